Context: an optimization exercise on an open-source flow, tuned for small area. The choices shown serve that exercise and are no tape-out recipe. RTL that was checked went through simulation tests only; none was proved equivalent to the original. Runs are listed by start time; runs that overlapped did not see each other's results, and the first one shown may already differ from the original design. The series may have gaps, and a smaller design here may also do less where the tests do not look. The RTL of runs 2 to 5 was laid out without a check of its function. The clock port is modelled as an ideal driver; clocking choices that lean on that would not hold on a real chip. No activity file was given, so power comes from the tool's default toggle rates.

===== flow/config.mk =====
export PLATFORM = sky130hd
export DESIGN_NAME = pwm_duty_temperature_converter_top
export DESIGN_NICKNAME = pwm_duty_temperature_converter_top
export VERILOG_FILES = /design/flow/design.v
export SDC_FILE = /design/flow/constraint.sdc
export NUM_CORES = 4
export LEC_CHECK = 0
export ABC_AREA = 1
export CAP_MARGIN = 20
export CORE_MARGIN = 2
export CORE_UTILIZATION = 40
export SLEW_MARGIN = 20

===== flow/constraint.sdc =====
create_clock -name core_clock -period 10.0 [get_ports {clk}]
set_input_delay 2.0000 -clock core_clock [delete_from_list [all_inputs] [get_ports {clk}]]
set_output_delay 2.0000 -clock core_clock [all_outputs]
set_load 0.01 [all_outputs]

===== flow/design.v =====
`timescale 1ns / 1ps
module pwm_duty_temperature_converter_top (
  input  logic               clk,
  input  logic               rst_n,
  input  logic               in_valid,
  output logic               in_stall,
  input  logic               in_pin_level,
  output logic               out_valid,
  input  logic               out_stall,
  output logic signed [14:0] out_temperature_centi,
  output logic [12:0]        out_voltage_mv,
  output logic [2:0]         out_segment,
  input  logic               cfg_valid,
  output logic               cfg_ready,
  input  logic [2:0]         cfg_index,
  input  logic [15:0]        cfg_wdata
);
  localparam logic [3:0] S_RST  = 4'd0,  S_CNT  = 4'd1,  S_VCMP = 4'd2,  S_HORN = 4'd3,
                         S_DIV  = 4'd4,  S_VPK  = 4'd5,  S_TSW  = 4'd6,  S_TS   = 4'd7,
                         S_TN   = 4'd8,  S_TD   = 4'd9,  S_TOV  = 4'd10, S_TC   = 4'd11,
                         S_TCMP = 4'd12, S_TCL  = 4'd13, S_DISP = 4'd14;
  localparam logic [15:0] W_RST  = 16'd40000;
  localparam logic [95:0] BX_RST = {16'd11312, 16'd20964, 16'd28817,
                                    16'd35015, 16'd39705, 16'd43133};
  localparam logic [127:0] BASE  = {16'd0, 16'd0, 16'd6000, 16'd5000,
                                    16'd4000, 16'd3000, 16'd2000, 16'd1000};
  localparam logic [13:0] M_V = 14'd10000;    
  localparam logic [10:0] M_T = 11'd2000;
  logic [3:0]  st;
  logic [3:0]  cnt;
  logic        tph;
  logic [4:0]  ph;
  logic [2:0]  wc;
  logic [15:0] wr, hr, sr;
  logic [95:0] br;
  logic [31:0] acc;
  logic        c, dly, e, cs, ch, zc, act, cw;
  logic        vcl, sn, sd, dz, ovf, ct, clamp;
  logic [2:0]  k;
  wire [3:0] p    = ph[3:0];
  wire       wend = (p == 4'd15);
  wire       pend = (ph == 5'd31);
  wire       lo   = ~ph[4];
  wire w0 = wr[0];
  wire h0 = hr[0];
  wire s0 = sr[0];
  wire a0 = acc[0];
  wire bA = br[0];
  wire bB = br[16] & (wc != 3'd5);
  wire sb   = s0 & ~zc;
  wire hb   = h0 & ~zc;
  wire snew = sb ^ cs;
  wire hnew = hb ^ ch;
  wire m_bit = tph ? M_T[4'd10 - cnt] : M_V[4'd13 - cnt];
  wire sub   = ~e;
  wire es    = sub ^ sd;
  wire neg   = (sn ^ sd) & ~dz;
  wire kmatch = (wc == k);
  wire kpass  = (wc[2:1] == k[2:1]);
  wire [15:0] cmpk = neg ? 16'hF830 : 16'h2EE1;
  wire [15:0] clk_ = neg ? 16'hF830 : 16'h2EE0;
  logic x, y, init, ival;
  wire  cin  = init ? ival : c;
  wire  sum  = x ^ y ^ cin;
  wire  cout = (x & y) | (x & cin) | (y & cin);
  logic acc_in, hr_in, sr_in;
  always_comb begin
    x      = 1'b0;
    y      = 1'b0;
    init   = 1'b0;
    ival   = 1'b0;
    acc_in = a0;
    hr_in  = h0;
    sr_in  = s0;
    case (st)
      S_CNT: begin
        x    = snew;
        y    = ~w0;
        init = (p == 4'd0);
        ival = 1'b1;
        if (act) begin
          sr_in = snew;
          hr_in = hnew;
        end
      end
      S_VCMP: begin
        x    = h0;
        y    = ~w0;
        init = (ph == 5'd16);
        ival = 1'b1;
      end
      S_HORN: begin
        x    = (cnt == 4'd0 || ph == 5'd0) ? 1'b0 : dly;
        y    = m_bit & lo & (tph ? (h0 ^ sn) : (vcl ? w0 : h0));
        init = (ph == 5'd0);
        ival = tph & m_bit & sn;
        acc_in = sum;
      end
      S_DIV: begin
        if (lo) begin
          x = (ph == 5'd0) ? ~e : dly;
          init = (ph == 5'd0);
          ival = 1'b0;
        end else begin
          x = dly;
          y = (tph ? h0 : w0) ^ es;
          init = (ph == 5'd16);
          ival = es;
        end
        acc_in = sum;
      end
      S_TOV: begin
        x    = a0;
        y    = h0 ^ es;
        init = (ph == 5'd16);
        ival = es;
        if (!lo) acc_in = sum;
      end
      S_VPK: begin
        x    = a0 & (p != 4'd15);
        init = (ph == 5'd0);
        ival = ~e;
        if (lo) sr_in = sum;
      end
      S_TS, S_TN, S_TD: begin
        x    = bA;
        y    = ~((st == S_TD) ? bB : h0);
        init = (p == 4'd0);
        ival = (st != S_TS);
        if (st != S_TS && kmatch) hr_in = sum;
      end
      S_TC: begin
        x    = BASE[{k, p}];
        y    = (~dz & a0 & (p != 4'd15)) ^ neg;
        init = (ph == 5'd0);
        ival = (~dz & ~e) ^ neg;
        acc_in = lo ? sum : s0;
      end
      S_TCMP: begin
        x    = a0;
        y    = ~cmpk[p];
        init = (ph == 5'd0);
        ival = 1'b1;
      end
      S_TCL: begin
        if (lo && clamp) acc_in = clk_[p];
      end
      default: ;
    endcase
  end
  wire cnt_st   = (st == S_CNT);
  wire close_now = act & cout;
  wire can_acc  = cnt_st & wend & ~cw & ~close_now;
  wire accept   = can_acc & in_valid;
  wire cmatch   = (cfg_index == 3'd0) | (cfg_index == 3'd7) | (wc == cfg_index - 3'd1);
  wire wr_w     = cnt_st & cw & (cfg_index == 3'd0);
  wire wr_b     = cnt_st & cw & (cfg_index != 3'd0) & (wc == cfg_index - 3'd1);
  wire wbit     = cfg_wdata[p] | ((p == 4'd0) & (cfg_wdata == 16'd0));
  assign in_stall  = ~can_acc;
  assign cfg_ready = cnt_st & cw & wend & cmatch;
  assign out_valid = (st == S_DISP);
  assign out_temperature_centi = acc[14:0];
  assign out_voltage_mv        = acc[28:16];
  assign out_segment           = k;
  always_ff @(posedge clk) begin
    wr  <= {(st == S_RST) ? W_RST[p] : (wr_w ? wbit : w0), wr[15:1]};
    br  <= {(st == S_RST) ? BX_RST[{wc, p}] : (wr_b ? cfg_wdata[p] : bA), br[95:1]};
    hr  <= {hr_in, hr[15:1]};
    sr  <= {sr_in, sr[15:1]};
    dly <= a0;
    c   <= cout;
  end
  always_ff @(posedge clk) begin
    if (st != S_DISP) acc <= {acc_in, acc[31:1]};
  end
  always_ff @(posedge clk) begin
    if (!rst_n) begin
      st  <= S_RST;
      ph  <= 5'd0;
      wc  <= 3'd0;
      zc  <= 1'b1;
      act <= 1'b0;
      cw  <= 1'b0;
      tph <= 1'b0;
    end else begin
      ph <= ph + 5'd1;
      if (wend) wc <= (wc == 3'd5) ? 3'd0 : wc + 3'd1;
      case (st)
        S_RST: if (wend && wc == 3'd5) st <= S_CNT;
        S_CNT: begin
          if (wend) begin
            act <= accept;
            if (act) zc <= cout;
            if (close_now) begin
              st  <= S_VCMP;
              tph <= 1'b0;
            end
            if (cw && cmatch) cw <= 1'b0;
            else if (cfg_valid && !close_now) cw <= 1'b1;
          end
          if (accept) begin
            cs <= 1'b1;
            ch <= in_pin_level;
          end else if (act) begin
            cs <= sb & cs;
            ch <= hb & ch;
          end
        end
        S_VCMP: begin
          e  <= 1'b0;
          sd <= 1'b0;
          if (pend) begin
            vcl <= cout;
            st  <= S_HORN;
            cnt <= 4'd0;
          end
        end
        S_HORN: if (pend) begin
          cnt <= cnt + 4'd1;
          if (cnt == (tph ? 4'd10 : 4'd13)) begin
            st  <= tph ? S_TD : S_DIV;
            cnt <= 4'd0;
          end
        end
        S_DIV: if (pend) begin
          e   <= a0 ^ sub ^ cout;
          cnt <= cnt + 4'd1;
          if (cnt == 4'd15) st <= tph ? S_TC : S_VPK;
        end
        S_VPK: if (pend) begin
          st  <= S_TSW;
          tph <= 1'b1;
        end
        S_TSW: begin
          k <= 3'd5;
          if (pend && wc == 3'd5) st <= S_TS;
        end
        S_TS: begin
          if (wend && wc != 3'd0 && !cout && k == 3'd5) k <= wc - 3'd1;
          if (pend && wc == 3'd5) st <= S_TN;
        end
        S_TN: begin
          if (wend && kmatch) sn <= ~cout;
          if (pend && kpass) begin
            st  <= S_HORN;
            cnt <= 4'd0;
          end
        end
        S_TD: begin
          e <= 1'b0;
          if (kmatch) dz <= ((p == 4'd0) | dz) & ~sum;
          if (wend && kmatch) sd <= ~cout;
          if (pend && kpass) st <= S_TOV;
        end
        S_TOV: if (pend) begin
          e   <= ~cout;
          ovf <= cout;
          st  <= S_DIV;
          cnt <= 4'd0;
        end
        S_TC: begin
          if (ph == 5'd15) ct <= cout;
          if (pend) st <= S_TCMP;
        end
        S_TCMP: begin
          if (ph == 5'd15)
            clamp <= (ovf & ~dz) | (neg ? (~ct & ~cout) : (ct | cout));
          if (pend) st <= S_TCL;
        end
        S_TCL: if (pend) st <= S_DISP;
        S_DISP: if (!out_stall) st <= S_CNT;
        default: st <= S_RST;
      endcase
    end
  end
endmodule

===== flow/run.sh =====
#!/bin/bash
# synth_recipe.tcl (not shown) runs the flow's synth.tcl, then flattens the netlist and writes it again
# the make line also repeats each setting of config.mk as NAME=value (left out here)
make -C /OpenROAD-flow-scripts/flow DESIGN_CONFIG=/design/flow/config.mk WORK_HOME=/design/flow/orfs CLKGATE_MAP_FILE= SYNTH_SCRIPT=/design/flow/synth_recipe.tcl finish

==> out/qor.txt, run 1 <==
synthesized-area fraction occupied by ao, oa, aoi and oai cells - 6.50%
wire per inst - 14.8 um
Ys Warns - 1
hold path cells - 0
area of the multi-input gates - 0.00236 mm^2
final max-slew violation count - 0
FMAX - 158 MHz
Seq/Total Area, Yosys - 61.5%
clock skew - 0.00883 ns
Sw Ratio - 28.1%
hold-fix buffers at CTS - 0
grt met3 use - 3.03%
pre-CTS setup slack - 3.88 ns
XOR/XNOR share of the synthesized area - 1.83%
Slew @ Worst Pin - 0.748 ns
Mapped Cells - 786
PwrDens - 276 mW/mm^2
area share of fa/ha/maj cells after synthesis - 5.32%
number of global-route vias before repair - 4957
Vias/cell - 4.82
mux contribution to synthesized area - 0.131%
Worst EP arrival - 4.33 ns
Net Sw Power - 0.000699 W
Critical R2R Launch - ph[0]
most frequent cells in the layout - dfxtp_1, nand2_1, inv_1
later-pin clock latency in the skew report - 0.50 ns
H-tree level count - 1
total number of vias - 5199
Post-Syn Area - 0.00766 mm^2
initial antenna violation count - 0
Yosys cell types - 39
die height - 142 um
crit share post-route - 63.3%
outcome - no timing/DRC/antenna violations
Gate power share - 19.4%
crit end category - output port
clock share of power - 32.1%
Slew HR - 50.1%
clk buf depth - 3
peak fanout along the critical path - 16
starting DRC count in detailed routing - 293
die area - 0.0203 mm^2
P&R area growth vs syn - 17.7%
FF+latch count, synth - 211
site row count - 50
internal power - 0.00179 W
Layout fillers - 1782
FF/Latch Area - 0.00471 mm^2
largest family of logic cells by synthesized area - simple AND/OR/NAND/NOR gates
Pre-Repair DR Iteration Count - 4
Hold Path Class - flop to flop
commonest non-fill, non-tap cell in the layout - dfxtp_1
startpoint class of the critical path - flop
setup tns final - 0 ns
R2R cell count - 14
root buf cell - clkbuf_16
Worst-path clk slew - 0.06 ns
Syn Area/Cell - 9.75 um^2
Routed Antenna Nets - 0
core area - 0.0188 mm^2
GR Util All Layers - 16.0%
post-CTS setup buffer count - 0
Buffers on Ports - 58
met1 GRT Util - 21.8%
remaining global-route overflow - 0
Final Wtd Congestion - 0.939
share of cells above drive strength 1 - 5.33%
diodes inserted - 0
DRC Markers - 0
Worst Path Required - 8.00 ns
fin nets - 886
RSZ-0062 raised after global routing - no
Ports - 59
clock sinks - 211
Final setup viols - 0
r2r setup slk - 5.74 ns
cts repair resizes - 0
Flop pwr share - 48.5%
final setup margin - 3.67 ns
Max IR drop VDD - 122 uV
post-synthesis net count - 843
Max-Cap Viols - 0
Initial Util - 40.8%
crit path kind - flop to output port
Post-Route Utilization - 48.1%
DRT Wirelength - 15900 um
r2r endpoint - cs
die width - 142 um
first-pass GRT wire length - 25600 um
Lkg Pwr - 3.87 nW
hold endpoint - br[7]
min-delay src - br[8]
Simple-Gate Fraction of Synth Area - 17.0%
largest net degree at the start of global routing - 33
Tmin final - 6.33 ns
final hold violation count - 0
GR peak layer - met2
Final HPWL DP - 11400 um
CTS tree - done
CTS buffer count - 22
met2 GRT Util - 25.0%
-- through the flow --
stage | instances | hold WS (ns) | cell area [um^2] | power [W]
CTS | 1079 | 0.319 | 9020 | 0.00251
floorplan | 786 | 0.310 | 7660 | 0.00154
global placement | 1039 | 0.310 | 8290 | 0.00170
detailed placement | 1039 | 0.312 | 8290 | 0.00171
finish | 1079 | 0.322 | 9020 | 0.00249
global route | 1079 | 0.330 | 9020 | 0.00263
-- routing by layer --
layer	vias up	wire, um
met5	-	0
met4	0	622
met3	37	970
met2	162	6810
met1	2380	7530
li1	2620	-
-- logic make-up after synthesis --
logic type      after synthesis
compound gates               88
simple gates                310
fa+ha+maj                    32
flops                       211
xor+xnor                     16
buf+inv                     128
mux                           1
-- worst max-delay path, cell delays in order, from the launching register on --
cell and delay, ns:
dfxtp_1 0.67, clkinv_1 0.50, ha_1 0.41, nand3_1 0.18, inv_1 0.13, nand2_1 0.09
inv_1 0.05, nand2_1 0.06, a21oi_1 0.06, nor2_1 0.10, nand3_1 0.11, fa_1 0.62
nand2_1 0.23, nand3_1 0.11, clkdlybuf4s50_1 0.50
-- cells in the mapped netlist, drive strengths merged --
cell type,count,area [um^2]
a22oi,2,15.0
xnor2,5,43.8
xor2,11,96.3
a311oi,1,8.76
or2,1,6.26
a31oi,3,18.8
o21ai,38,190
a21oi,28,140
o211ai,7,52.6
nand3b,2,15.0
o21a,1,7.51
a211oi,3,22.5
o311ai,1,8.76
nand3,43,220
clkinv,1,3.75
clkbuf,9,35.0
buf,32,230
a21boi,1,7.51
nor2,87,342
nor3,13,65.1
o2111ai,1,8.76
nand2,150,566
a221oi,1,8.76
mux2i,1,10.0
edfxtp,49,1470
o221ai,1,8.76
ha,31,388
dfxtp,162,3240
fa,1,20.0
inv,86,323
nand4,11,68.8
nor4,3,18.8
-- sequential cells by signal, summed over array words and instances, names as in the netlist, 3 cells and up --
name / flops
acc: 32
br: 96
cnt: 4
hr: 16
k: 3
ph: 5
sr: 16
st: 4
wc: 3
wr: 16
-- how the worst max path moves through the flow --
stage	slack [ns]	start	depth (start not counted)	end
finish	3.67	ph[0]	14	in_stall
global placement	3.92	cfg_index[0]	8	cfg_ready
detailed placement	3.88	cfg_index[0]	8	cfg_ready
floorplan	5.01	cfg_index[0]	6	cfg_ready
global route	3.32	ph[0]	14	in_stall
CTS	3.69	ph[0]	14	in_stall
-- final cells by class --
class                           count  share of cell area (%)
Clock buffer                       33                    7.48
Clock inverter                      7                   0.666
Inverter                           87                    3.62
Multi-Input combinational cell    447                    26.1
Sequential cell                   211                    52.3
Tap cell                          234                    3.25
Timing Repair Buffer               60                    6.60
-- power groups by stage --
stage               Clock, W  Combinational (W)  Sequential, W
finish              0.000798           0.000484        0.00121
global route        0.000856           0.000538        0.00123
CTS                 0.000821           0.000480        0.00121
detailed placement         0           0.000478        0.00123
global placement           0           0.000481        0.00122
floorplan                  0           0.000355        0.00119
==> run 2: changes to the inputs <==
==> flow/design.v (replaced) <==
`timescale 1ns / 1ps
module pwm_duty_temperature_converter_top (
  input  logic               clk,
  input  logic               rst_n,
  input  logic               in_valid,
  output logic               in_stall,
  input  logic               in_pin_level,
  output logic               out_valid,
  input  logic               out_stall,
  output logic signed [14:0] out_temperature_centi,
  output logic [12:0]        out_voltage_mv,
  output logic [2:0]         out_segment,
  input  logic               cfg_valid,
  output logic               cfg_ready,
  input  logic [2:0]         cfg_index,
  input  logic [15:0]        cfg_wdata
);
  localparam logic [3:0] S_RST  = 4'd0,  S_CNT  = 4'd1,  S_VCMP = 4'd2,  S_HORN = 4'd3,
                         S_DIV  = 4'd4,  S_VPK  = 4'd5,  S_TSW  = 4'd6,  S_TS   = 4'd7,
                         S_TN   = 4'd8,  S_TD   = 4'd9,  S_TOV  = 4'd10, S_TC   = 4'd11,
                         S_TCMP = 4'd12, S_TCL  = 4'd13, S_DISP = 4'd14;
  localparam logic [15:0] W_RST  = 16'd40000;
  localparam logic [95:0] BX_RST = {16'd11312, 16'd20964, 16'd28817,
                                    16'd35015, 16'd39705, 16'd43133};
  localparam logic [13:0] M_V = 14'd10000;    
  localparam logic [10:0] M_T = 11'd2000;
  logic [3:0]  st;
  logic [3:0]  cnt;
  logic        tph;
  logic [3:0]  p;
  logic [2:0]  wc;
  logic [15:0] wr, hr, sr;
  logic [95:0] br;
  logic [31:0] acc;
  logic        c, dly, e, cs, ch, zc, act, cw;
  logic        sg, sd, dz, ct, clamp;
  logic [2:0]  k;
  wire wend = (p == 4'd15);
  wire lo   = ~wc[0];
  wire pend = wend & wc[0];
  wire p0   = (p == 4'd0);
  wire w0 = wr[0];
  wire h0 = hr[0];
  wire s0 = sr[0];
  wire a0 = acc[0];
  wire bA = br[0];
  wire bB = br[16] & (wc != 3'd5);
  wire sb   = s0 & ~zc;
  wire hb   = h0 & ~zc;
  wire snew = sb ^ cs;
  wire hnew = hb ^ ch;
  wire m_bit = tph ? M_T[cnt] : M_V[cnt];
  wire sub   = ~e;
  wire es    = sub ^ sd;
  wire neg   = (sg ^ sd) & ~dz;
  wire kmatch = (wc == k);
  wire kpass  = (wc[2:1] == k[2:1]);
  logic [12:0] base;
  always_comb begin
    case (k)
      3'd0:    base = 13'd1000;
      3'd1:    base = 13'd2000;
      3'd2:    base = 13'd3000;
      3'd3:    base = 13'd4000;
      3'd4:    base = 13'd5000;
      default: base = 13'd6000;
    endcase
  end
  wire base_b = (p < 4'd13) & base[p];
  wire [15:0] kcon = neg ? 16'hF830 : 16'h2EE0;
  logic x, y, init, ival;
  wire  cin  = init ? ival : c;
  wire  sum  = x ^ y ^ cin;
  wire  cout = (x & y) | (x & cin) | (y & cin);
  logic acc_in, hr_in, sr_in;
  always_comb begin
    x      = 1'b0;
    y      = 1'b0;
    init   = p0;
    ival   = 1'b0;
    acc_in = a0;
    hr_in  = h0;
    sr_in  = s0;
    case (st)
      S_CNT: begin
        x    = snew;
        y    = ~w0;
        ival = 1'b1;
        if (act) begin
          sr_in = snew;
          hr_in = hnew;
        end
      end
      S_VCMP: begin
        x    = h0;
        y    = ~w0;
        ival = 1'b1;
      end
      S_HORN: begin
        x    = (cnt == (tph ? 4'd10 : 4'd13) || (p0 && lo)) ? 1'b0 : dly;
        y    = m_bit & lo & (tph ? (h0 ^ sg) : (sg ? w0 : h0));
        init = p0 & lo;
        ival = tph & m_bit & sg;
        acc_in = sum;
      end
      S_DIV: begin
        if (lo) begin
          x = p0 ? ~e : dly;
        end else begin
          x = dly;
          y = (tph ? h0 : w0) ^ es;
          ival = es;
        end
        acc_in = sum;
      end
      S_TOV: begin
        x    = a0;
        y    = h0 ^ es;
        ival = es;
        if (!lo) acc_in = sum;
      end
      S_VPK: begin
        x    = a0 & ~wend;
        ival = ~e;
        if (lo) sr_in = sum;
      end
      S_TS, S_TN, S_TD: begin
        x    = bA;
        y    = ~((st == S_TD) ? bB : h0);
        ival = (st != S_TS);
        if (st != S_TS && kmatch) hr_in = sum;
      end
      S_TC: begin
        x    = base_b;
        y    = (~dz & a0 & ~wend) ^ neg;
        ival = (~dz & ~e) ^ neg;
        acc_in = lo ? sum : s0;
      end
      S_TCMP: begin
        x    = a0;
        y    = ~(kcon[p] | (p0 & ~neg));
        ival = 1'b1;
      end
      S_TCL: begin
        if (lo && clamp) acc_in = kcon[p];
      end
      default: ;
    endcase
  end
  wire cnt_st    = (st == S_CNT);
  wire close_now = act & cout;
  wire can_acc   = cnt_st & wend & ~cw & ~close_now;
  wire accept    = can_acc & in_valid;
  wire bmatch    = (wc + 3'd1 == cfg_index);
  wire cmatch    = (cfg_index == 3'd0) | (cfg_index == 3'd7) | bmatch;
  wire wr_w      = cnt_st & cw & (cfg_index == 3'd0);
  wire wr_b      = cnt_st & cw & bmatch;
  wire wbit      = cfg_wdata[p] | (p0 & (cfg_wdata == 16'd0));
  assign in_stall  = ~can_acc;
  assign cfg_ready = cnt_st & cw & wend & cmatch;
  assign out_valid = (st == S_DISP);
  assign out_temperature_centi = acc[14:0];
  assign out_voltage_mv        = acc[28:16];
  assign out_segment           = k;
  always_ff @(posedge clk) begin
    wr  <= {(st == S_RST) ? W_RST[p] : (wr_w ? wbit : w0), wr[15:1]};
    br  <= {(st == S_RST) ? BX_RST[{wc, p}] : (wr_b ? cfg_wdata[p] : bA), br[95:1]};
    hr  <= {hr_in, hr[15:1]};
    sr  <= {sr_in, sr[15:1]};
    dly <= a0;
    c   <= cout;
  end
  always_ff @(posedge clk) begin
    if (st != S_DISP) acc <= {acc_in, acc[31:1]};
  end
  always_ff @(posedge clk) begin
    if (!rst_n) begin
      st  <= S_RST;
      p   <= 4'd0;
      wc  <= 3'd0;
      zc  <= 1'b1;
      act <= 1'b0;
      cw  <= 1'b0;
      tph <= 1'b0;
    end else begin
      p <= p + 4'd1;
      if (wend) wc <= (wc == 3'd5) ? 3'd0 : wc + 3'd1;
      case (st)
        S_RST: if (wend && wc == 3'd5) st <= S_CNT;
        S_CNT: begin
          if (wend) begin
            act <= accept;
            if (act) zc <= cout;
            if (close_now) begin
              st  <= S_VCMP;
              tph <= 1'b0;
            end
            if (cw && cmatch) cw <= 1'b0;
            else if (cfg_valid && !close_now) cw <= 1'b1;
          end
          if (accept) begin
            cs <= 1'b1;
            ch <= in_pin_level;
          end else if (act) begin
            cs <= sb & cs;
            ch <= hb & ch;
          end
        end
        S_VCMP: begin
          e  <= 1'b0;
          sd <= 1'b0;
          if (wend) sg <= cout;
          if (pend) begin
            st  <= S_HORN;
            cnt <= 4'd13;
          end
        end
        S_HORN: if (pend) begin
          cnt <= cnt - 4'd1;
          if (cnt == 4'd0) begin
            st  <= tph ? S_TD : S_DIV;
            cnt <= 4'd15;
          end
        end
        S_DIV: if (pend) begin
          e   <= a0 ^ sub ^ cout;
          cnt <= cnt - 4'd1;
          if (cnt == 4'd0) st <= tph ? S_TC : S_VPK;
        end
        S_VPK: if (pend) begin
          st  <= S_TSW;
          tph <= 1'b1;
        end
        S_TSW: begin
          k <= 3'd5;
          if (pend && wc == 3'd5) st <= S_TS;
        end
        S_TS: begin
          if (wend && wc != 3'd0 && !cout && k == 3'd5) k <= wc - 3'd1;
          if (pend && wc == 3'd5) st <= S_TN;
        end
        S_TN: begin
          if (wend && kmatch) sg <= ~cout;
          if (pend && kpass) begin
            st  <= S_HORN;
            cnt <= 4'd10;
          end
        end
        S_TD: begin
          e <= 1'b0;
          if (kmatch) dz <= (p0 | dz) & ~sum;
          if (wend && kmatch) sd <= ~cout;
          if (pend && kpass) st <= S_TOV;
        end
        S_TOV: if (pend) begin
          e     <= ~cout;
          clamp <= cout;
          st    <= S_DIV;
          cnt   <= 4'd15;
        end
        S_TC: begin
          if (wend && lo) ct <= cout;
          if (pend) st <= S_TCMP;
        end
        S_TCMP: begin
          if (wend && lo)
            clamp <= (clamp & ~dz) | (neg ? (~ct & ~cout) : (ct | cout));
          if (pend) st <= S_TCL;
        end
        S_TCL: if (pend) st <= S_DISP;
        S_DISP: if (!out_stall) st <= S_CNT;
        default: st <= S_RST;
      endcase
    end
  end
endmodule
--- a/flow/config.mk
+++ b/flow/config.mk
@@ -9,4 +9,6 @@
 export CAP_MARGIN = 20
 export CORE_MARGIN = 2
 export CORE_UTILIZATION = 40
+export CTS_BUF_LIST = sky130_fd_sc_hd__clkbuf_2
+export CTS_CLUSTER_SIZE = 20
 export SLEW_MARGIN = 20
==> run 2 against run 1 <==
  * Final cell count fell by 0.56%
  * Synthesized cell count fell by 6.1%
  * Clock power fell by 37%
  * Non-clock buffer count fell by 2
  * Routed wire length fell by 1.4%
  * Largest cell class unchanged
  * Still clean on timing, DRC and antenna
  * Flip-flop and latch count fell by 3
  * Hold slack got worse by 0.013 ns
  * Setup slack got worse by 0.14 ns
  * Maximum frequency fell by 2.1%
  * Area after synthesis fell by 3.6%
  * Die area fell by 3.5%
  * Core utilization fell by 1.4 points
==> out/qor.txt, run 2 <==
outcome - no timing/DRC/antenna violations (unchanged)
Mapped Cells - 738 (was 786)
clock skew - 0.0371 ns (was 0.00883 ns)
count leader, synth - dfxtp_1 (unchanged)
area of the multi-input gates - 0.00221 mm^2 (was 0.00236 mm^2)
Post-Route Utilization - 46.7% (was 48.1%)
wire per inst - 14.6 um (was 14.8 um)
Seq/Total Area, Yosys - 62.7% (was 61.5%)
Post-synth top flop - dfxtp_1 (unchanged)
Vias/cell - 4.75 (was 4.82)
Final Wtd Congestion - 0.870 (was 0.939)
largest net degree at the start of global routing - 33 (unchanged)
fin nets - 854 (was 886)
Hold Path Class - flop to flop (unchanged)
CTS buffer count - 50 (was 22)
Tmin final - 6.47 ns (was 6.33 ns)
min-delay src - sr[3] (was br[8])
crit end category - output port (unchanged)
origin of the worst setup path - p[0] (was ph[0])
# placed instances - 988 (was 1039)
Initial Util - 41.0% (was 40.8%)
Buffers on Ports - 58 (unchanged)
Flop pwr share - 55.5% (was 48.5%)
FF+latch count, synth - 208 (was 211)
r2r endpoint - k[2] (was cs)
top cell type's share of synthesized area - 43.6% (was 42.3%)
startpoint class of the critical path - flop (unchanged)
Max-Cap Viols - 0 (unchanged)
Design Area, Final - 0.00842 mm^2 (was 0.00902 mm^2)
Post-Syn Area - 0.00739 mm^2 (was 0.00766 mm^2)
synth cell count leaders - dfxtp_1, nand2_1, inv_1 (unchanged)
cts repair resizes - 0 (unchanged)
site row count - 49 (was 50)
internal power - 0.00147 W (was 0.00179 W)
post-CTS setup buffer count - 0 (unchanged)
Syn Area/Cell - 10.0 um^2 (was 9.75 um^2)
DRT Wirelength - 15700 um (was 15900 um)
CTS tree - done (unchanged)
peak fanout along the critical path - 18 (was 16)
RSZ-0062 raised after global routing - no (unchanged)
initial antenna violation count - 0 (unchanged)
Slew @ Worst Pin - 0.810 ns (was 0.748 ns)
Worst EP arrival - 4.47 ns (was 4.33 ns)
P&R area growth vs syn - 13.9% (was 17.7%)
first-pass GRT wire length - 25700 um (was 25600 um)
clock sinks - 208 (was 211)
Worst-path clk slew - 0.12 ns (was 0.06 ns)
max reg flops - 96 (unchanged)
top cells by area, synth - dfxtp_1, edfxtp_1, nand2_1 (unchanged)
total number of vias - 5097 (was 5199)
Net Sw Power - 0.000647 W (was 0.000699 W)
final max-slew violation count - 0 (unchanged)
Ys Warns - 1 (unchanged)
clk buf depth - 3 (unchanged)
later-pin clock latency in the skew report - 0.75 ns (was 0.50 ns)
DRC Markers - 0 (unchanged)
met1 GRT Util - 22.2% (was 21.8%)
Routed Antenna Nets - 0 (unchanged)
die width - 140 um (was 142 um)
r2r setup slk - 6.16 ns (was 5.74 ns)
Worst Path Required - 8.00 ns (about the same)
root buf cell - clkbuf_2 (was clkbuf_16)
setup tns final - 0 ns (unchanged)
Slowest-stage cell, CP - dfxtp_1 (unchanged)
GR Util All Layers - 16.3% (was 16.0%)
number of global-route vias before repair - 5117 (was 4957)
Critical R2R Launch - p[0] (was ph[0])
number of synthesized flops with an enable pin - 47 (was 49)
share of cells above drive strength 1 - 13.5% (was 5.33%)
PwrDens - 252 mW/mm^2 (was 276 mW/mm^2)
H-tree level count - 2 (was 1)
final hold violation count - 0 (unchanged)
Largest Register - br (unchanged)
crit share post-route - 64.7% (was 63.3%)
Placed Area - 0.00800 mm^2 (was 0.00829 mm^2)
starting DRC count in detailed routing - 267 (was 293)
Pre-Repair DR Iteration Count - 4 (unchanged)
Lkg Pwr - 3.68 nW (was 3.87 nW)
clock share of power - 23.6% (was 32.1%)
Final HPWL DP - 11200 um (was 11400 um)
post-synthesis net count - 781 (was 843)
Layout fillers - 1748 (was 1782)
core area - 0.0180 mm^2 (was 0.0188 mm^2)
Crit path top cell by count - nand2_1
die area - 0.0196 mm^2 (was 0.0203 mm^2)
CP Cell Sequence - clkinv_1 > ha_1 > nand2_1 > inv_1 > nand2_1 > nand2_1 > o21ai_0 > nand2_1 > nand2_1 > nor2_1 > nand2_1 > inv_1 > fa_1 > nor2_1 > inv_1 > nand3_2 > clkdlybuf4s50_1 (was clkinv_1 > ha_1 > nand3_1 > inv_1 > nand2_1 > inv_1 > nand2_1 > a21oi_1 > nor2_1 > nand3_1 > fa_1 > nand2_1 > nand3_1 > clkdlybuf4s50_1)
crit path kind - flop to output port (unchanged)
R2R cell count - 16 (was 14)
Worst path max stage delay - 0.71 ns (was 0.67 ns)
FMAX - 154 MHz (was 158 MHz)
Gate power share - 20.9% (was 19.4%)
Slew HR - 45.9% (was 50.1%)
hold-fix buffers at CTS - 0 (unchanged)
FF/Latch Area - 0.00463 mm^2 (was 0.00471 mm^2)
Final setup viols - 0 (unchanged)
die height - 140 um (was 142 um)
Ports - 59 (unchanged)
diodes inserted - 0 (unchanged)
grt met3 use - 4.41% (was 3.03%)
Worst setup endpoint - in_stall (unchanged)
final cell count without fillers - 1073 (was 1079)
met2 GRT Util - 25.0% (about the same)
most frequent cells in the layout - dfxtp_1, nand2_1, clkbuf_2 (was dfxtp_1, nand2_1, inv_1)
Max IR drop VDD - 165 uV (was 122 uV)
post-synthesis async set-or-reset flop share - 0% (unchanged)
remaining global-route overflow - 0 (unchanged)
Sw Ratio - 30.5% (was 28.1%)
GR peak layer - met2 (unchanged)
biggest regs - br (96), acc (32) (unchanged)
largest area contributor in the netlist - dfxtp_1 (unchanged)
commonest non-fill, non-tap cell in the layout - dfxtp_1 (unchanged)
Yosys cell types - 44 (was 39)
## run 2: power by group through the flow
stage	Clock (W)	Combinational [W]	Sequential [W]
CTS	0.000529	0.000445	0.00118
floorplan	0	0.000329	0.00116
global placement	0	0.000443	0.00119
detailed placement	0	0.000443	0.00120
global route	0.000574	0.000489	0.00120
finish	0.000501	0.000443	0.00118
## run 2: worst min-delay path by stage
stage	end	slack, ns	cells after the start
CTS	br[65]	0.30	0
finish	sr[2]	0.31	0
detailed placement	br[91]	0.31	0
global route	sr[0]	0.32	0
floorplan	br[0]	0.31	0
global placement	hr[1]	0.31	0
## run 2: cell type report
cell class,instances,share of cell area [%]
clock buffer,74,4.40
clock inverter,11,0.595
inverter,75,3.34
multi-input combinational,418,26.3
sequential,208,55.1
tap,229,3.40
timing repair buffer,58,6.90
## run 2: per-stage QoR
step                hold slack [ns]  power (W)  setup WS [ns]
CTS                           0.304    0.00216           3.50
global route                  0.316    0.00227           3.11
detailed placement            0.312    0.00164           4.32
floorplan                     0.310    0.00149           5.41
finish                        0.309    0.00212           3.53
global placement              0.310    0.00163           4.42
## run 2: kinds of logic after synthesis
family | count (synthesis) | share of synthesized area, %
DFF | 208 | 62.7
and+or+nand+nor | 287 | 17.3
xor gates and xnor gates | 14 | 1.66
adders and majority gates | 18 | 3.15
buffers and inverters | 112 | 7.30
AOI/OAI and AO/OA | 99 | 7.83
## run 2: worst max-delay path, delay by kind of cell (launching register included)
kind	cells	cell delay, ns
fa+ha+maj	2	0.87
simple gates	9	0.84
flops	1	0.71
buf+inv	5	1.23
compound gates	1	0.08
## run 2: metal layers
layer / vias to the layer above / wire, um
met5: - / 0
met4: 0 / 326
met3: 29 / 868
met2: 139 / 6950
met1: 2356 / 7550
li1: 2573 / -
==> run 3: changes to the inputs <==
--- a/flow/config.mk
+++ b/flow/config.mk
@@ -9,6 +9,6 @@
 export CAP_MARGIN = 20
 export CORE_MARGIN = 2
 export CORE_UTILIZATION = 40
-export CTS_BUF_LIST = sky130_fd_sc_hd__clkbuf_2
-export CTS_CLUSTER_SIZE = 20
+export CTS_BUF_LIST = sky130_fd_sc_hd__clkbuf_4
+export CTS_CLUSTER_SIZE = 12
 export SLEW_MARGIN = 20
==> run 3 against run 2 <==
  * Still clean
  * Cell area up 3.3%
  * Clock skew down 0.0098 ns
  * Die area unchanged
  * Sequential power about the same
  * Routed wire length is 0.74% higher
  * Hold slack improved by 0.0022 ns
  * Critical path type unchanged
  * Critical endpoint unchanged
  * Largest cell class unchanged
  * Highest routed layer unchanged
==> out/qor.txt, run 3 <==
peak fanout along the critical path - 18 (unchanged)
final hold violation count - 0 (unchanged)
Final HPWL DP - 11200 um (unchanged)
Seq/Total Area, Yosys - 62.7% (unchanged)
synthesized-area fraction occupied by ao, oa, aoi and oai cells - 7.83% (unchanged)
largest net degree at the start of global routing - 33 (unchanged)
root buf cell - clkbuf_4 (was clkbuf_2)
Largest Register - br (unchanged)
number of synthesized flops with an enable pin - 47 (unchanged)
Vias/cell - 4.74 (was 4.75)
wire per inst - 14.6 um (about the same)
die area - 0.0196 mm^2 (unchanged)
Buffers on Ports - 58 (unchanged)
XOR/XNOR share of the synthesized area - 1.66% (unchanged)
met2 routed WL - 7020 um (was 6950 um)
die height - 140 um (unchanged)
Max-Cap Viols - 0 (unchanged)
biggest regs - br (96), acc (32) (unchanged)
Slew HR - 45.2% (was 45.9%)
Post-synth top flop - dfxtp_1 (unchanged)
hold-fix buffers at CTS - 0 (unchanged)
post-synthesis net count - 781 (unchanged)
clock sinks - 208 (unchanged)
Post-Syn Area - 0.00739 mm^2 (unchanged)
Crit path top cell by count - nand2_1 (unchanged)
post-synthesis async set-or-reset flop share - 0% (unchanged)
crit end category - output port (unchanged)
Hold Path Class - flop to flop (unchanged)
Worst EP arrival - 4.32 ns (was 4.47 ns)
hold slack - 0.311 ns (was 0.309 ns)
Tmin final - 6.32 ns (was 6.47 ns)
later-pin clock latency in the skew report - 0.64 ns (was 0.75 ns)
CTS tree - done (unchanged)
Pre-Repair DR Iteration Count - 5 (was 4)
fin nets - 856 (was 854)
site row count - 49 (unchanged)
area share of fa/ha/maj cells after synthesis - 3.15% (unchanged)
most frequent cells in the layout - dfxtp_1, nand2_1, clkbuf_4 (was dfxtp_1, nand2_1, clkbuf_2)
die width - 140 um (unchanged)
Ports - 59 (unchanged)
total number of vias - 5140 (was 5097)
first-pass GRT wire length - 25900 um (was 25700 um)
Mapped Cells - 738 (unchanged)
remaining global-route overflow - 0 (unchanged)
met3 wire length - 847 um (was 868 um)
max reg flops - 96 (unchanged)
Yosys cell types - 44 (unchanged)
FF+latch count, synth - 208 (unchanged)
synth cell count leaders - dfxtp_1, nand2_1, inv_1 (unchanged)
Final setup viols - 0 (unchanged)
crit path kind - flop to output port (unchanged)
FMAX - 158 MHz (was 154 MHz)
setup tns final - 0 ns (unchanged)
largest area contributor in the netlist - dfxtp_1 (unchanged)
Routed Antenna Nets - 0 (unchanged)
starting DRC count in detailed routing - 291 (was 267)
DRT Wirelength - 15800 um (was 15700 um)
H-tree level count - 2 (unchanged)
Max IR drop VDD - 174 uV (was 165 uV)
Slowest-stage cell, CP - dfxtp_1 (unchanged)
clock skew - 0.0274 ns (was 0.0371 ns)
RSZ-0062 raised after global routing - no (unchanged)
Syn Area/Cell - 10.0 um^2 (unchanged)
DRC Markers - 0 (unchanged)
Lkg Pwr - 3.77 nW (was 3.68 nW)
Ys Warns - 1 (unchanged)
GR Util All Layers - 16.5% (was 16.3%)
crit share post-route - 63.2% (was 64.7%)
clk buf depth - 3 (unchanged)
mux contribution to synthesized area - 0% (unchanged)
top routing layer in use - met4 (unchanged)
PwrDens - 269 mW/mm^2 (was 252 mW/mm^2)
count leader, synth - dfxtp_1 (unchanged)
Slew @ Worst Pin - 0.821 ns (was 0.810 ns)
Initial Util - 41.0% (unchanged)
Worst-path clk slew - 0.07 ns (was 0.12 ns)
top cell type's share of synthesized area - 43.6% (unchanged)
initial antenna violation count - 0 (unchanged)
outcome - no timing/DRC/antenna violations (unchanged)
M1 WL - 7600 um (was 7550 um)
Final Wtd Congestion - 0.870 (unchanged)
Simple-Gate Fraction of Synth Area - 17.3% (unchanged)
cts repair resizes - 0 (unchanged)
post-CTS setup buffer count - 0 (unchanged)
core area - 0.0180 mm^2 (unchanged)
commonest non-fill, non-tap cell in the layout - dfxtp_1 (unchanged)
largest family of logic cells by synthesized area - simple AND/OR/NAND/NOR gates (unchanged)
CP Cell Sequence - clkinv_1 > ha_1 > nand2_1 > inv_1 > nand2_1 > nand2_1 > o21ai_0 > nand2_1 > nand2_1 > nor2_1 > nand2_1 > inv_1 > fa_1 > nor2_1 > inv_1 > nand3_2 > clkdlybuf4s50_1 (unchanged)
top cells by area, synth - dfxtp_1, edfxtp_1, nand2_1 (unchanged)
final max-slew violation count - 0 (unchanged)
Worst Path Required - 8.00 ns (about the same)
startpoint class of the critical path - flop (unchanged)
CTS buffer count - 52 (was 50)
share of cells above drive strength 1 - 14.3% (was 13.5%)
Worst path max stage delay - 0.69 ns (was 0.71 ns)
number of global-route vias before repair - 5145 (was 5117)
diodes inserted - 0 (unchanged)
P&R area growth vs syn - 17.8% (was 13.9%)
-- run 3: cell counts after synthesis --
Identical to the previous run, type by type.
-- run 3: layout make-up --
| cell class | count | area, um^2 |
|---|---|---|
| clock buffer | 81 | 608 |
| clock inverter | 16 | 93.8 |
| fill | 1724 | 9330 |
| inverter | 75 | 282 |
| multi-input combinational | 418 | 2210 |
| sequential | 208 | 4630 |
| tap | 229 | 287 |
| timing repair buffer | 58 | 581 |
-- run 3: metrics by stage --
stage          util [%]  area, um^2  total power [W]  setup WS (ns)  std cells
4_1_cts            48.3        8700          0.00238           3.64       1085
5_1_grt            48.3        8700          0.00249           3.26       1085
2_1_floorplan         -        7390          0.00149           5.41        738
3_3_place_gp       44.4        8000          0.00163           4.42        988
6_report           48.3        8700          0.00234           3.68       1085
3_5_place_dp       44.4        8000          0.00164           4.32        988
-- run 3: logic make-up after synthesis --
group,after synthesis
and+or+nand+nor,287
DFF,208
buffers and inverters,112
AOI/OAI and AO/OA,99
adders and majority gates,18
xor gates and xnor gates,14
-- run 3: per-layer routing --
layer / vias to the layer above / global-route usage (%)
met5: - / 0
met4: 0 / 6.63
met3: 27 / 4.75
met2: 141 / 25.1
met1: 2384 / 22.1
li1: 2588 / -
-- run 3: where the power goes --
part	internal, W	switching [W]	total [W]
clock network	0.000397	0.000320	0.000717
registers	0.00109	0.0000848	0.00118
logic	0.000185	0.000258	0.000444
total	0.00168	0.000664	0.00234
-- run 3: path summary, 6_finish.rpt --
check               from       end  slack (ns)  cells past startpoint
setup reg to reg    p[0]      k[1]        6.20                     16
setup / recovery    p[0]  in_stall        3.68                     17
hold / removal    br[62]    br[61]        0.31                      0
hold reg to reg   br[62]    br[61]        0.31                      0
-- run 3: critical path: cells and delay by family (launching register included) --
kind,cells,cell delay [ns]
AOI/OAI and AO/OA,1,0.08
adders and majority gates,2,0.86
buffers and inverters,5,1.21
DFF,1,0.69
and+or+nand+nor,9,0.83
==> run 4: changes to the inputs <==
--- a/flow/design.v
+++ b/flow/design.v
@@ -52,7 +52,7 @@
   wire m_bit = tph ? M_T[cnt] : M_V[cnt];
   wire sub   = ~e;
   wire es    = sub ^ sd;
-  wire neg   = (sg ^ sd) & ~dz;
+  wire neg   = tph & (sg ^ sd) & ~dz;
   wire kmatch = (wc == k);
   wire kpass  = (wc[2:1] == k[2:1]);
   logic [12:0] base;
@@ -83,18 +83,16 @@
     sr_in  = s0;
     case (st)
       S_CNT: begin
-        x    = snew;
-        y    = ~w0;
-        ival = 1'b1;
+        x    = w0;
+        y    = ~snew;
         if (act) begin
           sr_in = snew;
           hr_in = hnew;
         end
       end
       S_VCMP: begin
-        x    = h0;
-        y    = ~w0;
-        ival = 1'b1;
+        x    = w0;
+        y    = ~h0;
       end
       S_HORN: begin
         x    = (cnt == (tph ? 4'd10 : 4'd13) || (p0 && lo)) ? 1'b0 : dly;
@@ -119,11 +117,6 @@
         ival = es;
         if (!lo) acc_in = sum;
       end
-      S_VPK: begin
-        x    = a0 & ~wend;
-        ival = ~e;
-        if (lo) sr_in = sum;
-      end
       S_TS, S_TN, S_TD: begin
         x    = bA;
         y    = ~((st == S_TD) ? bB : h0);
@@ -131,10 +124,11 @@
         if (st != S_TS && kmatch) hr_in = sum;
       end
       S_TC: begin
-        x    = base_b;
+        x    = tph & base_b;
         y    = (~dz & a0 & ~wend) ^ neg;
         ival = (~dz & ~e) ^ neg;
-        acc_in = lo ? sum : s0;
+        if (tph) acc_in = lo ? sum : s0;
+        else if (lo) sr_in = sum;
       end
       S_TCMP: begin
         x    = a0;
@@ -148,7 +142,7 @@
     endcase
   end
   wire cnt_st    = (st == S_CNT);
-  wire close_now = act & cout;
+  wire close_now = act & ~cout;
   wire can_acc   = cnt_st & wend & ~cw & ~close_now;
   wire accept    = can_acc & in_valid;
   wire bmatch    = (wc + 3'd1 == cfg_index);
@@ -171,7 +165,12 @@
     c   <= cout;
   end
   always_ff @(posedge clk) begin
-    if (st != S_DISP) acc <= {acc_in, acc[31:1]};
+    acc[31:29] <= {acc_in, acc[31:30]};
+    acc[15]    <= acc[16];
+    if (st != S_DISP) begin
+      acc[28:16] <= acc[29:17];
+      acc[14:0]  <= acc[15:1];
+    end
   end
   always_ff @(posedge clk) begin
     if (!rst_n) begin
@@ -190,7 +189,7 @@
         S_CNT: begin
           if (wend) begin
             act <= accept;
-            if (act) zc <= cout;
+            if (act) zc <= ~cout;
             if (close_now) begin
               st  <= S_VCMP;
               tph <= 1'b0;
@@ -209,7 +208,8 @@
         S_VCMP: begin
           e  <= 1'b0;
           sd <= 1'b0;
-          if (wend) sg <= cout;
+          dz <= 1'b0;
+          if (wend) sg <= ~cout;
           if (pend) begin
             st  <= S_HORN;
             cnt <= 4'd13;
@@ -225,11 +225,7 @@
         S_DIV: if (pend) begin
           e   <= a0 ^ sub ^ cout;
           cnt <= cnt - 4'd1;
-          if (cnt == 4'd0) st <= tph ? S_TC : S_VPK;
-        end
-        S_VPK: if (pend) begin
-          st  <= S_TSW;
-          tph <= 1'b1;
+          if (cnt == 4'd0) st <= S_TC;
         end
         S_TSW: begin
           k <= 3'd5;
@@ -260,7 +256,10 @@
         end
         S_TC: begin
           if (wend && lo) ct <= cout;
-          if (pend) st <= S_TCMP;
+          if (pend) begin
+            st  <= tph ? S_TCMP : S_TSW;
+            tph <= 1'b1;
+          end
         end
         S_TCMP: begin
           if (wend && lo)
==> flow/flow/run.sh (new file) <==
#!/bin/bash
set -euo pipefail
export BUFFER_PORTS_ARGS="-buffer_cell sky130_fd_sc_hd__buf_1"
export CTS_ARGS="-sink_clustering_enable -repair_clock_nets -buf_list sky130_fd_sc_hd__clkbuf_4 -sink_clustering_size 10 -sink_clustering_max_diameter 30 -dont_use_dummy_load"
bash standard.sh > standard.log 2>&1
==> flow/standard.sh (new file) <==
#!/bin/bash
# synth_recipe.tcl (not shown) runs the flow's synth.tcl, then flattens the netlist and writes it again
# the make line also repeats each setting of config.mk as NAME=value (left out here)
make -C /OpenROAD-flow-scripts/flow DESIGN_CONFIG=/design/flow/config.mk WORK_HOME=/design/flow/orfs CLKGATE_MAP_FILE= SYNTH_SCRIPT=/design/flow/synth_recipe.tcl "${@:-finish}"
--- a/flow/config.mk
+++ b/flow/config.mk
@@ -9,6 +9,4 @@
 export CAP_MARGIN = 20
 export CORE_MARGIN = 2
 export CORE_UTILIZATION = 40
-export CTS_BUF_LIST = sky130_fd_sc_hd__clkbuf_4
-export CTS_CLUSTER_SIZE = 12
 export SLEW_MARGIN = 20
removed: flow/run.sh
==> run 4 against run 3 <==
  * Die area is 0.39% lower
  * Non-clock buffer count unchanged
  * First-iteration DRC count up 28%
  * Sequential power about the same
  * Via count shrank 0.16%
  * Global-route usage down 0.70 points
  * Setup slack better by 0.63 ns
  * Still clean on timing, DRC and antenna
  * Final cell count shrank 5.2%
  * Register-to-register slack improved by 0.05 ns
  * Largest cell class unchanged
  * Hold slack lost 0.020 ns
  * Highest routed layer unchanged
==> out/qor.txt, run 4 <==
outcome - no timing/DRC/antenna violations (unchanged)
peak fanout along the critical path - 13 (was 18)
Worst Path Required - 8.00 ns (about the same)
Net Sw Power - 0.000569 W (was 0.000664 W)
clock skew - 0.0717 ns (was 0.0274 ns)
number of synthesized flops with an enable pin - 43 (was 47)
Ports - 59 (unchanged)
largest area contributor in the netlist - dfxtp_1 (unchanged)
fin nets - 843 (was 856)
biggest regs - br (96), acc (32) (unchanged)
core area - 0.0180 mm^2 (unchanged)
Worst path max stage delay - 0.62 ns (was 0.69 ns)
Routed Antenna Nets - 0 (unchanged)
origin of the worst setup path - p[0] (unchanged)
Buffers on Ports - 58 (unchanged)
Vias/cell - 4.99 (was 4.74)
Critical R2R Launch - p[0] (unchanged)
Max IR drop VDD - 135 uV (was 174 uV)
Yosys cell types - 45 (was 44)
clock share of power - 22.5% (was 30.7%)
Syn Area/Cell - 9.89 um^2 (was 10.0 um^2)
H-tree level count - 2 (unchanged)
Largest Register - br (unchanged)
number of global-route vias before repair - 4918 (was 5145)
Ys Warns - 1 (unchanged)
Worst path depth - 13 (was 17)
Layout fillers - 1790 (was 1724)
Worst EP arrival - 3.70 ns (was 4.32 ns)
commonest non-fill, non-tap cell in the layout - dfxtp_1 (unchanged)
total number of vias - 5132 (was 5140)
Tmin final - 5.70 ns (was 6.32 ns)
first-pass GRT wire length - 24500 um (was 25900 um)
FMAX - 176 MHz (was 158 MHz)
die width - 140 um (about the same)
Mapped Cells - 744 (was 738)
die area - 0.0195 mm^2 (was 0.0196 mm^2)
post-synthesis async set-or-reset flop share - 0% (unchanged)
final hold violation count - 0 (unchanged)
hold-fix buffers at CTS - 0 (unchanged)
Lkg Pwr - 3.31 nW (was 3.77 nW)
diodes inserted - 0 (unchanged)
later-pin clock latency in the skew report - 0.63 ns (was 0.64 ns)
Worst setup endpoint - in_stall (unchanged)
post-CTS setup buffer count - 0 (unchanged)
max reg flops - 96 (unchanged)
top cells by area, synth - dfxtp_1, edfxtp_1, nand2_1 (unchanged)
DRT Wirelength - 15200 um (was 15800 um)
CTS tree - done (unchanged)
Max-Cap Viols - 0 (unchanged)
die height - 140 um (about the same)
post-synthesis net count - 785 (was 781)
largest net degree at the start of global routing - 29 (was 33)
most frequent cells in the layout - dfxtp_1, nand2_1, nor2_1 (was dfxtp_1, nand2_1, clkbuf_4)
clk buf depth - 3 (unchanged)
Sw Ratio - 29.4% (was 28.4%)
Initial Util - 40.8% (was 41.0%)
site row count - 49 (unchanged)
Seq/Total Area, Yosys - 62.4% (was 62.7%)
crit path kind - flop to output port (unchanged)
GR Util All Layers - 15.8% (was 16.5%)
Gate power share - 17.4% (was 19.0%)
RSZ-0062 raised after global routing - no (unchanged)
Final HPWL DP - 10800 um (was 11200 um)
initial antenna violation count - 0 (unchanged)
P&R area growth vs syn - 7.02% (was 17.8%)
share of cells above drive strength 1 - 9.00% (was 14.3%)
FF+latch count, synth - 208 (unchanged)
Post-Syn Area - 0.00736 mm^2 (was 0.00739 mm^2)
wire per inst - 14.8 um (was 14.6 um)
Final Wtd Congestion - 0.956 (was 0.870)
internal power - 0.00137 W (was 0.00168 W)
Pre-Repair DR Iteration Count - 5 (unchanged)
PwrDens - 246 mW/mm^2 (was 269 mW/mm^2)
CTS buffer count - 39 (was 52)
Hold Path Class - flop to flop (unchanged)
top cell type's share of synthesized area - 44.9% (was 43.6%)
Buf+Inv Stages, Crit Path - 4 (was 5)
Post-synth top flop - dfxtp_1 (unchanged)
Worst-path clk slew - 0.05 ns (was 0.07 ns)
r2r setup slk - 6.25 ns (was 6.20 ns)
crit share post-route - 57.0% (was 63.2%)
startpoint class of the critical path - flop (unchanged)
setup tns final - 0 ns (unchanged)
count leader, synth - dfxtp_1 (unchanged)
r2r endpoint - st[2] (was k[1])
CP Cell Sequence - inv_1 > ha_1 > nand2_1 > inv_1 > nand3_1 > a21oi_1 > nor2_1 > nand2_1 > fa_1 > inv_1 > nand2_1 > nand3_2 > buf_1 (was clkinv_1 > ha_1 > nand2_1 > inv_1 > nand2_1 > nand2_1 > o21ai_0 > nand2_1 > nand2_1 > nor2_1 > nand2_1 > inv_1 > fa_1 > nor2_1 > inv_1 > nand3_2 > clkdlybuf4s50_1)
Slowest-stage cell, CP - fa_1 (was dfxtp_1)
DRC Markers - 0 (unchanged)
clock sinks - 208 (unchanged)
Slew HR - 34.0% (was 45.2%)
remaining global-route overflow - 0 (unchanged)
final max-slew violation count - 0 (unchanged)
R2R cell count - 19 (was 16)
crit end category - output port (unchanged)
synth cell count leaders - dfxtp_1, nand2_1, nor2_1 (was dfxtp_1, nand2_1, inv_1)
root buf cell - clkbuf_4 (unchanged)
Final setup viols - 0 (unchanged)
Slew @ Worst Pin - 0.988 ns (was 0.821 ns)
PnR Total Power - 0.00194 W (was 0.00234 W)
crit-path leading delay family - adder cells (was buffers and inverters)
starting DRC count in detailed routing - 373 (was 291)
cts repair resizes - 0 (unchanged)
Flop pwr share - 60.1% (was 50.4%)
run 4: changes by cell type after synthesis, moves of 3 or more:
cell,change
nand2_1,-13
dfxtp_1,+4
o21ai_0,-7
o211ai_1,+3
nor3_1,-3
o21ai_1,+3
nor2_1,+18
o2111ai_1,-4
nand4_1,+5
edfxtp_1,-4
nand3_1,+6
run 4: cells by family (layout without fill, tap and decap cells):
logic type	count (synthesis)	in the layout	share of synthesized area, %
DFF	208	208	62.4
AOI/OAI and AO/OA	96	96	7.62
adders and majority gates	16	16	2.82
and+or+nand+nor	300	300	18.3
buffers and inverters	113	169	7.48
xor gates and xnor gates	11	11	1.31
run 4: routing by layer:
| layer | vias to the layer above | track usage, % | share of wire (%) |
|---|---|---|---|
| li1 | 2518 | - | - |
| met1 | 2360 | 22.0 | 47 |
| met2 | 215 | 23.4 | 42 |
| met3 | 39 | 3.92 | 7.7 |
| met4 | 0 | 6.79 | 2.9 |
| met5 | - | 0 | 0 |
run 4: how the worst min path moves through the flow:
stage                 start  endpoint  slack [ns]  cells past startpoint
finish               br[15]    br[14]        0.29                      0
global route         br[15]    br[14]        0.28                      0
CTS                  br[15]    br[14]        0.26                      0
detailed placement   br[64]    br[63]        0.31                      0
global placement     hr[15]    hr[14]        0.31                      0
floorplan           acc[30]   acc[29]        0.31                      0
run 4: area by class of cell:
type	count	area [um^2]	area share, %
Inverter	72	270	3.43
Tap cell	229	287	3.64
Multi-Input combinational cell	423	2210	28.1
Timing Repair Buffer	58	218	2.76
Sequential cell	208	4590	58.4
Clock buffer	39	293	3.72
run 4: power groups by stage:
stage | clock network (W) | registers, W | logic (W)
CTS | 0.000465 | 0.00117 | 0.000334
finish | 0.000435 | 0.00116 | 0.000336
global route | 0.000499 | 0.00119 | 0.000378
detailed placement | 0 | 0.00118 | 0.000333
floorplan | 0 | 0.00114 | 0.000301
global placement | 0 | 0.00118 | 0.000332
run 4: worst reg2reg max path: cells and delay by family, from the launching register on:
kind                       cells  cell delay, ns
AOI/OAI and AO/OA              1            0.07
adders and majority gates      2            0.94
buffers and inverters          3            0.58
DFF                            1            0.60
and+or+nand+nor               13            1.39
run 4: per-stage QoR:
| step | instances | setup slack, ns | util (%) | hold WS, ns | instance area [um^2] |
|---|---|---|---|---|---|
| finish | 1029 | 4.30 | 43.7 | 0.291 | 7870 |
| global route | 1029 | 4.00 | 43.7 | 0.277 | 7870 |
| CTS | 1029 | 4.32 | 43.7 | 0.265 | 7870 |
| detailed placement | 990 | 4.96 | 42.1 | 0.312 | 7580 |
| global placement | 990 | 5.07 | 42.1 | 0.310 | 7580 |
| floorplan | 744 | 5.40 | - | 0.310 | 7360 |
==> run 5: changes to the inputs <==
==> flow/flow/run.sh (replaced) <==
#!/bin/bash
set -euo pipefail
export BUFFER_PORTS_ARGS="-buffer_cell sky130_fd_sc_hd__buf_1"
export CTS_ARGS="-sink_clustering_enable -repair_clock_nets -buf_list sky130_fd_sc_hd__clkbuf_8 -sink_clustering_size 16 -sink_clustering_max_diameter 40 -dont_use_dummy_load"
bash standard.sh > standard.log 2>&1
==> run 5 against run 4 <==
  * Still clean on timing, DRC and antenna
  * Global-route usage fell by 0.58 points
  * Critical path depth stayed put
  * Hold slack got worse by 0.020 ns
  * Final cell count decreased by 1.4%
  * Clock skew decreased by 0.018 ns
  * Core utilization rose by 0.28 points
  * Area after synthesis is the same
  * Via count decreased by 1.8%
  * Largest power group unchanged
==> out/qor.txt, run 5 <==
clock skew - 0.0541 ns (was 0.0717 ns)
number of global-route vias before repair - 4778 (was 4918)
CTS buffer count - 25 (was 39)
remaining global-route overflow - 0 (unchanged)
peak fanout along the critical path - 13 (unchanged)
Final setup viols - 0 (unchanged)
top cell type's share of synthesized area - 44.9% (unchanged)
first-pass GRT wire length - 24000 um (was 24500 um)
Slew HR - 34.1% (was 34.0%)
FF+latch count, synth - 208 (unchanged)
Hold Path Class - flop to flop (unchanged)
cts repair resizes - 0 (unchanged)
Worst-path clk slew - 0.07 ns (was 0.05 ns)
Final Wtd Congestion - 0.956 (unchanged)
Final HPWL DP - 10800 um (unchanged)
GR peak layer - met2 (unchanged)
Routed Antenna Nets - 0 (unchanged)
site row count - 49 (unchanged)
Worst Path Required - 8.00 ns (about the same)
Gate power share - 17.1% (was 17.4%)
final setup margin - 4.42 ns (was 4.30 ns)
die width - 140 um (unchanged)
synth cell count leaders - dfxtp_1, nand2_1, nor2_1 (unchanged)
fin nets - 829 (was 843)
startpoint class of the critical path - flop (unchanged)
grt met3 use - 2.86% (was 3.92%)
Slew @ Worst Pin - 0.987 ns (was 0.988 ns)
clock share of power - 23.9% (was 22.5%)
met2 GRT Util - 23.5% (was 23.4%)
hold slack - 0.271 ns (was 0.291 ns)
Flop pwr share - 59.0% (was 60.1%)
Yosys cell types - 45 (unchanged)
Post-synth top flop - dfxtp_1 (unchanged)
Max IR drop VDD - 158 uV (was 135 uV)
biggest regs - br (96), acc (32) (unchanged)
top cells by area, synth - dfxtp_1, edfxtp_1, nand2_1 (unchanged)
number of synthesized flops with an enable pin - 43 (unchanged)
internal power - 0.00141 W (was 0.00137 W)
Mapped Cells - 744 (unchanged)
Largest Register - br (unchanged)
Sw Ratio - 28.5% (was 29.4%)
later-pin clock latency in the skew report - 0.53 ns (was 0.63 ns)
final hold violation count - 0 (unchanged)
pre-CTS setup slack - 4.96 ns (unchanged)
outcome - no timing/DRC/antenna violations (unchanged)
Pre-Repair DR Iteration Count - 5 (unchanged)
Max-Cap Viols - 0 (unchanged)
wire per inst - 14.8 um (about the same)
share of cells above drive strength 1 - 7.38% (was 9.00%)
CTS tree - done (unchanged)
initial antenna violation count - 0 (unchanged)
DRT Wirelength - 15100 um (was 15200 um)
die height - 140 um (unchanged)
Post-Syn Area - 0.00736 mm^2 (unchanged)
Vias/cell - 4.97 (was 4.99)
Seq/Total Area, Yosys - 62.4% (unchanged)
max reg flops - 96 (unchanged)
Lkg Pwr - 3.31 nW (about the same)
crit-path leading delay family - adder cells (unchanged)
FMAX - 179 MHz (was 176 MHz)
Tmin final - 5.58 ns (was 5.70 ns)
hold-fix buffers at CTS - 0 (unchanged)
crit end category - output port (unchanged)
root buf cell - clkbuf_8 (was clkbuf_4)
Placed Area - 0.00758 mm^2 (unchanged)
largest net degree at the start of global routing - 29 (unchanged)
post-synthesis async set-or-reset flop share - 0% (unchanged)
Buffers on Ports - 58 (unchanged)
clock sinks - 208 (unchanged)
setup tns final - 0 ns (unchanged)
diodes inserted - 0 (unchanged)
Ys Warns - 1 (unchanged)
Initial Util - 40.8% (unchanged)
core area - 0.0180 mm^2 (unchanged)
post-CTS setup buffer count - 0 (unchanged)
DRC Markers - 0 (unchanged)
CP Cell Sequence - inv_1 > ha_1 > nand2_1 > inv_1 > nand3_1 > a21oi_1 > nor2_1 > nand2_1 > fa_1 > inv_1 > nand2_1 > nand3_2 > buf_1 (unchanged)
H-tree level count - 1 (was 2)
final max-slew violation count - 0 (unchanged)
Design Area, Final - 0.00793 mm^2 (was 0.00787 mm^2)
Slowest-stage cell, CP - fa_1 (unchanged)
clk buf depth - 3 (unchanged)
most frequent cells in the layout - dfxtp_1, nand2_1, nor2_1 (unchanged)
met1 GRT Util - 21.7% (was 22.0%)
Ports - 59 (unchanged)
P&R area growth vs syn - 7.72% (was 7.02%)
commonest non-fill, non-tap cell in the layout - dfxtp_1 (unchanged)
Worst path max stage delay - 0.61 ns (was 0.62 ns)
starting DRC count in detailed routing - 422 (was 373)
Net Sw Power - 0.000563 W (was 0.000569 W)
PwrDens - 249 mW/mm^2 (was 246 mW/mm^2)
count leader, synth - dfxtp_1 (unchanged)
Syn Area/Cell - 9.89 um^2 (unchanged)
die area - 0.0195 mm^2 (unchanged)
Buf+Inv Stages, Crit Path - 4 (unchanged)
Layout fillers - 1764 (was 1790)
crit share post-route - 55.8% (was 57.0%)
crit path kind - flop to output port (unchanged)
Worst EP arrival - 3.58 ns (was 3.70 ns)
RSZ-0062 raised after global routing - no (unchanged)
total number of vias - 5042 (was 5132)
GR Util All Layers - 15.2% (was 15.8%)
post-synthesis net count - 785 (unchanged)
largest area contributor in the netlist - dfxtp_1 (unchanged)
[run 5: worst reg2reg max path, stage by stage, from the launching register on]
cell     delay, ns
dfxtp_1       0.60
inv_1         0.32
ha_1          0.32
nand2_1       0.18
inv_1         0.11
nand3_1       0.09
a21oi_1       0.07
nor2_1        0.11
nand2_1       0.08
fa_1          0.61
inv_1         0.14
nand2_1       0.16
nand3_1       0.13
nand2_1       0.06
nor2_1        0.12
nand3_2       0.13
nor2_4        0.19
nand2_1       0.07
nand2_1       0.07
nor2_1        0.04
[run 5: path summary, 6_finish.rpt]
path | startpoint | endpoint | slack, ns | cells after the start
worst max-delay path | p[0] | in_stall | 4.42 | 13
worst min-delay path | br[15] | br[14] | 0.27 | 0
worst max register to register | p[0] | st[2] | 6.27 | 19
worst min register to register | br[15] | br[14] | 0.27 | 0
[run 5: layout make-up]
type	instances	area, um^2	share of cell area (%)
Clock buffer	25	344	4.34
Inverter	72	270	3.41
Multi-Input combinational cell	423	2210	27.9
Sequential cell	208	4590	58.0
Tap cell	229	287	3.62
Timing Repair Buffer	58	218	2.75
[run 5: kinds of logic (layout without fill, tap and decap cells)]
kind of cell | Yosys count | after routing | synth area share (%)
buf+inv | 113 | 155 | 7.48
compound gates | 96 | 96 | 7.62
simple gates | 300 | 300 | 18.3
fa+ha+maj | 16 | 16 | 2.82
xor+xnor | 11 | 11 | 1.31
flops | 208 | 208 | 62.4
[run 5: per-layer routing]
layer	share of wire (%)	wire, um	up-vias
li1	-	-	2486
met1	48	7200	2355
met2	43	6480	171
met3	7.0	1050	30
met4	2.1	321	0
met5	0	0	-
[run 5: per-stage QoR]
| step | util [%] | power (W) | instances |
|---|---|---|---|
| 6_report | 44.0 | 0.00197 | 1015 |
| 5_1_grt | 44.0 | 0.00209 | 1015 |
| 4_1_cts | 44.0 | 0.00200 | 1015 |
| 3_5_place_dp | 42.1 | 0.00152 | 990 |
| 3_3_place_gp | 42.1 | 0.00152 | 990 |
| 2_1_floorplan | - | 0.00145 | 744 |
[run 5: power by group through the flow]
stage          Combinational, W  Sequential [W]  Clock (W)
2_1_floorplan          0.000301         0.00114          0
3_3_place_gp           0.000332         0.00118          0
3_5_place_dp           0.000333         0.00118          0
4_1_cts                0.000334         0.00117   0.000497
5_1_grt                0.000378         0.00119   0.000522
6_report               0.000336         0.00116   0.000471
==> run 6: changes to the inputs <==
--- a/flow/design.v
+++ b/flow/design.v
@@ -32,7 +32,7 @@
   logic [15:0] wr, hr, sr;
   logic [95:0] br;
   logic [31:0] acc;
-  logic        c, dly, e, cs, ch, zc, act, cw;
+  logic        c, dly, e, cs, ch, act, cw;
   logic        sg, sd, dz, ct, clamp;
   logic [2:0]  k;
   wire wend = (p == 4'd15);
@@ -45,8 +45,8 @@
   wire a0 = acc[0];
   wire bA = br[0];
   wire bB = br[16] & (wc != 3'd5);
-  wire sb   = s0 & ~zc;
-  wire hb   = h0 & ~zc;
+  wire sb   = s0;
+  wire hb   = h0;
   wire snew = sb ^ cs;
   wire hnew = hb ^ ch;
   wire m_bit = tph ? M_T[cnt] : M_V[cnt];
@@ -135,8 +135,10 @@
         y    = ~(kcon[p] | (p0 & ~neg));
         ival = 1'b1;
       end
-      S_TCL: begin
-        if (lo && clamp) acc_in = kcon[p];
+      S_TCL, S_RST: begin
+        hr_in = 1'b0;
+        sr_in = 1'b0;
+        if (lo && clamp && st == S_TCL) acc_in = kcon[p];
       end
       default: ;
     endcase
@@ -177,7 +179,6 @@
       st  <= S_RST;
       p   <= 4'd0;
       wc  <= 3'd0;
-      zc  <= 1'b1;
       act <= 1'b0;
       cw  <= 1'b0;
       tph <= 1'b0;
@@ -189,7 +190,6 @@
         S_CNT: begin
           if (wend) begin
             act <= accept;
-            if (act) zc <= ~cout;
             if (close_now) begin
               st  <= S_VCMP;
               tph <= 1'b0;
==> flow/flow/run.sh (replaced) <==
#!/bin/bash
set -euo pipefail
export BUFFER_PORTS_ARGS="-buffer_cell sky130_fd_sc_hd__buf_1"
export CTS_ARGS="-sink_clustering_enable -repair_clock_nets -buf_list sky130_fd_sc_hd__clkbuf_4 -sink_clustering_size 10 -sink_clustering_max_diameter 30 -dont_use_dummy_load"
bash standard.sh > standard.log 2>&1
==> run 6 against run 5 <==
  * Still clean on timing, DRC and antenna
  * Register-to-register slack got worse by 0.29 ns
  * Cell area fell by 0.33%
  * First-iteration DRC count fell by 15%
  * Maximum frequency fell by 5.6%
  * Final cell count rose by 2.4%
  * Setup slack got worse by 0.33 ns
  * Sequential power fell by 3%
  * Critical path depth rose by 2
  * Clock power fell by 14%
  * Non-clock buffer count rose by 2
  * Critical endpoint unchanged
==> out/qor.txt, run 6 <==
Tmin final - 5.92 ns (was 5.58 ns)
FF+latch count, synth - 207 (was 208)
Pre-Repair DR Iteration Count - 5 (unchanged)
Mapped Cells - 754 (was 744)
startpoint class of the critical path - flop (unchanged)
die height - 140 um (about the same)
clock sinks - 207 (was 208)
# placed instances - 1003 (was 990)
Initial Util - 41.0% (was 40.8%)
Buffers on Ports - 58 (unchanged)
remaining global-route overflow - 0 (unchanged)
fin nets - 854 (was 829)
site row count - 49 (unchanged)
PwrDens - 236 mW/mm^2 (was 249 mW/mm^2)
number of global-route vias before repair - 4831 (was 4778)
biggest regs - br (96), acc (32) (unchanged)
crit end category - output port (unchanged)
clock skew - 0.0494 ns (was 0.0541 ns)
Ys Warns - 1 (unchanged)
Critical R2R Launch - p[0] (unchanged)
die width - 140 um (about the same)
setup tns final - 0 ns (unchanged)
crit share post-route - 59.2% (was 55.8%)
Largest Register - br (unchanged)
Yosys cell types - 44 (was 45)
DRC Markers - 0 (unchanged)
FMAX - 169 MHz (was 179 MHz)
Crit path top cell by count - nand2_1
CTS buffer count - 35 (was 25)
Final HPWL DP - 10800 um (about the same)
starting DRC count in detailed routing - 359 (was 422)
FF/Latch Area - 0.00457 mm^2 (was 0.00459 mm^2)
number of synthesized flops with an enable pin - 43 (unchanged)
commonest non-fill, non-tap cell in the layout - dfxtp_1 (unchanged)
r2r setup slk - 5.98 ns (was 6.27 ns)
first-pass GRT wire length - 24300 um (was 24000 um)
top cells by area, synth - dfxtp_1, edfxtp_1, nand2_1 (unchanged)
Lkg Pwr - 3.35 nW (was 3.31 nW)
crit-path leading delay family - adder cells (unchanged)
CTS tree - done (unchanged)
Vias/cell - 4.81 (was 4.97)
GR Util All Layers - 15.6% (was 15.2%)
Worst Path Required - 8.00 ns (about the same)
post-CTS setup buffer count - 0 (unchanged)
Ports - 59 (unchanged)
area of the multi-input gates - 0.00225 mm^2 (was 0.00221 mm^2)
share of cells above drive strength 1 - 9.77% (was 7.38%)
post-synthesis async set-or-reset flop share - 0% (unchanged)
most frequent cells in the layout - dfxtp_1, nand2_1, nor2_1 (unchanged)
Post-synth top flop - dfxtp_1 (unchanged)
root buf cell - clkbuf_4 (was clkbuf_8)
RSZ-0062 raised after global routing - no (unchanged)
final hold violation count - 0 (unchanged)
clk buf depth - 3 (unchanged)
Worst path depth - 15 (was 13)
core area - 0.0180 mm^2 (unchanged)
initial antenna violation count - 1 (was 0)
DRT Wirelength - 15100 um (about the same)
final cell count without fillers - 1039 (was 1015)
later-pin clock latency in the skew report - 0.59 ns (was 0.53 ns)
Worst-path clk slew - 0.08 ns (was 0.07 ns)
top cell type's share of synthesized area - 44.4% (was 44.9%)
count leader, synth - dfxtp_1 (unchanged)
total number of vias - 4998 (was 5042)
Buf+Inv Stages, Crit Path - 4 (unchanged)
synth cell count leaders - dfxtp_1, nand2_1, nor2_1 (unchanged)
cts repair resizes - 0 (unchanged)
final max-slew violation count - 0 (unchanged)
H-tree level count - 2 (was 1)
Slew @ Worst Pin - 1.02 ns (was 0.987 ns)
Worst EP arrival - 3.92 ns (was 3.58 ns)
outcome - no timing/DRC/antenna violations (unchanged)
Hold Path Class - flop to flop (unchanged)
crit path kind - flop to output port (unchanged)
post-synthesis net count - 797 (was 785)
origin of the worst setup path - p[0] (unchanged)
r2r endpoint - st[2] (unchanged)
Final setup viols - 0 (unchanged)
largest area contributor in the netlist - dfxtp_1 (unchanged)
Syn Area/Cell - 9.80 um^2 (was 9.89 um^2)
Slowest-stage cell, CP - dfxtp_1 (was fa_1)
Slew HR - 32.0% (was 34.1%)
largest net degree at the start of global routing - 29 (unchanged)
peak fanout along the critical path - 18 (was 13)
Routed Antenna Nets - 0 (unchanged)
CP Cell Sequence - clkinv_1 > ha_1 > nand2_1 > inv_1 > nand2_1 > o21ai_0 > nand2_1 > o21ai_0 > nor2_1 > nand3_1 > fa_1 > inv_2 > nand2_1 > nand3_1 > buf_1 (was inv_1 > ha_1 > nand2_1 > inv_1 > nand3_1 > a21oi_1 > nor2_1 > nand2_1 > fa_1 > inv_1 > nand2_1 > nand3_2 > buf_1)
hold-fix buffers at CTS - 0 (unchanged)
P&R area growth vs syn - 6.86% (was 7.72%)
Worst setup endpoint - in_stall (unchanged)
Max-Cap Viols - 0 (unchanged)
die area - 0.0196 mm^2 (was 0.0195 mm^2)
Final Wtd Congestion - 0.932 (was 0.956)
Max IR drop VDD - 135 uV (was 158 uV)
R2R cell count - 21 (was 19)
Layout fillers - 1741 (was 1764)
max reg flops - 96 (unchanged)
Seq/Total Area, Yosys - 61.9% (was 62.4%)
Post-Syn Area - 0.00739 mm^2 (was 0.00736 mm^2)
Worst path max stage delay - 0.68 ns (was 0.61 ns)
hold slack - 0.281 ns (was 0.271 ns)
wire per inst - 14.5 um (was 14.8 um)
[run 6: cells by family after synthesis]
family                     share of synthesized area (%)
and+or+nand+nor                                     19.8
buffers and inverters                               7.72
DFF                                                 61.9
xor gates and xnor gates                            1.42
adders and majority gates                           3.15
AOI/OAI and AO/OA                                   6.06
[run 6: worst min path at each step]
stage	from	endpoint	slack [ns]	cells past startpoint
after floorplan	acc[30]	acc[29]	0.31	0
after global placement	br[84]	br[83]	0.31	0
after detailed placement	br[27]	br[26]	0.31	0
after CTS	br[43]	br[42]	0.28	0
after global routing	hr[15]	hr[14]	0.27	0
final	br[43]	br[42]	0.28	0
[run 6: power by group]
part           switching [W]  internal (W)
Sequential         0.0000770       0.00105
Clock               0.000245      0.000161
Combinational       0.000229      0.000110
[run 6: metal layers]
| metal | GRT usage, % | part of all wire [%] | vias up | wire (um) |
|---|---|---|---|---|
| li1 | - | - | 2540 | - |
| met5 | 0 | 0 | - | 0 |
| met4 | 6.84 | 3.1 | 0 | 468 |
| met2 | 23.8 | 42 | 142 | 6410 |
| met3 | 3.73 | 6.2 | 42 | 933 |
| met1 | 21.3 | 48 | 2274 | 7290 |
[run 6: area by class of cell]
cell class                      instances  share of cell area, %
Tap cell                              229                   3.63
Timing Repair Buffer                   60                   2.95
Multi-Input combinational cell        429                   28.4
Clock buffer                           35                   3.33
Antenna cell                            1                 0.0317
Sequential cell                       207                   57.9
Inverter                               78                   3.71
[run 6: metrics by stage]
step | worst slack, ns | power [W] | util (%) | area [um^2]
after global placement | 4.72 | 0.00148 | 42.4 | 7630
after CTS | 4.05 | 0.00189 | 43.8 | 7900
after detailed placement | 4.65 | 0.00148 | 42.4 | 7630
after floorplan | 5.47 | 0.00141 | - | 7390
after global routing | 3.67 | 0.00199 | 43.8 | 7900
final | 4.08 | 0.00187 | 43.8 | 7900
[run 6: worst reg2reg max path: stages (launching register included)]
cell	delay, ns
dfxtp_1	0.68
clkinv_1	0.44
ha_1	0.38
nand2_1	0.16
inv_1	0.10
nand2_1	0.08
o21ai_0	0.09
nand2_1	0.06
o21ai_0	0.07
nor2_1	0.09
nand3_1	0.10
fa_1	0.60
inv_2	0.11
nand2_1	0.13
nor2_1	0.13
nor2_1	0.06
nor2_2	0.18
nand2_2	0.09
nor2_4	0.11
nand2_2	0.09
nor2_1	0.11
nor2_1	0.06
==> run 7: changes to the inputs <==
==> flow/flow/run.sh (replaced) <==
#!/bin/bash
set -euo pipefail
HERE=$(cd "$(dirname "$0")" && pwd)
export POST_FLOORPLAN_TCL="$HERE/downsize.tcl"
export BUFFER_PORTS_ARGS="-buffer_cell sky130_fd_sc_hd__buf_1"
export CTS_ARGS="-sink_clustering_enable -repair_clock_nets -buf_list sky130_fd_sc_hd__clkbuf_4 -sink_clustering_size 10 -sink_clustering_max_diameter 30 -dont_use_dummy_load"
bash standard.sh > standard.log 2>&1
==> flow/flow/downsize.tcl (new file) <==
# Swap every logic cell that synthesis sized up for the smallest cell of the
# same function (drive strength _0 or _1); timing has ample slack at 10 ns.
set db [ord::get_db]
set n 0
foreach inst [[ord::get_db_block] getInsts] {
  set name [[$inst getMaster] getName]
  if {![regexp {^(sky130_fd_sc_hd__[a-z0-9]+)_([0-9]+)$} $name -> base size]} { continue }
  if {[regexp {df|dl|clk|buf|tap|fill|decap|conb|diode} $base]} { continue }
  set best [$inst getMaster]
  set barea [expr {[$best getWidth] * [$best getHeight]}]
  foreach s {0 1} {
    set m [$db findMaster ${base}_$s]
    if {$m == "NULL"} { continue }
    set a [expr {[$m getWidth] * [$m getHeight]}]
    if {$a < $barea} { set best $m; set barea $a }
  }
  if {[$best getName] != $name} { $inst swapMaster $best; incr n }
}
puts "downsize.tcl: swapped $n cells"
==> run 7 against run 6 <==
  * Routed wire length down 2.6%
  * Core utilization down 0.73 points
  * Combinational power down 5%
  * Global-route usage down 0.097 points
  * Sequential share of layout area up 0.98 points
  * First-iteration DRC count up 12%
  * Critical path depth unchanged
==> out/qor.txt, run 7 <==
DRC Markers - 0 (unchanged)
area share of fa/ha/maj cells after synthesis - 3.15% (unchanged)
most frequent cells in the layout - dfxtp_1, nand2_1, nor2_1 (unchanged)
Lkg Pwr - 3.30 nW (was 3.35 nW)
mux contribution to synthesized area - 0% (unchanged)
final setup margin - 4.06 ns (was 4.08 ns)
Max-Cap Viols - 0 (unchanged)
XOR/XNOR share of the synthesized area - 1.42% (unchanged)
post-synthesis async set-or-reset flop share - 0% (unchanged)
biggest regs - br (96), acc (32) (unchanged)
largest area contributor in the netlist - dfxtp_1 (unchanged)
fin nets - 853 (was 854)
PwrDens - 237 mW/mm^2 (was 236 mW/mm^2)
initial antenna violation count - 1 (unchanged)
GR Util All Layers - 15.5% (was 15.6%)
P&R area growth vs syn - 5.08% (was 6.86%)
top cell type's share of synthesized area - 44.4% (unchanged)
Worst EP arrival - 3.94 ns (was 3.92 ns)
final hold violation count - 0 (unchanged)
post-synthesis net count - 797 (unchanged)
Crit path top cell by count - nand2_1 (unchanged)
die width - 140 um (unchanged)
root buf cell - clkbuf_4 (unchanged)
outcome - no timing/DRC/antenna violations (unchanged)
Simple-Gate Fraction of Synth Area - 19.8% (unchanged)
remaining global-route overflow - 0 (unchanged)
RSZ-0062 raised after global routing - no (unchanged)
number of synthesized flops with an enable pin - 43 (unchanged)
H-tree level count - 2 (unchanged)
top cells by area, synth - dfxtp_1, edfxtp_1, nand2_1 (unchanged)
Worst path max stage delay - 0.69 ns (was 0.68 ns)
later-pin clock latency in the skew report - 0.59 ns (about the same)
clock sinks - 207 (unchanged)
clk buf depth - 3 (unchanged)
CTS buffer count - 34 (was 35)
final max-slew violation count - 0 (unchanged)
CTS tree - done (unchanged)
site row count - 49 (unchanged)
Worst path depth - 15 (unchanged)
Worst Path Required - 8.00 ns (about the same)
Routed Antenna Nets - 0 (unchanged)
cts repair resizes - 0 (unchanged)
Seq/Total Area, Yosys - 61.9% (unchanged)
Buffers on Ports - 58 (unchanged)
r2r endpoint - st[2] (unchanged)
commonest non-fill, non-tap cell in the layout - dfxtp_1 (unchanged)
crit share post-route - 59.4% (was 59.2%)
Initial Util - 41.0% (unchanged)
Vias/cell - 4.82 (was 4.81)
startpoint class of the critical path - flop (unchanged)
starting DRC count in detailed routing - 401 (was 359)
Post-synth top flop - dfxtp_1 (unchanged)
Largest Register - br (unchanged)
Hold Path Class - flop to flop (unchanged)
Post-Syn Area - 0.00739 mm^2 (unchanged)
crit end category - output port (unchanged)
die area - 0.0196 mm^2 (unchanged)
Slew @ Worst Pin - 0.974 ns (was 1.02 ns)
Final Wtd Congestion - 0.983 (was 0.932)
synthesized-area fraction occupied by ao, oa, aoi and oai cells - 6.06% (unchanged)
Final HPWL DP - 10500 um (was 10800 um)
wire per inst - 14.2 um (was 14.5 um)
Tmin final - 5.94 ns (was 5.92 ns)
Final setup viols - 0 (unchanged)
die height - 140 um (unchanged)
Pre-Repair DR Iteration Count - 7 (was 5)
CP Cell Sequence - clkinv_1 > ha_1 > nand2_1 > inv_1 > nand2_1 > o21ai_0 > nand2_1 > o21ai_0 > nor2_1 > nand3_1 > fa_1 > inv_2 > nand2_1 > nand3_1 > buf_1 (unchanged)
largest family of logic cells by synthesized area - simple AND/OR/NAND/NOR gates (unchanged)
max reg flops - 96 (unchanged)
origin of the worst setup path - p[0] (unchanged)
Max IR drop VDD - 148 uV (was 135 uV)
hold-fix buffers at CTS - 0 (unchanged)
Syn Area/Cell - 9.80 um^2 (unchanged)
total number of vias - 5006 (was 4998)
Buf+Inv Stages, Crit Path - 4 (unchanged)
number of global-route vias before repair - 4900 (was 4831)
R2R cell count - 21 (unchanged)
setup tns final - 0 ns (unchanged)
peak fanout along the critical path - 18 (unchanged)
Worst-path clk slew - 0.10 ns (was 0.08 ns)
DRT Wirelength - 14700 um (was 15100 um)
count leader, synth - dfxtp_1 (unchanged)
largest net degree at the start of global routing - 29 (unchanged)
Slowest-stage cell, CP - dfxtp_1 (unchanged)
FMAX - 168 MHz (was 169 MHz)
share of cells above drive strength 1 - 6.44% (was 9.77%)
Yosys cell types - 44 (unchanged)
Ys Warns - 1 (unchanged)
Slew HR - 35.0% (was 32.0%)
Ports - 59 (unchanged)
core area - 0.0180 mm^2 (unchanged)
Critical R2R Launch - p[0] (unchanged)
pre-CTS setup slack - 4.66 ns (was 4.65 ns)
Worst setup endpoint - in_stall (unchanged)
synth cell count leaders - dfxtp_1, nand2_1, nor2_1 (unchanged)
post-CTS setup buffer count - 0 (unchanged)
FF+latch count, synth - 207 (unchanged)
clock skew - 0.0539 ns (was 0.0494 ns)
Layout fillers - 1799 (was 1741)
crit path kind - flop to output port (unchanged)
Mapped Cells - 754 (unchanged)
r2r setup slk - 5.70 ns (was 5.98 ns)
first-pass GRT wire length - 24300 um (about the same)
crit-path leading delay family - adder cells (unchanged)
-- run 7: cell counts after synthesis --
Identical to the previous run, type by type.
-- run 7: worst min path at each step --
stage	endpoint	cells past startpoint	from	slack [ns]
3_5_place_dp	br[21]	0	br[22]	0.31
6_report	acc[29]	0	acc[30]	0.27
3_3_place_gp	sr[2]	0	sr[3]	0.31
5_1_grt	acc[29]	0	acc[30]	0.26
4_1_cts	sr[0]	0	sr[1]	0.26
2_1_floorplan	acc[29]	0	acc[30]	0.31
-- run 7: metal layers --
metal / up-vias / routed length [um] / part of all wire, % / global-route usage [%]
li1: 2530 / - / - / -
met4: 0 / 442 / 3.0 / 6.68
met2: 147 / 6210 / 42 / 22.8
met5: - / 0 / 0 / 0
met3: 37 / 1090 / 7.4 / 4.62
met1: 2292 / 6980 / 47 / 21.3
-- run 7: cell families (layout without fill, tap and decap cells) --
group                      after synthesis  in the layout
AOI/OAI and AO/OA                       79             79
xor gates and xnor gates                12             12
adders and majority gates               18             18
buffers and inverters                  118            172
DFF                                    207            207
other                                    0              1
and+or+nand+nor                        320            320
-- run 7: through the flow --
stage	hold slack (ns)	cells	power [W]	instance area (um^2)	utilization [%]
6_report	0.269	1038	0.00184	7770	43.1
5_1_grt	0.258	1038	0.00196	7770	43.1
4_1_cts	0.264	1037	0.00187	7760	43.1
3_5_place_dp	0.312	1003	0.00146	7510	41.7
3_3_place_gp	0.310	1003	0.00145	7510	41.7
2_1_floorplan	0.310	754	0.00141	7390	-
-- run 7: worst register-to-register path, delay by kind of cell, from the launching register on --
family	cells	cell delay, ns
adder cells (fa/ha/maj)	2	0.99
AND/OR/NAND/NOR	14	1.70
AO/OA/AOI/OAI	2	0.15
flip-flops	1	0.69
buffers and inverters	3	0.65
-- run 7: where the power goes --
group / internal [W] / switching (W)
Clock: 0.000157 / 0.000243
Combinational: 0.000102 / 0.000219
Sequential: 0.00105 / 0.0000726
-- run 7: layout make-up --
type	instances	area, um^2	share of cell area, %
clock buffers	34	255	3.29
flip-flops and latches	207	4570	58.9
inverters	78	293	3.77
well taps	229	287	3.69
diodes	1	2.50	0.0322
multi-input cells	429	2120	27.3
repair buffers	60	233	3.00
==> run 8: changes to the inputs <==
==> flow/flow/run.sh (replaced) <==
#!/bin/bash
set -euo pipefail
export BUFFER_PORTS_ARGS="-buffer_cell sky130_fd_sc_hd__buf_1"
export CTS_ARGS="-sink_clustering_enable -repair_clock_nets -buf_list sky130_fd_sc_hd__clkbuf_16 -sink_clustering_size 30 -sink_clustering_max_diameter 50 -dont_use_dummy_load"
bash standard.sh > standard.log 2>&1
removed: flow/flow/downsize.tcl
==> run 8 against run 7 <==
  * Sequential share of layout area shrank 1.8 points
  * Critical path depth is the same
  * Non-clock buffer count is the same
  * Sequential power is essentially flat
  * Global-route usage shrank 0.37 points
  * Maximum frequency grew 2.3%
  * Power grew 7.1%
  * Final cell count shrank 1.9%
  * Via count shrank 1.6%
  * Critical path type unchanged
  * Critical endpoint unchanged
  * Largest cell class unchanged
  * Highest routed layer unchanged
==> out/qor.txt, run 8 <==
Pre-Repair DR Iteration Count - 5 (was 7)
max reg flops - 96 (unchanged)
Critical R2R Launch - p[0] (unchanged)
P&R area growth vs syn - 8.34% (was 5.08%)
number of global-route vias before repair - 4669 (was 4900)
cts repair resizes - 0 (unchanged)
die height - 140 um (unchanged)
Largest Register - br (unchanged)
site row count - 49 (unchanged)
Slew HR - 32.0% (was 35.0%)
number of synthesized flops with an enable pin - 43 (unchanged)
root buf cell - clkbuf_16 (was clkbuf_4)
DRT Wirelength - 14900 um (was 14700 um)
outcome - no timing/DRC/antenna violations (unchanged)
die width - 140 um (unchanged)
r2r setup slk - 5.99 ns (was 5.70 ns)
top cell type's share of synthesized area - 44.4% (unchanged)
Routed Antenna Nets - 0 (unchanged)
Buffers on Ports - 58 (unchanged)
Lkg Pwr - 3.37 nW (was 3.30 nW)
final setup margin - 4.20 ns (was 4.06 ns)
grt met3 use - 3.11% (was 4.62%)
most frequent cells in the layout - dfxtp_1, nand2_1, nor2_1 (unchanged)
CP Cell Sequence - clkinv_1 > ha_1 > nand2_1 > inv_1 > nand2_1 > o21ai_0 > nand2_1 > o21ai_0 > nor2_1 > nand3_1 > fa_1 > inv_2 > nand2_1 > nand3_1 > buf_1 (unchanged)
hold endpoint - sr[9] (was acc[29])
Final setup viols - 0 (unchanged)
later-pin clock latency in the skew report - 0.48 ns (was 0.59 ns)
FF+latch count, synth - 207 (unchanged)
synth cell count leaders - dfxtp_1, nand2_1, nor2_1 (unchanged)
CTS tree - done (unchanged)
post-synthesis async set-or-reset flop share - 0% (unchanged)
final max-slew violation count - 0 (unchanged)
initial antenna violation count - 0 (was 1)
hold path cells - 0 (unchanged)
met2 GRT Util - 23.4% (was 22.8%)
R2R cell count - 21 (unchanged)
remaining global-route overflow - 0 (unchanged)
crit end category - output port (unchanged)
Worst-path clk slew - 0.09 ns (was 0.10 ns)
pre-CTS setup slack - 4.65 ns (was 4.66 ns)
PwrDens - 246 mW/mm^2 (was 237 mW/mm^2)
Max IR drop VDD - 232 uV (was 148 uV)
die area - 0.0196 mm^2 (unchanged)
Ys Warns - 1 (unchanged)
crit path kind - flop to output port (unchanged)
clk buf depth - 3 (unchanged)
starting DRC count in detailed routing - 424 (was 401)
Worst path max stage delay - 0.68 ns (was 0.69 ns)
Max-Cap Viols - 0 (unchanged)
Final HPWL DP - 10800 um (was 10500 um)
largest area contributor in the netlist - dfxtp_1 (unchanged)
Worst Path Required - 8.00 ns (about the same)
final hold violation count - 0 (unchanged)
Mapped Cells - 754 (unchanged)
biggest regs - br (96), acc (32) (unchanged)
Tmin final - 5.80 ns (was 5.94 ns)
Ports - 59 (unchanged)
FF/Latch Area - 0.00457 mm^2 (unchanged)
startpoint class of the critical path - flop (unchanged)
GR Util All Layers - 15.1% (was 15.5%)
Post-Syn Area - 0.00739 mm^2 (unchanged)
Worst EP arrival - 3.80 ns (was 3.94 ns)
FMAX - 172 MHz (was 168 MHz)
count leader, synth - dfxtp_1 (unchanged)
GR peak layer - met2 (unchanged)
met1 GRT Util - 21.4% (was 21.3%)
largest net degree at the start of global routing - 31 (was 29)
crit-path leading delay family - adder cells (unchanged)
first-pass GRT wire length - 23900 um (was 24300 um)
Vias/cell - 4.84 (was 4.82)
Slew @ Worst Pin - 1.02 ns (was 0.974 ns)
clock skew - 0.0615 ns (was 0.0539 ns)
DRC Markers - 0 (unchanged)
Buf+Inv Stages, Crit Path - 4 (unchanged)
Placed Area - 0.00763 mm^2 (was 0.00751 mm^2)
Post-Route Utilization - 44.4% (was 43.1%)
clock sinks - 207 (unchanged)
min-delay src - sr[10] (was acc[30])
total number of vias - 4928 (was 5006)
Slowest-stage cell, CP - dfxtp_1 (unchanged)
Hold Path Class - flop to flop (unchanged)
hold-fix buffers at CTS - 0 (unchanged)
commonest non-fill, non-tap cell in the layout - dfxtp_1 (unchanged)
share of cells above drive strength 1 - 7.48% (was 6.44%)
Crit path top cell by count - nand2_1 (unchanged)
r2r endpoint - st[2] (unchanged)
crit share post-route - 58.0% (was 59.4%)
peak fanout along the critical path - 18 (unchanged)
post-CTS setup buffer count - 0 (unchanged)
wire per inst - 14.6 um (was 14.2 um)
CTS buffer count - 15 (was 34)
core area - 0.0180 mm^2 (unchanged)
Layout fillers - 1718 (was 1799)
Post-synth top flop - dfxtp_1 (unchanged)
diodes inserted - 0 (was 1)
top cells by area, synth - dfxtp_1, edfxtp_1, nand2_1 (unchanged)
Seq/Total Area, Yosys - 61.9% (unchanged)
Syn Area/Cell - 9.80 um^2 (unchanged)
setup tns final - 0 ns (unchanged)
area of the multi-input gates - 0.00225 mm^2 (was 0.00212 mm^2)
Final Wtd Congestion - 0.932 (was 0.983)
Design Area, Final - 0.00801 mm^2 (was 0.00777 mm^2)
post-synthesis net count - 797 (unchanged)
Initial Util - 41.0% (unchanged)
RSZ-0062 raised after global routing - no (unchanged)
fin nets - 834 (was 853)
H-tree level count - 1 (was 2)
Yosys cell types - 44 (unchanged)
run 8: cell count changes in the layout (fill, tap and decap cells not counted), moves of 6 or more:
cell,before,now
clkbuf_4,34,0
clkbuf_16,0,15
nor2_2,0,6
nand2_2,0,8
nor2_1,83,72
nand2_1,145,136
run 8: cells by family (layout without fill, tap and decap cells):
kind of cell,count (synthesis),in the layout,share of synthesized area (%)
compound gates,79,79,6.06
xor+xnor,12,12,1.42
fa+ha+maj,18,18,3.15
buf+inv,118,153,7.72
flops,207,207,61.9
simple gates,320,320,19.8
run 8: metrics by stage:
step | std cells | hold slack [ns] | power, W
2_1_floorplan | 754 | 0.310 | 0.00141
3_3_place_gp | 1003 | 0.311 | 0.00148
6_report | 1018 | 0.288 | 0.00197
4_1_cts | 1018 | 0.288 | 0.00200
5_1_grt | 1018 | 0.285 | 0.00209
3_5_place_dp | 1003 | 0.312 | 0.00148
run 8: layer usage:
metal	vias to the layer above	share of wire [%]	routed length [um]
met5	-	0	0
met2	141	42	6270
li1	2491	-	-
met3	38	6.6	978
met4	0	3.3	497
met1	2258	48	7110
run 8: report_power, final:
part	internal (W)	switching [W]
Combinational	0.000110	0.000230
Clock	0.000266	0.000243
Sequential	0.00105	0.0000769
run 8: final cells by class:
| type | count | share of cell area, % |
|---|---|---|
| Multi-Input combinational cell | 429 | 28.1 |
| Tap cell | 229 | 3.58 |
| Timing Repair Buffer | 60 | 2.91 |
| Clock buffer | 15 | 4.69 |
| Sequential cell | 207 | 57.1 |
| Inverter | 78 | 3.66 |
run 8: worst max path at each step:
stage | startpoint | endpoint | slack (ns) | depth (start not counted)
after floorplan | cfg_index[1] | cfg_ready | 5.47 | 6
after global placement | p[0] | in_stall | 4.72 | 15
after detailed placement | p[0] | in_stall | 4.65 | 15
after CTS | p[0] | in_stall | 4.18 | 15
after global routing | p[0] | in_stall | 3.79 | 15
final | p[0] | in_stall | 4.20 | 15
==> run 9: changes to the inputs <==
==> flow/flow/run.sh (replaced) <==
#!/bin/bash
set -euo pipefail
HERE=$(cd "$(dirname "$0")" && pwd)
export POST_FLOORPLAN_TCL="$HERE/downsize.tcl"
export BUFFER_PORTS_ARGS="-buffer_cell sky130_fd_sc_hd__buf_1"
export CTS_ARGS="-sink_clustering_enable -repair_clock_nets -buf_list sky130_fd_sc_hd__clkbuf_2 -sink_clustering_size 6 -sink_clustering_max_diameter 20 -dont_use_dummy_load"
bash standard.sh > standard.log 2>&1
==> flow/flow/downsize.tcl (new file) <==
# Swap every logic cell that synthesis sized up for the smallest cell of the
# same function (drive strength _0 or _1); timing has ample slack at 10 ns.
set db [ord::get_db]
set n 0
foreach inst [[ord::get_db_block] getInsts] {
  set name [[$inst getMaster] getName]
  if {![regexp {^(sky130_fd_sc_hd__[a-z0-9]+)_([0-9]+)$} $name -> base size]} { continue }
  if {[regexp {df|dl|clk|buf|tap|fill|decap|conb|diode} $base]} { continue }
  set best [$inst getMaster]
  set barea [expr {[$best getWidth] * [$best getHeight]}]
  foreach s {0 1} {
    set m [$db findMaster ${base}_$s]
    if {$m == "NULL"} { continue }
    set a [expr {[$m getWidth] * [$m getHeight]}]
    if {$a < $barea} { set best $m; set barea $a }
  }
  if {[$best getName] != $name} { $inst swapMaster $best; incr n }
}
puts "downsize.tcl: swapped $n cells"
==> run 9 against run 8 <==
  * Non-clock buffer count unchanged
  * Global-route usage grew 0.59 points
  * Register-to-register slack worse by 0.27 ns
  * Routed wire length up 0.61%
  * Combinational power decreased by 5%
  * Power fell by 6.1%
  * Highest routed layer unchanged
==> out/qor.txt, run 9 <==
commonest non-fill, non-tap cell in the layout - dfxtp_1 (unchanged)
Routed Antenna Nets - 0 (unchanged)
DRT Wirelength - 14900 um (about the same)
Max-Cap Viols - 0 (unchanged)
Final Wtd Congestion - 0.983 (was 0.932)
share of cells above drive strength 1 - 8.81% (was 7.48%)
setup tns final - 0 ns (unchanged)
largest area contributor in the netlist - dfxtp_1 (unchanged)
crit end category - output port (unchanged)
hold slack - 0.229 ns (was 0.288 ns)
total number of vias - 5077 (was 4928)
Vias/cell - 4.80 (was 4.84)
H-tree level count - 2 (was 1)
count leader, synth - dfxtp_1 (unchanged)
first-pass GRT wire length - 24700 um (was 23900 um)
Post-synth top flop - dfxtp_1 (unchanged)
initial antenna violation count - 0 (unchanged)
Worst path depth - 15 (unchanged)
Post-Syn Area - 0.00739 mm^2 (unchanged)
Final HPWL DP - 10500 um (was 10800 um)
synth cell count leaders - dfxtp_1, nand2_1, nor2_1 (unchanged)
post-synthesis async set-or-reset flop share - 0% (unchanged)
Slew @ Worst Pin - 0.998 ns (was 1.02 ns)
Initial Util - 41.0% (unchanged)
wire per inst - 14.1 um (was 14.6 um)
startpoint class of the critical path - flop (unchanged)
Worst path max stage delay - 0.70 ns (was 0.68 ns)
Hold Path Class - flop to flop (unchanged)
hold path cells - 0 (unchanged)
starting DRC count in detailed routing - 401 (was 424)
FF+latch count, synth - 207 (unchanged)
Largest Register - br (unchanged)
DRC Markers - 0 (unchanged)
origin of the worst setup path - p[0] (unchanged)
Mapped Cells - 754 (unchanged)
crit path kind - flop to output port (unchanged)
Layout fillers - 1805 (was 1718)
internal power - 0.00129 W (was 0.00142 W)
number of synthesized flops with an enable pin - 43 (unchanged)
most frequent cells in the layout - dfxtp_1, nand2_1, nor2_1 (unchanged)
Yosys cell types - 44 (unchanged)
Design Area, Final - 0.00778 mm^2 (was 0.00801 mm^2)
final hold violation count - 0 (unchanged)
Worst EP arrival - 4.16 ns (was 3.80 ns)
root buf cell - clkbuf_2 (was clkbuf_16)
die width - 140 um (unchanged)
remaining global-route overflow - 0 (unchanged)
FMAX - 162 MHz (was 172 MHz)
r2r setup slk - 5.72 ns (was 5.99 ns)
Syn Area/Cell - 9.80 um^2 (unchanged)
Tmin final - 6.16 ns (was 5.80 ns)
Worst Path Required - 8.00 ns (about the same)
Buffers on Ports - 58 (unchanged)
crit share post-route - 61.6% (was 58.0%)
Worst-path clk slew - 0.10 ns (was 0.09 ns)
Critical R2R Launch - p[0] (unchanged)
clk buf depth - 3 (unchanged)
fin nets - 874 (was 834)
cts repair resizes - 0 (unchanged)
clock sinks - 207 (unchanged)
CTS tree - done (unchanged)
number of global-route vias before repair - 5072 (was 4669)
largest net degree at the start of global routing - 29 (was 31)
P&R area growth vs syn - 5.31% (was 8.34%)
Gate power share - 17.4% (was 17.2%)
GR Util All Layers - 15.7% (was 15.1%)
diodes inserted - 0 (unchanged)
Pre-Repair DR Iteration Count - 5 (unchanged)
Ports - 59 (unchanged)
Post-Route Utilization - 43.2% (was 44.4%)
Seq/Total Area, Yosys - 61.9% (unchanged)
later-pin clock latency in the skew report - 0.76 ns (was 0.48 ns)
Net Sw Power - 0.000560 W (was 0.000549 W)
top cell type's share of synthesized area - 44.4% (unchanged)
R2R cell count - 21 (unchanged)
outcome - no timing/DRC/antenna violations (unchanged)
Max IR drop VDD - 135 uV (was 232 uV)
CP Cell Sequence - clkinv_1 > ha_1 > nand2_1 > inv_1 > nand2_1 > o21ai_0 > nand2_1 > o21ai_0 > nor2_1 > nand3_1 > fa_1 > inv_2 > nand2_1 > nand3_1 > buf_1 (unchanged)
biggest regs - br (96), acc (32) (unchanged)
hold-fix buffers at CTS - 0 (unchanged)
PwrDens - 238 mW/mm^2 (was 246 mW/mm^2)
Slew HR - 33.4% (was 32.0%)
post-CTS setup buffer count - 0 (unchanged)
Crit path top cell by count - nand2_1 (unchanged)
clock skew - 0.133 ns (was 0.0615 ns)
Slowest-stage cell, CP - dfxtp_1 (unchanged)
Lkg Pwr - 3.37 nW (about the same)
CTS buffer count - 55 (was 15)
final max-slew violation count - 0 (unchanged)
Final setup viols - 0 (unchanged)
peak fanout along the critical path - 18 (unchanged)
min-delay src - sr[14] (was sr[10])
site row count - 49 (unchanged)
max reg flops - 96 (unchanged)
Ys Warns - 1 (unchanged)
Sw Ratio - 30.2% (was 27.9%)
post-synthesis net count - 797 (unchanged)
die area - 0.0196 mm^2 (unchanged)
RSZ-0062 raised after global routing - no (unchanged)
clock share of power - 22.1% (was 25.8%)
top cells by area, synth - dfxtp_1, edfxtp_1, nand2_1 (unchanged)
crit-path leading delay family - adder cells (unchanged)
Placed Area - 0.00751 mm^2 (was 0.00763 mm^2)
Flop pwr share - 60.5% (was 57.0%)
Buf+Inv Stages, Crit Path - 4 (unchanged)
die height - 140 um (unchanged)
core area - 0.0180 mm^2 (unchanged)
==> run 9: cell types whose count changed in the layout (fill, tap and decap cells not counted), moves of 2 or more <==
cell,change
clkbuf_16,-15
clkbuf_2,+55
nand2_1,+9
nand2_2,-8
nand3_1,+3
nand3_2,-2
nor2_1,+11
nor2_2,-6
nor2_4,-4
==> run 9: final timing paths <==
check                                end
worst min-delay path              sr[13]
worst max-delay path            in_stall
worst min register to register    sr[13]
worst max register to register     st[3]
==> run 9: cell type report <==
cell class	instances	area [um^2]	share of cell area (%)
well taps	229	287	3.68
flip-flops and latches	207	4570	58.8
clock buffers	55	275	3.54
repair buffers	60	233	2.99
multi-input cells	429	2120	27.3
inverters	78	293	3.76
==> run 9: metrics by stage <==
stage | power [W] | instances | setup slack [ns]
5_1_grt | 0.00198 | 1058 | 3.45
3_5_place_dp | 0.00146 | 1003 | 4.66
3_3_place_gp | 0.00145 | 1003 | 4.78
4_1_cts | 0.00188 | 1058 | 3.82
2_1_floorplan | 0.00141 | 754 | 5.47
6_report | 0.00185 | 1058 | 3.84
==> run 9: cells by family after synthesis <==
logic type / after synthesis / share of synthesized area, %
flops: 207 / 61.9
simple gates: 320 / 19.8
buf+inv: 118 / 7.72
fa+ha+maj: 18 / 3.15
compound gates: 79 / 6.06
xor+xnor: 12 / 1.42
==> run 9: worst register-to-register path, stage by stage, from the launching register on <==
cell	delay, ns
dfxtp_1	0.70
clkinv_1	0.46
ha_1	0.38
nand2_1	0.18
inv_1	0.10
nand2_1	0.08
o21ai_0	0.08
nand2_1	0.06
o21ai_0	0.07
nor2_1	0.09
nand3_1	0.11
fa_1	0.60
inv_2	0.10
nand2_1	0.11
nor2_1	0.12
nor2_1	0.05
nor2_1	0.28
nand2_1	0.09
nor2_1	0.20
nand2_1	0.16
nor2_1	0.12
nor2_1	0.05
==> run 9: power by group through the flow <==
stage                     combinational [W]  sequential, W  clock, W
after floorplan                    0.000303        0.00111         0
after global placement             0.000317        0.00114         0
after detailed placement           0.000318        0.00114         0
after CTS                          0.000319        0.00112  0.000436
after global routing               0.000362        0.00114  0.000477
final                              0.000322        0.00112  0.000409
==> run 9: per-layer routing <==
layer / share of wire [%] / GRT usage (%) / vias to the layer above
li1: - / - / 2573
met1: 48 / 21.0 / 2320
met2: 42 / 23.2 / 150
met3: 6.6 / 5.03 / 34
met4: 2.8 / 7.68 / 0
met5: 0 / 0 / -
==> run 10: changes to the inputs <==
==> flow/flow/run.sh (replaced) <==
#!/bin/bash
set -euo pipefail
HERE=$(cd "$(dirname "$0")" && pwd)
export POST_FLOORPLAN_TCL="$HERE/downsize.tcl"
export BUFFER_PORTS_ARGS="-buffer_cell sky130_fd_sc_hd__buf_1"
export CTS_ARGS="-sink_clustering_enable -repair_clock_nets -buf_list sky130_fd_sc_hd__clkbuf_4 -sink_clustering_size 13 -sink_clustering_max_diameter 30 -dont_use_dummy_load"
bash standard.sh > standard.log 2>&1
==> run 10 against run 9 <==
  * Largest power group unchanged
  * Area after synthesis unchanged
  * Non-clock buffer count unchanged
  * Final cell count down 2.3%
  * Critical path depth unchanged
  * Core utilization down 0.26 points
  * Critical path type unchanged
  * First-iteration DRC count up 7.5%
  * Setup slack better by 0.14 ns
  * Hold slack better by 0.0057 ns
  * Flip-flop and latch count unchanged
  * Combinational power about the same
  * Synthesized cell count unchanged
==> out/qor.txt, run 10 <==
count leader, synth - dfxtp_1 (unchanged)
final hold violation count - 0 (unchanged)
Final HPWL DP - 10500 um (unchanged)
r2r setup slk - 5.74 ns (was 5.72 ns)
Lkg Pwr - 3.28 nW (was 3.37 nW)
Largest Register - br (unchanged)
Max IR drop VDD - 150 uV (was 135 uV)
Syn Area/Cell - 9.80 um^2 (unchanged)
Worst EP arrival - 4.01 ns (was 4.16 ns)
largest area contributor in the netlist - dfxtp_1 (unchanged)
crit end category - output port (unchanged)
core area - 0.0180 mm^2 (unchanged)
share of cells above drive strength 1 - 5.97% (was 8.81%)
P&R area growth vs syn - 4.67% (was 5.31%)
Final setup viols - 0 (unchanged)
hold endpoint - sr[0] (was sr[13])
synth cell count leaders - dfxtp_1, nand2_1, nor2_1 (unchanged)
root buf cell - clkbuf_4 (was clkbuf_2)
CTS tree - done (unchanged)
Flop pwr share - 61.7% (was 60.5%)
Seq/Total Area, Yosys - 61.9% (unchanged)
Net Sw Power - 0.000528 W (was 0.000560 W)
hold path cells - 0 (unchanged)
cts repair resizes - 0 (unchanged)
post-synthesis net count - 797 (unchanged)
largest net degree at the start of global routing - 29 (unchanged)
Slew HR - 34.0% (was 33.4%)
r2r endpoint - st[2] (was st[3])
Hold Path Class - flop to flop (unchanged)
peak fanout along the critical path - 18 (unchanged)
startpoint class of the critical path - flop (unchanged)
Post-synth top flop - dfxtp_1 (unchanged)
Routed Antenna Nets - 0 (unchanged)
number of synthesized flops with an enable pin - 43 (unchanged)
crit share post-route - 60.1% (was 61.6%)
Mapped Cells - 754 (unchanged)
Worst-path clk slew - 0.12 ns (was 0.10 ns)
remaining global-route overflow - 0 (unchanged)
setup tns final - 0 ns (unchanged)
Slew @ Worst Pin - 0.988 ns (was 0.998 ns)
H-tree level count - 1 (was 2)
clock skew - 0.0958 ns (was 0.133 ns)
Vias/cell - 4.84 (was 4.80)
Max-Cap Viols - 0 (unchanged)
Ys Warns - 1 (unchanged)
Post-Syn Area - 0.00739 mm^2 (unchanged)
number of global-route vias before repair - 4855 (was 5072)
Buffers on Ports - 58 (unchanged)
commonest non-fill, non-tap cell in the layout - dfxtp_1 (unchanged)
Tmin final - 6.01 ns (was 6.16 ns)
first-pass GRT wire length - 24200 um (was 24700 um)
Pre-Repair DR Iteration Count - 7 (was 5)
DRT Wirelength - 14700 um (was 14900 um)
top cells by area, synth - dfxtp_1, edfxtp_1, nand2_1 (unchanged)
Ports - 59 (unchanged)
Worst Path Required - 8.00 ns (about the same)
clk buf depth - 3 (unchanged)
min-delay src - sr[1] (was sr[14])
clock share of power - 20.5% (was 22.1%)
starting DRC count in detailed routing - 431 (was 401)
Final Wtd Congestion - 0.983 (unchanged)
post-CTS setup buffer count - 0 (unchanged)
origin of the worst setup path - p[0] (unchanged)
wire per inst - 14.2 um (was 14.1 um)
Gate power share - 17.7% (was 17.4%)
outcome - no timing/DRC/antenna violations (unchanged)
R2R cell count - 21 (unchanged)
CTS buffer count - 30 (was 55)
site row count - 49 (unchanged)
die width - 140 um (unchanged)
fin nets - 849 (was 874)
Layout fillers - 1795 (was 1805)
biggest regs - br (96), acc (32) (unchanged)
total number of vias - 5002 (was 5077)
internal power - 0.00129 W (about the same)
top cell type's share of synthesized area - 44.4% (unchanged)
FF+latch count, synth - 207 (unchanged)
PwrDens - 234 mW/mm^2 (was 238 mW/mm^2)
Critical R2R Launch - p[0] (unchanged)
RSZ-0062 raised after global routing - no (unchanged)
GR Util All Layers - 15.2% (was 15.7%)
clock sinks - 207 (unchanged)
Sw Ratio - 29.1% (was 30.2%)
FMAX - 166 MHz (was 162 MHz)
die height - 140 um (unchanged)
post-synthesis async set-or-reset flop share - 0% (unchanged)
later-pin clock latency in the skew report - 0.67 ns (was 0.76 ns)
initial antenna violation count - 1 (was 0)
max reg flops - 96 (unchanged)
hold-fix buffers at CTS - 0 (unchanged)
final max-slew violation count - 0 (unchanged)
Initial Util - 41.0% (unchanged)
Yosys cell types - 44 (unchanged)
DRC Markers - 0 (unchanged)
die area - 0.0196 mm^2 (unchanged)
most frequent cells in the layout - dfxtp_1, nand2_1, nor2_1 (unchanged)
final cell count without fillers - 1034 (was 1058)
crit path kind - flop to output port (unchanged)
# placed instances - 1003 (unchanged)
run 10: changes by cell type in the layout (fill, tap and decap cells not counted), sizes merged:
cell | previous run | this run
clkbuf | 55 | 30
diode | 0 | 1
run 10: metrics by stage:
step / area, um^2 / util [%] / setup slack [ns] / hold WS, ns / total power, W
floorplan: 7390 / - / 5.47 / 0.310 / 0.00141
global placement: 7510 / 41.7 / 4.78 / 0.310 / 0.00145
detailed placement: 7510 / 41.7 / 4.66 / 0.312 / 0.00146
CTS: 7730 / 42.9 / 3.99 / 0.228 / 0.00184
global route: 7740 / 42.9 / 3.64 / 0.209 / 0.00193
finish: 7740 / 42.9 / 3.99 / 0.234 / 0.00181
run 10: worst max-delay path by stage:
stage                            to
final                      in_stall
after global routing       in_stall
after CTS                  in_stall
after detailed placement   in_stall
after global placement     in_stall
after floorplan           cfg_ready
run 10: critical path, cell delays in order (launching register included):
cell      delay [ns]
dfxtp_1         0.70
clkinv_1        0.46
ha_1            0.38
nand2_1         0.18
inv_1           0.09
nand2_1         0.08
o21ai_0         0.08
nand2_1         0.06
o21ai_0         0.07
nor2_1          0.09
nand3_1         0.11
fa_1            0.60
inv_2           0.10
nand2_1         0.11
nand3_1         0.11
buf_1           0.19
run 10: kinds of logic (layout without fill, tap and decap cells):
group,Yosys count,in the layout,synth area share [%]
AND/OR/NAND/NOR,320,320,19.8
flip-flops,207,207,61.9
buffers and inverters,118,168,7.72
AO/OA/AOI/OAI,79,79,6.06
adder cells (fa/ha/maj),18,18,3.15
XOR/XNOR,12,12,1.42
other,0,1,0
run 10: layout make-up:
cell class	instances	area, um^2	share of cell area (%)
flip-flops and latches	207	4570	59.1
multi-input cells	429	2120	27.4
inverters	78	293	3.78
well taps	229	287	3.70
repair buffers	60	233	3.01
clock buffers	30	225	2.91
diodes	1	2.50	0.0323
run 10: routing by layer:
| layer | vias up | share of wire [%] | global-route usage (%) |
|---|---|---|---|
| met1 | 2263 | 48 | 21.2 |
| met5 | - | 0 | 0 |
| met2 | 175 | 42 | 22.8 |
| met4 | 0 | 2.9 | 5.53 |
| li1 | 2523 | - | - |
| met3 | 41 | 7.4 | 4.24 |
run 10: power groups by stage:
stage	logic, W	clock network, W	registers (W)
2_1_floorplan	0.000303	0	0.00111
3_3_place_gp	0.000317	0	0.00114
3_5_place_dp	0.000318	0	0.00114
4_1_cts	0.000319	0.000396	0.00112
5_1_grt	0.000362	0.000430	0.00114
6_report	0.000322	0.000372	0.00112
==> run 11: changes to the inputs <==
--- a/flow/design.v
+++ b/flow/design.v
@@ -165,6 +165,8 @@
     sr  <= {sr_in, sr[15:1]};
     dly <= a0;
     c   <= cout;
+    cs  <= accept | (sb & cs);
+    ch  <= accept ? in_pin_level : (hb & ch);
   end
   always_ff @(posedge clk) begin
     acc[31:29] <= {acc_in, acc[31:30]};
@@ -197,13 +199,6 @@
             if (cw && cmatch) cw <= 1'b0;
             else if (cfg_valid && !close_now) cw <= 1'b1;
           end
-          if (accept) begin
-            cs <= 1'b1;
-            ch <= in_pin_level;
-          end else if (act) begin
-            cs <= sb & cs;
-            ch <= hb & ch;
-          end
         end
         S_VCMP: begin
           e  <= 1'b0;
==> flow/flow/run.sh (replaced) <==
#!/bin/bash
set -euo pipefail
HERE=$(cd "$(dirname "$0")" && pwd)
export POST_FLOORPLAN_TCL="$HERE/downsize.tcl"
export BUFFER_PORTS_ARGS="-buffer_cell sky130_fd_sc_hd__buf_1"
export CTS_ARGS="-sink_clustering_enable -repair_clock_nets -buf_list sky130_fd_sc_hd__clkbuf_4 -sink_clustering_size 10 -sink_clustering_max_diameter 30 -dont_use_dummy_load"
bash standard.sh > standard.log 2>&1
==> run 11 against run 10 <==
  * Sequential share of layout area grew 0.78 points
  * Sequential power grew 8%
  * Clock power grew 12%
  * Setup slack gained 0.15 ns
  * Flip-flop and latch count is the same
  * Largest cell class unchanged
  * Still clean
  * First-iteration DRC count shrank 7.4%
  * Global-route usage grew 0.14 points
  * Routed wire length grew 0.18%
  * Via count shrank 0.64%
==> out/qor.txt, run 11 <==
die area - 0.0192 mm^2 (was 0.0196 mm^2)
Post-Syn Area - 0.00725 mm^2 (was 0.00739 mm^2)
Final setup viols - 0 (unchanged)
Slew HR - 32.1% (was 34.0%)
top cells by area, synth - dfxtp_1, edfxtp_1, nand2_1 (unchanged)
final hold violation count - 0 (unchanged)
RSZ-0062 raised after global routing - no (unchanged)
Post-synth top flop - dfxtp_1 (unchanged)
Vias/cell - 5.00 (was 4.84)
commonest non-fill, non-tap cell in the layout - dfxtp_1 (unchanged)
Ports - 59 (unchanged)
clk buf depth - 3 (unchanged)
cts repair resizes - 0 (unchanged)
DRC Markers - 0 (unchanged)
clock skew - 0.0856 ns (was 0.0958 ns)
Seq/Total Area, Yosys - 62.9% (was 61.9%)
Final Wtd Congestion - 0.938 (was 0.983)
Max IR drop VDD - 156 uV (was 150 uV)
Slew @ Worst Pin - 1.02 ns (was 0.988 ns)
post-CTS setup buffer count - 0 (unchanged)
CTS tree - done (unchanged)
Layout fillers - 1722 (was 1795)
setup tns final - 0 ns (unchanged)
FMAX - 170 MHz (was 166 MHz)
FF+latch count, synth - 207 (unchanged)
number of synthesized flops with an enable pin - 41 (was 43)
crit share post-route - 58.7% (was 60.1%)
Yosys cell types - 48 (was 44)
Syn Area/Cell - 10.3 um^2 (was 9.80 um^2)
synth cell count leaders - dfxtp_1, nand2_1, nor2_1 (unchanged)
P&R area growth vs syn - 4.94% (was 4.67%)
Buffers on Ports - 58 (unchanged)
initial antenna violation count - 0 (was 1)
post-synthesis net count - 747 (was 797)
largest net degree at the start of global routing - 29 (unchanged)
count leader, synth - dfxtp_1 (unchanged)
Tmin final - 5.87 ns (was 6.01 ns)
CTS buffer count - 37 (was 30)
number of global-route vias before repair - 4643 (was 4855)
startpoint class of the critical path - flop (unchanged)
share of cells above drive strength 1 - 7.06% (was 5.97%)
pre-CTS setup slack - 4.76 ns (was 4.66 ns)
clock sinks - 207 (unchanged)
remaining global-route overflow - 0 (unchanged)
max reg flops - 96 (unchanged)
site row count - 49 (unchanged)
wire per inst - 14.8 um (was 14.2 um)
core area - 0.0178 mm^2 (was 0.0180 mm^2)
GR Util All Layers - 15.4% (was 15.2%)
die height - 139 um (was 140 um)
fin nets - 808 (was 849)
final setup margin - 4.13 ns (was 3.99 ns)
total number of vias - 4970 (was 5002)
hold-fix buffers at CTS - 0 (unchanged)
Final HPWL DP - 10400 um (was 10500 um)
outcome - no timing/DRC/antenna violations (unchanged)
starting DRC count in detailed routing - 399 (was 431)
H-tree level count - 2 (was 1)
diodes inserted - 0 (was 1)
Mapped Cells - 706 (was 754)
PwrDens - 263 mW/mm^2 (was 234 mW/mm^2)
biggest regs - br (96), acc (32) (unchanged)
DRT Wirelength - 14700 um (about the same)
final max-slew violation count - 0 (unchanged)
most frequent cells in the layout - dfxtp_1, nand2_1, nor2_1 (unchanged)
largest area contributor in the netlist - dfxtp_1 (unchanged)
Worst EP arrival - 3.87 ns (was 4.01 ns)
peak fanout along the critical path - 15 (was 18)
Worst-path clk slew - 0.09 ns (was 0.12 ns)
later-pin clock latency in the skew report - 0.61 ns (was 0.67 ns)
die width - 139 um (was 140 um)
Max-Cap Viols - 0 (unchanged)
first-pass GRT wire length - 23600 um (was 24200 um)
root buf cell - clkbuf_4 (unchanged)
Initial Util - 40.6% (was 41.0%)
crit path kind - flop to output port (unchanged)
Lkg Pwr - 3.14 nW (was 3.28 nW)
Routed Antenna Nets - 0 (unchanged)
Ys Warns - 1 (unchanged)
Pre-Repair DR Iteration Count - 5 (was 7)
post-synthesis async set-or-reset flop share - 0% (unchanged)
top cell type's share of synthesized area - 45.9% (was 44.4%)
Worst Path Required - 8.00 ns (about the same)
Largest Register - br (unchanged)
crit end category - output port (unchanged)
Hold Path Class - flop to flop (unchanged)
## run 11: final cells by class
class                      count  area (um^2)  area share [%]
clock buffer                  37          278            3.65
inverter                      62          233            3.06
multi-input combinational    399         2020            26.6
sequential                   207         4550            59.9
tap                          229          287            3.77
timing repair buffer          60          233            3.06
## run 11: logic make-up after synthesis
group / count (synthesis) / synth area share [%]
adders and majority gates: 16 / 2.87
DFF: 207 / 62.9
AOI/OAI and AO/OA: 100 / 7.98
xor gates and xnor gates: 13 / 1.57
and+or+nand+nor: 269 / 17.6
muxes: 1 / 0.155
buffers and inverters: 100 / 6.99
## run 11: where the power goes
part	switching (W)	total, W	internal (W)
Combinational	0.000253	0.000372	0.000119
Sequential	0.0000896	0.00121	0.00112
Clock	0.000248	0.000418	0.000169
Total	0.000591	0.00200	0.00141
## run 11: worst paths after layout
| kind | from | endpoint | slack, ns | cells past startpoint |
|---|---|---|---|---|
| worst min-delay path | hr[2] | hr[1] | 0.28 | 0 |
| worst max register to register | p[0] | st[3] | 6.19 | 20 |
| worst min register to register | hr[2] | hr[1] | 0.28 | 0 |
| worst max-delay path | p[0] | in_stall | 4.13 | 15 |
## run 11: critical path, cell delays in order, from the launching register on
cell and delay, ns:
dfxtp_1 0.61, clkinv_1 0.42, ha_1 0.36, nand2_1 0.20
inv_1 0.08, nand2_1 0.08, o21ai_0 0.08, nand2_1 0.06
nand2_1 0.05, nor2_1 0.10, nand2_1 0.08, fa_1 0.59
nor2_1 0.25, nor2_1 0.12, nand3_1 0.08, buf_1 0.15
## run 11: routing by layer
layer | part of all wire (%) | wire [um] | vias up | GRT usage, %
li1 | - | - | 2420 | -
met5 | 0 | 0 | - | 0
met3 | 8.9 | 1310 | 52 | 4.25
met4 | 3.6 | 527 | 0 | 7.73
met2 | 40 | 5940 | 224 | 21.8
met1 | 47 | 6910 | 2274 | 21.6
## run 11: metrics by stage
step	power [W]	cell area [um^2]	std cells	utilization, %	hold slack [ns]
final	0.00200	7600	994	42.6	0.284
after global routing	0.00213	7600	994	42.6	0.283
after CTS	0.00203	7600	994	42.6	0.282
after detailed placement	0.00159	7330	957	41.1	0.312
after global placement	0.00160	7330	957	41.1	0.310
after floorplan	0.00154	7250	706	-	0.310
==> run 12: changes to the inputs <==
==> flow/flow/run.sh (replaced) <==
#!/bin/bash
set -euo pipefail
HERE=$(cd "$(dirname "$0")" && pwd)
export POST_FLOORPLAN_TCL="$HERE/downsize.tcl"
export BUFFER_PORTS_ARGS="-buffer_cell sky130_fd_sc_hd__buf_1"
export CTS_ARGS="-sink_clustering_enable -repair_clock_nets -buf_list sky130_fd_sc_hd__clkbuf_4 -sink_clustering_size 12 -sink_clustering_max_diameter 30 -dont_use_dummy_load"
bash standard.sh > standard.log 2>&1
==> run 12 against run 11 <==
  * Largest cell class unchanged
  * Synthesized cell count unchanged
  * Cell area stayed put
  * Still clean on timing, DRC and antenna
  * Sequential share of layout area did not move
  * Via count about the same
  * Global-route usage barely moved
  * Combinational power hardly changed
  * Maximum frequency about the same
  * Sequential power is essentially flat
  * Setup slack gained 0.0050 ns
==> out/qor.txt, run 12 <==
Worst EP arrival - 3.86 ns (was 3.87 ns)
CTS buffer count - 37 (unchanged)
share of cells above drive strength 1 - 7.06% (unchanged)
starting DRC count in detailed routing - 440 (was 399)
synth cell count leaders - dfxtp_1, nand2_1, nor2_1 (unchanged)
Ys Warns - 1 (unchanged)
R2R cell count - 20 (unchanged)
peak fanout along the critical path - 15 (unchanged)
Tmin final - 5.86 ns (was 5.87 ns)
PnR Total Power - 0.00200 W (about the same)
final hold violation count - 0 (unchanged)
post-CTS setup buffer count - 0 (unchanged)
die height - 139 um (unchanged)
diodes inserted - 0 (unchanged)
number of global-route vias before repair - 4645 (was 4643)
P&R area growth vs syn - 4.94% (unchanged)
DRT Wirelength - 14700 um (about the same)
number of synthesized flops with an enable pin - 41 (unchanged)
core area - 0.0178 mm^2 (unchanged)
Initial Util - 40.6% (unchanged)
Final Wtd Congestion - 0.938 (unchanged)
Slew HR - 31.7% (was 32.1%)
H-tree level count - 2 (unchanged)
FF+latch count, synth - 207 (unchanged)
hold-fix buffers at CTS - 0 (unchanged)
Hold Path Class - flop to flop (unchanged)
Vias/cell - 5.00 (about the same)
Ports - 59 (unchanged)
cts repair resizes - 0 (unchanged)
site row count - 49 (unchanged)
root buf cell - clkbuf_4 (unchanged)
total number of vias - 4974 (was 4970)
clock skew - 0.0973 ns (was 0.0856 ns)
Max IR drop VDD - 145 uV (was 156 uV)
FMAX - 171 MHz (was 170 MHz)
remaining global-route overflow - 0 (unchanged)
crit end category - output port (unchanged)
clock sinks - 207 (unchanged)
Largest Register - br (unchanged)
fin nets - 808 (unchanged)
clk buf depth - 3 (unchanged)
Worst Path Required - 8.00 ns (about the same)
Syn Area/Cell - 10.3 um^2 (unchanged)
hold endpoint - hr[1] (unchanged)
Routed Antenna Nets - 0 (unchanged)
first-pass GRT wire length - 23700 um (was 23600 um)
later-pin clock latency in the skew report - 0.62 ns (was 0.61 ns)
Post-synth top flop - dfxtp_1 (unchanged)
crit share post-route - 58.6% (was 58.7%)
final max-slew violation count - 0 (unchanged)
top cell type's share of synthesized area - 45.9% (unchanged)
wire per inst - 14.8 um (about the same)
commonest non-fill, non-tap cell in the layout - dfxtp_1 (unchanged)
r2r endpoint - st[1] (was st[3])
CTS tree - done (unchanged)
Max-Cap Viols - 0 (unchanged)
die width - 139 um (unchanged)
biggest regs - br (96), acc (32) (unchanged)
min-delay src - hr[2] (unchanged)
Yosys cell types - 48 (unchanged)
crit path kind - flop to output port (unchanged)
post-synthesis net count - 747 (unchanged)
Final setup viols - 0 (unchanged)
Final HPWL DP - 10400 um (unchanged)
Pre-Repair DR Iteration Count - 5 (unchanged)
Lkg Pwr - 3.14 nW (unchanged)
hold path cells - 0 (unchanged)
Post-Syn Area - 0.00725 mm^2 (unchanged)
startpoint class of the critical path - flop (unchanged)
max reg flops - 96 (unchanged)
Mapped Cells - 706 (unchanged)
largest net degree at the start of global routing - 29 (unchanged)
Buffers on Ports - 58 (unchanged)
count leader, synth - dfxtp_1 (unchanged)
PwrDens - 263 mW/mm^2 (about the same)
setup tns final - 0 ns (unchanged)
Seq/Total Area, Yosys - 62.9% (unchanged)
outcome - no timing/DRC/antenna violations (unchanged)
initial antenna violation count - 0 (unchanged)
Slew @ Worst Pin - 1.02 ns (about the same)
largest area contributor in the netlist - dfxtp_1 (unchanged)
die area - 0.0192 mm^2 (unchanged)
Critical R2R Launch - p[0] (unchanged)
GR Util All Layers - 15.4% (about the same)
post-synthesis async set-or-reset flop share - 0% (unchanged)
hold slack - 0.262 ns (was 0.284 ns)
top cells by area, synth - dfxtp_1, edfxtp_1, nand2_1 (unchanged)
RSZ-0062 raised after global routing - no (unchanged)
most frequent cells in the layout - dfxtp_1, nand2_1, nor2_1 (unchanged)
Worst-path clk slew - 0.09 ns (about the same)
r2r setup slk - 6.19 ns (about the same)
DRC Markers - 0 (unchanged)
[run 12: cell counts after synthesis]
Identical to the previous run, type by type.
[run 12: how the worst max path moves through the flow]
| stage | from | endpoint | slack, ns | depth (start not counted) |
|---|---|---|---|---|
| global placement | p[0] | in_stall | 4.86 | 15 |
| CTS | p[0] | in_stall | 4.17 | 15 |
| detailed placement | p[0] | in_stall | 4.76 | 15 |
| floorplan | cfg_index[0] | cfg_ready | 5.25 | 4 |
| finish | p[0] | in_stall | 4.14 | 15 |
| global route | p[0] | in_stall | 3.89 | 15 |
[run 12: where the power goes]
part / internal [W] / leakage [nW] / switching, W
combinational: 0.000119 / 1.18 / 0.000253
clock: 0.000169 / 0.170 / 0.000250
sequential: 0.00112 / 1.80 / 0.0000899
total: 0.00141 / 3.14 / 0.000593
[run 12: final cells by class]
type,instances,area [um^2]
timing repair buffer,60,233
multi-input combinational,399,2020
tap,229,287
fill,1718,10200
clock buffer,37,278
sequential,207,4550
inverter,62,233
[run 12: kinds of logic (layout without fill, tap and decap cells)]
family / count (synthesis) / in the layout / synth area share (%)
muxes: 1 / 1 / 0.155
AOI/OAI and AO/OA: 100 / 100 / 7.98
adders and majority gates: 16 / 16 / 2.87
xor gates and xnor gates: 13 / 13 / 1.57
buffers and inverters: 100 / 159 / 6.99
DFF: 207 / 207 / 62.9
and+or+nand+nor: 269 / 269 / 17.6
[run 12: through the flow]
step / util [%] / cell area [um^2] / std cells / setup WS (ns)
after floorplan: - / 7250 / 706 / 5.25
after global placement: 41.1 / 7330 / 957 / 4.86
after detailed placement: 41.1 / 7330 / 957 / 4.76
after CTS: 42.6 / 7600 / 994 / 4.17
after global routing: 42.6 / 7600 / 994 / 3.89
final: 42.6 / 7600 / 994 / 4.14
[run 12: worst max-delay path: stages (launching register included)]
cell and delay (ns):
dfxtp_1 0.61, clkinv_1 0.42, ha_1 0.36, nand2_1 0.19, inv_1 0.08, nand2_1 0.08
o21ai_0 0.08, nand2_1 0.07, nand2_1 0.05, nor2_1 0.10, nand2_1 0.08, fa_1 0.59
nor2_1 0.25, nor2_1 0.12, nand3_1 0.08, buf_1 0.15
[run 12: layer usage]
layer	global-route usage, %	share of wire [%]	up-vias
li1	-	-	2426
met1	21.8	47	2290
met2	21.8	41	207
met3	4.49	8.9	51
met4	6.98	3.5	0
met5	0	0	-
==> run 13: changes to the inputs <==
==> flow/flow/run.sh (replaced) <==
#!/bin/bash
set -euo pipefail
HERE=$(cd "$(dirname "$0")" && pwd)
export POST_FLOORPLAN_TCL="$HERE/downsize.tcl"
export POST_CTS_TCL="$HERE/downsize.tcl"
export BUFFER_PORTS_ARGS="-buffer_cell sky130_fd_sc_hd__buf_1"
export CTS_ARGS="-sink_clustering_enable -repair_clock_nets -buf_list sky130_fd_sc_hd__clkbuf_4 -sink_clustering_size 10 -sink_clustering_max_diameter 30 -dont_use_dummy_load"
bash standard.sh > standard.log 2>&1
==> run 13 against run 12 <==
  * Power barely moved
  * Sequential share of layout area did not move
  * Hold slack improved by 0.022 ns
  * Non-clock buffer count did not move
  * Count of clock-buffer cells in the layout did not move
  * First-iteration DRC count fell by 9.3%
  * Synthesized cell count did not move
  * Flip-flop and latch count did not move
  * Cell area did not move
  * Register-to-register slack barely moved
  * Highest routed layer unchanged
==> out/qor.txt, run 13 <==
outcome - no timing/DRC/antenna violations (unchanged)
crit path kind - flop to output port (unchanged)
Ys Warns - 1 (unchanged)
FF/Latch Area - 0.00455 mm^2 (unchanged)
commonest non-fill, non-tap cell in the layout - dfxtp_1 (unchanged)
Slowest-stage cell, CP - dfxtp_1 (unchanged)
Worst-path clk slew - 0.09 ns (about the same)
biggest regs - br (96), acc (32) (unchanged)
Slew HR - 32.1% (was 31.7%)
Lkg Pwr - 3.14 nW (unchanged)
hold slack - 0.284 ns (was 0.262 ns)
DRT Wirelength - 14700 um (about the same)
clock sinks - 207 (unchanged)
P&R area growth vs syn - 4.94% (unchanged)
PnR Total Power - 0.00200 W (about the same)
core area - 0.0178 mm^2 (unchanged)
Post-Route Utilization - 42.6% (unchanged)
grt met3 use - 4.25% (was 4.49%)
Critical R2R Launch - p[0] (unchanged)
Routed Antenna Nets - 0 (unchanged)
r2r setup slk - 6.19 ns (about the same)
post-synthesis net count - 747 (unchanged)
Hold Path Class - flop to flop (unchanged)
area of the multi-input gates - 0.00202 mm^2 (unchanged)
Max IR drop VDD - 156 uV (was 145 uV)
Largest Register - br (unchanged)
GR Util All Layers - 15.4% (about the same)
largest net degree at the start of global routing - 29 (unchanged)
RSZ-0062 raised after global routing - no (unchanged)
DRC Markers - 0 (unchanged)
total number of vias - 4970 (was 4974)
most frequent cells in the layout - dfxtp_1, nand2_1, nor2_1 (unchanged)
Buf+Inv Stages, Crit Path - 3 (unchanged)
FF+latch count, synth - 207 (unchanged)
clock skew - 0.0856 ns (was 0.0973 ns)
wire per inst - 14.8 um (about the same)
Slew @ Worst Pin - 1.02 ns (about the same)
share of cells above drive strength 1 - 7.06% (unchanged)
synth cell count leaders - dfxtp_1, nand2_1, nor2_1 (unchanged)
final max-slew violation count - 0 (unchanged)
count leader, synth - dfxtp_1 (unchanged)
Mapped Cells - 706 (unchanged)
die width - 139 um (unchanged)
Max-Cap Viols - 0 (unchanged)
largest area contributor in the netlist - dfxtp_1 (unchanged)
origin of the worst setup path - p[0] (unchanged)
Post-synth top flop - dfxtp_1 (unchanged)
crit share post-route - 58.7% (was 58.6%)
CP Cell Sequence - clkinv_1 > ha_1 > nand2_1 > inv_1 > nand2_1 > o21ai_0 > nand2_1 > nand2_1 > nor2_1 > nand2_1 > fa_1 > nor2_1 > nor2_1 > nand3_1 > buf_1 (unchanged)
met2 GRT Util - 21.8% (unchanged)
Final HPWL DP - 10400 um (unchanged)
top cells by area, synth - dfxtp_1, edfxtp_1, nand2_1 (unchanged)
CTS tree - done (unchanged)
crit-path leading delay family - simple AND/OR/NAND/NOR gates (unchanged)
Vias/cell - 5.00 (about the same)
fin nets - 808 (unchanged)
pre-CTS setup slack - 4.76 ns (unchanged)
Initial Util - 40.6% (unchanged)
Ports - 59 (unchanged)
Final setup viols - 0 (unchanged)
Worst EP arrival - 3.87 ns (was 3.86 ns)
starting DRC count in detailed routing - 399 (was 440)
PwrDens - 263 mW/mm^2 (about the same)
crit end category - output port (unchanged)
Syn Area/Cell - 10.3 um^2 (unchanged)
GR peak layer - met2 (was met1)
final hold violation count - 0 (unchanged)
remaining global-route overflow - 0 (unchanged)
diodes inserted - 0 (unchanged)
first-pass GRT wire length - 23600 um (was 23700 um)
Worst path max stage delay - 0.61 ns (about the same)
Pre-Repair DR Iteration Count - 5 (unchanged)
Crit path top cell by count - nand2_1 (unchanged)
initial antenna violation count - 0 (unchanged)
number of global-route vias before repair - 4643 (was 4645)
Yosys cell types - 48 (unchanged)
site row count - 49 (unchanged)
peak fanout along the critical path - 15 (unchanged)
Tmin final - 5.87 ns (was 5.86 ns)
number of synthesized flops with an enable pin - 41 (unchanged)
Buffers on Ports - 58 (unchanged)
max reg flops - 96 (unchanged)
startpoint class of the critical path - flop (unchanged)
Layout fillers - 1722 (was 1718)
Final Wtd Congestion - 0.938 (unchanged)
min-delay src - hr[2] (unchanged)
final setup margin - 4.13 ns (was 4.14 ns)
top cell type's share of synthesized area - 45.9% (unchanged)
die height - 139 um (unchanged)
setup tns final - 0 ns (unchanged)
post-synthesis async set-or-reset flop share - 0% (unchanged)
met1 GRT Util - 21.6% (was 21.8%)
FMAX - 170 MHz (was 171 MHz)
die area - 0.0192 mm^2 (unchanged)
Worst Path Required - 8.00 ns (about the same)
Seq/Total Area, Yosys - 62.9% (unchanged)
Post-Syn Area - 0.00725 mm^2 (unchanged)
later-pin clock latency in the skew report - 0.61 ns (was 0.62 ns)
-- run 13: layout make-up --
class,count,share of cell area [%]
Clock buffer,37,3.65
Inverter,62,3.06
Timing Repair Buffer,60,3.06
Tap cell,229,3.77
Multi-Input combinational cell,399,26.6
Sequential cell,207,59.9
-- run 13: final timing paths --
check | to | cells past startpoint
min | hr[1] | 0
min reg2reg | hr[1] | 0
max reg2reg | st[3] | 20
max | in_stall | 15
-- run 13: logic make-up after synthesis --
logic type	Yosys count	synth area share, %
xor+xnor	13	1.57
flops	207	62.9
fa+ha+maj	16	2.87
mux	1	0.155
buf+inv	100	6.99
compound gates	100	7.98
simple gates	269	17.6
-- run 13: layer usage --
layer  routed length, um  vias up
met4                 527        0
met1                6910     2274
met2                5940      224
met5                   0        -
li1                    -     2420
met3                1310       52
-- run 13: stage by stage --
stage	instance area, um^2	cells
after floorplan	7250	706
after global placement	7330	957
after detailed placement	7330	957
after global routing	7600	994
final	7600	994
-- run 13: worst register-to-register path, cell delays in order, from the launching register on --
cell      delay (ns)
dfxtp_1         0.61
clkinv_1        0.42
ha_1            0.36
nand2_1         0.20
inv_1           0.08
nand2_1         0.08
o21ai_0         0.08
nand2_1         0.06
nand2_1         0.05
nor2_1          0.10
nand2_1         0.08
fa_1            0.59
nor2_1          0.25
nand2_1         0.10
nand2_1         0.08
nand4_1         0.09
nor2_1          0.09
nand2_1         0.17
nand2_1         0.11
nand2_1         0.05
nor2_1          0.10
-- run 13: where the power goes --
part / leakage [nW] / internal [W] / switching (W)
clock network: 0.170 / 0.000169 / 0.000248
registers: 1.80 / 0.00112 / 0.0000896
logic: 1.18 / 0.000119 / 0.000253
==> run 14: changes to the inputs <==
==> flow/flow/run.sh (replaced) <==
#!/bin/bash
set -euo pipefail
HERE=$(cd "$(dirname "$0")" && pwd)
export POST_FLOORPLAN_TCL="$HERE/downsize.tcl"
export BUFFER_PORTS_ARGS="-buffer_cell sky130_fd_sc_hd__buf_1"
export CTS_ARGS="-sink_clustering_enable -repair_clock_nets -buf_list sky130_fd_sc_hd__clkbuf_4 -sink_clustering_size 10 -sink_clustering_max_diameter 60 -dont_use_dummy_load"
bash standard.sh > standard.log 2>&1
==> run 14 against run 13 <==
  * Via count shrank 1.6%
  * Sequential share of layout area up 0.72 points
  * Register-to-register slack improved by 0.07 ns
  * Sequential power about the same
  * Area after synthesis unchanged
  * Setup slack improved by 0.018 ns
  * Routed wire length decreased by 0.67%
  * Largest power group unchanged
==> out/qor.txt, run 14 <==
outcome - no timing/DRC/antenna violations (unchanged)
post-synthesis net count - 747 (unchanged)
Vias/cell - 4.98 (was 5.00)
Ports - 59 (unchanged)
Slowest-stage cell, CP - dfxtp_1 (unchanged)
FMAX - 171 MHz (was 170 MHz)
Worst Path Required - 8.00 ns (about the same)
Buf+Inv Stages, Crit Path - 3 (unchanged)
diodes inserted - 0 (unchanged)
cts repair resizes - 0
mux contribution to synthesized area - 0.155% (unchanged)
Post-synth top flop - dfxtp_1 (unchanged)
P&R area growth vs syn - 3.70% (was 4.94%)
H-tree level count - 1
CTS tree - done (unchanged)
fin nets - 796 (was 808)
Worst EP arrival - 3.85 ns (was 3.87 ns)
Hold Path Class - flop to flop (unchanged)
remaining global-route overflow - 0 (unchanged)
root buf cell - clkbuf_4
Final HPWL DP - 10400 um (unchanged)
count leader, synth - dfxtp_1 (unchanged)
synth cell count leaders - dfxtp_1, nand2_1, nor2_1 (unchanged)
DRT Wirelength - 14600 um (was 14700 um)
die area - 0.0192 mm^2 (unchanged)
top cell type's share of synthesized area - 45.9% (unchanged)
Post-Syn Area - 0.00725 mm^2 (unchanged)
top cells by area, synth - dfxtp_1, edfxtp_1, nand2_1 (unchanged)
number of global-route vias before repair - 4536 (was 4643)
Crit path top cell by count - nand2_1 (unchanged)
area share of fa/ha/maj cells after synthesis - 2.87% (unchanged)
Worst path max stage delay - 0.61 ns (about the same)
Simple-Gate Fraction of Synth Area - 17.6% (unchanged)
site row count - 49 (unchanged)
hold-fix buffers at CTS - 0
final hold violation count - 0 (unchanged)
Max-Cap Viols - 0 (unchanged)
biggest regs - br (96), acc (32) (unchanged)
peak fanout along the critical path - 15 (unchanged)
die height - 139 um (unchanged)
starting DRC count in detailed routing - 459 (was 399)
share of cells above drive strength 1 - 5.58% (was 7.06%)
clock sinks - 207 (unchanged)
Initial Util - 40.6% (unchanged)
total number of vias - 4892 (was 4970)
wire per inst - 14.9 um (was 14.8 um)
core area - 0.0178 mm^2 (unchanged)
RSZ-0062 raised after global routing - no (unchanged)
first-pass GRT wire length - 23500 um (was 23600 um)
final max-slew violation count - 0 (unchanged)
PwrDens - 258 mW/mm^2 (was 263 mW/mm^2)
Post-Route Utilization - 42.1% (was 42.6%)
Lkg Pwr - 3.09 nW (was 3.14 nW)
most frequent cells in the layout - dfxtp_1, nand2_1, nor2_1 (unchanged)
Routed Antenna Nets - 0 (unchanged)
Max IR drop VDD - 165 uV (was 156 uV)
Tmin final - 5.85 ns (was 5.87 ns)
max reg flops - 96 (unchanged)
Final Wtd Congestion - 0.938 (unchanged)
r2r setup slk - 6.26 ns (was 6.19 ns)
Seq/Total Area, Yosys - 62.9% (unchanged)
Yosys cell types - 48 (unchanged)
number of synthesized flops with an enable pin - 41 (unchanged)
FF+latch count, synth - 207 (unchanged)
die width - 139 um (unchanged)
initial antenna violation count - 0 (unchanged)
crit share post-route - 58.5% (was 58.7%)
largest family of logic cells by synthesized area - simple AND/OR/NAND/NOR gates (unchanged)
crit end category - output port (unchanged)
largest area contributor in the netlist - dfxtp_1 (unchanged)
clk buf depth - 3
commonest non-fill, non-tap cell in the layout - dfxtp_1 (unchanged)
Buffers on Ports - 58 (unchanged)
post-synthesis async set-or-reset flop share - 0% (unchanged)
final cell count without fillers - 982 (was 994)
crit path kind - flop to output port (unchanged)
GR Util All Layers - 15.0% (was 15.4%)
later-pin clock latency in the skew report - 0.61 ns (about the same)
synthesized-area fraction occupied by ao, oa, aoi and oai cells - 7.98% (unchanged)
CTS buffer count - 25
post-CTS setup buffer count - 0
Slew @ Worst Pin - 1.03 ns (was 1.02 ns)
XOR/XNOR share of the synthesized area - 1.57% (unchanged)
final setup margin - 4.15 ns (was 4.13 ns)
Final setup viols - 0 (unchanged)
pre-CTS setup slack - 4.76 ns (unchanged)
Slew HR - 31.2% (was 32.1%)
Layout fillers - 1705 (was 1722)
Syn Area/Cell - 10.3 um^2 (unchanged)
# placed instances - 957 (unchanged)
Pre-Repair DR Iteration Count - 7 (was 5)
DRC Markers - 0 (unchanged)
clock skew - 0.0597 ns (was 0.0856 ns)
Ys Warns - 1 (unchanged)
Largest Register - br (unchanged)
CP Cell Sequence - clkinv_1 > ha_1 > nand2_1 > inv_1 > nand2_1 > o21ai_0 > nand2_1 > nand2_1 > nor2_1 > nand2_1 > fa_1 > nor2_1 > nor2_1 > nand3_1 > buf_1 (unchanged)
crit-path leading delay family - simple AND/OR/NAND/NOR gates (unchanged)
setup tns final - 0 ns (unchanged)
Worst-path clk slew - 0.09 ns (about the same)
Mapped Cells - 706 (unchanged)
largest net degree at the start of global routing - 29 (unchanged)
startpoint class of the critical path - flop (unchanged)
## run 14: worst paths after layout
path	start	end	cells past startpoint
worst max-delay path	p[0]	in_stall	15
worst min-delay path	sr[1]	sr[0]	0
worst max register to register	p[0]	st[2]	20
worst min register to register	sr[1]	sr[0]	0
## run 14: layer usage
layer	up-vias	share of wire [%]	global-route usage, %
li1	2395	-	-
met1	2258	48	21.9
met2	203	41	21.8
met3	36	8.2	3.59
met4	0	3.0	5.75
met5	-	0	0
## run 14: per-stage QoR
stage | area (um^2) | power (W) | hold WS [ns]
2_1_floorplan | 7250 | 0.00154 | 0.310
3_5_place_dp | 7330 | 0.00159 | 0.312
6_report | 7510 | 0.00194 | 0.321
4_1_cts | 7510 | 0.00195 | 0.306
3_3_place_gp | 7330 | 0.00160 | 0.310
5_1_grt | 7510 | 0.00206 | 0.302
## run 14: kinds of logic after synthesis
kind of cell    Yosys count
buf+inv                 100
compound gates          100
flops                   207
xor+xnor                 13
mux                       1
fa+ha+maj                16
simple gates            269
## run 14: layout make-up
type,instances,area [um^2],share of cell area [%]
flip-flops and latches,207,4550,60.6
multi-input cells,399,2020,26.9
well taps,229,287,3.81
repair buffers,60,233,3.10
inverters,62,233,3.10
clock buffers,25,188,2.50
## run 14: report_power, final
| group | switching, W | internal (W) |
|---|---|---|
| combinational | 0.000253 | 0.000119 |
| clock | 0.000238 | 0.000115 |
| sequential | 0.0000895 | 0.00112 |
| total | 0.000581 | 0.00135 |
==> run 15: changes to the inputs <==
==> flow/flow/run.sh (replaced) <==
#!/bin/bash
set -euo pipefail
HERE=$(cd "$(dirname "$0")" && pwd)
export POST_FLOORPLAN_TCL="$HERE/downsize.tcl"
export BUFFER_PORTS_ARGS="-buffer_cell sky130_fd_sc_hd__buf_1"
export CTS_ARGS="-sink_clustering_enable -repair_clock_nets -buf_list sky130_fd_sc_hd__clkbuf_4 -sink_clustering_size 9 -sink_clustering_max_diameter 80 -dont_use_dummy_load"
bash standard.sh > standard.log 2>&1
==> run 15 against run 14 <==
  * Setup slack got worse by 0.081 ns
  * Maximum frequency down 1.4%
  * Combinational power about the same
  * Flip-flop and latch count did not move
  * Cell area hardly changed
  * Final cell count grew 0.10%
  * Sequential power about the same
  * Critical path depth unchanged
  * Core utilization barely moved
  * Routed wire length is 0.47% lower
  * Hold slack got worse by 0.028 ns
  * Largest power group unchanged
==> out/qor.txt, run 15 <==
outcome - no timing/DRC/antenna violations (unchanged)
M1 WL - 6850 um (was 6980 um)
top cell type's share of synthesized area - 45.9% (unchanged)
Ys Warns - 1 (unchanged)
FMAX - 169 MHz (was 171 MHz)
Mapped Cells - 706 (unchanged)
Gate power share - 19.2% (about the same)
remaining global-route overflow - 0 (unchanged)
Design Area, Final - 0.00752 mm^2 (was 0.00751 mm^2)
later-pin clock latency in the skew report - 0.62 ns (was 0.61 ns)
fin nets - 797 (was 796)
Buffers on Ports - 58 (unchanged)
die height - 139 um (unchanged)
Final HPWL DP - 10400 um (unchanged)
R2R cell count - 20 (unchanged)
die width - 139 um (unchanged)
die area - 0.0192 mm^2 (unchanged)
pre-CTS setup slack - 4.76 ns (unchanged)
wire per inst - 14.8 um (was 14.9 um)
Worst-path clk slew - 0.12 ns (was 0.09 ns)
GR Util All Layers - 15.1% (was 15.0%)
top routing layer in use - met4 (unchanged)
crit share post-route - 59.3% (was 58.5%)
clock skew - 0.0536 ns (was 0.0597 ns)
share of cells above drive strength 1 - 5.70% (was 5.58%)
Post-Syn Area - 0.00725 mm^2 (unchanged)
met2 routed WL - 5990 um (was 5970 um)
final setup margin - 4.07 ns (was 4.15 ns)
Largest Register - br (unchanged)
Worst EP arrival - 3.93 ns (was 3.85 ns)
Net Sw Power - 0.000574 W (was 0.000581 W)
commonest non-fill, non-tap cell in the layout - dfxtp_1 (unchanged)
Slew HR - 33.3% (was 31.2%)
Yosys cell types - 48 (unchanged)
Final Wtd Congestion - 0.938 (unchanged)
Syn Area/Cell - 10.3 um^2 (unchanged)
r2r setup slk - 6.17 ns (was 6.26 ns)
biggest regs - br (96), acc (32) (unchanged)
final hold violation count - 0 (unchanged)
DRC Markers - 0 (unchanged)
Slew @ Worst Pin - 0.999 ns (was 1.03 ns)
Worst Path Required - 8.00 ns (about the same)
Placed Area - 0.00733 mm^2 (unchanged)
crit-path leading delay family - simple AND/OR/NAND/NOR gates (unchanged)
clk buf depth - 3 (unchanged)
post-synthesis async set-or-reset flop share - 0% (unchanged)
Lkg Pwr - 3.09 nW (about the same)
setup tns final - 0 ns (unchanged)
most frequent cells in the layout - dfxtp_1, nand2_1, nor2_1 (unchanged)
Crit path top cell by count - nand2_1 (unchanged)
largest net degree at the start of global routing - 29 (unchanged)
Final setup viols - 0 (unchanged)
Worst path depth - 15 (unchanged)
root buf cell - clkbuf_4 (unchanged)
Seq/Total Area, Yosys - 62.9% (unchanged)
Slowest-stage cell, CP - dfxtp_1 (unchanged)
Ports - 59 (unchanged)
largest area contributor in the netlist - dfxtp_1 (unchanged)
initial antenna violation count - 0 (unchanged)
clock sinks - 207 (unchanged)
RSZ-0062 raised after global routing - no (unchanged)
synth cell count leaders - dfxtp_1, nand2_1, nor2_1 (unchanged)
count leader, synth - dfxtp_1 (unchanged)
number of global-route vias before repair - 4555 (was 4536)
core area - 0.0178 mm^2 (unchanged)
site row count - 49 (unchanged)
hold-fix buffers at CTS - 0 (unchanged)
top cells by area, synth - dfxtp_1, edfxtp_1, nand2_1 (unchanged)
Layout fillers - 1716 (was 1705)
number of synthesized flops with an enable pin - 41 (unchanged)
CTS buffer count - 26 (was 25)
post-CTS setup buffer count - 0 (unchanged)
PwrDens - 257 mW/mm^2 (was 258 mW/mm^2)
Post-synth top flop - dfxtp_1 (unchanged)
crit end category - output port (unchanged)
Pre-Repair DR Iteration Count - 5 (was 7)
total number of vias - 4894 (was 4892)
Worst path max stage delay - 0.64 ns (was 0.61 ns)
Max-Cap Viols - 0 (unchanged)
internal power - 0.00136 W (was 0.00135 W)
Tmin final - 5.93 ns (was 5.85 ns)
CP Cell Sequence - clkinv_1 > ha_1 > nand2_1 > inv_1 > nand2_1 > o21ai_0 > nand2_1 > nand2_1 > nor2_1 > nand2_1 > fa_1 > nor2_1 > nor2_1 > nand3_1 > buf_1 (unchanged)
Initial Util - 40.6% (unchanged)
Buf+Inv Stages, Crit Path - 3 (unchanged)
post-synthesis net count - 747 (unchanged)
crit path kind - flop to output port (unchanged)
Routed Antenna Nets - 0 (unchanged)
Sw Ratio - 29.7% (was 30.0%)
max reg flops - 96 (unchanged)
Flop pwr share - 62.6% (was 62.5%)
met3 wire length - 1240 um (was 1200 um)
Hold Path Class - flop to flop (unchanged)
FF+latch count, synth - 207 (unchanged)
cts repair resizes - 0 (unchanged)
P&R area growth vs syn - 3.80% (was 3.70%)
peak fanout along the critical path - 15 (unchanged)
DRT Wirelength - 14500 um (was 14600 um)
hold path cells - 0 (unchanged)
Vias/cell - 4.98 (about the same)
starting DRC count in detailed routing - 394 (was 459)
Max IR drop VDD - 136 uV (was 165 uV)
clock share of power - 18.2% (about the same)
diodes inserted - 0 (unchanged)
H-tree level count - 1 (unchanged)
startpoint class of the critical path - flop (unchanged)
final max-slew violation count - 0 (unchanged)
first-pass GRT wire length - 23500 um (about the same)
CTS tree - done (unchanged)
-- run 15: changes by cell type in the layout (fill, tap and decap cells not counted), sizes merged --
cell and delta:
clkbuf +1
-- run 15: through the flow --
| stage | hold WS (ns) | std cells | util, % | power, W |
|---|---|---|---|---|
| after floorplan | 0.310 | 706 | - | 0.00154 |
| after global placement | 0.310 | 957 | 41.1 | 0.00160 |
| after detailed placement | 0.312 | 957 | 41.1 | 0.00159 |
| after CTS | 0.275 | 983 | 42.2 | 0.00196 |
| after global routing | 0.275 | 983 | 42.2 | 0.00206 |
| final | 0.293 | 983 | 42.2 | 0.00193 |
-- run 15: power groups by stage --
stage	combinational [W]	sequential (W)	clock, W
final	0.000371	0.00121	0.000353
after global routing	0.000416	0.00124	0.000407
after CTS	0.000366	0.00122	0.000374
after detailed placement	0.000364	0.00123	0
after global placement	0.000367	0.00123	0
after floorplan	0.000344	0.00119	0
-- run 15: routing by layer --
| metal | vias to the layer above | GRT usage [%] |
|---|---|---|
| met2 | 215 | 22.0 |
| met3 | 38 | 3.35 |
| met1 | 2238 | 21.9 |
| met4 | 0 | 5.75 |
| li1 | 2403 | - |
| met5 | - | 0 |
-- run 15: area by class of cell --
| type | instances | area [um^2] | share of cell area (%) |
|---|---|---|---|
| Sequential cell | 207 | 4550 | 60.6 |
| Multi-Input combinational cell | 399 | 2020 | 26.9 |
| Tap cell | 229 | 287 | 3.81 |
| Timing Repair Buffer | 60 | 233 | 3.09 |
| Inverter | 62 | 233 | 3.09 |
| Clock buffer | 26 | 195 | 2.60 |
-- run 15: path summary, 6_finish.rpt --
path,startpoint,end
setup / recovery,p[0],in_stall
setup reg to reg,p[0],st[1]
hold / removal,sr[1],sr[0]
hold reg to reg,sr[1],sr[0]
-- run 15: cells by family (layout without fill, tap and decap cells) --
logic type / count (synthesis) / count (layout) / synth area share (%)
AOI/OAI and AO/OA: 100 / 100 / 7.98
muxes: 1 / 1 / 0.155
buffers and inverters: 100 / 148 / 6.99
adders and majority gates: 16 / 16 / 2.87
DFF: 207 / 207 / 62.9
xor gates and xnor gates: 13 / 13 / 1.57
and+or+nand+nor: 269 / 269 / 17.6

## port drivers added, routing unchanged
No port has a modelled driver above. Below, the same layouts with a new extraction and two added sets of constraints.
Step 1: set_driving_cell puts a clkbuf_16 on clk and a buf_2 on each other input, an assumption about the parent block.
Step 2 moves the port delays by t, midway between the first and last clock arrival at a register: inputs arrive t later, outputs are due t later. That takes back most of the time a late clock gives input paths.
Three values: ideal ports, drivers, drivers and shift; two values: the first two.
| run | t (ns) | setup WS [ns] | latest minus earliest clock arrival (ns) |
|---|---|---|---|
| run 1 | 0.541 | 3.666 / 3.622 / 3.831 | 0.009 / 0.008 |
| run 2 | 0.764 | 3.527 / 3.492 / 4.256 | 0.045 / 0.045 |
| run 3 | 0.655 | 3.676 / 3.641 / 4.296 | 0.031 / 0.031 |
| run 4 | 0.627 | 4.303 / 4.266 / 4.893 | 0.083 / 0.083 |
| run 5 | 0.542 | 4.416 / 4.378 / 4.921 | 0.059 / 0.059 |
| run 6 | 0.603 | 4.083 / 4.045 / 4.648 | 0.062 / 0.062 |
| run 7 | 0.597 | 4.063 / 4.026 / 4.624 | 0.063 / 0.063 |
| run 8 | 0.492 | 4.196 / 4.155 / 4.647 | 0.062 / 0.062 |
| run 9 | 0.736 | 3.845 / 3.811 / 4.547 | 0.146 / 0.146 |
| run 10 | 0.655 | 3.988 / 3.950 / 4.605 | 0.097 / 0.098 |
| run 11 | 0.595 | 4.134 / 4.104 / 4.699 | 0.088 / 0.088 |
| run 12 | 0.603 | 4.139 / 4.109 / 4.712 | 0.097 / 0.097 |
| run 13 | 0.595 | 4.134 / 4.104 / 4.699 | 0.088 / 0.088 |
| run 14 | 0.609 | 4.153 / 4.123 / 4.732 | 0.060 / 0.059 |
| run 15 | 0.620 | 4.072 / 4.041 / 4.661 | 0.054 / 0.054 |
After both steps setup and hold are still met in every run listed.
